What follows belongs to an exercise in optimizing a design on an open flow for a short achievable clock period and few clock cycles; a production flow would make more cautious choices. RTL that was checked went through simulation tests only; none was proved equivalent to the original. Order is by start time. A run may have started before the one above it ended, and the first run may already hold edits. The series may have gaps, and a smaller design here may also do less where the tests do not look. No functional check of the RTL was part of runs 2 to 9, 12 to 14 and 17 to 20.

==> design/flow/design.v <==
    localparam int ADDR_W     = 32;
    localparam int DATA_W     = 64;
    localparam int BEAT_BYTES = 8;
    localparam int REG_ADDR_W = 5;
    localparam logic [4:0] REG_SRC   = 5'h00;
    localparam logic [4:0] REG_DST   = 5'h08;
    localparam logic [4:0] REG_LEN   = 5'h10;
    localparam logic [4:0] REG_BURST = 5'h18;
    localparam logic [4:0] REG_CTRL  = 5'h1C;
    localparam int CTRL_START = 0;
    localparam int CTRL_DONE  = 1;
    localparam int CTRL_BUSY  = 2;
    localparam int FIFO_DEPTH = 16;
    localparam int FIFO_IDX_W = $clog2(FIFO_DEPTH);
    localparam int FIFO_PTR_W = FIFO_IDX_W + 1;
    localparam logic [1:0] RD_IDLE = 2'd0, RD_REQ = 2'd1, RD_DATA = 2'd2;
    localparam logic [1:0] WR_IDLE = 2'd0, WR_POP = 2'd1, WR_SEND = 2'd2, WR_WAIT = 2'd3;
    function automatic [7:0] burst_beats(input [31:0] rem, input [7:0] burst);
        logic [31:0] left;
        logic [7:0]  eff;
        left = (rem >> 3) + {31'd0, (rem[2:0] != 3'd0)};
        if (burst == 8'd0) begin
            eff = 8'd1;
        end else begin
            eff = burst;
        end
        if (left < {24'd0, eff}) begin
            burst_beats = left[7:0];
        end else begin
            burst_beats = eff;
        end
    endfunction
    function automatic [31:0] rem_after_beat(input [31:0] rem);
        if (rem > 32'd8) begin
            rem_after_beat = rem - 32'd8;
        end else begin
            rem_after_beat = 32'd0;
        end
    endfunction
`timescale 1ns/1ps
module dma_regs (
    input  logic      clk_i,
    input  logic      rst_i,
    input  logic      reg_en_i,
    input  logic      reg_we_i,
    input  logic [4:0] reg_addr_i,
    input  logic [63:0]     reg_wdata_i,
    input  logic      xfer_done_i,
    output logic [63:0]     reg_rdata_o,
    output logic      start_o,
    output logic [31:0]     src_o,
    output logic [31:0]     dst_o,
    output logic [31:0]      len_o,
    output logic [7:0]    burst_o,
    output logic      done_o
);
    localparam int ADDR_W     = 32;
    localparam int DATA_W     = 64;
    localparam int BEAT_BYTES = 8;
    localparam int REG_ADDR_W = 5;
    localparam logic [4:0] REG_SRC   = 5'h00;
    localparam logic [4:0] REG_DST   = 5'h08;
    localparam logic [4:0] REG_LEN   = 5'h10;
    localparam logic [4:0] REG_BURST = 5'h18;
    localparam logic [4:0] REG_CTRL  = 5'h1C;
    localparam int CTRL_START = 0;
    localparam int CTRL_DONE  = 1;
    localparam int CTRL_BUSY  = 2;
    localparam int FIFO_DEPTH = 16;
    localparam int FIFO_IDX_W = $clog2(FIFO_DEPTH);
    localparam int FIFO_PTR_W = FIFO_IDX_W + 1;
    localparam logic [1:0] RD_IDLE = 2'd0, RD_REQ = 2'd1, RD_DATA = 2'd2;
    localparam logic [1:0] WR_IDLE = 2'd0, WR_POP = 2'd1, WR_SEND = 2'd2, WR_WAIT = 2'd3;
    function automatic [7:0] burst_beats(input [31:0] rem, input [7:0] burst);
        logic [31:0] left;
        logic [7:0]  eff;
        left = (rem >> 3) + {31'd0, (rem[2:0] != 3'd0)};
        if (burst == 8'd0) begin
            eff = 8'd1;
        end else begin
            eff = burst;
        end
        if (left < {24'd0, eff}) begin
            burst_beats = left[7:0];
        end else begin
            burst_beats = eff;
        end
    endfunction
    function automatic [31:0] rem_after_beat(input [31:0] rem);
        if (rem > 32'd8) begin
            rem_after_beat = rem - 32'd8;
        end else begin
            rem_after_beat = 32'd0;
        end
    endfunction
    logic [31:0]  src_q;
    logic [31:0]  dst_q;
    logic [31:0]   len_q;
    logic [7:0] burst_q;
    logic   start_q;
    logic   done_q;
    logic   busy_q;
    logic   wr_en;
    logic   start_wr;
    logic [63:0]  ctrl_val;
    logic [63:0]  rd_mux;
    assign wr_en    = reg_en_i && reg_we_i;
    assign start_wr = wr_en && (reg_addr_i == REG_CTRL) && reg_wdata_i[CTRL_START] && !busy_q;
    always_comb begin
        ctrl_val             = '0;
        ctrl_val[CTRL_START] = start_q;
        ctrl_val[CTRL_DONE]  = done_q;
        ctrl_val[CTRL_BUSY]  = busy_q;
    end
    always_comb begin
        case (reg_addr_i)
            REG_SRC:   rd_mux = 64'(src_q);
            REG_DST:   rd_mux = 64'(dst_q);
            REG_LEN:   rd_mux = 64'(len_q);
            REG_BURST: rd_mux = 64'(burst_q);
            REG_CTRL:  rd_mux = ctrl_val;
            default:   rd_mux = '0;
        endcase
    end
    always_ff @(posedge clk_i or negedge rst_i) begin
        if (!rst_i) begin
            src_q   <= '0;
            dst_q   <= '0;
            len_q   <= '0;
            burst_q <= '0;
            start_q <= 1'b0;
            done_q  <= 1'b0;
            busy_q  <= 1'b0;
            start_o <= 1'b0;
        end else begin
            if (wr_en && !busy_q) begin
                case (reg_addr_i)
                    REG_SRC:   src_q   <= reg_wdata_i[ADDR_W-1:0];
                    REG_DST:   dst_q   <= reg_wdata_i[ADDR_W-1:0];
                    REG_LEN:   len_q   <= reg_wdata_i[31:0];
                    REG_BURST: burst_q <= reg_wdata_i[7:0];
                    default: ;
                endcase
            end
            start_o <= start_wr;
            if (start_wr) begin
                start_q <= 1'b1;
                busy_q  <= 1'b1;
                done_q  <= 1'b0;
            end else if (xfer_done_i) begin
                start_q <= 1'b0;
                busy_q  <= 1'b0;
                done_q  <= 1'b1;
            end
        end
    end
    always_ff @(posedge clk_i) begin
        if (reg_en_i && !reg_we_i) begin
            reg_rdata_o <= rd_mux;
        end
    end
    assign src_o   = src_q;
    assign dst_o   = dst_q;
    assign len_o   = len_q;
    assign burst_o = burst_q;
    assign done_o  = done_q;
endmodule
`timescale 1ns/1ps
module dma_fifo (
    input  logic                  clk_i,
    input  logic                  rst_i,
    input  logic                  push_i,
    input  logic [63:0]                 data_i,
    input  logic                  pop_i,
    output logic [63:0]                 data_o,
    output logic                  empty_o,
    output logic [FIFO_PTR_W-1:0] count_o
);
    localparam int ADDR_W     = 32;
    localparam int DATA_W     = 64;
    localparam int BEAT_BYTES = 8;
    localparam int REG_ADDR_W = 5;
    localparam logic [4:0] REG_SRC   = 5'h00;
    localparam logic [4:0] REG_DST   = 5'h08;
    localparam logic [4:0] REG_LEN   = 5'h10;
    localparam logic [4:0] REG_BURST = 5'h18;
    localparam logic [4:0] REG_CTRL  = 5'h1C;
    localparam int CTRL_START = 0;
    localparam int CTRL_DONE  = 1;
    localparam int CTRL_BUSY  = 2;
    localparam int FIFO_DEPTH = 16;
    localparam int FIFO_IDX_W = $clog2(FIFO_DEPTH);
    localparam int FIFO_PTR_W = FIFO_IDX_W + 1;
    localparam logic [1:0] RD_IDLE = 2'd0, RD_REQ = 2'd1, RD_DATA = 2'd2;
    localparam logic [1:0] WR_IDLE = 2'd0, WR_POP = 2'd1, WR_SEND = 2'd2, WR_WAIT = 2'd3;
    function automatic [7:0] burst_beats(input [31:0] rem, input [7:0] burst);
        logic [31:0] left;
        logic [7:0]  eff;
        left = (rem >> 3) + {31'd0, (rem[2:0] != 3'd0)};
        if (burst == 8'd0) begin
            eff = 8'd1;
        end else begin
            eff = burst;
        end
        if (left < {24'd0, eff}) begin
            burst_beats = left[7:0];
        end else begin
            burst_beats = eff;
        end
    endfunction
    function automatic [31:0] rem_after_beat(input [31:0] rem);
        if (rem > 32'd8) begin
            rem_after_beat = rem - 32'd8;
        end else begin
            rem_after_beat = 32'd0;
        end
    endfunction
    logic [63:0]                 mem_q [FIFO_DEPTH];
    logic [FIFO_IDX_W-1:0] wr_ptr_q;
    logic [FIFO_IDX_W-1:0] rd_ptr_q;
    logic [FIFO_PTR_W-1:0] count_q;
    logic                  full;
    assign full    = (count_q == FIFO_PTR_W'(FIFO_DEPTH));
    assign empty_o = (count_q == '0);
    assign count_o = count_q;
    always_ff @(posedge clk_i) begin
        if (push_i) begin
            mem_q[wr_ptr_q] <= data_i;
        end
        if (pop_i) begin
            data_o <= mem_q[rd_ptr_q];
        end
    end
    always_ff @(posedge clk_i or negedge rst_i) begin
        if (!rst_i) begin
            wr_ptr_q <= '0;
            rd_ptr_q <= '0;
            count_q  <= '0;
        end else begin
            if (push_i) begin
                wr_ptr_q <= wr_ptr_q + 1'b1;
            end
            if (pop_i) begin
                rd_ptr_q <= rd_ptr_q + 1'b1;
            end
            case ({push_i, pop_i})
                2'b10:   count_q <= count_q + 1'b1;
                2'b01:   count_q <= count_q - 1'b1;
                default: ;
            endcase
        end
    end
endmodule
`timescale 1ns/1ps
module dma_read_engine (
    input  logic                  clk_i,
    input  logic                  rst_i,
    input  logic                  start_i,
    input  logic [31:0]                 src_i,
    input  logic [31:0]                  len_i,
    input  logic [7:0]                burst_i,
    input  logic [FIFO_PTR_W-1:0] fifo_count_i,
    input  logic                  gnt_i,
    input  logic                  rvalid_i,
    input  logic [63:0]                 rdata_i,
    output logic                  req_o,
    output logic [31:0]                 addr_o,
    output logic [7:0]                beats_o,
    output logic                  push_o,
    output logic [63:0]                 push_data_o
);
    localparam int ADDR_W     = 32;
    localparam int DATA_W     = 64;
    localparam int BEAT_BYTES = 8;
    localparam int REG_ADDR_W = 5;
    localparam logic [4:0] REG_SRC   = 5'h00;
    localparam logic [4:0] REG_DST   = 5'h08;
    localparam logic [4:0] REG_LEN   = 5'h10;
    localparam logic [4:0] REG_BURST = 5'h18;
    localparam logic [4:0] REG_CTRL  = 5'h1C;
    localparam int CTRL_START = 0;
    localparam int CTRL_DONE  = 1;
    localparam int CTRL_BUSY  = 2;
    localparam int FIFO_DEPTH = 16;
    localparam int FIFO_IDX_W = $clog2(FIFO_DEPTH);
    localparam int FIFO_PTR_W = FIFO_IDX_W + 1;
    localparam logic [1:0] RD_IDLE = 2'd0, RD_REQ = 2'd1, RD_DATA = 2'd2;
    localparam logic [1:0] WR_IDLE = 2'd0, WR_POP = 2'd1, WR_SEND = 2'd2, WR_WAIT = 2'd3;
    function automatic [7:0] burst_beats(input [31:0] rem, input [7:0] burst);
        logic [31:0] left;
        logic [7:0]  eff;
        left = (rem >> 3) + {31'd0, (rem[2:0] != 3'd0)};
        if (burst == 8'd0) begin
            eff = 8'd1;
        end else begin
            eff = burst;
        end
        if (left < {24'd0, eff}) begin
            burst_beats = left[7:0];
        end else begin
            burst_beats = eff;
        end
    endfunction
    function automatic [31:0] rem_after_beat(input [31:0] rem);
        if (rem > 32'd8) begin
            rem_after_beat = rem - 32'd8;
        end else begin
            rem_after_beat = 32'd0;
        end
    endfunction
    logic [1:0] state_q;
    logic [31:0]       addr_q;
    logic [31:0]        rem_q;
    logic [7:0]      burst_q;
    logic [7:0]      cnt_q;
    logic [8:0]  need;
    assign beats_o = burst_beats(rem_q, burst_q);
    assign need    = 9'(fifo_count_i) + 9'(beats_o);
    assign req_o   = (state_q == RD_REQ) && (rem_q != '0) && (need <= 9'(FIFO_DEPTH));
    assign addr_o  = addr_q;
    assign push_o      = (state_q == RD_DATA) && rvalid_i;
    assign push_data_o = rdata_i;
    always_ff @(posedge clk_i or negedge rst_i) begin
        if (!rst_i) begin
            state_q <= RD_IDLE;
            addr_q  <= '0;
            rem_q   <= '0;
            burst_q <= '0;
            cnt_q   <= '0;
        end else begin
            case (state_q)
                RD_IDLE: begin
                    if (start_i) begin
                        state_q <= RD_REQ;
                        addr_q  <= src_i;
                        rem_q   <= len_i;
                        if (burst_i > 8'(FIFO_DEPTH)) begin
                            burst_q <= 8'(FIFO_DEPTH);
                        end else begin
                            burst_q <= burst_i;
                        end
                    end
                end
                RD_REQ: begin
                    if (rem_q == '0) begin
                        state_q <= RD_IDLE;
                    end else if (gnt_i) begin
                        state_q <= RD_DATA;
                        cnt_q   <= beats_o;
                    end
                end
                RD_DATA: begin
                    if (rvalid_i) begin
                        addr_q <= addr_q + 32'(BEAT_BYTES);
                        rem_q  <= rem_after_beat(rem_q);
                        cnt_q  <= cnt_q - 1'b1;
                        if (cnt_q == 8'd1) begin
                            state_q <= RD_REQ;
                        end
                    end
                end
                default: state_q <= RD_IDLE;
            endcase
        end
    end
endmodule
`timescale 1ns/1ps
module dma_write_engine (
    input  logic   clk_i,
    input  logic   rst_i,
    input  logic   start_i,
    input  logic [31:0]  dst_i,
    input  logic [31:0]   len_i,
    input  logic [7:0] burst_i,
    input  logic   fifo_empty_i,
    input  logic [63:0]  fifo_data_i,
    input  logic   gnt_i,
    input  logic   bdone_i,
    output logic   pop_o,
    output logic   req_o,
    output logic [31:0]  addr_o,
    output logic [63:0]  wdata_o,
    output logic   last_o,
    output logic   xfer_done_o
);
    localparam int ADDR_W     = 32;
    localparam int DATA_W     = 64;
    localparam int BEAT_BYTES = 8;
    localparam int REG_ADDR_W = 5;
    localparam logic [4:0] REG_SRC   = 5'h00;
    localparam logic [4:0] REG_DST   = 5'h08;
    localparam logic [4:0] REG_LEN   = 5'h10;
    localparam logic [4:0] REG_BURST = 5'h18;
    localparam logic [4:0] REG_CTRL  = 5'h1C;
    localparam int CTRL_START = 0;
    localparam int CTRL_DONE  = 1;
    localparam int CTRL_BUSY  = 2;
    localparam int FIFO_DEPTH = 16;
    localparam int FIFO_IDX_W = $clog2(FIFO_DEPTH);
    localparam int FIFO_PTR_W = FIFO_IDX_W + 1;
    localparam logic [1:0] RD_IDLE = 2'd0, RD_REQ = 2'd1, RD_DATA = 2'd2;
    localparam logic [1:0] WR_IDLE = 2'd0, WR_POP = 2'd1, WR_SEND = 2'd2, WR_WAIT = 2'd3;
    function automatic [7:0] burst_beats(input [31:0] rem, input [7:0] burst);
        logic [31:0] left;
        logic [7:0]  eff;
        left = (rem >> 3) + {31'd0, (rem[2:0] != 3'd0)};
        if (burst == 8'd0) begin
            eff = 8'd1;
        end else begin
            eff = burst;
        end
        if (left < {24'd0, eff}) begin
            burst_beats = left[7:0];
        end else begin
            burst_beats = eff;
        end
    endfunction
    function automatic [31:0] rem_after_beat(input [31:0] rem);
        if (rem > 32'd8) begin
            rem_after_beat = rem - 32'd8;
        end else begin
            rem_after_beat = 32'd0;
        end
    endfunction
    logic [1:0] state_q;
    logic [31:0]        addr_q;
    logic [31:0]         rem_q;
    logic [7:0]       burst_q;
    logic [7:0]       cnt_q;
    assign pop_o       = (state_q == WR_POP) && (rem_q != '0) && !fifo_empty_i;
    assign req_o       = (state_q == WR_SEND);
    assign addr_o      = addr_q;
    assign wdata_o     = fifo_data_i;
    assign last_o      = (state_q == WR_SEND) && (cnt_q == 8'd1);
    assign xfer_done_o = (state_q == WR_POP) && (rem_q == '0);
    always_ff @(posedge clk_i or negedge rst_i) begin
        if (!rst_i) begin
            state_q <= WR_IDLE;
            addr_q  <= '0;
            rem_q   <= '0;
            burst_q <= '0;
            cnt_q   <= '0;
        end else begin
            case (state_q)
                WR_IDLE: begin
                    if (start_i) begin
                        state_q <= WR_POP;
                        addr_q  <= dst_i;
                        rem_q   <= len_i;
                        burst_q <= burst_i;
                        cnt_q   <= '0;
                    end
                end
                WR_POP: begin
                    if (rem_q == '0) begin
                        state_q <= WR_IDLE;
                    end else if (!fifo_empty_i) begin
                        state_q <= WR_SEND;
                        if (cnt_q == '0) begin
                            cnt_q <= burst_beats(rem_q, burst_q);
                        end
                    end
                end
                WR_SEND: begin
                    if (gnt_i) begin
                        addr_q <= addr_q + 32'(BEAT_BYTES);
                        rem_q  <= rem_after_beat(rem_q);
                        cnt_q  <= cnt_q - 1'b1;
                        state_q <= (cnt_q == 8'd1) ? WR_WAIT : WR_POP;
                    end
                end
                WR_WAIT: begin
                    if (bdone_i) begin
                        state_q <= WR_POP;
                    end
                end
                default: state_q <= WR_IDLE;
            endcase
        end
    end
endmodule
`timescale 1ns/1ps
module dma_bus_arbiter (
    input  logic   clk_i,
    input  logic   rst_i,
    input  logic   rd_req_i,
    input  logic [31:0]  rd_addr_i,
    input  logic [7:0] rd_beats_i,
    input  logic   wr_req_i,
    input  logic [31:0]  wr_addr_i,
    input  logic [63:0]  wr_wdata_i,
    input  logic   wr_last_i,
    input  logic   mem_gnt_i,
    output logic   rd_gnt_o,
    output logic   wr_gnt_o,
    output logic   mem_req_o,
    output logic   mem_we_o,
    output logic [31:0]  mem_addr_o,
    output logic [63:0]  mem_wdata_o,
    output logic [7:0] mem_beats_o,
    output logic   mem_last_o
);
    localparam int ADDR_W     = 32;
    localparam int DATA_W     = 64;
    localparam int BEAT_BYTES = 8;
    localparam int REG_ADDR_W = 5;
    localparam logic [4:0] REG_SRC   = 5'h00;
    localparam logic [4:0] REG_DST   = 5'h08;
    localparam logic [4:0] REG_LEN   = 5'h10;
    localparam logic [4:0] REG_BURST = 5'h18;
    localparam logic [4:0] REG_CTRL  = 5'h1C;
    localparam int CTRL_START = 0;
    localparam int CTRL_DONE  = 1;
    localparam int CTRL_BUSY  = 2;
    localparam int FIFO_DEPTH = 16;
    localparam int FIFO_IDX_W = $clog2(FIFO_DEPTH);
    localparam int FIFO_PTR_W = FIFO_IDX_W + 1;
    localparam logic [1:0] RD_IDLE = 2'd0, RD_REQ = 2'd1, RD_DATA = 2'd2;
    localparam logic [1:0] WR_IDLE = 2'd0, WR_POP = 2'd1, WR_SEND = 2'd2, WR_WAIT = 2'd3;
    function automatic [7:0] burst_beats(input [31:0] rem, input [7:0] burst);
        logic [31:0] left;
        logic [7:0]  eff;
        left = (rem >> 3) + {31'd0, (rem[2:0] != 3'd0)};
        if (burst == 8'd0) begin
            eff = 8'd1;
        end else begin
            eff = burst;
        end
        if (left < {24'd0, eff}) begin
            burst_beats = left[7:0];
        end else begin
            burst_beats = eff;
        end
    endfunction
    function automatic [31:0] rem_after_beat(input [31:0] rem);
        if (rem > 32'd8) begin
            rem_after_beat = rem - 32'd8;
        end else begin
            rem_after_beat = 32'd0;
        end
    endfunction
    logic prio_q;
    logic lock_q;
    logic sel_q;
    logic sel;
    always_comb begin
        if (lock_q) begin
            sel = sel_q;
        end else if (rd_req_i && wr_req_i) begin
            sel = prio_q;
        end else begin
            sel = wr_req_i;
        end
    end
    assign mem_req_o   = sel ? wr_req_i : rd_req_i;
    assign mem_we_o    = sel;
    assign mem_addr_o  = sel ? wr_addr_i : rd_addr_i;
    assign mem_wdata_o = sel ? wr_wdata_i : '0;
    assign mem_beats_o = sel ? 8'(1) : rd_beats_i;
    assign mem_last_o  = sel && wr_last_i;
    assign rd_gnt_o = mem_gnt_i && !sel;
    assign wr_gnt_o = mem_gnt_i && sel;
    always_ff @(posedge clk_i or negedge rst_i) begin
        if (!rst_i) begin
            prio_q <= 1'b0;
            lock_q <= 1'b0;
            sel_q  <= 1'b0;
        end else if (mem_gnt_i) begin
            prio_q <= !sel;
            lock_q <= 1'b0;
        end else if (mem_req_o) begin
            lock_q <= 1'b1;
            sel_q  <= sel;
        end
    end
endmodule
`timescale 1ns/1ps
module dma_top (
    input  logic      clk_i,
    input  logic      rst_i,
    input  logic      reg_en_i,
    input  logic      reg_we_i,
    input  logic [4:0] reg_addr_i,
    input  logic [63:0]     reg_wdata_i,
    output logic [63:0]     reg_rdata_o,
    input  logic      mem_gnt_i,
    input  logic      mem_rvalid_i,
    input  logic [63:0]     mem_rdata_i,
    input  logic      mem_bdone_i,
    output logic      mem_req_o,
    output logic      mem_we_o,
    output logic [31:0]     mem_addr_o,
    output logic [63:0]     mem_wdata_o,
    output logic [7:0]    mem_beats_o,
    output logic      mem_last_o,
    output logic      done_o
);
    localparam int ADDR_W     = 32;
    localparam int DATA_W     = 64;
    localparam int BEAT_BYTES = 8;
    localparam int REG_ADDR_W = 5;
    localparam logic [4:0] REG_SRC   = 5'h00;
    localparam logic [4:0] REG_DST   = 5'h08;
    localparam logic [4:0] REG_LEN   = 5'h10;
    localparam logic [4:0] REG_BURST = 5'h18;
    localparam logic [4:0] REG_CTRL  = 5'h1C;
    localparam int CTRL_START = 0;
    localparam int CTRL_DONE  = 1;
    localparam int CTRL_BUSY  = 2;
    localparam int FIFO_DEPTH = 16;
    localparam int FIFO_IDX_W = $clog2(FIFO_DEPTH);
    localparam int FIFO_PTR_W = FIFO_IDX_W + 1;
    localparam logic [1:0] RD_IDLE = 2'd0, RD_REQ = 2'd1, RD_DATA = 2'd2;
    localparam logic [1:0] WR_IDLE = 2'd0, WR_POP = 2'd1, WR_SEND = 2'd2, WR_WAIT = 2'd3;
    function automatic [7:0] burst_beats(input [31:0] rem, input [7:0] burst);
        logic [31:0] left;
        logic [7:0]  eff;
        left = (rem >> 3) + {31'd0, (rem[2:0] != 3'd0)};
        if (burst == 8'd0) begin
            eff = 8'd1;
        end else begin
            eff = burst;
        end
        if (left < {24'd0, eff}) begin
            burst_beats = left[7:0];
        end else begin
            burst_beats = eff;
        end
    endfunction
    function automatic [31:0] rem_after_beat(input [31:0] rem);
        if (rem > 32'd8) begin
            rem_after_beat = rem - 32'd8;
        end else begin
            rem_after_beat = 32'd0;
        end
    endfunction
    logic                  start;
    logic [31:0]                 src;
    logic [31:0]                 dst;
    logic [31:0]                  len;
    logic [7:0]                burst;
    logic                  xfer_done;
    logic                  push;
    logic [63:0]                 push_data;
    logic                  pop;
    logic [63:0]                 pop_data;
    logic                  fifo_empty;
    logic [FIFO_PTR_W-1:0] fifo_count;
    logic                  rd_req;
    logic                  rd_gnt;
    logic [31:0]                 rd_addr;
    logic [7:0]                rd_beats;
    logic                  wr_req;
    logic                  wr_gnt;
    logic [31:0]                 wr_addr;
    logic [63:0]                 wr_wdata;
    logic                  wr_last;
    dma_regs u_regs (
        .clk_i       (clk_i),
        .rst_i       (rst_i),
        .reg_en_i    (reg_en_i),
        .reg_we_i    (reg_we_i),
        .reg_addr_i  (reg_addr_i),
        .reg_wdata_i (reg_wdata_i),
        .xfer_done_i (xfer_done),
        .reg_rdata_o (reg_rdata_o),
        .start_o     (start),
        .src_o       (src),
        .dst_o       (dst),
        .len_o       (len),
        .burst_o     (burst),
        .done_o      (done_o)
    );
    dma_fifo u_fifo (
        .clk_i   (clk_i),
        .rst_i   (rst_i),
        .push_i  (push),
        .data_i  (push_data),
        .pop_i   (pop),
        .data_o  (pop_data),
        .empty_o (fifo_empty),
        .count_o (fifo_count)
    );
    dma_read_engine u_read (
        .clk_i        (clk_i),
        .rst_i        (rst_i),
        .start_i      (start),
        .src_i        (src),
        .len_i        (len),
        .burst_i      (burst),
        .fifo_count_i (fifo_count),
        .gnt_i        (rd_gnt),
        .rvalid_i     (mem_rvalid_i),
        .rdata_i      (mem_rdata_i),
        .req_o        (rd_req),
        .addr_o       (rd_addr),
        .beats_o      (rd_beats),
        .push_o       (push),
        .push_data_o  (push_data)
    );
    dma_write_engine u_write (
        .clk_i        (clk_i),
        .rst_i        (rst_i),
        .start_i      (start),
        .dst_i        (dst),
        .len_i        (len),
        .burst_i      (burst),
        .fifo_empty_i (fifo_empty),
        .fifo_data_i  (pop_data),
        .gnt_i        (wr_gnt),
        .bdone_i      (mem_bdone_i),
        .pop_o        (pop),
        .req_o        (wr_req),
        .addr_o       (wr_addr),
        .wdata_o      (wr_wdata),
        .last_o       (wr_last),
        .xfer_done_o  (xfer_done)
    );
    dma_bus_arbiter u_arb (
        .clk_i       (clk_i),
        .rst_i       (rst_i),
        .rd_req_i    (rd_req),
        .rd_addr_i   (rd_addr),
        .rd_beats_i  (rd_beats),
        .wr_req_i    (wr_req),
        .wr_addr_i   (wr_addr),
        .wr_wdata_i  (wr_wdata),
        .wr_last_i   (wr_last),
        .mem_gnt_i   (mem_gnt_i),
        .rd_gnt_o    (rd_gnt),
        .wr_gnt_o    (wr_gnt),
        .mem_req_o   (mem_req_o),
        .mem_we_o    (mem_we_o),
        .mem_addr_o  (mem_addr_o),
        .mem_wdata_o (mem_wdata_o),
        .mem_beats_o (mem_beats_o),
        .mem_last_o  (mem_last_o)
    );
endmodule
==> design/flow/run.sh <==
#!/bin/bash
# synth_recipe.tcl (not shown) runs the flow's synth.tcl, then flattens the netlist and writes it again
# the make line also repeats each setting of config.mk as NAME=value (left out here)
make -C /OpenROAD-flow-scripts/flow DESIGN_CONFIG=/design/flow/config.mk WORK_HOME=/design/flow/orfs CLKGATE_MAP_FILE= SYNTH_SCRIPT=/design/flow/synth_recipe.tcl finish
==> design/flow/config.mk <==
export PLATFORM = sky130hd
export DESIGN_NAME = dma_top
export DESIGN_NICKNAME = dma_top
export VERILOG_FILES = /design/flow/design.v
export SDC_FILE = /design/flow/constraint.sdc
export NUM_CORES = 4
export LEC_CHECK = 0
export CAP_MARGIN = 20
export CORE_MARGIN = 2
export CORE_UTILIZATION = 40
export SLEW_MARGIN = 20
==> design/flow/constraint.sdc <==
create_clock -name core_clock -period 9.0 [get_ports {clk_i}]
set_input_delay 1.8000 -clock core_clock [delete_from_list [all_inputs] [get_ports {clk_i}]]
set_output_delay 1.8000 -clock core_clock [all_outputs]
set_load 0.01 [all_outputs]
==> run summary, run 1 <==
Clock Latency Late Sink -> 0.79 ns
Pre-CTS WS -> 0.3208 ns
Top cells by area, synth -> edfxtp_1 (56%), dfrtp_1 (12%), mux4_2 (5.1%)
Io pins -> 312
Fin util -> 47.13%
Number of global-route vias before repair -> 36410
GR Util All Layers -> 20.47%
Drt first pass iters -> 7
Clk slew on worst S/H paths -> 0.06 ns
DP HPWL -> 92170 microns
Max-slew violations -> 0
Antenna violations before repair -> 19
CTS max path bufs -> 3
Worst-Margin Slew -> 1.110 ns
Global-route met1 utilization -> 26.18%
Multi-input gate area -> 0.01844 sq mm
Rows -> 142
Period minus WS final -> 8.758 ns
Synth area leader -> edfxtp_1
Number of synthesized flops with an enable pin -> 1120
Share of layout cells above drive strength 1 -> 16.60%
Endpoints failing setup -> 0
CTS buffer count -> 151
Number of nets with antenna violations after routing -> 0
Routing usage on met2 -> 35.01%
Largest net degree at the start of global routing -> 165
FF/Latch Area -> 0.04083 sq mm
Routability-driven placement congestion ratio -> 0.9001
GR peak layer -> met2
Final Hold Viols -> 0
Die width -> 392.1 microns
Wirelength per Cell -> 24.36 microns
Synth-to-layout area growth -> 17.16%
Startpoint class of the critical path -> flip-flop
CTS Hold Bufs -> 0
Rel. slew slack -> 25.80%
Largest stage delay, worst path -> 0.38 ns
Core area -> 0.1498 sq mm
Clock Skew -> 0.05424 ns
Clk sinks -> 1407
Hold Crit Class -> reg -> reg
Top-area cell type share of the netlist area -> 55.82%
Max Cap Viol -> 0
YS warnings -> 5
Most common flop cell mapped by yosys -> edfxtp_1
Slowest cell on crit path -> dfrtp_1
Die Ht -> 392.1 microns
Final worst path period share -> 97.31%
H-tree depth -> 4
Via count -> 36520
CTS tree -> built
Met3 usage -> 3.764%
Final #Nets -> 4598
Post-Syn Instances -> 4131
Drt via density -> 5.581
Worst path most repeated cell -> buf_4
Worst Setup End Kind -> output port
Overflow after GRT -> 0
Final worst slack -> 0.2425 ns
Fill count -> 13050
Critical path arrival -> 6.96 ns
Routed wire length -> 159400 microns
Effective utilization at floorplan -> 40.23%
F_max -> 0.1142 GHz
Register area share after synthesis -> 67.74%
Synth unique cells -> 81
Outcome -> timing/DRC/antenna clean
Root buffer cell -> clkbuf_16
Crit Path Max Fanout -> 12
Synth async-reset ratio -> 20.40%
Number of synthesized register bits -> 1407
CP required -> 7.20 ns
DRC -> 0
First-pass GRT wire length -> 234600 microns
Iter 0 DRT Violations -> 3044
Die footprint -> 0.1537 sq mm
Port Buffers -> 247
Crit path kind -> reg -> out
Post-Syn Area per Cell -> 14.58 sq um
Syn Std Cell Area -> 0.06025 sq mm
[final timing paths]
kind | startpoint | endpoint | slack, ns | cells past startpoint
max in group asynchronous | rst_i | u_regs.len_q[14] | 6.55 | 2
min in group asynchronous | rst_i | u_regs.start_q | 0.99 | 1
hold reg to reg | u_read.addr_q[0] | u_read.addr_q[0] | 0.47 | 2
setup / recovery | u_read.rem_q[2] | mem_wdata_o[47] | 0.24 | 33
setup reg to reg | u_read.rem_q[2] | u_write.rem_q[8] | 2.06 | 31
hold / removal | u_read.addr_q[0] | u_read.addr_q[0] | 0.47 | 2
[flip-flops by register name, summed over array words and instances, names as in the netlist, 2 cells and up]
register            flops
u_read.state_q          2
u_read.addr_q          32
u_regs.len_q           32
u_read.cnt_q            8
u_fifo.data_o          64
u_write.burst_q         8
u_fifo.count_q          5
u_fifo.mem_q         1024
u_write.rem_q          32
u_regs.src_q           32
u_write.cnt_q           8
u_fifo.rd_ptr_q         4
u_write.addr_q         32
u_regs.reg_rdata_o     32
u_regs.burst_q          8
u_read.burst_q          8
u_fifo.wr_ptr_q         4
u_read.rem_q           32
u_regs.dst_q           32
u_write.state_q         2
[per-stage QoR]
stage | TNS (ns) | instances | hold slack [ns] | cell area (sq um)
6_report | 0 | 6543 | 0.4738 | 70590
5_1_grt | -0.9761 | 6541 | 0.5053 | 70580
2_1_floorplan | 0 | 4162 | 0.4402 | 60360
4_1_cts | -2.809 | 6521 | 0.4777 | 70160
3_5_place_dp | 0 | 6240 | 0.4621 | 65090
3_3_place_gp | 0 | 6239 | 0.4602 | 65070
[routing by layer]
metal / up-vias / part of all wire (%)
li1: 16460 / -
met1: 18690 / 42
met2: 1029 / 50
met3: 311 / 5.3
met4: 28 / 2.7
met5: - / 0.12
[kinds of logic after synthesis]
kind of cell	after synthesis	share of synthesized area, %
DFF	1407	67.74
and+or+nand+nor	867	6.851
AOI/OAI and AO/OA	865	8.814
muxes	559	12.51
buffers and inverters	346	2.484
adders and majority gates	50	1.063
xor gates and xnor gates	36	0.5233
other	1	0.006224
[worst max-delay path: cells and delay by family (launching register included)]
kind	cells	cell delay, ns
AOI/OAI and AO/OA	5	1.21
xor gates and xnor gates	2	0.32
adders and majority gates	5	1.01
buffers and inverters	10	1.31
DFF	1	0.38
muxes	1	0.29
and+or+nand+nor	10	1.63
[cell usage after synthesis, types with 23 or more instances]
library cell	instances
a21oi_1	229
a221oi_1	66
a22oi_1	103
a31oi_1	23
and2_1	84
and3_1	26
buf_1	33
buf_4	39
clkbuf_1	179
dfrtp_1	287
edfxtp_1	1120
ha_1	48
inv_1	72
mux2_2	184
mux2i_1	238
mux4_2	136
nand2_1	309
nand3_1	57
nand4_1	24
nor2_1	196
nor3_1	57
nor4_1	34
o21ai_0	309
o22ai_1	31
xnor2_1	23
[cell usage in the layout (no fill, tap or decap), types with 26 or more instances in the layout]
cell type,n
edfxtp_1,1120
nand3_1,55
mux4_2,136
mux2_2,183
dfrtp_1,283
nor2_1,180
o22ai_1,31
dlymetal6s2s_1,50
nor3_1,51
clkdlybuf4s50_1,148
and2_1,81
clkbuf_1,36
a221oi_1,65
conb_1,32
and3_1,26
clkbuf_16,155
mux2i_1,235
nand2_1,304
o21ai_0,308
inv_1,71
dlygate4sd2_1,35
ha_1,41
nor4_1,31
a21oi_1,227
a22oi_1,103
buf_4,98
[cell type report]
cell class / instances / area share [%]
sequential: 1407 / 57.84
timing repair inverter: 1 / 0.008863
inverter: 74 / 0.4112
clock inverter: 72 / 1.127
antenna: 4 / 0.01418
tap: 2016 / 3.574
timing repair buffer: 364 / 5.128
multi-input combinational: 2409 / 26.13
clock buffer: 196 / 5.768
[what timing repair did]
action,in CTS,in global routing
gates resized for setup,71,99
cloned,4,1
setup buffers,9,17
setup endpoints to repair,107,107
pin swaps,4,15
Testbench counts, summed over its fixed seeds: cycles 42,292.
Power of run 1 is not shown: the default activity estimate is doubtful for this run.
==> run 2, diff against run 1 <==
==> design/flow/design.v (replaced) <==
    localparam int ADDR_W     = 32;
    localparam int DATA_W     = 64;
    localparam int BEAT_BYTES = 8;
    localparam int REG_ADDR_W = 5;
    localparam logic [4:0] REG_SRC   = 5'h00;
    localparam logic [4:0] REG_DST   = 5'h08;
    localparam logic [4:0] REG_LEN   = 5'h10;
    localparam logic [4:0] REG_BURST = 5'h18;
    localparam logic [4:0] REG_CTRL  = 5'h1C;
    localparam int CTRL_START = 0;
    localparam int CTRL_DONE  = 1;
    localparam int CTRL_BUSY  = 2;
    localparam int FIFO_DEPTH = 32;
    localparam int FIFO_IDX_W = $clog2(FIFO_DEPTH);
    localparam int FREE_W     = FIFO_IDX_W + 1;
    localparam int BEATS_W    = 30;
`timescale 1ns/1ps
module dma_regs (
    input  logic        clk_i,
    input  logic        rst_i,
    input  logic        reg_en_i,
    input  logic        reg_we_i,
    input  logic [4:0]  reg_addr_i,
    input  logic [63:0] reg_wdata_i,
    input  logic        xfer_done_i,
    output logic [63:0] reg_rdata_o,
    output logic        start_o,
    output logic        busy_o,
    output logic [31:0] src_o,
    output logic [31:0] dst_o,
    output logic [31:0] len_o,
    output logic [7:0]  burst_o,
    output logic        done_o
);
    localparam int ADDR_W     = 32;
    localparam int DATA_W     = 64;
    localparam int BEAT_BYTES = 8;
    localparam int REG_ADDR_W = 5;
    localparam logic [4:0] REG_SRC   = 5'h00;
    localparam logic [4:0] REG_DST   = 5'h08;
    localparam logic [4:0] REG_LEN   = 5'h10;
    localparam logic [4:0] REG_BURST = 5'h18;
    localparam logic [4:0] REG_CTRL  = 5'h1C;
    localparam int CTRL_START = 0;
    localparam int CTRL_DONE  = 1;
    localparam int CTRL_BUSY  = 2;
    localparam int FIFO_DEPTH = 32;
    localparam int FIFO_IDX_W = $clog2(FIFO_DEPTH);
    localparam int FREE_W     = FIFO_IDX_W + 1;
    localparam int BEATS_W    = 30;
    logic [31:0] src_q;
    logic [31:0] dst_q;
    logic [31:0] len_q;
    logic [7:0]  burst_q;
    logic        start_q;
    logic        done_q;
    logic        busy_q;
    logic        wr_en;
    logic        start_wr;
    logic [63:0] ctrl_val;
    logic [63:0] rd_mux;
    assign wr_en    = reg_en_i && reg_we_i;
    assign start_wr = wr_en && (reg_addr_i == REG_CTRL) && reg_wdata_i[CTRL_START] && !busy_q;
    always_comb begin
        ctrl_val             = '0;
        ctrl_val[CTRL_START] = start_q;
        ctrl_val[CTRL_DONE]  = done_q;
        ctrl_val[CTRL_BUSY]  = busy_q;
    end
    always_comb begin
        case (reg_addr_i)
            REG_SRC:   rd_mux = 64'(src_q);
            REG_DST:   rd_mux = 64'(dst_q);
            REG_LEN:   rd_mux = 64'(len_q);
            REG_BURST: rd_mux = 64'(burst_q);
            REG_CTRL:  rd_mux = ctrl_val;
            default:   rd_mux = '0;
        endcase
    end
    always_ff @(posedge clk_i or negedge rst_i) begin
        if (!rst_i) begin
            src_q   <= '0;
            dst_q   <= '0;
            len_q   <= '0;
            burst_q <= '0;
            start_q <= 1'b0;
            done_q  <= 1'b0;
            busy_q  <= 1'b0;
        end else begin
            if (wr_en && !busy_q) begin
                case (reg_addr_i)
                    REG_SRC:   src_q   <= reg_wdata_i[ADDR_W-1:0];
                    REG_DST:   dst_q   <= reg_wdata_i[ADDR_W-1:0];
                    REG_LEN:   len_q   <= reg_wdata_i[31:0];
                    REG_BURST: burst_q <= reg_wdata_i[7:0];
                    default: ;
                endcase
            end
            if (start_wr) begin
                start_q <= 1'b1;
                busy_q  <= 1'b1;
                done_q  <= 1'b0;
            end else if (xfer_done_i) begin
                start_q <= 1'b0;
                busy_q  <= 1'b0;
                done_q  <= 1'b1;
            end
        end
    end
    always_ff @(posedge clk_i) begin
        if (reg_en_i && !reg_we_i) begin
            reg_rdata_o <= rd_mux;
        end
    end
    assign start_o = start_wr;
    assign busy_o  = busy_q;
    assign src_o   = src_q;
    assign dst_o   = dst_q;
    assign len_o   = len_q;
    assign burst_o = burst_q;
    assign done_o  = done_q;
endmodule
`timescale 1ns/1ps
module dma_fifo (
    input  logic        clk_i,
    input  logic        rst_i,
    input  logic        push_i,
    input  logic [63:0] data_i,
    input  logic        pop_i,
    output logic [63:0] head_o,
    output logic        empty_o
);
    localparam int ADDR_W     = 32;
    localparam int DATA_W     = 64;
    localparam int BEAT_BYTES = 8;
    localparam int REG_ADDR_W = 5;
    localparam logic [4:0] REG_SRC   = 5'h00;
    localparam logic [4:0] REG_DST   = 5'h08;
    localparam logic [4:0] REG_LEN   = 5'h10;
    localparam logic [4:0] REG_BURST = 5'h18;
    localparam logic [4:0] REG_CTRL  = 5'h1C;
    localparam int CTRL_START = 0;
    localparam int CTRL_DONE  = 1;
    localparam int CTRL_BUSY  = 2;
    localparam int FIFO_DEPTH = 32;
    localparam int FIFO_IDX_W = $clog2(FIFO_DEPTH);
    localparam int FREE_W     = FIFO_IDX_W + 1;
    localparam int BEATS_W    = 30;
    logic [63:0]           mem_q [FIFO_DEPTH];
    logic [FIFO_IDX_W-1:0] wr_ptr_q;
    logic [FIFO_IDX_W-1:0] rd_ptr_q;
    logic [FREE_W-1:0]     count_q;
    logic                  empty_q;
    assign head_o  = mem_q[rd_ptr_q];
    assign empty_o = empty_q;
    always_ff @(posedge clk_i) begin
        if (push_i) begin
            mem_q[wr_ptr_q] <= data_i;
        end
    end
    always_ff @(posedge clk_i or negedge rst_i) begin
        if (!rst_i) begin
            wr_ptr_q <= '0;
            rd_ptr_q <= '0;
            count_q  <= '0;
            empty_q  <= 1'b1;
        end else begin
            if (push_i) begin
                wr_ptr_q <= wr_ptr_q + 1'b1;
            end
            if (pop_i) begin
                rd_ptr_q <= rd_ptr_q + 1'b1;
            end
            case ({push_i, pop_i})
                2'b10: begin
                    count_q <= count_q + 1'b1;
                    empty_q <= 1'b0;
                end
                2'b01: begin
                    count_q <= count_q - 1'b1;
                    empty_q <= (count_q == FREE_W'(1));
                end
                default: ;
            endcase
        end
    end
endmodule
`timescale 1ns/1ps
module dma_read_engine (
    input  logic              clk_i,
    input  logic              rst_i,
    input  logic              busy_i,
    input  logic [31:0]       src_i,
    input  logic [31:0]       len_i,
    input  logic [7:0]        burst_i,
    input  logic              load_i,       
    input  logic              free_i,       
    output logic              avail_o,      
    output logic [31:0]       addr_o,
    output logic [7:0]        beats_o,
    output logic [7:0]        first_beats_o
);
    localparam int ADDR_W     = 32;
    localparam int DATA_W     = 64;
    localparam int BEAT_BYTES = 8;
    localparam int REG_ADDR_W = 5;
    localparam logic [4:0] REG_SRC   = 5'h00;
    localparam logic [4:0] REG_DST   = 5'h08;
    localparam logic [4:0] REG_LEN   = 5'h10;
    localparam logic [4:0] REG_BURST = 5'h18;
    localparam logic [4:0] REG_CTRL  = 5'h1C;
    localparam int CTRL_START = 0;
    localparam int CTRL_DONE  = 1;
    localparam int CTRL_BUSY  = 2;
    localparam int FIFO_DEPTH = 32;
    localparam int FIFO_IDX_W = $clog2(FIFO_DEPTH);
    localparam int FREE_W     = FIFO_IDX_W + 1;
    localparam int BEATS_W    = 30;
    logic [31:0]        addr_q;
    logic [BEATS_W-1:0] left_q;      
    logic [4:0]         bmax_q;      
    logic [FREE_W-1:0]  free_q;      
    logic               first_q;     
    logic [4:0]         bmax_cfg;
    logic [BEATS_W-1:0] beats_cfg;
    logic [4:0]         size;
    logic               left_ge;
    logic               take;
    always_comb begin
        if (burst_i == 8'd0) begin
            bmax_cfg = 5'd1;
        end else if (burst_i > 8'd16) begin
            bmax_cfg = 5'd16;
        end else begin
            bmax_cfg = burst_i[4:0];
        end
    end
    assign beats_cfg = BEATS_W'(len_i[31:3]) + BEATS_W'(len_i[2:0] != 3'd0);
    always_comb begin
        if ((len_i[31:7] != '0) || ({1'b0, len_i[6:0]} > {bmax_cfg - 5'd1, 3'b000})) begin
            first_beats_o = 8'(bmax_cfg);
        end else begin
            first_beats_o = 8'(len_i[7:3]) + 8'(len_i[2:0] != 3'd0);
        end
    end
    assign left_ge = (left_q[BEATS_W-1:5] != '0) || (left_q[4:0] >= bmax_q);
    assign size    = left_ge ? bmax_q : left_q[4:0];
    assign avail_o = !first_q && (left_q != '0) && (free_q >= FREE_W'(size));
    assign addr_o  = addr_q;
    assign beats_o = 8'(size);
    assign take = load_i || first_q;
    always_ff @(posedge clk_i or negedge rst_i) begin
        if (!rst_i) begin
            addr_q  <= '0;
            left_q  <= '0;
            bmax_q  <= 5'd1;
            free_q  <= FREE_W'(FIFO_DEPTH);
            first_q <= 1'b0;
        end else if (!busy_i) begin
            addr_q  <= src_i;
            left_q  <= beats_cfg;
            bmax_q  <= bmax_cfg;
            free_q  <= FREE_W'(FIFO_DEPTH);
            first_q <= (len_i != '0);
        end else begin
            first_q <= 1'b0;
            if (take) begin
                addr_q <= addr_q + {24'd0, size, 3'b000};
                left_q <= left_ge ? (left_q - BEATS_W'(bmax_q)) : '0;
            end
            case ({take, free_i})
                2'b10:   free_q <= free_q - FREE_W'(size);
                2'b11:   free_q <= free_q - FREE_W'(size) + 1'b1;
                2'b01:   free_q <= free_q + 1'b1;
                default: ;
            endcase
        end
    end
endmodule
`timescale 1ns/1ps
module dma_write_engine (
    input  logic        clk_i,
    input  logic        rst_i,
    input  logic        busy_i,
    input  logic [31:0] dst_i,
    input  logic [31:0] len_i,
    input  logic [7:0]  burst_i,
    input  logic        load_i,       
    input  logic        wr_pend_i,    
    input  logic        burst_end_i,  
    input  logic        bdone_i,
    output logic [31:0] addr_o,
    output logic        last_o,
    output logic        xfer_done_o
);
    localparam int ADDR_W     = 32;
    localparam int DATA_W     = 64;
    localparam int BEAT_BYTES = 8;
    localparam int REG_ADDR_W = 5;
    localparam logic [4:0] REG_SRC   = 5'h00;
    localparam logic [4:0] REG_DST   = 5'h08;
    localparam logic [4:0] REG_LEN   = 5'h10;
    localparam logic [4:0] REG_BURST = 5'h18;
    localparam logic [4:0] REG_CTRL  = 5'h1C;
    localparam int CTRL_START = 0;
    localparam int CTRL_DONE  = 1;
    localparam int CTRL_BUSY  = 2;
    localparam int FIFO_DEPTH = 32;
    localparam int FIFO_IDX_W = $clog2(FIFO_DEPTH);
    localparam int FREE_W     = FIFO_IDX_W + 1;
    localparam int BEATS_W    = 30;
    logic [31:0]        addr_q;
    logic [BEATS_W-1:0] left_q;      
    logic               left_one_q;  
    logic               left_zero_q; 
    logic [7:0]         b_q;         
    logic [7:0]         cnt_q;       
    logic [BEATS_W-1:0] outst_q;     
    logic               outst_zero_q;
    logic               outst_one_q;
    logic [7:0]         b_cfg;
    logic [BEATS_W-1:0] beats_cfg;
    logic [BEATS_W-1:0] left_dec;
    logic [BEATS_W-1:0] outst_nxt;
    assign b_cfg     = (burst_i == 8'd0) ? 8'd1 : burst_i;
    assign beats_cfg = BEATS_W'(len_i[31:3]) + BEATS_W'(len_i[2:0] != 3'd0);
    assign left_dec  = left_q - 1'b1;
    assign addr_o = addr_q;
    assign last_o = (cnt_q == 8'd1) || left_one_q;
    always_comb begin
        case ({burst_end_i, bdone_i})
            2'b10:   outst_nxt = outst_q + 1'b1;
            2'b01:   outst_nxt = outst_q - 1'b1;
            default: outst_nxt = outst_q;
        endcase
    end
    assign xfer_done_o = busy_i && left_zero_q && !wr_pend_i &&
                         (outst_zero_q || (outst_one_q && bdone_i));
    always_ff @(posedge clk_i or negedge rst_i) begin
        if (!rst_i) begin
            addr_q       <= '0;
            left_q       <= '0;
            left_one_q   <= 1'b0;
            left_zero_q  <= 1'b1;
            b_q          <= 8'd1;
            cnt_q        <= 8'd1;
            outst_q      <= '0;
            outst_zero_q <= 1'b1;
            outst_one_q  <= 1'b0;
        end else if (!busy_i) begin
            addr_q       <= dst_i;
            left_q       <= beats_cfg;
            left_one_q   <= (beats_cfg == BEATS_W'(1));
            left_zero_q  <= (len_i == '0);
            b_q          <= b_cfg;
            cnt_q        <= b_cfg;
            outst_q      <= '0;
            outst_zero_q <= 1'b1;
            outst_one_q  <= 1'b0;
        end else begin
            if (load_i) begin
                addr_q      <= addr_q + 32'(BEAT_BYTES);
                left_q      <= left_dec;
                left_one_q  <= (left_q == BEATS_W'(2));
                left_zero_q <= left_one_q;
                cnt_q       <= (cnt_q == 8'd1) ? b_q : (cnt_q - 1'b1);
            end
            outst_q      <= outst_nxt;
            outst_zero_q <= (outst_nxt == '0);
            outst_one_q  <= (outst_nxt == BEATS_W'(1));
        end
    end
endmodule
`timescale 1ns/1ps
module dma_bus_arbiter (
    input  logic        clk_i,
    input  logic        rst_i,
    input  logic        busy_i,
    input  logic        start_i,
    input  logic [31:0] src_i,
    input  logic [7:0]  first_beats_i,
    input  logic        first_valid_i,
    input  logic        rd_avail_i,
    input  logic [31:0] rd_addr_i,
    input  logic [7:0]  rd_beats_i,
    input  logic        wr_avail_i,
    input  logic [31:0] wr_addr_i,
    input  logic [63:0] wr_wdata_i,
    input  logic        wr_last_i,
    input  logic        mem_gnt_i,
    output logic        rd_load_o,
    output logic        wr_load_o,
    output logic        wr_pend_o,
    output logic        burst_end_o,
    output logic        mem_req_o,
    output logic        mem_we_o,
    output logic [31:0] mem_addr_o,
    output logic [63:0] mem_wdata_o,
    output logic [7:0]  mem_beats_o,
    output logic        mem_last_o
);
    localparam int ADDR_W     = 32;
    localparam int DATA_W     = 64;
    localparam int BEAT_BYTES = 8;
    localparam int REG_ADDR_W = 5;
    localparam logic [4:0] REG_SRC   = 5'h00;
    localparam logic [4:0] REG_DST   = 5'h08;
    localparam logic [4:0] REG_LEN   = 5'h10;
    localparam logic [4:0] REG_BURST = 5'h18;
    localparam logic [4:0] REG_CTRL  = 5'h1C;
    localparam int CTRL_START = 0;
    localparam int CTRL_DONE  = 1;
    localparam int CTRL_BUSY  = 2;
    localparam int FIFO_DEPTH = 32;
    localparam int FIFO_IDX_W = $clog2(FIFO_DEPTH);
    localparam int FREE_W     = FIFO_IDX_W + 1;
    localparam int BEATS_W    = 30;
    logic        req_q;
    logic        we_q;
    logic [31:0] addr_q;
    logic [7:0]  beats_q;
    logic [63:0] wdata_q;
    logic        last_q;
    logic        next;
    assign next      = busy_i && (!req_q || mem_gnt_i);
    assign rd_load_o = next && rd_avail_i;
    assign wr_load_o = next && !rd_avail_i && wr_avail_i;
    assign wr_pend_o   = req_q && we_q;
    assign burst_end_o = req_q && we_q && last_q && mem_gnt_i;
    assign mem_req_o   = req_q;
    assign mem_we_o    = we_q;
    assign mem_addr_o  = addr_q;
    assign mem_wdata_o = wdata_q;
    assign mem_beats_o = beats_q;
    assign mem_last_o  = last_q;
    always_ff @(posedge clk_i or negedge rst_i) begin
        if (!rst_i) begin
            req_q   <= 1'b0;
            we_q    <= 1'b0;
            addr_q  <= '0;
            beats_q <= '0;
            last_q  <= 1'b0;
        end else if (!busy_i) begin
            req_q   <= start_i && first_valid_i;
            we_q    <= 1'b0;
            addr_q  <= src_i;
            beats_q <= first_beats_i;
            last_q  <= 1'b0;
        end else if (rd_load_o) begin
            req_q   <= 1'b1;
            we_q    <= 1'b0;
            addr_q  <= rd_addr_i;
            beats_q <= rd_beats_i;
            last_q  <= 1'b0;
        end else if (wr_load_o) begin
            req_q   <= 1'b1;
            we_q    <= 1'b1;
            addr_q  <= wr_addr_i;
            beats_q <= 8'd1;
            last_q  <= wr_last_i;
        end else if (next) begin
            req_q   <= 1'b0;
        end
    end
    always_ff @(posedge clk_i) begin
        if (wr_load_o) begin
            wdata_q <= wr_wdata_i;
        end
    end
endmodule
`timescale 1ns/1ps
module dma_top (
    input  logic        clk_i,
    input  logic        rst_i,
    input  logic        reg_en_i,
    input  logic        reg_we_i,
    input  logic [4:0]  reg_addr_i,
    input  logic [63:0] reg_wdata_i,
    output logic [63:0] reg_rdata_o,
    input  logic        mem_gnt_i,
    input  logic        mem_rvalid_i,
    input  logic [63:0] mem_rdata_i,
    input  logic        mem_bdone_i,
    output logic        mem_req_o,
    output logic        mem_we_o,
    output logic [31:0] mem_addr_o,
    output logic [63:0] mem_wdata_o,
    output logic [7:0]  mem_beats_o,
    output logic        mem_last_o,
    output logic        done_o
);
    localparam int ADDR_W     = 32;
    localparam int DATA_W     = 64;
    localparam int BEAT_BYTES = 8;
    localparam int REG_ADDR_W = 5;
    localparam logic [4:0] REG_SRC   = 5'h00;
    localparam logic [4:0] REG_DST   = 5'h08;
    localparam logic [4:0] REG_LEN   = 5'h10;
    localparam logic [4:0] REG_BURST = 5'h18;
    localparam logic [4:0] REG_CTRL  = 5'h1C;
    localparam int CTRL_START = 0;
    localparam int CTRL_DONE  = 1;
    localparam int CTRL_BUSY  = 2;
    localparam int FIFO_DEPTH = 32;
    localparam int FIFO_IDX_W = $clog2(FIFO_DEPTH);
    localparam int FREE_W     = FIFO_IDX_W + 1;
    localparam int BEATS_W    = 30;
    logic        start;
    logic        busy;
    logic [31:0] src;
    logic [31:0] dst;
    logic [31:0] len;
    logic [7:0]  burst;
    logic        xfer_done;
    logic        push;
    logic        pop;
    logic [63:0] head;
    logic        fifo_empty;
    logic        rd_avail;
    logic [31:0] rd_addr;
    logic [7:0]  rd_beats;
    logic [7:0]  first_beats;
    logic        rd_load;
    logic        wr_load;
    logic        wr_pend;
    logic        burst_end;
    logic        wr_avail;
    logic [31:0] wr_addr;
    logic [63:0] wr_wdata;
    logic        wr_last;
    dma_regs u_regs (
        .clk_i       (clk_i),
        .rst_i       (rst_i),
        .reg_en_i    (reg_en_i),
        .reg_we_i    (reg_we_i),
        .reg_addr_i  (reg_addr_i),
        .reg_wdata_i (reg_wdata_i),
        .xfer_done_i (xfer_done),
        .reg_rdata_o (reg_rdata_o),
        .start_o     (start),
        .busy_o      (busy),
        .src_o       (src),
        .dst_o       (dst),
        .len_o       (len),
        .burst_o     (burst),
        .done_o      (done_o)
    );
    assign wr_avail = !fifo_empty || mem_rvalid_i;
    assign wr_wdata = fifo_empty ? mem_rdata_i : head;
    assign push     = busy && mem_rvalid_i && !(wr_load && fifo_empty);
    assign pop      = wr_load && !fifo_empty;
    dma_fifo u_fifo (
        .clk_i   (clk_i),
        .rst_i   (rst_i),
        .push_i  (push),
        .data_i  (mem_rdata_i),
        .pop_i   (pop),
        .head_o  (head),
        .empty_o (fifo_empty)
    );
    dma_read_engine u_read (
        .clk_i         (clk_i),
        .rst_i         (rst_i),
        .busy_i        (busy),
        .src_i         (src),
        .len_i         (len),
        .burst_i       (burst),
        .load_i        (rd_load),
        .free_i        (wr_load),
        .avail_o       (rd_avail),
        .addr_o        (rd_addr),
        .beats_o       (rd_beats),
        .first_beats_o (first_beats)
    );
    dma_write_engine u_write (
        .clk_i       (clk_i),
        .rst_i       (rst_i),
        .busy_i      (busy),
        .dst_i       (dst),
        .len_i       (len),
        .burst_i     (burst),
        .load_i      (wr_load),
        .wr_pend_i   (wr_pend),
        .burst_end_i (burst_end),
        .bdone_i     (mem_bdone_i),
        .addr_o      (wr_addr),
        .last_o      (wr_last),
        .xfer_done_o (xfer_done)
    );
    dma_bus_arbiter u_arb (
        .clk_i         (clk_i),
        .rst_i         (rst_i),
        .busy_i        (busy),
        .start_i       (start),
        .src_i         (src),
        .first_beats_i (first_beats),
        .first_valid_i (len != '0),
        .rd_avail_i    (rd_avail),
        .rd_addr_i     (rd_addr),
        .rd_beats_i    (rd_beats),
        .wr_avail_i    (wr_avail),
        .wr_addr_i     (wr_addr),
        .wr_wdata_i    (wr_wdata),
        .wr_last_i     (wr_last),
        .mem_gnt_i     (mem_gnt_i),
        .rd_load_o     (rd_load),
        .wr_load_o     (wr_load),
        .wr_pend_o     (wr_pend),
        .burst_end_o   (burst_end),
        .mem_req_o     (mem_req_o),
        .mem_we_o      (mem_we_o),
        .mem_addr_o    (mem_addr_o),
        .mem_wdata_o   (mem_wdata_o),
        .mem_beats_o   (mem_beats_o),
        .mem_last_o    (mem_last_o)
    );
endmodule
==> run summary, run 2 <==
Worst Setup SP -> u_read.left_q[7]
Final worst path period share -> 84.29% (-13 points)
Rel. slew slack -> 26.99% (+1.2 points)
Wirelength per Cell -> 27.52 microns (+13%)
Hold path start -> u_write.b_q[0]
Crit Path Max Fanout -> 19 (+7)
Worst Setup End Kind -> flip-flop
Drt first pass iters -> 6 (-1)
Number of global-route vias before repair -> 55160 (+51%)
Cell with the most instances after synthesis -> edfxtp_1
H-tree depth -> 5 (+1)
CTS resizes -> 0 (-100%)
Syn Std Cell Area -> 0.1023 sq mm (+70%)
Io pins -> 312 (unchanged)
Most frequent cells in the layout -> edfxtp_1 (2144), mux4_2 (648), dfrtp_1 (337)
Root buffer cell -> clkbuf_16
Post-synth top cells -> edfxtp_1 (2144), mux4_2 (648), dfrtp_1 (343)
Most common flop cell mapped by yosys -> edfxtp_1
Via count -> 54390 (+49%)
CTS tree -> built
Post-layout instance count excluding filler cells -> 9485 (+45%)
Die width -> 509.8 microns (+30%)
Clk slew on worst S/H paths -> 0.06 ns (about the same)
Share of layout cells above drive strength 1 -> 22.97% (+6.4 points)
Critical path arrival -> 8.12 ns (+1.16 ns)
Rows -> 185 (+30%)
Max reg flops -> 2048 (+100%)
CTS buffer count -> 286 (+89%)
First-pass GRT wire length -> 380100 microns (+62%)
Synth unique cells -> 84 (+3.7%)
Hold Crit Class -> reg -> reg
Setup bufs post-CTS -> 0 (-9)
Endpoints failing setup -> 0 (unchanged)
Clock Latency Late Sink -> 0.95 ns (+0.16 ns)
Antenna violations before repair -> 16 (-3)
YS warnings -> 5 (unchanged)
Die Ht -> 509.8 microns (+30%)
Crit-path cells -> or4_1 > nor4_1 > and2_1 > nand3_1 > nor2_1 > buf_4 > mux2_2 > ha_1 > fa_1 > nand2b_1 > a21boi_0 > o21ai_0 > a211oi_2 > o311a_1 > nand2_1 > nor2_4 > buf_4
Clk sinks -> 2494 (+77%)
CTS max path bufs -> 4 (+1)
Top delay family on crit path -> simple AND/OR/NAND/NOR gates
Crit path kind -> reg -> reg
Regs by FF count -> u_fifo.mem_q: 2048 flops, u_arb.wdata_q: 64 flops
Buffer and inverter count on the worst path -> 2 (-8)
Final Hold Viols -> 0 (unchanged)
GR Util All Layers -> 19.91% (-0.56 points)
Port Buffers -> 245 (-0.81%)
R2R Path Start -> u_read.left_q[7]
Final #Nets -> 6129 (+33%)
Most common cell after layout, fill and taps aside -> edfxtp_1
Max Cap Viol -> 0 (unchanged)
Overflow after GRT -> 0 (unchanged)
Period minus WS final -> 7.586 ns (-1.171 ns)
F_max -> 0.1318 GHz (+15%)
Largest stage delay, worst path -> 0.66 ns (+0.28 ns)
Clock Skew -> 0.06402 ns (+0.009776 ns)
Synth-to-layout area growth -> 15.23%
Effective utilization at floorplan -> 40.27% (+0.044 points)
Synth async-reset ratio -> 14.03% (-6.4 points)
DP HPWL -> 146200 microns (+59%)
Placed cell count -> 8997 (+44%)
RSZ-0062 raised after global routing -> false
Startpoint class of the critical path -> flip-flop
DRC -> 0 (unchanged)
Max-slew violations -> 0 (unchanged)
Worst-Margin Slew -> 1.085 ns (-0.02533 ns)
Top cells by area, synth -> edfxtp_1 (63%), mux4_2 (14%), dfrtp_1 (8.4%)
Top reg by flops -> u_fifo.mem_q
Routability-driven placement congestion ratio -> 0.8337 (-7.4%)
Register area share after synthesis -> 71.47% (+3.7 points)
Outcome -> timing/DRC/antenna clean
Final TNS setup -> 0 ns (unchanged)
Drt via density -> 5.734 (+2.7%)
Iter 0 DRT Violations -> 5646 (+85%)
Routed wire length -> 261000 microns (+64%)
Number of synthesized register bits -> 2494 (+77%)
CP required -> 9.53 ns (+2.33 ns)
Worst path most repeated cell -> buf_4
Die footprint -> 0.2599 sq mm (+69%)
Post-Syn Instances -> 5540 (+34%)
Slowest cell on crit path -> or4_1
Synth area leader -> edfxtp_1
Largest net degree at the start of global routing -> 141 (-15%)
Top-area cell type share of the netlist area -> 62.91% (+7.1 points)
Number of nets with antenna violations after routing -> 0 (unchanged)
Post-Syn Area per Cell -> 18.47 sq um (+27%)
CTS Hold Bufs -> 0 (unchanged)
Core area -> 0.2542 sq mm (+70%)
Fill count -> 21340 (+64%)
Number of synthesized flops with an enable pin -> 2144 (+91%)
## run 2: cell types whose count changed after synthesis, moves of 42 or more
| cell | change |
|---|---|
| dfrtp_1 | +56 |
| edfxtp_1 | +1024 |
| o21ai_0 | -128 |
| a22oi_1 | -101 |
| nor2_1 | +42 |
| a21oi_1 | -92 |
| mux2_2 | -71 |
| mux2i_1 | -110 |
| mux4_2 | +512 |
| a221oi_1 | -65 |
## run 2: metrics by stage
stage / utilization, % / hold WS (ns) / cell area, sq um / setup WS, ns
global route: 46.40 / 0.4778 / 117900 / 0.9990
finish: 46.40 / 0.4682 / 117900 / 1.414
global placement: 43.10 / 0.4535 / 109500 / 1.620
floorplan: - / 0.4438 / 102500 / 1.113
CTS: 46.47 / 0.4668 / 118100 / 1.444
detailed placement: 43.10 / 0.4575 / 109500 / 1.477
## run 2: area by class of cell
| type | instances | area (sq um) | area share (%) |
|---|---|---|---|
| sequential | 2494 | 73180 | 62.05 |
| tap | 3366 | 4212 | 3.571 |
| clock buffer | 366 | 7652 | 6.489 |
| antenna | 6 | 15.01 | 0.01273 |
| multi-input combinational | 2691 | 28030 | 23.77 |
| inverter | 55 | 211.5 | 0.1793 |
| clock inverter | 116 | 912.1 | 0.7734 |
| timing repair buffer | 391 | 3726 | 3.159 |
## run 2: cells by family (layout without fill, tap and decap cells)
group                      count (synthesis)  count (layout)  synth area share (%)
other                                      1              40              0.003664
xor gates and xnor gates                 101             101                0.8643
AOI/OAI and AO/OA                        616             616                 3.853
muxes                                    889             889                 16.75
buffers and inverters                    388             928                 1.571
DFF                                     2494            2494                 71.47
adders and majority gates                 70              70                0.8851
and+or+nand+nor                          981             981                 4.597
## run 2: final timing paths
| kind | depth (start not counted) | endpoint | slack, ns |
|---|---|---|---|
| max in group asynchronous | 3 | u_regs.len_q[8] | 6.33 |
| setup / recovery | 17 | u_fifo.mem_q[28][31] | 1.41 |
| hold / removal | 2 | u_write.b_q[0] | 0.47 |
| hold reg to reg | 2 | u_write.b_q[0] | 0.47 |
| setup reg to reg | 17 | u_fifo.mem_q[28][31] | 1.41 |
| min in group asynchronous | 1 | u_write.outst_q[22] | 0.82 |
## run 2: worst min-delay path, stage by stage, from the launching register on
cell and delay [ns]:
dfstp_2 0.37, inv_1 0.04, a21oi_1 0.06
## run 2: per-layer routing
layer,up-vias,track usage [%],share of wire (%)
met5,-,0,0.026
met4,10,5.230,2.3
met3,391,3.227,5.9
met2,1897,33.72,50
met1,28900,26.81,41
li1,23190,-,-
Power of run 2 is not shown: the default activity estimate is doubtful for this run.
==> run 3, diff against run 2 <==
--- a/design/flow/design.v
+++ b/design/flow/design.v
@@ -156,5 +156,3 @@
     always_ff @(posedge clk_i) begin
-        if (push_i) begin
-            mem_q[wr_ptr_q] <= data_i;
-        end
+        mem_q[wr_ptr_q] <= data_i;
     end
@@ -189,14 +187,14 @@
 module dma_read_engine (
-    input  logic              clk_i,
-    input  logic              rst_i,
-    input  logic              busy_i,
-    input  logic [31:0]       src_i,
-    input  logic [31:0]       len_i,
-    input  logic [7:0]        burst_i,
-    input  logic              load_i,       
-    input  logic              free_i,       
-    output logic              avail_o,      
-    output logic [31:0]       addr_o,
-    output logic [7:0]        beats_o,
-    output logic [7:0]        first_beats_o
+    input  logic        clk_i,
+    input  logic        rst_i,
+    input  logic        busy_i,
+    input  logic [31:0] src_i,
+    input  logic [31:0] len_i,
+    input  logic [7:0]  burst_i,
+    input  logic        load_i,       
+    input  logic        free_i,       
+    output logic        avail_o,      
+    output logic [31:0] addr_o,
+    output logic [7:0]  beats_o,
+    output logic [7:0]  first_beats_o
 );
@@ -218,4 +216,7 @@
     localparam int BEATS_W    = 30;
+    localparam int SL_W = BEATS_W + 1;
     logic [31:0]        addr_q;
     logic [BEATS_W-1:0] left_q;      
+    logic [SL_W-1:0]    l1_q;        
+    logic [SL_W-1:0]    l2_q;        
     logic [4:0]         bmax_q;      
@@ -223,7 +224,14 @@
     logic               first_q;     
+    logic               avail_q;
     logic [4:0]         bmax_cfg;
     logic [BEATS_W-1:0] beats_cfg;
+    logic               full;        
+    logic               full2;       
+    logic               more;        
     logic [4:0]         size;
-    logic               left_ge;
+    logic [4:0]         size2;
     logic               take;
+    logic [FREE_W:0]    free_t0;     
+    logic [FREE_W:0]    free_t1;
+    logic               av_t0, av_t1, av_n0, av_n1;
     always_comb begin
@@ -245,5 +253,8 @@
     end
-    assign left_ge = (left_q[BEATS_W-1:5] != '0) || (left_q[4:0] >= bmax_q);
-    assign size    = left_ge ? bmax_q : left_q[4:0];
-    assign avail_o = !first_q && (left_q != '0) && (free_q >= FREE_W'(size));
+    assign full  = !l1_q[SL_W-1];
+    assign full2 = !l2_q[SL_W-1];
+    assign more  = full && (l1_q != '0);
+    assign size  = full ? bmax_q : left_q[4:0];
+    assign size2 = full2 ? bmax_q : l1_q[4:0];
+    assign avail_o = avail_q;
     assign addr_o  = addr_q;
@@ -251,2 +262,8 @@
     assign take = load_i || first_q;
+    assign free_t0 = {1'b0, free_q} - (FREE_W+1)'(size);
+    assign free_t1 = free_t0 + 1'b1;
+    assign av_t0 = more && (free_t0 >= (FREE_W+1)'(size2));
+    assign av_t1 = more && (free_t1 >= (FREE_W+1)'(size2));
+    assign av_n0 = (left_q != '0) && ({1'b0, free_q} >= (FREE_W+1)'(size));
+    assign av_n1 = (left_q != '0) && ({1'b0, free_q} + 1'b1 >= (FREE_W+1)'(size));
     always_ff @(posedge clk_i or negedge rst_i) begin
@@ -255,5 +272,8 @@
             left_q  <= '0;
+            l1_q    <= '0;
+            l2_q    <= '0;
             bmax_q  <= 5'd1;
-            free_q  <= FREE_W'(FIFO_DEPTH);
+            free_q  <= FREE_W'(FIFO_DEPTH - 1);
             first_q <= 1'b0;
+            avail_q <= 1'b0;
         end else if (!busy_i) begin
@@ -261,5 +281,8 @@
             left_q  <= beats_cfg;
+            l1_q    <= SL_W'(beats_cfg) - SL_W'(bmax_cfg);
+            l2_q    <= SL_W'(beats_cfg) - SL_W'({bmax_cfg, 1'b0});
             bmax_q  <= bmax_cfg;
-            free_q  <= FREE_W'(FIFO_DEPTH);
+            free_q  <= FREE_W'(FIFO_DEPTH - 1);
             first_q <= (len_i != '0);
+            avail_q <= 1'b0;
         end else begin
@@ -268,7 +291,15 @@
                 addr_q <= addr_q + {24'd0, size, 3'b000};
-                left_q <= left_ge ? (left_q - BEATS_W'(bmax_q)) : '0;
+                if (full) begin
+                    left_q <= l1_q[BEATS_W-1:0];
+                    l1_q   <= l2_q;
+                    l2_q   <= l2_q - SL_W'(bmax_q);
+                end else begin
+                    left_q <= '0;
+                    l1_q   <= {SL_W{1'b1}};
+                    l2_q   <= {SL_W{1'b1}};
+                end
             end
             case ({take, free_i})
-                2'b10:   free_q <= free_q - FREE_W'(size);
-                2'b11:   free_q <= free_q - FREE_W'(size) + 1'b1;
+                2'b10:   free_q <= free_t0[FREE_W-1:0];
+                2'b11:   free_q <= free_t1[FREE_W-1:0];
                 2'b01:   free_q <= free_q + 1'b1;
@@ -276,2 +307,8 @@
             endcase
+            case ({take, free_i})
+                2'b10:   avail_q <= av_t0;
+                2'b11:   avail_q <= av_t1;
+                2'b01:   avail_q <= av_n1;
+                default: avail_q <= av_n0;
+            endcase
         end
@@ -324,2 +361,3 @@
     logic [BEATS_W-1:0] outst_nxt;
+    logic               outst_two;
     assign b_cfg     = (burst_i == 8'd0) ? 8'd1 : burst_i;
@@ -327,2 +365,3 @@
     assign left_dec  = left_q - 1'b1;
+    assign outst_two = (outst_q == BEATS_W'(2));
     assign addr_o = addr_q;
@@ -368,4 +407,13 @@
             outst_q      <= outst_nxt;
-            outst_zero_q <= (outst_nxt == '0);
-            outst_one_q  <= (outst_nxt == BEATS_W'(1));
+            case ({burst_end_i, bdone_i})
+                2'b10: begin
+                    outst_zero_q <= 1'b0;
+                    outst_one_q  <= outst_zero_q;
+                end
+                2'b01: begin
+                    outst_zero_q <= outst_one_q;
+                    outst_one_q  <= outst_two;
+                end
+                default: ;
+            endcase
         end
@@ -549,4 +597,4 @@
     assign wr_wdata = fifo_empty ? mem_rdata_i : head;
-    assign push     = busy && mem_rvalid_i && !(wr_load && fifo_empty);
-    assign pop      = wr_load && !fifo_empty;
+    assign push     = busy && mem_rvalid_i;
+    assign pop      = wr_load;
     dma_fifo u_fifo (
--- a/design/flow/config.mk
+++ b/design/flow/config.mk
@@ -7,5 +7,8 @@
 export LEC_CHECK = 0
+export ABC_CLOCK_PERIOD_IN_PS = 2500
 export CAP_MARGIN = 20
 export CORE_MARGIN = 2
-export CORE_UTILIZATION = 40
+export CORE_UTILIZATION = 50
+export SETUP_SLACK_MARGIN = 5
 export SLEW_MARGIN = 20
+export TNS_END_PERCENT = 100
==> run summary, run 3 <==
Outcome -> timing/DRC/antenna clean
Synth async-reset ratio -> 16.15% (+2.1 points)
CTS max path bufs -> 4 (unchanged)
Overflow after GRT -> 0 (unchanged)
Iter 0 DRT Violations -> 5949 (+5.4%)
Post-layout instance count excluding filler cells -> 9370 (-1.2%)
Period minus WS final -> 4.017 ns (-3.569 ns)
Flop-to-flop setup slack -> 4.98 ns (+3.57 ns)
Cell with the most instances after synthesis -> edfxtp_1
Die Ht -> 464.6 microns (-8.9%)
Synth-to-layout area growth -> 14.78%
Io pins -> 312 (unchanged)
Worst-Margin Slew -> 1.175 ns (+0.08951 ns)
R2R Path Start -> u_read.l1_q[30]
Syn Std Cell Area -> 0.1061 sq mm (+3.6%)
CTS buffer count -> 285 (-0.35%)
YS warnings -> 5 (unchanged)
GR Util All Layers -> 25.92% (+6.0 points)
Max reg flops -> 2048 (unchanged)
Most frequent cells in the layout -> edfxtp_1 (2144), mux4_2 (648), dfrtp_1 (391)
Post-synth top cells -> edfxtp_1 (2144), mux4_2 (648), dfrtp_1 (402)
Final worst path period share -> 44.63% (-40 points)
Most common cell after layout, fill and taps aside -> edfxtp_1
Root buffer cell -> clkbuf_16
Share of layout cells above drive strength 1 -> 23.40% (+0.44 points)
Hold EP -> u_write.left_q[26]
Regs by FF count -> u_fifo.mem_q: 2048 flops, u_arb.wdata_q: 64 flops
Top-area cell type share of the netlist area -> 60.70% (-2.2 points)
Critical path arrival -> 4.80 ns (-3.32 ns)
Final #Nets -> 6587 (+7.5%)
Synth unique cells -> 103 (+23%)
CTS Hold Bufs -> 0 (unchanged)
Largest net degree at the start of global routing -> 157 (+11%)
Number of global-route vias before repair -> 57790 (+4.8%)
Number of synthesized register bits -> 2557 (+2.5%)
Max-slew violations -> 0 (unchanged)
First-pass GRT wire length -> 406500 microns (+6.9%)
Placed cell count -> 8830 (-1.9%)
Post-Syn Area per Cell -> 17.82 sq um (-3.5%)
Most common flop cell mapped by yosys -> edfxtp_1
Final TNS setup -> 0 ns (unchanged)
Clk slew on worst S/H paths -> 0.06 ns (about the same)
Die footprint -> 0.2158 sq mm (-17%)
CTS tree -> built
Area of placed instances -> 0.1123 sq mm (+2.5%)
Drt via density -> 6.159 (+7.4%)
Endpoints failing setup -> 0 (unchanged)
Clock Latency Late Sink -> 0.93 ns (-0.02 ns)
DRC -> 0 (unchanged)
Final Cell Area -> 0.1217 sq mm (+3.2%)
Effective utilization at floorplan -> 50.16% (+9.9 points)
Routed wire length -> 281500 microns (+7.9%)
Via count -> 57710 (+6.1%)
RSZ-0062 raised after global routing -> true
Drt first pass iters -> 6 (unchanged)
Hold Crit Class -> reg -> reg
Startpoint class of the critical path -> flip-flop
Post-Syn Instances -> 5951 (+7.4%)
DP HPWL -> 152700 microns (+4.4%)
F_max -> 0.2489 GHz (+89%)
Hold path start -> u_write.left_q[26]
Number of nets with antenna violations after routing -> 0 (unchanged)
Number of synthesized flops with an enable pin -> 2144 (unchanged)
Clk sinks -> 2557 (+2.5%)
Top reg by flops -> u_fifo.mem_q
Clock Skew -> 0.04260 ns (-0.02142 ns)
Register area share after synthesis -> 70.46% (-1.0 points)
Min Hold Slack -> 0.4589 ns (-0.009209 ns)
Worst Setup End Kind -> flip-flop
Die width -> 464.6 microns (-8.9%)
Wirelength per Cell -> 30.04 microns (+9.2%)
Synth area leader -> edfxtp_1
Port Buffers -> 245 (unchanged)
Crit path kind -> reg -> reg
Antenna violations before repair -> 26 (+10)
Reg-to-reg endpoint -> u_read.avail_q
Rel. slew slack -> 21.69% (-5.3 points)
Core area -> 0.2115 sq mm (-17%)
CP required -> 9.78 ns (+0.25 ns)
Routability-driven placement congestion ratio -> 0.8281 (-0.67%)
Rows -> 169 (-8.6%)
H-tree depth -> 5 (unchanged)
Hold path depth -> 1 (-1)
Reg2reg path depth -> 14 (-3)
Final Hold Viols -> 0 (unchanged)
Top cells by area, synth -> edfxtp_1 (61%), mux4_2 (14%), dfrtp_1 (9.5%)
Crit Path Max Fanout -> 6 (-13)
Max Cap Viol -> 0 (unchanged)
[run 3: changes by cell type in the layout (fill, tap and decap cells not counted), moves of 39 or more]
cell / change
a21oi_1: +139
nor2_1: +102
xnor2_1: +58
dfrtp_1: +54
buf_4: +48
and2_1: -40
o21ai_0: +40
nor3_1: -39
[run 3: cell families after synthesis]
group,count (synthesis),share of synthesized area [%]
multiplexers,878,16.06
other,1,0.003535
flip-flops,2557,70.46
AO/OA/AOI/OAI,743,4.092
XOR/XNOR,197,1.655
adder cells (fa/ha/maj),97,1.187
buffers and inverters,424,1.681
AND/OR/NAND/NOR,1054,4.866
[run 3: cell type report]
type	count	area (sq um)
Fill cell	16020	89710
Sequential cell	2557	74770
Multi-Input combinational cell	3003	30550
Clock buffer	356	7679
Timing Repair Buffer	430	3998
Tap cell	2821	3530
Clock inverter	123	892.1
Inverter	71	296.5
Antenna cell	7	17.52
Timing Repair inverter	2	16.27
[run 3: routing by layer]
| layer | global-route usage (%) | up-vias | routed length [microns] |
|---|---|---|---|
| met5 | 0 | - | 81 |
| met4 | 7.768 | 12 | 7527 |
| met3 | 4.056 | 430 | 17920 |
| met2 | 42.77 | 2073 | 140700 |
| met1 | 35.88 | 30700 | 115200 |
| li1 | - | 24500 | - |
[run 3: what timing repair did]
action	4_1_cts	5_1_grt
hold endpoints to repair	0	0
endpoints found under the setup margin	147	50
setup buffers	35	15
pin swaps	24	21
resized for setup	84	26
gates cloned	2	1
[run 3: worst max-delay path, cell delays in order (launching register included)]
cell and delay [ns]:
dfrtp_4 0.48, mux2i_4 0.42, ha_1 0.32, nor2b_1 0.13, o21ai_0 0.19, a21boi_0 0.15, nor2_1 0.44, and3_1 0.31
xor2_1 0.22, ha_1 0.30, a2111oi_4 0.43, nor2b_1 0.19, o21bai_1 0.07, a21oi_1 0.14, o31ai_1 0.09
[run 3: worst max path at each step]
stage	start	endpoint	slack [ns]	cells after the start
after floorplan	u_fifo.wr_ptr_q[0]	u_fifo.mem_q[11][0]	3.35	3
after global placement	mem_gnt_i	u_write.outst_q[29]	2.82	14
after detailed placement	mem_gnt_i	u_write.outst_q[29]	2.81	14
after CTS	u_read.l1_q[30]	u_read.avail_q	4.87	15
after global routing	u_read.l1_q[30]	u_read.avail_q	4.77	15
final	u_read.l1_q[30]	u_read.avail_q	4.98	14
[run 3: stage by stage]
| stage | utilization [%] | setup slack (ns) |
|---|---|---|
| global route | 57.57 | 4.775 |
| global placement | 53.08 | 2.823 |
| CTS | 57.49 | 4.866 |
| detailed placement | 53.11 | 2.813 |
| floorplan | - | 3.349 |
| finish | 57.58 | 4.983 |
Power of run 3 is not shown: the default activity estimate is doubtful for this run.
==> run 4, diff against run 3 <==
==> design/flow/config.mk (replaced) <==
export PLATFORM = sky130hd
export DESIGN_NAME = dma_top
export DESIGN_NICKNAME = dma_top
export VERILOG_FILES = /design/flow/design.v
export SDC_FILE = /design/flow/constraint.sdc
export NUM_CORES = 4
export LEC_CHECK = 0
export CAP_MARGIN = 20
export CORE_MARGIN = 2
export CORE_UTILIZATION = 40
export SLEW_MARGIN = 20
==> run summary, run 4 <==
DRC -> 0 (unchanged)
GR Util All Layers -> 19.97% (-6.0 points)
Top cells by area, synth -> edfxtp_1 (61%), mux4_2 (14%), dfrtp_1 (9.5%)
DP HPWL -> 147700 microns (-3.3%)
Period minus WS final -> 5.361 ns (+1.344 ns)
Synth-to-layout area growth -> 15.02%
Top-area cell type share of the netlist area -> 60.70% (unchanged)
Most common flop cell mapped by yosys -> edfxtp_1
Slowest cell on crit path -> dfrtp_1
Final Hold Viols -> 0 (unchanged)
Crit-path cells -> mux2i_1 > ha_1 > nor2b_1 > o21ai_0 > a21boi_0 > nor2_1 > and3_1 > xor2_1 > ha_1 > a2111oi_0 > nor2b_1 > o21bai_1 > a21oi_1 > o31ai_1
Final worst path period share -> 59.57% (+15 points)
CTS max path bufs -> 4 (unchanged)
Die Ht -> 518.9 microns (+12%)
Outcome -> timing/DRC/antenna clean
Effective utilization at floorplan -> 40.12% (-10 points)
Endpoints failing setup -> 0 (unchanged)
Share of layout cells above drive strength 1 -> 21.69% (-1.7 points)
Post-synth top cells -> edfxtp_1 (2144), mux4_2 (648), dfrtp_1 (402)
Routability-driven placement congestion ratio -> 0.8407 (+1.5%)
Routed wire length -> 273500 microns (-2.8%)
Final TNS setup -> 0 ns (unchanged)
Final #Nets -> 6529 (-0.88%)
Port Buffers -> 245 (unchanged)
F_max -> 0.1865 GHz (-25%)
Die width -> 518.9 microns (+12%)
Root buffer cell -> clkbuf_16
Worst-Margin Slew -> 1.136 ns (-0.03864 ns)
CTS resizes -> 0 (-100%)
Clk sinks -> 2557 (unchanged)
Startpoint class of the critical path -> flip-flop
Clk slew on worst S/H paths -> 0.06 ns (about the same)
Clock Latency Late Sink -> 0.94 ns (about the same)
Die footprint -> 0.2693 sq mm (+25%)
Syn Std Cell Area -> 0.1061 sq mm (unchanged)
H-tree depth -> 5 (unchanged)
Largest net degree at the start of global routing -> 169 (+7.6%)
Regs by FF count -> u_fifo.mem_q: 2048 flops, u_arb.wdata_q: 64 flops
Synth async-reset ratio -> 16.15% (unchanged)
Wirelength per Cell -> 27.28 microns (-9.2%)
Most frequent cells in the layout -> edfxtp_1 (2144), mux4_2 (648), dfrtp_1 (396)
Via count -> 56910 (-1.4%)
Max-slew violations -> 0 (unchanged)
Critical path arrival -> 6.07 ns (+1.27 ns)
Cell with the most instances after synthesis -> edfxtp_1
YS warnings -> 5 (unchanged)
Crit Path Max Fanout -> 14 (+8)
Overflow after GRT -> 0 (unchanged)
Setup bufs post-CTS -> 0 (-100%)
Rel. slew slack -> 24.09% (+2.4 points)
Drt via density -> 5.676 (-7.8%)
Number of synthesized flops with an enable pin -> 2144 (unchanged)
Top delay family on crit path -> compound AO/OA/AOI/OAI gates
Hold Crit Class -> reg -> reg
Rows -> 189 (+12%)
Synth unique cells -> 103 (unchanged)
RSZ-0062 raised after global routing -> false
Number of nets with antenna violations after routing -> 0 (unchanged)
Number of global-route vias before repair -> 57350 (-0.75%)
Max Cap Viol -> 0 (unchanged)
First-pass GRT wire length -> 397700 microns (-2.2%)
Core area -> 0.2644 sq mm (+25%)
Top reg by flops -> u_fifo.mem_q
Iter 0 DRT Violations -> 5916 (-0.55%)
Number of synthesized register bits -> 2557 (unchanged)
Post-Syn Area per Cell -> 17.82 sq um (unchanged)
CTS Hold Bufs -> 0 (unchanged)
CP required -> 9.71 ns (-0.07 ns)
Worst Setup End Kind -> flip-flop
Crit path kind -> reg -> reg
Drt first pass iters -> 6 (unchanged)
Most common cell after layout, fill and taps aside -> edfxtp_1
Clock Skew -> 0.1087 ns (+0.06612 ns)
CTS buffer count -> 288 (+1.1%)
Post-Syn Instances -> 5951 (unchanged)
Register area share after synthesis -> 70.46% (unchanged)
Buffer and inverter count on the worst path -> 0 (unchanged)
Io pins -> 312 (unchanged)
Largest stage delay, worst path -> 0.90 ns (+0.42 ns)
Max reg flops -> 2048 (unchanged)
Synth area leader -> edfxtp_1
Antenna violations before repair -> 21 (-19%)
CTS tree -> built
-- run 4: cell counts after synthesis --
Identical to the previous run, type by type.
-- run 4: metrics by stage --
step	setup WS, ns	util, %	hold WS (ns)	instance area, sq um	cells
global route	3.420	46.14	0.4984	122000	10030
floorplan	2.514	-	0.4255	106200	5984
CTS	3.770	46.17	0.4750	122100	10020
global placement	3.336	42.70	0.4525	112900	9530
finish	3.639	46.14	0.4771	122000	10030
detailed placement	3.198	42.74	0.4631	113000	9534
-- run 4: tightest hold or removal path, cell delays in order, from the launching register on --
cell	delay (ns)
dfstp_2	0.35
inv_1	0.06
a21oi_1	0.06
-- run 4: final cells by class --
cell class              instances  area [sq um]
fillers                     22410        142400
well taps                    3533          4420
flip-flops and latches       2557         74760
clock inverters               125          1281
clock buffers                 363          7789
diodes                          4         10.01
multi-input cells            3003         29950
inverters                      71         272.8
repair buffers                371          3518
-- run 4: logic make-up (layout without fill, tap and decap cells) --
group | count (synthesis) | in the layout | share of synthesized area [%]
simple gates | 1054 | 1054 | 4.866
mux | 878 | 878 | 16.06
xor+xnor | 197 | 197 | 1.655
other cells | 1 | 38 | 0.003535
flops | 2557 | 2557 | 70.46
compound gates | 743 | 743 | 4.092
fa+ha+maj | 97 | 97 | 1.187
buf+inv | 424 | 930 | 1.681
-- run 4: path summary, 6_finish.rpt --
path / start / to / slack, ns / depth (start not counted)
setup / recovery: u_read.l1_q[30] / u_read.avail_q / 3.64 / 14
hold / removal: u_write.b_q[0] / u_write.b_q[0] / 0.48 / 2
setup reg to reg: u_read.l1_q[30] / u_read.avail_q / 3.64 / 14
hold reg to reg: u_write.b_q[0] / u_write.b_q[0] / 0.48 / 2
max in group asynchronous: rst_i / u_fifo.rd_ptr_q[2] / 6.47 / 2
min in group asynchronous: rst_i / u_write.outst_q[16] / 0.93 / 1
-- run 4: routing by layer --
layer,global-route usage [%],share of wire (%),vias up
li1,-,-,24340
met1,26.84,41,30290
met2,34.01,51,1906
met3,3.418,6.1,362
met4,4.445,1.8,14
met5,0,0.031,-
Power of run 4 is not shown: the default activity estimate is doubtful for this run.
==> run 5, diff against run 4 <==
--- a/design/flow/design.v
+++ b/design/flow/design.v
@@ -12,3 +12,3 @@
     localparam int CTRL_BUSY  = 2;
-    localparam int FIFO_DEPTH = 32;
+    localparam int FIFO_DEPTH = 24;
     localparam int FIFO_IDX_W = $clog2(FIFO_DEPTH);
@@ -46,3 +46,3 @@
     localparam int CTRL_BUSY  = 2;
-    localparam int FIFO_DEPTH = 32;
+    localparam int FIFO_DEPTH = 24;
     localparam int FIFO_IDX_W = $clog2(FIFO_DEPTH);
@@ -144,3 +144,3 @@
     localparam int CTRL_BUSY  = 2;
-    localparam int FIFO_DEPTH = 32;
+    localparam int FIFO_DEPTH = 24;
     localparam int FIFO_IDX_W = $clog2(FIFO_DEPTH);
@@ -166,6 +166,6 @@
             if (push_i) begin
-                wr_ptr_q <= wr_ptr_q + 1'b1;
+                wr_ptr_q <= (wr_ptr_q == FIFO_IDX_W'(FIFO_DEPTH - 1)) ? '0 : wr_ptr_q + 1'b1;
             end
             if (pop_i) begin
-                rd_ptr_q <= rd_ptr_q + 1'b1;
+                rd_ptr_q <= (rd_ptr_q == FIFO_IDX_W'(FIFO_DEPTH - 1)) ? '0 : rd_ptr_q + 1'b1;
             end
@@ -212,3 +212,3 @@
     localparam int CTRL_BUSY  = 2;
-    localparam int FIFO_DEPTH = 32;
+    localparam int FIFO_DEPTH = 24;
     localparam int FIFO_IDX_W = $clog2(FIFO_DEPTH);
@@ -222,2 +222,3 @@
     logic [4:0]         bmax_q;      
+    logic [5:0]         bmax2_q;     
     logic [FREE_W-1:0]  free_q;      
@@ -228,9 +229,5 @@
     logic               full;        
-    logic               full2;       
     logic               more;        
     logic [4:0]         size;
-    logic [4:0]         size2;
     logic               take;
-    logic [FREE_W:0]    free_t0;     
-    logic [FREE_W:0]    free_t1;
     logic               av_t0, av_t1, av_n0, av_n1;
@@ -254,6 +251,4 @@
     assign full  = !l1_q[SL_W-1];
-    assign full2 = !l2_q[SL_W-1];
     assign more  = full && (l1_q != '0);
     assign size  = full ? bmax_q : left_q[4:0];
-    assign size2 = full2 ? bmax_q : l1_q[4:0];
     assign avail_o = avail_q;
@@ -262,19 +257,8 @@
     assign take = load_i || first_q;
-    assign free_t0 = {1'b0, free_q} - (FREE_W+1)'(size);
-    assign free_t1 = free_t0 + 1'b1;
-    assign av_t0 = more && (free_t0 >= (FREE_W+1)'(size2));
-    assign av_t1 = more && (free_t1 >= (FREE_W+1)'(size2));
-    assign av_n0 = (left_q != '0) && ({1'b0, free_q} >= (FREE_W+1)'(size));
+    assign av_t0 = more && ({1'b0, free_q} >= (FREE_W+1)'(bmax2_q));
+    assign av_t1 = more && ({1'b0, free_q} + 1'b1 >= (FREE_W+1)'(bmax2_q));
+    assign av_n0 = (left_q != '0) && (free_q >= FREE_W'(size));
     assign av_n1 = (left_q != '0) && ({1'b0, free_q} + 1'b1 >= (FREE_W+1)'(size));
-    always_ff @(posedge clk_i or negedge rst_i) begin
-        if (!rst_i) begin
-            addr_q  <= '0;
-            left_q  <= '0;
-            l1_q    <= '0;
-            l2_q    <= '0;
-            bmax_q  <= 5'd1;
-            free_q  <= FREE_W'(FIFO_DEPTH - 1);
-            first_q <= 1'b0;
-            avail_q <= 1'b0;
-        end else if (!busy_i) begin
+    always_ff @(posedge clk_i) begin
+        if (!busy_i) begin
             addr_q  <= src_i;
@@ -284,7 +268,5 @@
             bmax_q  <= bmax_cfg;
+            bmax2_q <= {bmax_cfg, 1'b0};
             free_q  <= FREE_W'(FIFO_DEPTH - 1);
-            first_q <= (len_i != '0);
-            avail_q <= 1'b0;
         end else begin
-            first_q <= 1'b0;
             if (take) begin
@@ -302,4 +284,4 @@
             case ({take, free_i})
-                2'b10:   free_q <= free_t0[FREE_W-1:0];
-                2'b11:   free_q <= free_t1[FREE_W-1:0];
+                2'b10:   free_q <= free_q - FREE_W'(size);
+                2'b11:   free_q <= free_q - FREE_W'(size) + 1'b1;
                 2'b01:   free_q <= free_q + 1'b1;
@@ -307,2 +289,13 @@
             endcase
+        end
+    end
+    always_ff @(posedge clk_i or negedge rst_i) begin
+        if (!rst_i) begin
+            first_q <= 1'b0;
+            avail_q <= 1'b0;
+        end else if (!busy_i) begin
+            first_q <= (len_i != '0);
+            avail_q <= 1'b0;
+        end else begin
+            first_q <= 1'b0;
             case ({take, free_i})
@@ -344,3 +337,3 @@
     localparam int CTRL_BUSY  = 2;
-    localparam int FIFO_DEPTH = 32;
+    localparam int FIFO_DEPTH = 24;
     localparam int FIFO_IDX_W = $clog2(FIFO_DEPTH);
@@ -377,14 +370,4 @@
                          (outst_zero_q || (outst_one_q && bdone_i));
-    always_ff @(posedge clk_i or negedge rst_i) begin
-        if (!rst_i) begin
-            addr_q       <= '0;
-            left_q       <= '0;
-            left_one_q   <= 1'b0;
-            left_zero_q  <= 1'b1;
-            b_q          <= 8'd1;
-            cnt_q        <= 8'd1;
-            outst_q      <= '0;
-            outst_zero_q <= 1'b1;
-            outst_one_q  <= 1'b0;
-        end else if (!busy_i) begin
+    always_ff @(posedge clk_i) begin
+        if (!busy_i) begin
             addr_q       <= dst_i;
@@ -461,3 +444,3 @@
     localparam int CTRL_BUSY  = 2;
-    localparam int FIFO_DEPTH = 32;
+    localparam int FIFO_DEPTH = 24;
     localparam int FIFO_IDX_W = $clog2(FIFO_DEPTH);
@@ -485,9 +468,11 @@
         if (!rst_i) begin
-            req_q   <= 1'b0;
-            we_q    <= 1'b0;
-            addr_q  <= '0;
-            beats_q <= '0;
-            last_q  <= 1'b0;
+            req_q <= 1'b0;
         end else if (!busy_i) begin
-            req_q   <= start_i && first_valid_i;
+            req_q <= start_i && first_valid_i;
+        end else if (next) begin
+            req_q <= rd_load_o || wr_load_o;
+        end
+    end
+    always_ff @(posedge clk_i) begin
+        if (!busy_i) begin
             we_q    <= 1'b0;
@@ -497,3 +482,2 @@
         end else if (rd_load_o) begin
-            req_q   <= 1'b1;
             we_q    <= 1'b0;
@@ -503,3 +487,2 @@
         end else if (wr_load_o) begin
-            req_q   <= 1'b1;
             we_q    <= 1'b1;
@@ -508,7 +491,3 @@
             last_q  <= wr_last_i;
-        end else if (next) begin
-            req_q   <= 1'b0;
         end
-    end
-    always_ff @(posedge clk_i) begin
         if (wr_load_o) begin
@@ -551,3 +530,3 @@
     localparam int CTRL_BUSY  = 2;
-    localparam int FIFO_DEPTH = 32;
+    localparam int FIFO_DEPTH = 24;
     localparam int FIFO_IDX_W = $clog2(FIFO_DEPTH);
@@ -595,4 +574,4 @@
     );
-    assign wr_avail = !fifo_empty || mem_rvalid_i;
-    assign wr_wdata = fifo_empty ? mem_rdata_i : head;
+    assign wr_avail = !fifo_empty;
+    assign wr_wdata = head;
     assign push     = busy && mem_rvalid_i;
--- a/design/flow/config.mk
+++ b/design/flow/config.mk
@@ -10,2 +10,4 @@
 export CORE_UTILIZATION = 40
+export SETUP_SLACK_MARGIN = 5
 export SLEW_MARGIN = 20
+export TNS_END_PERCENT = 100
==> run summary, run 5 <==
Synth-to-layout area growth -> 15.35%
Hold path depth -> 1 (-1)
Drt via density -> 5.528 (-2.6%)
Multi-input gate area -> 0.02463 sq mm (-18%)
Number of synthesized register bits -> 2045 (-20%)
GR Util All Layers -> 19.24% (-0.72 points)
Register area share after synthesis -> 70.28% (-0.18 points)
Most frequent cells in the layout -> edfxtp_1 (1879), mux4_2 (454), nor2_1 (332)
Slowest cell on crit path -> or3_1
Endpoints failing setup -> 0 (unchanged)
Number of synthesized flops with an enable pin -> 1879 (-12%)
Post-synth top cells -> edfxtp_1 (1879), mux4_2 (454), nor2_1 (347)
Largest stage delay, worst path -> 0.39 ns (-0.51 ns)
Hold EP -> u_fifo.count_q[5]
Iter 0 DRT Violations -> 4549 (-23%)
DP HPWL -> 120200 microns (-19%)
Buffer and inverter count on the worst path -> 2 (+2)
Clk sinks -> 2045 (-20%)
CTS max path bufs -> 3 (-1)
First-pass GRT wire length -> 311600 microns (-22%)
Synth unique cells -> 105 (+1.9%)
Top cells by area, synth -> edfxtp_1 (66%), mux4_2 (12%), dfrtp_1 (3.6%)
Outcome -> timing/DRC/antenna clean
F_max -> 0.2560 GHz (+37%)
Crit-path cells -> buf_4 > nand4_1 > ha_4 > buf_4 > ha_1 > a21oi_2 > nand2b_1 > o211ai_1 > a21oi_2 > or3_1 > a311o_1 > xor2_1 > mux2i_1 > nor2_1
Root buffer cell -> clkbuf_16
Rows -> 170 (-10%)
Crit Path Max Fanout -> 6 (-8)
Fill count -> 18290 (-18%)
Overflow after GRT -> 0 (unchanged)
Final Cell Area -> 0.09910 sq mm (-19%)
Hold path start -> u_fifo.count_q[5]
Top delay family on crit path -> compound AO/OA/AOI/OAI gates
YS warnings -> 5 (unchanged)
Worst-Margin Slew -> 1.092 ns (-0.04410 ns)
Die width -> 467.5 microns (-9.9%)
Largest net degree at the start of global routing -> 107 (-37%)
Clock Skew -> 0.06157 ns (-0.04715 ns)
Wirelength per Cell -> 25.82 microns (-5.3%)
Clk slew on worst S/H paths -> 0.06 ns (about the same)
Final TNS setup -> 0 ns (unchanged)
Area of placed instances -> 0.09176 sq mm (-19%)
Routability-driven placement congestion ratio -> 0.8400 (about the same)
Startpoint class of the critical path -> primary input
Max-slew violations -> 0 (unchanged)
Via count -> 45360 (-20%)
Effective utilization at floorplan -> 40.15% (about the same)
CTS buffer count -> 209 (-27%)
Crit path kind -> in -> reg
Routed wire length -> 211900 microns (-23%)
Reg-to-reg endpoint -> u_read.l1_q[22]
RSZ-0062 raised after global routing -> true
Die Ht -> 467.5 microns (-9.9%)
Worst Setup End Kind -> flip-flop
Final Hold Viols -> 0 (unchanged)
Die footprint -> 0.2185 sq mm (-19%)
Most common flop cell mapped by yosys -> edfxtp_1
H-tree depth -> 4 (-1)
Rel. slew slack -> 27.04% (+2.9 points)
Critical path arrival -> 4.61 ns (-1.46 ns)
Antenna violations before repair -> 32 (+52%)
Number of global-route vias before repair -> 45960 (-20%)
Number of nets with antenna violations after routing -> 0 (unchanged)
FF/Latch Area -> 0.06041 sq mm (-19%)
Port Buffers -> 245 (unchanged)
Max Cap Viol -> 0 (unchanged)
Reg2reg path depth -> 15 (+1)
Period minus WS final -> 3.907 ns (-1.454 ns)
R2R Path Start -> u_regs.len_q[2]
Post-Syn Area per Cell -> 17.65 sq um (-0.98%)
Drt first pass iters -> 5 (-1)
Synth area leader -> edfxtp_1
Post-Syn Instances -> 4868 (-18%)
Synth async-reset ratio -> 6.161% (-10 points)
CP required -> 9.70 ns (about the same)
Io pins -> 312 (unchanged)
Cell with the most instances after synthesis -> edfxtp_1
CTS tree -> built
Final #Nets -> 5411 (-17%)
Most common cell after layout, fill and taps aside -> edfxtp_1
Regs by FF count -> u_fifo.mem_q: 1536 flops, u_arb.wdata_q: 64 flops
Share of layout cells above drive strength 1 -> 20.57% (-1.1 points)
DRC -> 0 (unchanged)
Hold Crit Class -> reg -> reg
Max reg flops -> 1536 (-25%)
Syn Std Cell Area -> 0.08591 sq mm (-19%)
Final worst path period share -> 43.41% (-16 points)
Core area -> 0.2140 sq mm (-19%)
Flop-to-flop setup slack -> 5.14 ns (+1.50 ns)
Top reg by flops -> u_fifo.mem_q
Fin util -> 46.31% (+0.17 points)
Clock Latency Late Sink -> 0.87 ns (-0.07 ns)
Top-area cell type share of the netlist area -> 65.68% (+5.0 points)
[run 5: cell type report]
type                       instances  share of cell area (%)
clock inverter                   131                   1.361
timing repair buffer             350                   3.371
sequential                      2045                   60.95
antenna                           10                 0.02525
multi-input combinational       2509                   24.86
clock buffer                     260                   5.608
inverter                          62                  0.2399
tap                             2838                   3.583
[run 5: how the worst max path moves through the flow]
stage / start / endpoint / slack (ns) / cells after the start
2_1_floorplan: mem_gnt_i / u_write.outst_q[28] / 4.65 / 13
5_1_grt: mem_gnt_i / u_write.outst_q[25] / 4.94 / 14
3_3_place_gp: mem_gnt_i / u_read.l1_q[9] / 2.99 / 6
4_1_cts: u_regs.burst_q[2] / u_read.l1_q[22] / 4.93 / 15
3_5_place_dp: mem_gnt_i / u_read.l1_q[5] / 2.95 / 6
6_report: mem_gnt_i / u_write.outst_q[25] / 5.09 / 14
[run 5: cell families after synthesis]
kind of cell               count (synthesis)  synth area share, %
and+or+nand+nor                          929                5.317
xor gates and xnor gates                 239                2.454
other                                      1             0.004365
DFF                                     2045                70.28
muxes                                    689                14.83
AOI/OAI and AO/OA                        522                3.855
adders and majority gates                 95                1.433
buffers and inverters                    348                1.825
[run 5: metal layers]
layer | global-route usage (%) | up-vias | share of wire (%)
met5 | 0 | - | 0.059
li1 | - | 19920 | -
met3 | 3.154 | 300 | 5.5
met4 | 5.010 | 20 | 2.3
met1 | 26.29 | 23810 | 43
met2 | 32.07 | 1300 | 49
[run 5: what timing repair did]
action,in CTS,in global routing
setup buffers,15,1
setup endpoints to repair,240,47
gates resized for setup,28,38
hold buffers,0,0
gates cloned,0,1
pin swaps,4,4
[run 5: through the flow]
step	hold slack, ns	setup slack [ns]	cells
after CTS	0.4849	4.933	8192
after global placement	0.4678	2.992	7786
after global routing	0.5038	4.943	8198
after floorplan	0.4474	4.654	4902
after detailed placement	0.4730	2.953	7786
final	0.4822	5.093	8205
[run 5: worst register-to-register path: stages, from the launching register on]
cell and delay, ns:
dfrtp_1 0.41, or3_4 0.42, ha_2 0.32, inv_1 0.09, ha_1 0.19, inv_1 0.08, fa_1 0.45, a21o_1 0.21
a21oi_1 0.21, nor2b_1 0.08, nor3_2 0.37, nand2b_4 0.15, nor2_4 0.19, nand2_1 0.09, xor2_1 0.15, o22a_1 0.23
Power of run 5 is not shown: the default activity estimate is doubtful for this run.
==> run 6, diff against run 5 <==
==> design/flow/flow/run.sh (new file) <==
#!/bin/bash
set -euo pipefail
bash standard.sh SETUP_SLACK_MARGIN=6.0 finish > make.log 2>&1
==> design/flow/standard.sh (new file) <==
#!/bin/bash
# synth_recipe.tcl (not shown) runs the flow's synth.tcl, then flattens the netlist and writes it again
# the make line also repeats each setting of config.mk as NAME=value (left out here)
make -C /OpenROAD-flow-scripts/flow DESIGN_CONFIG=/design/flow/config.mk WORK_HOME=/design/flow/orfs CLKGATE_MAP_FILE= SYNTH_SCRIPT=/design/flow/synth_recipe.tcl "${@:-finish}"
--- a/design/flow/config.mk
+++ b/design/flow/config.mk
@@ -10,3 +10,2 @@
 export CORE_UTILIZATION = 40
-export SETUP_SLACK_MARGIN = 5
 export SLEW_MARGIN = 20
removed: design/flow/run.sh
==> run summary, run 6 <==
Outcome -> timing/DRC/antenna clean
Most common cell after layout, fill and taps aside -> edfxtp_1
Endpoints failing setup -> 0 (unchanged)
Reg-to-reg endpoint -> u_read.l2_q[28]
H-tree depth -> 4 (unchanged)
Root buffer cell -> clkbuf_16
Cell with the most instances after synthesis -> edfxtp_1
Clock Skew -> 0.07498 ns (+0.01342 ns)
Number of synthesized flops with an enable pin -> 1879 (unchanged)
Number of synthesized register bits -> 2045 (unchanged)
Io pins -> 312 (unchanged)
R2R Path Start -> u_regs.len_q[0]
Worst-Margin Slew -> 1.082 ns (-0.009416 ns)
Antenna violations before repair -> 24 (-25%)
Drt first pass iters -> 5 (unchanged)
DRC -> 0 (unchanged)
Routed wire length -> 226400 microns (+6.8%)
YS warnings -> 5 (unchanged)
Final #Nets -> 5599 (+3.5%)
Effective utilization at floorplan -> 40.15% (unchanged)
Die footprint -> 0.2185 sq mm (unchanged)
Clock Latency Late Sink -> 0.89 ns (+0.02 ns)
Clk sinks -> 2045 (unchanged)
Crit Path Max Fanout -> 6 (unchanged)
Iter 0 DRT Violations -> 4717 (+3.7%)
Max-slew violations -> 0 (unchanged)
Core area -> 0.2140 sq mm (unchanged)
Synth-to-layout area growth -> 19.88%
Rel. slew slack -> 27.84% (+0.80 points)
Overflow after GRT -> 0 (unchanged)
Share of layout cells above drive strength 1 -> 30.55% (+10 points)
Max reg flops -> 1536 (unchanged)
Syn Std Cell Area -> 0.08591 sq mm (unchanged)
Routability-driven placement congestion ratio -> 0.8328 (-0.86%)
Xor and xnor area share after synthesis -> 2.454% (unchanged)
CTS buffer count -> 211 (+0.96%)
Wirelength per Cell -> 26.97 microns (+4.4%)
CTS max path bufs -> 3 (unchanged)
Post-layout instance count excluding filler cells -> 8393 (+2.3%)
Die Ht -> 467.5 microns (unchanged)
Critical path arrival -> 4.42 ns (-0.19 ns)
Worst Setup End Kind -> flip-flop
Startpoint class of the critical path -> primary input
F_max -> 0.2712 GHz (+6.0%)
Top-area cell type share of the netlist area -> 65.68% (unchanged)
Final worst path period share -> 40.96% (-2.4 points)
Crit path kind -> in -> reg
Area fraction in compound gates after synthesis -> 3.855% (unchanged)
Period minus WS final -> 3.687 ns (-0.2202 ns)
Post-Syn Area per Cell -> 17.65 sq um (unchanged)
Top reg by flops -> u_fifo.mem_q
Regs by FF count -> u_fifo.mem_q: 1536 flops, u_arb.wdata_q: 64 flops
Number of nets with antenna violations after routing -> 0 (unchanged)
GR Util All Layers -> 20.15% (+0.91 points)
Most common flop cell mapped by yosys -> edfxtp_1
Multiplexer area fraction after synthesis -> 14.83% (unchanged)
First-pass GRT wire length -> 324300 microns (+4.1%)
Reg2reg path depth -> 13 (-2)
Synth async-reset ratio -> 6.161% (unchanged)
Die width -> 467.5 microns (unchanged)
Clk slew on worst S/H paths -> 0.06 ns (about the same)
Flop-to-flop setup slack -> 5.53 ns (+0.39 ns)
Max Cap Viol -> 0 (unchanged)
CP required -> 9.73 ns (+0.03 ns)
Adder-cell share of the synthesized area -> 1.433% (unchanged)
Post-synthesis simple-gate area fraction -> 5.317% (unchanged)
Register area share after synthesis -> 70.28% (unchanged)
Largest net degree at the start of global routing -> 129 (+21%)
Post-synth top cells -> edfxtp_1 (1879), mux4_2 (454), nor2_1 (347)
Number of global-route vias before repair -> 47240 (+2.8%)
Final TNS setup -> 0 ns (unchanged)
Top cells by area, synth -> edfxtp_1 (66%), mux4_2 (12%), dfrtp_1 (3.6%)
Final Hold Viols -> 0 (unchanged)
Synth area leader -> edfxtp_1
Post-Syn Instances -> 4868 (unchanged)
DP HPWL -> 117400 microns (-2.3%)
Rows -> 170 (unchanged)
CTS tree -> built
CTS Hold Bufs -> 0 (unchanged)
Port Buffers -> 245 (unchanged)
Drt via density -> 5.618 (+1.6%)
Largest family of logic cells by synthesized area -> multiplexers
RSZ-0062 raised after global routing -> true
Hold Crit Class -> reg -> reg
Placed cell count -> 7772 (-0.18%)
Worst setup endpoint -> u_write.outst_q[25]
Worst Setup SP -> mem_gnt_i
Via count -> 47150 (+4.0%)
Synth unique cells -> 105 (unchanged)
Most frequent cells in the layout -> edfxtp_1 (1879), mux4_2 (454), nor2_1 (306)
[run 6: cell counts after synthesis]
No cell type changed its count.
[run 6: worst min path at each step]
stage	startpoint	endpoint	depth (start not counted)
after floorplan	u_fifo.empty_q	u_fifo.empty_q	2
after global placement	u_fifo.count_q[5]	u_fifo.count_q[5]	1
after detailed placement	u_fifo.count_q[5]	u_fifo.count_q[5]	1
after CTS	u_fifo.count_q[5]	u_fifo.count_q[5]	1
after global routing	u_fifo.count_q[5]	u_fifo.count_q[5]	1
final	u_fifo.count_q[5]	u_fifo.count_q[5]	1
[run 6: area by class of cell]
type                       instances  area (sq um)
timing repair buffer             521          4735
multi-input combinational       2524         26920
sequential                      2045         60430
inverter                          62         256.5
tap                             2838          3551
clock inverter                   143          1548
antenna                            6         15.01
clock buffer                     254          5543
fill                           17850        111000
[run 6: what timing repair did]
action	4_1_cts	5_1_grt
pin swaps	147	138
gates cloned	15	6
setup buffers	126	70
hold endpoints to repair	0	0
setup endpoints to repair	1333	677
gates resized for setup	881	196
[run 6: critical path: stages]
cell and delay [ns]:
buf_8 0.07, nand4_1 0.12, ha_4 0.22, buf_12 0.14, buf_8 0.12, ha_4 0.17
a21oi_4 0.24, nand2b_4 0.09, o211ai_1 0.29, a21oi_2 0.12, or3_4 0.42, a311o_1 0.29
xor2_1 0.14, mux2i_1 0.12, nor2_1 0.05
[run 6: logic make-up after synthesis]
family	Yosys count
flip-flops	2045
buffers and inverters	348
other	1
AO/OA/AOI/OAI	522
AND/OR/NAND/NOR	929
adder cells (fa/ha/maj)	95
multiplexers	689
XOR/XNOR	239
[run 6: through the flow]
stage                     worst slack, ns  utilization, %  hold slack (ns)  cell area (sq um)
final                               5.313           48.13           0.4772             103000
after detailed placement            3.746           43.11           0.4705              92240
after global placement              3.699           43.11           0.4663              92240
after CTS                           5.409           47.42           0.4808             101500
after floorplan                     4.700               -           0.4470              87130
after global routing                5.277           48.13           0.4986             103000
[run 6: routing by layer]
metal	wire, microns	track usage (%)
met5	174	0
met1	94960	27.35
met2	113200	33.94
met4	4804	4.800
met3	13210	3.356
Power of run 6 is not shown: the default activity estimate is doubtful for this run.
==> run 7, diff against run 6 <==
==> design/flow/flow/run.sh (replaced) <==
#!/bin/bash
set -euo pipefail
bash standard.sh SETUP_SLACK_MARGIN=6.5 finish > make.log 2>&1
==> run summary, run 7 <==
Post-Syn Area per Cell -> 17.65 sq um (unchanged)
Adder-cell share of the synthesized area -> 1.433% (unchanged)
Reg-to-reg endpoint -> u_read.l2_q[24]
Clk sinks -> 2045 (unchanged)
Endpoints failing setup -> 0 (unchanged)
R2R Path Start -> u_regs.len_q[0]
Clk slew on worst S/H paths -> 0.06 ns (about the same)
First-pass GRT wire length -> 352800 microns (+8.8%)
Slowest cell on crit path -> nand3_4
Die footprint -> 0.2185 sq mm (unchanged)
F_max -> 0.2661 GHz (-1.9%)
Number of nets with antenna violations after routing -> 0 (unchanged)
Final #Nets -> 5835 (+4.2%)
CTS tree -> built
CP required -> 9.50 ns (-0.23 ns)
CTS Hold Bufs -> 0 (unchanged)
Top-area cell type share of the netlist area -> 65.68% (unchanged)
CTS max path bufs -> 3 (unchanged)
Root buffer cell -> clkbuf_16
Routed wire length -> 250800 microns (+11%)
Max-slew violations -> 0 (unchanged)
Overflow after GRT -> 0 (unchanged)
Synth unique cells -> 105 (unchanged)
Buffer and inverter count on the worst path -> 17 (+14)
Flop-to-flop setup slack -> 5.42 ns (-0.11 ns)
Hold path start -> u_fifo.count_q[5]
RSZ-0062 raised after global routing -> true
Met3 routed WL -> 17110 microns (+30%)
Top reg by flops -> u_fifo.mem_q
Final TNS setup -> 0 ns (unchanged)
Drt first pass iters -> 6 (+1)
Number of synthesized register bits -> 2045 (unchanged)
Crit Path Max Fanout -> 5 (-1)
Cell with the most instances after synthesis -> edfxtp_1
Number of global-route vias before repair -> 48710 (+3.1%)
Largest stage delay, worst path -> 0.20 ns (-0.22 ns)
Outcome -> timing/DRC/antenna clean
Crit-path cells -> buf_8 > buf_4 > buf_6 > buf_6 > buf_6 > buf_6 > buf_6 > buf_6 > buf_6 > buf_6 > buf_6 > buf_6 > nand2b_4 > buf_8 > nand3_4 > buf_12 > buf_12 > buf_8 > buf_16 > nand2_8
Register area share after synthesis -> 70.28% (unchanged)
Drt via density -> 5.706 (+1.6%)
Wirelength per Cell -> 29.09 microns (+7.8%)
Syn Std Cell Area -> 0.08591 sq mm (unchanged)
DRC -> 0 (unchanged)
Rows -> 170 (unchanged)
Final Hold Viols -> 0 (unchanged)
Hold Crit Class -> reg -> reg
Rel. slew slack -> 34.81% (+7.0 points)
Critical path arrival -> 4.26 ns (-0.16 ns)
Hold path depth -> 1 (unchanged)
Effective utilization at floorplan -> 40.15% (unchanged)
Most frequent cells in the layout -> edfxtp_1 (1879), mux4_2 (456), nor2_1 (245)
Top delay family on crit path -> buffers and inverters
Number of synthesized flops with an enable pin -> 1879 (unchanged)
Regs by FF count -> u_fifo.mem_q: 1536 flops, u_arb.wdata_q: 64 flops
Worst path most repeated cell -> buf_6
Clock Latency Late Sink -> 0.89 ns (about the same)
Worst Setup End Kind -> flip-flop
Max reg flops -> 1536 (unchanged)
Die Ht -> 467.5 microns (unchanged)
Via count -> 49210 (+4.4%)
Largest family of logic cells by synthesized area -> multiplexers
Hold EP -> u_fifo.count_q[5]
Clock Skew -> 0.09345 ns (+0.01847 ns)
Antenna violations before repair -> 27 (+13%)
Met2 routed wirelength -> 125200 microns (+11%)
GR Util All Layers -> 22.34% (+2.2 points)
Post-Syn Instances -> 4868 (unchanged)
Iter 0 DRT Violations -> 4805 (+1.9%)
Largest net degree at the start of global routing -> 171 (+33%)
Xor and xnor area share after synthesis -> 2.454% (unchanged)
Max Cap Viol -> 0 (unchanged)
Share of layout cells above drive strength 1 -> 35.83% (+5.3 points)
M1 WL -> 101700 microns (+7.1%)
Die width -> 467.5 microns (unchanged)
Top cells by area, synth -> edfxtp_1 (66%), mux4_2 (12%), dfrtp_1 (3.6%)
Synth-to-layout area growth -> 26.06%
DP HPWL -> 117500 microns (+0.13%)
Period minus WS final -> 3.757 ns (+0.07057 ns)
Io pins -> 312 (unchanged)
YS warnings -> 5 (unchanged)
Worst-Margin Slew -> 0.9677 ns (-0.1148 ns)
Most common cell after layout, fill and taps aside -> edfxtp_1
Synth area leader -> edfxtp_1
Reg2reg path depth -> 13 (unchanged)
Port Buffers -> 245 (unchanged)
Synth async-reset ratio -> 6.161% (unchanged)
Top sig layer -> met5
Most common flop cell mapped by yosys -> edfxtp_1
Post-synth top cells -> edfxtp_1 (1879), mux4_2 (454), nor2_1 (347)
Core area -> 0.2140 sq mm (unchanged)
Routability-driven placement congestion ratio -> 0.8217 (-1.3%)
CTS buffer count -> 211 (unchanged)
Multiplexer area fraction after synthesis -> 14.83% (unchanged)
H-tree depth -> 4 (unchanged)
Crit path kind -> in -> reg
Area fraction in compound gates after synthesis -> 3.855% (unchanged)
Post-synthesis simple-gate area fraction -> 5.317% (unchanged)
Startpoint class of the critical path -> primary input
Final worst path period share -> 41.75% (+0.78 points)
==> run 7: cell types whose count changed in the layout (fill, tap and decap cells not counted), sizes merged, moves of 4 or more <==
cell           previous run  this run
clkinv                  108        94
inv                      69        73
buf                     412       604
bufinv                   22        16
bufbuf                    3         8
nand2                   169       198
clkbuf                  257       272
and3                     39        46
clkdlybuf4s50           103        96
==> run 7: per-stage QoR <==
| stage | instance area (sq um) | setup slack [ns] | hold WS [ns] | std cells | utilization (%) |
|---|---|---|---|---|---|
| 4_1_cts | 105600 | 5.265 | 0.4739 | 8479 | 49.35 |
| 5_1_grt | 108300 | 5.217 | 0.4829 | 8619 | 50.61 |
| 3_5_place_dp | 92730 | 3.699 | 0.4715 | 7771 | 43.34 |
| 6_report | 108300 | 5.243 | 0.4651 | 8624 | 50.61 |
| 3_3_place_gp | 92730 | 3.655 | 0.4694 | 7771 | 43.34 |
| 2_1_floorplan | 87880 | 4.700 | 0.4470 | 4902 | - |
==> run 7: timing repair <==
action,CTS,global route
setup endpoints to repair,1806,969
gates resized for setup,1208,315
hold endpoints to repair,0,0
gates cloned,88,23
pin swaps,191,173
setup buffers,231,113
==> run 7: how the worst max path moves through the flow <==
stage	startpoint	endpoint	slack, ns	depth (start not counted)
final	mem_gnt_i	u_write.addr_q[7]	5.24	20
after floorplan	mem_gnt_i	u_write.outst_q[25]	4.70	12
after detailed placement	mem_gnt_i	u_write.outst_q[25]	3.70	13
after CTS	mem_gnt_i	u_write.outst_q[25]	5.27	15
after global placement	mem_gnt_i	u_write.outst_q[25]	3.65	13
after global routing	mem_gnt_i	u_write.outst_q[29]	5.22	16
==> run 7: final cells by class <==
class                      count  area [sq um]
antenna                        9         22.52
clock buffer                 264          5540
clock inverter               125          1360
fill                       17350        105700
inverter                      62         259.0
multi-input combinational   2557         28570
sequential                  2045         60440
tap                         2838          3551
timing repair buffer         720          8492
timing repair inverter         4         76.32
==> run 7: kinds of logic after synthesis <==
kind of cell	after synthesis
compound gates	522
flops	2045
xor+xnor	239
simple gates	929
buf+inv	348
other cells	1
fa+ha+maj	95
mux	689
==> run 7: per-layer routing <==
| metal | vias to the layer above | GRT usage (%) |
|---|---|---|
| li1 | 20910 | - |
| met1 | 26050 | 29.98 |
| met2 | 1824 | 37.47 |
| met3 | 400 | 4.044 |
| met4 | 26 | 5.934 |
| met5 | - | 0 |
Power of run 7 is not shown: the default activity estimate is doubtful for this run.
==> run 8, diff against run 7 <==
--- a/design/flow/design.v
+++ b/design/flow/design.v
@@ -149,10 +149,19 @@
     logic [63:0]           mem_q [FIFO_DEPTH];
-    logic [FIFO_IDX_W-1:0] wr_ptr_q;
-    logic [FIFO_IDX_W-1:0] rd_ptr_q;
+    logic [FIFO_DEPTH-1:0] wr_oh_q;
+    logic [FIFO_DEPTH-1:0] rd_oh_q;
     logic [FREE_W-1:0]     count_q;
     logic                  empty_q;
-    assign head_o  = mem_q[rd_ptr_q];
+    always_comb begin
+        head_o = '0;
+        for (int i = 0; i < FIFO_DEPTH; i++) begin
+            head_o = head_o | (mem_q[i] & {64{rd_oh_q[i]}});
+        end
+    end
     assign empty_o = empty_q;
     always_ff @(posedge clk_i) begin
-        mem_q[wr_ptr_q] <= data_i;
+        for (int i = 0; i < FIFO_DEPTH; i++) begin
+            if (wr_oh_q[i]) begin
+                mem_q[i] <= data_i;
+            end
+        end
     end
@@ -160,12 +169,12 @@
         if (!rst_i) begin
-            wr_ptr_q <= '0;
-            rd_ptr_q <= '0;
-            count_q  <= '0;
-            empty_q  <= 1'b1;
+            wr_oh_q <= FIFO_DEPTH'(1);
+            rd_oh_q <= FIFO_DEPTH'(1);
+            count_q <= '0;
+            empty_q <= 1'b1;
         end else begin
             if (push_i) begin
-                wr_ptr_q <= (wr_ptr_q == FIFO_IDX_W'(FIFO_DEPTH - 1)) ? '0 : wr_ptr_q + 1'b1;
+                wr_oh_q <= {wr_oh_q[FIFO_DEPTH-2:0], wr_oh_q[FIFO_DEPTH-1]};
             end
             if (pop_i) begin
-                rd_ptr_q <= (rd_ptr_q == FIFO_IDX_W'(FIFO_DEPTH - 1)) ? '0 : rd_ptr_q + 1'b1;
+                rd_oh_q <= {rd_oh_q[FIFO_DEPTH-2:0], rd_oh_q[FIFO_DEPTH-1]};
             end
@@ -228,2 +237,4 @@
     logic [BEATS_W-1:0] beats_cfg;
+    logic [SL_W-1:0]    l1_off;
+    logic [SL_W-1:0]    l2_off;
     logic               full;        
@@ -243,2 +254,4 @@
     assign beats_cfg = BEATS_W'(len_i[31:3]) + BEATS_W'(len_i[2:0] != 3'd0);
+    assign l1_off = (len_i[2:0] != 3'd0) ? (SL_W'(1) - SL_W'(bmax_cfg)) : (SL_W'(0) - SL_W'(bmax_cfg));
+    assign l2_off = (len_i[2:0] != 3'd0) ? (SL_W'(1) - SL_W'({bmax_cfg, 1'b0})) : (SL_W'(0) - SL_W'({bmax_cfg, 1'b0}));
     always_comb begin
@@ -265,4 +278,4 @@
             left_q  <= beats_cfg;
-            l1_q    <= SL_W'(beats_cfg) - SL_W'(bmax_cfg);
-            l2_q    <= SL_W'(beats_cfg) - SL_W'({bmax_cfg, 1'b0});
+            l1_q    <= SL_W'(len_i[31:3]) + l1_off;
+            l2_q    <= SL_W'(len_i[31:3]) + l2_off;
             bmax_q  <= bmax_cfg;
@@ -354,2 +367,4 @@
     logic [BEATS_W-1:0] outst_nxt;
+    logic [BEATS_W-1:0] outst_inc;
+    logic [BEATS_W-1:0] outst_dec;
     logic               outst_two;
@@ -361,6 +376,8 @@
     assign last_o = (cnt_q == 8'd1) || left_one_q;
+    assign outst_inc = outst_q + 1'b1;
+    assign outst_dec = outst_q - 1'b1;
     always_comb begin
         case ({burst_end_i, bdone_i})
-            2'b10:   outst_nxt = outst_q + 1'b1;
-            2'b01:   outst_nxt = outst_q - 1'b1;
+            2'b10:   outst_nxt = outst_inc;
+            2'b01:   outst_nxt = outst_dec;
             default: outst_nxt = outst_q;
@@ -454,6 +471,13 @@
     logic        last_q;
-    logic        next;
-    assign next      = busy_i && (!req_q || mem_gnt_i);
-    assign rd_load_o = next && rd_avail_i;
-    assign wr_load_o = next && !rd_avail_i && wr_avail_i;
+    logic        want;
+    logic        rd_g, rd_ng, wr_g, wr_ng;
+    logic        load;
+    assign want  = rd_avail_i || wr_avail_i;
+    assign rd_g  = busy_i && rd_avail_i;
+    assign rd_ng = rd_g && !req_q;
+    assign wr_g  = busy_i && !rd_avail_i && wr_avail_i;
+    assign wr_ng = wr_g && !req_q;
+    assign rd_load_o = (mem_gnt_i && rd_g) || rd_ng;
+    assign wr_load_o = (mem_gnt_i && wr_g) || wr_ng;
+    assign load      = !busy_i || rd_load_o || wr_load_o;
     assign wr_pend_o   = req_q && we_q;
@@ -471,4 +495,4 @@
             req_q <= start_i && first_valid_i;
-        end else if (next) begin
-            req_q <= rd_load_o || wr_load_o;
+        end else begin
+            req_q <= (busy_i && want) || (req_q && !mem_gnt_i);
         end
@@ -476,17 +500,19 @@
     always_ff @(posedge clk_i) begin
-        if (!busy_i) begin
-            we_q    <= 1'b0;
-            addr_q  <= src_i;
-            beats_q <= first_beats_i;
-            last_q  <= 1'b0;
-        end else if (rd_load_o) begin
-            we_q    <= 1'b0;
-            addr_q  <= rd_addr_i;
-            beats_q <= rd_beats_i;
-            last_q  <= 1'b0;
-        end else if (wr_load_o) begin
-            we_q    <= 1'b1;
-            addr_q  <= wr_addr_i;
-            beats_q <= 8'd1;
-            last_q  <= wr_last_i;
+        if (load) begin
+            if (!busy_i) begin
+                we_q    <= 1'b0;
+                addr_q  <= src_i;
+                beats_q <= first_beats_i;
+                last_q  <= 1'b0;
+            end else if (rd_avail_i) begin
+                we_q    <= 1'b0;
+                addr_q  <= rd_addr_i;
+                beats_q <= rd_beats_i;
+                last_q  <= 1'b0;
+            end else begin
+                we_q    <= 1'b1;
+                addr_q  <= wr_addr_i;
+                beats_q <= 8'd1;
+                last_q  <= wr_last_i;
+            end
         end
==> design/flow/flow/run.sh (replaced) <==
#!/bin/bash
set -euo pipefail
bash standard.sh SETUP_SLACK_MARGIN=6.0 finish > make.log 2>&1
==> run summary, run 8 <==
Overflow after GRT -> 0 (unchanged)
Most common flop cell mapped by yosys -> edfxtp_1
Max Cap Viol -> 0 (unchanged)
Most common cell after layout, fill and taps aside -> edfxtp_1
Final Hold Viols -> 0 (unchanged)
Outcome -> timing/DRC/antenna clean
Post-synth top cells -> edfxtp_1 (1881), a22oi_1 (529), nor2_1 (340)
Final #Nets -> 6373 (+9.2%)
Synth async-reset ratio -> 7.873% (+1.7 points)
Synth-to-layout area growth -> 19.78%
Clock Latency Late Sink -> 0.93 ns (+0.04 ns)
CTS tree -> built
Port Buffers -> 245 (unchanged)
H-tree depth -> 4 (unchanged)
Number of global-route vias before repair -> 52770 (+8.3%)
Io pins -> 312 (unchanged)
Number of synthesized register bits -> 2083 (+1.9%)
Core area -> 0.2117 sq mm (-1.1%)
GR Util All Layers -> 23.68% (+1.3 points)
First-pass GRT wire length -> 375600 microns (+6.4%)
Clk sinks -> 2083 (+1.9%)
Crit path kind -> reg -> reg
RSZ-0062 raised after global routing -> true
Final worst path period share -> 44.85% (+3.1 points)
Crit Path Max Fanout -> 4 (-1)
Die Ht -> 465.1 microns (-0.50%)
Wirelength per Cell -> 29.02 microns (-0.23%)
Routability-driven placement congestion ratio -> 0.8389 (+2.1%)
CTS max path bufs -> 3 (unchanged)
Period minus WS final -> 4.037 ns (+0.2795 ns)
Largest net degree at the start of global routing -> 110 (-36%)
Final TNS setup -> 0 ns (unchanged)
Rows -> 169 (-0.59%)
Synth unique cells -> 92 (-12%)
Effective utilization at floorplan -> 40.18% (about the same)
Register area share after synthesis -> 72.14% (+1.9 points)
Die footprint -> 0.2163 sq mm (-1.0%)
Critical path arrival -> 4.65 ns (+0.39 ns)
Top cells by area, synth -> edfxtp_1 (66%), dfrtp_1 (4.7%), a22oi_1 (4.7%)
Root buffer cell -> clkbuf_16
Regs by FF count -> u_fifo.mem_q: 1536 flops, u_arb.wdata_q: 64 flops
Iter 0 DRT Violations -> 6066 (+26%)
Synth area leader -> edfxtp_1
F_max -> 0.2477 GHz (-6.9%)
Top-area cell type share of the netlist area -> 66.41% (+0.74 points)
Syn Std Cell Area -> 0.08505 sq mm (-1.0%)
DP HPWL -> 134500 microns (+14%)
Startpoint class of the critical path -> flip-flop
CTS buffer count -> 212 (+0.47%)
Largest stage delay, worst path -> 0.43 ns (+0.23 ns)
Hold Crit Class -> reg -> reg
Rel. slew slack -> 22.98% (-12 points)
Drt via density -> 5.977 (+4.7%)
R2R Path Start -> u_regs.burst_q[6]
CTS Hold Bufs -> 0 (unchanged)
Max reg flops -> 1536 (unchanged)
Hold path start -> u_fifo.count_q[5]
CP required -> 9.61 ns (+0.11 ns)
YS warnings -> 6 (+1)
Drt first pass iters -> 5 (-1)
Flop-to-flop setup slack -> 4.96 ns (-0.46 ns)
Via count -> 54370 (+10%)
Post-Syn Area per Cell -> 15.04 sq um (-15%)
Number of synthesized flops with an enable pin -> 1881 (+0.11%)
Worst Setup End Kind -> flip-flop
Share of layout cells above drive strength 1 -> 20.49% (-15 points)
Clock Skew -> 0.1083 ns (+0.01489 ns)
Clk slew on worst S/H paths -> 0.06 ns (about the same)
Worst Setup SP -> u_regs.burst_q[6]
Post-Syn Instances -> 5654 (+16%)
Slowest cell on crit path -> dfrtp_2
Cell with the most instances after synthesis -> edfxtp_1
Number of nets with antenna violations after routing -> 0 (unchanged)
Routed wire length -> 264000 microns (+5.2%)
Antenna violations before repair -> 31 (+15%)
Die width -> 465.1 microns (-0.50%)
Endpoints failing setup -> 0 (unchanged)
Max-slew violations -> 0 (unchanged)
DRC -> 0 (unchanged)
Top reg by flops -> u_fifo.mem_q
Crit-path cells -> nor4_4 > buf_4 > inv_4 > buf_6 > nor3_4 > buf_12 > buf_12 > o21ai_4 > buf_6 > ha_4 > nand3_2 > o22ai_4 > a41o_1 > o211ai_1 > buf_4 > a211oi_4 > o211ai_1 > and3_1 > o32a_1
Most frequent cells in the layout -> edfxtp_1 (1881), a22oi_1 (526), nor2_1 (332)
Worst-Margin Slew -> 1.155 ns (+0.1876 ns)
## run 8: changes by cell type in the layout (fill, tap and decap cells not counted), sizes merged, moves of 32 or more
cell,delta
a22oi,+506
mux4,-448
buf,-194
nand4,+142
a221oi,+127
a22o,+127
nand2,+70
nand3,+65
ha,+50
o21ai,+50
dfrtp,+36
mux2i,-34
mux2,+32
## run 8: per-layer routing
layer	global-route usage (%)	share of wire, %	routed length (microns)
met5	0	0.087	230
met2	39.55	49	129400
met4	7.399	2.8	7428
met3	3.992	8.1	21280
met1	31.60	40	105700
## run 8: per-stage QoR
stage                     instance area, sq um  util [%]  setup WS [ns]  hold slack (ns)  cells
final                                   101900     48.13          4.963           0.4770   9097
after global routing                    101900     48.13          4.784           0.5000   9093
after CTS                               100600     47.51          5.001           0.4792   9023
after detailed placement                 91650     43.30          3.336           0.4668   8487
after global placement                   91650     43.30          3.305           0.4665   8487
after floorplan                          86620         -          4.732           0.4468   5688
## run 8: kinds of logic (layout without fill, tap and decap cells)
group	count (synthesis)	count (layout)	share of synthesized area, %
flip-flops	2083	2083	72.14
AO/OA/AOI/OAI	1368	1371	11.41
AND/OR/NAND/NOR	1182	1185	6.839
buffers and inverters	416	989	2.030
multiplexers	239	239	3.135
XOR/XNOR	221	221	2.276
adder cells (fa/ha/maj)	144	144	2.171
other	1	44	0.004409
## run 8: worst max-delay path, delay by kind of cell, from the launching register on
| kind | cells | cell delay [ns] |
|---|---|---|
| DFF | 1 | 0.43 |
| and+or+nand+nor | 4 | 0.79 |
| AOI/OAI and AO/OA | 7 | 1.40 |
| adders and majority gates | 1 | 0.27 |
| buffers and inverters | 7 | 0.92 |
## run 8: what timing repair did
action / CTS / global route
pin swaps: 158 / 163
endpoints found under the setup margin: 685 / 337
setup buffers: 135 / 63
gates cloned: 9 / 2
gates resized for setup: 823 / 163
## run 8: layout make-up
type	instances	area [sq um]
timing repair buffer	518	4385
clock inverter	114	1257
clock buffer	278	5767
antenna	9	22.52
fill	17990	109800
tap	2821	3530
timing repair inverter	2	17.52
multi-input combinational	3195	25000
inverter	77	344.1
sequential	2083	61550
## run 8: path summary, 6_finish.rpt
kind / cells after the start / end
max reg2reg: 19 / u_read.l1_q[30]
min in group asynchronous: 1 / u_regs.done_q
min: 1 / u_fifo.count_q[5]
min reg2reg: 1 / u_fifo.count_q[5]
max in group asynchronous: 2 / u_fifo.wr_oh_q[23]
max: 19 / u_read.l1_q[30]
Power of run 8 is not shown: the default activity estimate is doubtful for this run.
==> run 9, diff against run 8 <==
--- a/design/flow/config.mk
+++ b/design/flow/config.mk
@@ -9,3 +9,3 @@
 export CORE_MARGIN = 2
-export CORE_UTILIZATION = 40
+export CORE_UTILIZATION = 55
 export SLEW_MARGIN = 20
==> run summary, run 9 <==
Area of placed instances -> 0.09078 sq mm (-0.94%)
Min Hold Slack -> 0.4770 ns (+0.00008000 ns)
Endpoints failing setup -> 0 (unchanged)
RSZ-0062 raised after global routing -> true
Register area share after synthesis -> 72.14% (unchanged)
Hold EP -> u_fifo.count_q[5]
Final worst path period share -> 47.22% (+2.4 points)
Outcome -> timing/DRC/antenna clean
Max reg flops -> 1536 (unchanged)
Synth unique cells -> 92 (unchanged)
Routed wire length -> 264000 microns (about the same)
First-pass GRT wire length -> 372900 microns (-0.73%)
Crit path kind -> reg -> reg
Hold path start -> u_fifo.count_q[5]
Number of nets with antenna violations after routing -> 0 (unchanged)
Die Ht -> 397.2 microns (-15%)
Rel. slew slack -> 22.29% (-0.69 points)
Largest net degree at the start of global routing -> 91 (-17%)
Clk sinks -> 2083 (unchanged)
Final Hold Viols -> 0 (unchanged)
Via count -> 54520 (+0.28%)
Post-Syn Instances -> 5654 (unchanged)
Buffer and inverter count on the worst path -> 8 (+1)
Most common flop cell mapped by yosys -> edfxtp_1
DP HPWL -> 136300 microns (+1.4%)
F_max -> 0.2353 GHz (-5.0%)
H-tree depth -> 4 (unchanged)
Clock Skew -> 0.05509 ns (-0.05326 ns)
Top sig layer -> met5
Port Buffers -> 245 (unchanged)
CTS tree -> built
Synth async-reset ratio -> 7.873% (unchanged)
Final Cell Area -> 0.1007 sq mm (-1.2%)
Reg-to-reg endpoint -> u_read.l1_q[30]
Met3 routed WL -> 19840 microns (-6.8%)
CTS max path bufs -> 3 (unchanged)
Max Cap Viol -> 0 (unchanged)
Period minus WS final -> 4.250 ns (+0.2130 ns)
R2R Path Start -> u_regs.burst_q[4]
Number of synthesized flops with an enable pin -> 1881 (unchanged)
Drt first pass iters -> 5 (unchanged)
Met2 routed wirelength -> 131300 microns (+1.4%)
Flop-to-flop setup slack -> 4.75 ns (-0.21 ns)
Number of global-route vias before repair -> 52710 (-0.11%)
Reg2reg path depth -> 19 (unchanged)
Cell with the most instances after synthesis -> edfxtp_1
Die footprint -> 0.1578 sq mm (-27%)
Io pins -> 312 (unchanged)
Worst path most repeated cell -> buf_4
DRC -> 0 (unchanged)
Synth area leader -> edfxtp_1
Synth-to-layout area growth -> 18.37%
Worst Setup End Kind -> flip-flop
Die width -> 397.2 microns (-15%)
Most common cell after layout, fill and taps aside -> edfxtp_1
Core area -> 0.1539 sq mm (-27%)
Worst-Margin Slew -> 1.166 ns (+0.01034 ns)
Crit-path cells -> nor4_4 > inv_2 > buf_4 > nor3_4 > buf_6 > buf_8 > o21ai_4 > buf_12 > buf_16 > buf_4 > ha_1 > nand2_1 > nor2_1 > o211ai_1 > buf_4 > a211oi_4 > o211ai_1 > and3_1 > o32a_1
Max-slew violations -> 0 (unchanged)
YS warnings -> 6 (unchanged)
Critical path arrival -> 4.83 ns (+0.18 ns)
Final #Nets -> 6384 (+0.17%)
Iter 0 DRT Violations -> 5738 (-5.4%)
CTS Hold Bufs -> 0 (unchanged)
Crit Path Max Fanout -> 6 (+2)
Hold Crit Class -> reg -> reg
Clk slew on worst S/H paths -> 0.06 ns (about the same)
CP required -> 9.58 ns (-0.03 ns)
Startpoint class of the critical path -> flip-flop
Antenna violations before repair -> 21 (-32%)
Number of synthesized register bits -> 2083 (unchanged)
Top delay family on crit path -> buffers and inverters
Post-synth top cells -> edfxtp_1 (1881), a22oi_1 (529), nor2_1 (340)
Final TNS setup -> 0 ns (unchanged)
Regs by FF count -> u_fifo.mem_q: 1536 flops, u_arb.wdata_q: 64 flops
Root buffer cell -> clkbuf_16
Wirelength per Cell -> 31.70 microns (+9.2%)
Overflow after GRT -> 0 (unchanged)
M1 WL -> 103100 microns (-2.4%)
Largest stage delay, worst path -> 0.44 ns (about the same)
Hold path depth -> 1 (unchanged)
Post-Syn Area per Cell -> 15.04 sq um (unchanged)
Top cells by area, synth -> edfxtp_1 (66%), dfrtp_1 (4.7%), a22oi_1 (4.7%)
Top-area cell type share of the netlist area -> 66.41% (unchanged)
Routability-driven placement congestion ratio -> 0.8629 (+2.9%)
Slowest cell on crit path -> dfrtp_2
Clock Latency Late Sink -> 0.86 ns (-0.07 ns)
Effective utilization at floorplan -> 55.28% (+15 points)
Rows -> 144 (-15%)
Syn Std Cell Area -> 0.08505 sq mm (unchanged)
Drt via density -> 6.545 (+9.5%)
Share of layout cells above drive strength 1 -> 20.46% (-0.029 points)
CTS buffer count -> 209 (-1.4%)
GR Util All Layers -> 32.83% (+9.1 points)
Top reg by flops -> u_fifo.mem_q
Most frequent cells in the layout -> edfxtp_1 (1881), a22oi_1 (527), nor2_1 (328)
## run 9: cell counts after synthesis
No cell type changed its count.
## run 9: cells by family after synthesis
| logic type | Yosys count | synth area share, % |
|---|---|---|
| DFF | 2083 | 72.14 |
| and+or+nand+nor | 1182 | 6.839 |
| buffers and inverters | 416 | 2.030 |
| muxes | 239 | 3.135 |
| adders and majority gates | 144 | 2.171 |
| AOI/OAI and AO/OA | 1368 | 11.41 |
| xor gates and xnor gates | 221 | 2.276 |
| other | 1 | 0.004409 |
## run 9: cell type report
| type | count | area, sq um |
|---|---|---|
| Sequential cell | 2083 | 61560 |
| Fill cell | 11100 | 53190 |
| Multi-Input combinational cell | 3198 | 25080 |
| Clock buffer | 279 | 5742 |
| Timing Repair Buffer | 529 | 4443 |
| Tap cell | 2044 | 2557 |
| Clock inverter | 108 | 925.9 |
| Inverter | 77 | 329.1 |
| Antenna cell | 10 | 25.02 |
| Timing Repair inverter | 2 | 17.52 |
## run 9: timing repair
action / in CTS / in global routing
setup buffers: 119 / 77
endpoints found under the setup margin: 705 / 405
pin swaps: 131 / 169
resized for setup: 797 / 194
cloned: 9 / 3
## run 9: metrics by stage
step,util (%),worst slack (ns),instances
6_report,65.43,4.750,8330
5_1_grt,65.43,4.624,8328
4_1_cts,64.32,4.947,8240
3_5_place_dp,59.00,3.211,7725
3_3_place_gp,59.00,3.147,7725
2_1_floorplan,-,4.732,5688
## run 9: worst max path at each step
stage | endpoint | depth (start not counted) | from
2_1_floorplan | u_write.outst_q[27] | 11 | mem_gnt_i
4_1_cts | u_read.l1_q[30] | 18 | u_regs.burst_q[7]
6_report | u_read.l1_q[30] | 19 | u_regs.burst_q[4]
3_5_place_dp | u_write.outst_q[26] | 12 | mem_gnt_i
3_3_place_gp | u_write.outst_q[26] | 12 | mem_gnt_i
5_1_grt | u_read.l1_q[30] | 19 | u_regs.burst_q[4]
## run 9: routing by layer
layer / global-route usage (%) / up-vias
met5: 0 / -
li1: - / 23300
met1: 43.66 / 28230
met4: 11.67 / 16
met2: 55.35 / 2449
met3: 4.886 / 530
Power of run 9 is not shown: the default activity estimate is doubtful for this run.
==> run 10, diff against run 9 <==
--- a/design/flow/design.v
+++ b/design/flow/design.v
@@ -233,2 +233,3 @@
     logic [FREE_W-1:0]  free_q;      
+    logic               prep_q;      
     logic               first_q;     
@@ -237,4 +238,2 @@
     logic [BEATS_W-1:0] beats_cfg;
-    logic [SL_W-1:0]    l1_off;
-    logic [SL_W-1:0]    l2_off;
     logic               full;        
@@ -254,4 +253,2 @@
     assign beats_cfg = BEATS_W'(len_i[31:3]) + BEATS_W'(len_i[2:0] != 3'd0);
-    assign l1_off = (len_i[2:0] != 3'd0) ? (SL_W'(1) - SL_W'(bmax_cfg)) : (SL_W'(0) - SL_W'(bmax_cfg));
-    assign l2_off = (len_i[2:0] != 3'd0) ? (SL_W'(1) - SL_W'({bmax_cfg, 1'b0})) : (SL_W'(0) - SL_W'({bmax_cfg, 1'b0}));
     always_comb begin
@@ -278,4 +275,2 @@
             left_q  <= beats_cfg;
-            l1_q    <= SL_W'(len_i[31:3]) + l1_off;
-            l2_q    <= SL_W'(len_i[31:3]) + l2_off;
             bmax_q  <= bmax_cfg;
@@ -283,2 +278,5 @@
             free_q  <= FREE_W'(FIFO_DEPTH - 1);
+        end else if (prep_q) begin
+            l1_q <= SL_W'(left_q) - SL_W'(bmax_q);
+            l2_q <= SL_W'(left_q) - SL_W'(bmax2_q);
         end else begin
@@ -306,2 +304,3 @@
         if (!rst_i) begin
+            prep_q  <= 1'b0;
             first_q <= 1'b0;
@@ -309,3 +308,8 @@
         end else if (!busy_i) begin
-            first_q <= (len_i != '0);
+            prep_q  <= (len_i != '0);
+            first_q <= 1'b0;
+            avail_q <= 1'b0;
+        end else if (prep_q) begin
+            prep_q  <= 1'b0;
+            first_q <= 1'b1;
             avail_q <= 1'b0;
@@ -360,5 +364,4 @@
     logic [7:0]         cnt_q;       
-    logic [BEATS_W-1:0] outst_q;     
-    logic               outst_zero_q;
-    logic               outst_one_q;
+    logic [BEATS_W-1:0] iss_q;       
+    logic [BEATS_W-1:0] ack_q;       
     logic [7:0]         b_cfg;
@@ -366,6 +369,4 @@
     logic [BEATS_W-1:0] left_dec;
-    logic [BEATS_W-1:0] outst_nxt;
-    logic [BEATS_W-1:0] outst_inc;
-    logic [BEATS_W-1:0] outst_dec;
-    logic               outst_two;
+    logic               acked;       
+    logic               acked1;      
     assign b_cfg     = (burst_i == 8'd0) ? 8'd1 : burst_i;
@@ -373,16 +374,8 @@
     assign left_dec  = left_q - 1'b1;
-    assign outst_two = (outst_q == BEATS_W'(2));
     assign addr_o = addr_q;
     assign last_o = (cnt_q == 8'd1) || left_one_q;
-    assign outst_inc = outst_q + 1'b1;
-    assign outst_dec = outst_q - 1'b1;
-    always_comb begin
-        case ({burst_end_i, bdone_i})
-            2'b10:   outst_nxt = outst_inc;
-            2'b01:   outst_nxt = outst_dec;
-            default: outst_nxt = outst_q;
-        endcase
-    end
+    assign acked  = (iss_q == ack_q);
+    assign acked1 = (iss_q == ack_q + 1'b1);
     assign xfer_done_o = busy_i && left_zero_q && !wr_pend_i &&
-                         (outst_zero_q || (outst_one_q && bdone_i));
+                         (acked || (acked1 && bdone_i));
     always_ff @(posedge clk_i) begin
@@ -391,3 +384,3 @@
             left_q       <= beats_cfg;
-            left_one_q   <= (beats_cfg == BEATS_W'(1));
+            left_one_q   <= (len_i[31:4] == '0) && (len_i[3] ? (len_i[2:0] == 3'd0) : (len_i[2:0] != 3'd0));
             left_zero_q  <= (len_i == '0);
@@ -395,5 +388,4 @@
             cnt_q        <= b_cfg;
-            outst_q      <= '0;
-            outst_zero_q <= 1'b1;
-            outst_one_q  <= 1'b0;
+            iss_q        <= '0;
+            ack_q        <= '0;
         end else begin
@@ -406,14 +398,8 @@
             end
-            outst_q      <= outst_nxt;
-            case ({burst_end_i, bdone_i})
-                2'b10: begin
-                    outst_zero_q <= 1'b0;
-                    outst_one_q  <= outst_zero_q;
-                end
-                2'b01: begin
-                    outst_zero_q <= outst_one_q;
-                    outst_one_q  <= outst_two;
-                end
-                default: ;
-            endcase
+            if (burst_end_i) begin
+                iss_q <= iss_q + 1'b1;
+            end
+            if (bdone_i) begin
+                ack_q <= ack_q + 1'b1;
+            end
         end
--- a/design/flow/config.mk
+++ b/design/flow/config.mk
@@ -9,3 +9,3 @@
 export CORE_MARGIN = 2
-export CORE_UTILIZATION = 55
+export CORE_UTILIZATION = 40
 export SLEW_MARGIN = 20
==> run summary, run 10 <==
Global-route met1 utilization -> 31.26% (-12 points)
Routability-driven placement congestion ratio -> 0.8544 (-0.99%)
Io pins -> 312 (unchanged)
Crit-path cells -> buf_2
DP HPWL -> 132800 microns (-2.6%)
Clk sinks -> 2112 (+1.4%)
Area fraction in compound gates after synthesis -> 10.07% (-1.3 points)
Most frequent cells in the layout -> edfxtp_1 (1881), a22oi_1 (526), nor2_1 (339)
Max-slew violations -> 0 (unchanged)
Wirelength per Cell -> 29.12 microns (-8.1%)
Rel. slew slack -> 24.23% (+1.9 points)
Largest net degree at the start of global routing -> 104 (+14%)
CP required -> 7.20 ns (-2.38 ns)
Post-Syn Instances -> 5495 (-2.8%)
Core area -> 0.2096 sq mm (+36%)
Post-synth top cells -> edfxtp_1 (1881), a22oi_1 (526), nor2_1 (347)
Most common cell after layout, fill and taps aside -> edfxtp_1
Final TNS setup -> 0 ns (unchanged)
H-tree depth -> 4 (unchanged)
Post-Syn Area per Cell -> 15.33 sq um (+1.9%)
Largest stage delay, worst path -> 0.54 ns (+0.10 ns)
Top reg by flops -> u_fifo.mem_q
Drt via density -> 5.978 (-8.7%)
Worst Setup End Kind -> output port
Most common flop cell mapped by yosys -> edfxtp_1
First-pass GRT wire length -> 364700 microns (-2.2%)
Buffer and inverter count on the worst path -> 1 (-7)
Adder-cell share of the synthesized area -> 1.010% (-1.2 points)
Crit Path Max Fanout -> 1 (-5)
Multiplexer area fraction after synthesis -> 3.146% (+0.011 points)
YS warnings -> 6 (unchanged)
FF/Latch Area -> 0.06213 sq mm (+0.94%)
Die footprint -> 0.2143 sq mm (+36%)
Worst-Margin Slew -> 1.137 ns (-0.02906 ns)
Via count -> 52610 (-3.5%)
Final worst path period share -> 37.69% (-9.5 points)
F_max -> 0.2948 GHz (+25%)
Clock Latency Late Sink -> 0.88 ns (+0.02 ns)
Register area share after synthesis -> 73.51% (+1.4 points)
CTS max path bufs -> 3 (unchanged)
Top delay family on crit path -> flip-flops
Clk slew on worst S/H paths -> 0.06 ns (about the same)
Synth async-reset ratio -> 7.813% (-0.061 points)
Root buffer cell -> clkbuf_16
Xor and xnor area share after synthesis -> 2.848% (+0.57 points)
Clock Skew -> 0.09002 ns (+0.03493 ns)
Routing usage on met2 -> 38.29% (-17 points)
Fill count -> 18090 (+63%)
Number of global-route vias before repair -> 51040 (-3.2%)
Startpoint class of the critical path -> flip-flop
Cell with the most instances after synthesis -> edfxtp_1
Met3 usage -> 4.238% (-0.65 points)
Outcome -> timing/DRC/antenna clean
Final Hold Viols -> 0 (unchanged)
Post-synthesis simple-gate area fraction -> 7.411% (+0.57 points)
Hold Crit Class -> reg -> reg
Regs by FF count -> u_fifo.mem_q: 1536 flops, u_arb.wdata_q: 64 flops
Hold path depth -> 1 (unchanged)
Max reg flops -> 1536 (unchanged)
Share of layout cells above drive strength 1 -> 16.22% (-4.2 points)
Drt first pass iters -> 6 (+1)
Port Buffers -> 245 (unchanged)
Max Cap Viol -> 0 (unchanged)
Top-area cell type share of the netlist area -> 67.03% (+0.62 points)
Number of synthesized flops with an enable pin -> 1881 (unchanged)
Number of synthesized register bits -> 2112 (+1.4%)
Crit path kind -> reg -> out
Rows -> 168 (+17%)
CTS buffer count -> 213 (+1.9%)
Critical path arrival -> 1.59 ns (-3.24 ns)
Largest family of logic cells by synthesized area -> compound AO/OA/AOI/OAI gates
Die width -> 463.0 microns (+17%)
Slowest cell on crit path -> edfxtp_1
Final #Nets -> 6013 (-5.8%)
RSZ-0062 raised after global routing -> true
DRC -> 0 (unchanged)
GR Util All Layers -> 23.18% (-9.6 points)
Routed wire length -> 256300 microns (-2.9%)
Top cells by area, synth -> edfxtp_1 (67%), dfrtp_1 (4.8%), a22oi_1 (4.7%)
Period minus WS final -> 3.392 ns (-0.8580 ns)
GR peak layer -> met2
Crit path depth -> 1 (-18)
Number of nets with antenna violations after routing -> 0 (unchanged)
Antenna violations before repair -> 31 (+48%)
Reg2reg path depth -> 11 (-8)
Overflow after GRT -> 0 (unchanged)
Synth-to-layout area growth -> 16.65%
CTS Hold Bufs -> 0 (unchanged)
Effective utilization at floorplan -> 40.21% (-15 points)
CTS tree -> built
Synth unique cells -> 78 (-15%)
Endpoints failing setup -> 0 (unchanged)
Multi-input gate area -> 0.02192 sq mm (-13%)
Synth area leader -> edfxtp_1
Iter 0 DRT Violations -> 6164 (+7.4%)
Die Ht -> 463.0 microns (+17%)
Syn Std Cell Area -> 0.08426 sq mm (-0.93%)
-- run 10: changes by cell type after synthesis, sizes merged, moves of 19 or more --
cell	before	now
nand2	266	220
buf	99	118
o21ai	133	76
a21oi	248	185
dfxtp	38	66
ha	138	60
xor2	91	132
a21o	37	9
-- run 10: worst paths after layout --
| path | slack (ns) | to | startpoint |
|---|---|---|---|
| worst max-delay path | 5.61 | mem_wdata_o[27] | u_arb.wdata_q[27] |
| worst min register to register | 0.47 | u_fifo.count_q[5] | u_fifo.count_q[5] |
| worst min-delay path | 0.47 | u_fifo.count_q[5] | u_fifo.count_q[5] |
| worst max register to register | 5.95 | u_arb.beats_q[2] | u_regs.burst_q[6] |
| min in group asynchronous | 0.96 | u_regs.dst_q[29] | rst_i |
| max in group asynchronous | 6.62 | u_fifo.wr_oh_q[10] | rst_i |
-- run 10: cell families (layout without fill, tap and decap cells) --
logic type	count (synthesis)	in the layout
AO/OA/AOI/OAI	1166	1169
XOR/XNOR	274	274
adder cells (fa/ha/maj)	65	65
buffers and inverters	408	860
flip-flops	2112	2112
multiplexers	237	237
other	1	45
AND/OR/NAND/NOR	1232	1233
-- run 10: routing by layer --
layer	part of all wire, %	vias up
met3	8.6	448
met1	40	27310
met5	0.054	-
met2	48	2507
met4	2.7	22
li1	-	22320
-- run 10: what timing repair did --
action / 4_1_cts / 5_1_grt
setup buffers: 49 / 30
pin swaps: 27 / 42
setup endpoints to repair: 674 / 318
gates cloned: 8 / 2
resized for setup: 680 / 105
-- run 10: final cells by class --
cell class	instances	share of cell area [%]
clock buffers	285	5.961
diodes	10	0.02546
multi-input cells	3013	22.30
inverters	58	0.2584
repair inverters	1	0.008910
well taps	2805	3.571
flip-flops and latches	2112	63.21
clock inverters	107	1.281
repair buffers	409	3.386
-- run 10: metrics by stage --
step                      setup slack, ns  util (%)  std cells  cell area [sq um]  hold WS [ns]
after CTS                           5.543     46.53       8757              97510        0.4627
after detailed placement            3.457     42.97       8308              90050        0.4528
after floorplan                     5.271         -       5529              84940        0.4288
final                               5.608     46.90       8800              98290        0.4730
after global placement              3.475     42.97       8308              90050        0.4577
after global routing                5.560     46.90       8798              98290        0.4828
Testbench counts for the RTL of run 10, summed over its fixed seeds: cycles 23,733.
Power of run 10 is not shown: the default activity estimate is doubtful for this run.
==> run 11, diff against run 10 <==
--- a/design/flow/config.mk
+++ b/design/flow/config.mk
@@ -9,3 +9,3 @@
 export CORE_MARGIN = 2
-export CORE_UTILIZATION = 40
+export CORE_UTILIZATION = 60
 export SLEW_MARGIN = 20
==> run summary, run 11 <==
Outcome -> timing/DRC/antenna clean
Slowest cell on crit path -> edfxtp_1
Final worst slack -> 5.649 ns (+0.04060 ns)
Via count -> 52280 (-0.62%)
Register area share after synthesis -> 73.51% (unchanged)
Clk slew on worst S/H paths -> 0.06 ns (about the same)
Most common cell after layout, fill and taps aside -> edfxtp_1
Crit-path cells -> buf_2
Multi-input gate area -> 0.02176 sq mm (-0.73%)
Overflow after GRT -> 0 (unchanged)
CTS max path bufs -> 3 (unchanged)
GR Util All Layers -> 33.69% (+11 points)
Max-slew violations -> 0 (unchanged)
Effective utilization at floorplan -> 60.39% (+20 points)
CTS tree -> built
Fill count -> 9561 (-47%)
Routing usage on met2 -> 55.01% (+17 points)
Io pins -> 312 (unchanged)
First-pass GRT wire length -> 346200 microns (-5.1%)
Clock Skew -> 0.04080 ns (-0.04922 ns)
YS warnings -> 6 (unchanged)
Clock Latency Late Sink -> 0.85 ns (-0.03 ns)
Top delay family on crit path -> flip-flops
Period minus WS final -> 3.351 ns (-0.04060 ns)
Top reg by flops -> u_fifo.mem_q
Final TNS setup -> 0 ns (unchanged)
Rows -> 137 (-18%)
Number of synthesized flops with an enable pin -> 1881 (unchanged)
Syn Std Cell Area -> 0.08426 sq mm (unchanged)
Most frequent cells in the layout -> edfxtp_1 (1881), a22oi_1 (526), nor2_1 (339)
Die footprint -> 0.1435 sq mm (-33%)
Buffer and inverter count on the worst path -> 1 (unchanged)
Number of global-route vias before repair -> 50200 (-1.6%)
Routed wire length -> 243000 microns (-5.2%)
Port Buffers -> 245 (unchanged)
Post-Syn Instances -> 5495 (unchanged)
Crit Path Max Fanout -> 1 (unchanged)
Post-Syn Area per Cell -> 15.33 sq um (unchanged)
Die width -> 378.8 microns (-18%)
Largest net degree at the start of global routing -> 95 (-8.7%)
Critical path arrival -> 1.55 ns (-0.04 ns)
Synth-to-layout area growth -> 14.07%
Top cells by area, synth -> edfxtp_1 (67%), dfrtp_1 (4.8%), a22oi_1 (4.7%)
F_max -> 0.2984 GHz (+1.2%)
Wirelength per Cell -> 31.08 microns (+6.7%)
Top-area cell type share of the netlist area -> 67.03% (unchanged)
Met3 usage -> 5.813% (+1.6 points)
Drt first pass iters -> 6 (unchanged)
Drt via density -> 6.685 (+12%)
Post-synth top cells -> edfxtp_1 (1881), a22oi_1 (526), nor2_1 (347)
Iter 0 DRT Violations -> 6087 (-1.2%)
Clk sinks -> 2112 (unchanged)
Hold Crit Class -> reg -> reg
Max reg flops -> 1536 (unchanged)
Cell with the most instances after synthesis -> edfxtp_1
Final worst path period share -> 37.24% (-0.45 points)
CP required -> 7.20 ns (about the same)
Synth unique cells -> 78 (unchanged)
Startpoint class of the critical path -> flip-flop
Endpoints failing setup -> 0 (unchanged)
Antenna violations before repair -> 19 (-39%)
Rel. slew slack -> 17.31% (-6.9 points)
DRC -> 0 (unchanged)
Worst-Margin Slew -> 1.231 ns (+0.09428 ns)
GR peak layer -> met2
Number of nets with antenna violations after routing -> 0 (unchanged)
Most common flop cell mapped by yosys -> edfxtp_1
Die Ht -> 378.8 microns (-18%)
Pre-CTS WS -> 4.015 ns (+0.5584 ns)
CTS Hold Bufs -> 0 (unchanged)
DP HPWL -> 126200 microns (-5.0%)
Share of layout cells above drive strength 1 -> 15.43% (-0.80 points)
Root buffer cell -> clkbuf_16
H-tree depth -> 4 (unchanged)
Largest stage delay, worst path -> 0.51 ns (-0.03 ns)
RSZ-0062 raised after global routing -> true
CTS buffer count -> 205 (-3.8%)
Synth async-reset ratio -> 7.813% (unchanged)
Global-route met1 utilization -> 46.40% (+15 points)
Crit path kind -> reg -> out
Regs by FF count -> u_fifo.mem_q: 1536 flops, u_arb.wdata_q: 64 flops
Core area -> 0.1395 sq mm (-33%)
FF/Latch Area -> 0.06213 sq mm (about the same)
Max Cap Viol -> 0 (unchanged)
Final Hold Viols -> 0 (unchanged)
Routability-driven placement congestion ratio -> 0.8747 (+2.4%)
Worst Setup End Kind -> output port
Synth area leader -> edfxtp_1
Number of synthesized register bits -> 2112 (unchanged)
Final #Nets -> 5973 (-0.67%)
==> run 11: changes by cell type in the layout (fill, tap and decap cells not counted), moves of 5 or more <==
| cell | change |
|---|---|
| buf_6 | -6 |
| nor4_2 | -7 |
| clkbuf_16 | -10 |
| nor4_1 | +5 |
| buf_4 | -26 |
| bufinv_16 | -9 |
| clkinv_8 | +6 |
| clkbuf_1 | -11 |
| clkinv_2 | +11 |
==> run 11: cell type report <==
| type | instances | share of cell area (%) |
|---|---|---|
| Antenna cell | 8 | 0.02083 |
| Clock buffer | 266 | 5.821 |
| Clock inverter | 110 | 1.057 |
| Inverter | 58 | 0.2668 |
| Multi-Input combinational cell | 3013 | 22.64 |
| Sequential cell | 2112 | 64.64 |
| Tap cell | 1876 | 2.442 |
| Timing Repair Buffer | 376 | 3.099 |
| Timing Repair inverter | 2 | 0.01822 |
==> run 11: final timing paths <==
path,to,cells past startpoint,from,slack (ns)
hold / removal,u_fifo.count_q[5],1,u_fifo.count_q[5],0.46
setup reg to reg,u_read.addr_q[31],13,u_read.l1_q[30],5.95
hold reg to reg,u_fifo.count_q[5],1,u_fifo.count_q[5],0.46
min in group asynchronous,u_fifo.count_q[5],1,rst_i,1.09
max in group asynchronous,u_regs.burst_q[6],2,rst_i,6.30
setup / recovery,mem_wdata_o[43],1,u_arb.wdata_q[43],5.65
==> run 11: kinds of logic after synthesis <==
kind of cell | synth area share (%)
buf+inv | 2.000
xor+xnor | 2.848
compound gates | 10.07
mux | 3.146
simple gates | 7.411
flops | 73.51
other cells | 0.004450
fa+ha+maj | 1.010
==> run 11: layer usage <==
layer	share of wire, %	wire, microns
met1	39	94300
met2	48	117400
met3	9.7	23590
met4	3.1	7656
met5	0.052	126
==> run 11: repair_timing <==
item | in CTS | in global routing
pin swaps | 20 | 33
cloned | 7 | 0
setup endpoints to repair | 662 | 372
gates resized for setup | 660 | 77
setup buffers | 33 | 23
==> run 11: metrics by stage <==
stage          instances  hold WS, ns  util [%]  cell area, sq um
2_1_floorplan       5529       0.4288         -             84940
3_3_place_gp        7373       0.4607     63.67             88840
3_5_place_dp        7374       0.4550     63.68             88850
4_1_cts             7790       0.4714     68.48             95550
5_1_grt             7819       0.5029     68.88             96120
6_report            7821       0.4616     68.89             96120
==> run 11: worst reg2reg max path, cell delays in order (launching register included) <==
cell and delay (ns):
edfxtp_1 0.44, buf_12 0.18, mux2_4 0.29, ha_4 0.16, inv_2 0.04, fa_2 0.36
nor2b_2 0.13, o21ai_2 0.08, a21boi_2 0.23, o2111ai_4 0.22, buf_12 0.24, nor4_4 0.15
xnor2_1 0.15, a21oi_1 0.08
Power of run 11 is not shown: the default activity estimate is doubtful for this run.
==> run 12, diff against run 11 <==
--- a/design/flow/design.v
+++ b/design/flow/design.v
@@ -109,4 +109,6 @@
     end
-    always_ff @(posedge clk_i) begin
-        if (reg_en_i && !reg_we_i) begin
+    always_ff @(posedge clk_i or negedge rst_i) begin
+        if (!rst_i) begin
+            reg_rdata_o <= '0;
+        end else if (reg_en_i && !reg_we_i) begin
             reg_rdata_o <= rd_mux;
@@ -485,23 +487,31 @@
     end
-    always_ff @(posedge clk_i) begin
-        if (load) begin
-            if (!busy_i) begin
-                we_q    <= 1'b0;
-                addr_q  <= src_i;
-                beats_q <= first_beats_i;
-                last_q  <= 1'b0;
-            end else if (rd_avail_i) begin
-                we_q    <= 1'b0;
-                addr_q  <= rd_addr_i;
-                beats_q <= rd_beats_i;
-                last_q  <= 1'b0;
-            end else begin
-                we_q    <= 1'b1;
-                addr_q  <= wr_addr_i;
-                beats_q <= 8'd1;
-                last_q  <= wr_last_i;
+    always_ff @(posedge clk_i or negedge rst_i) begin
+        if (!rst_i) begin
+            we_q    <= 1'b0;
+            addr_q  <= '0;
+            beats_q <= '0;
+            last_q  <= 1'b0;
+            wdata_q <= '0;
+        end else begin
+            if (load) begin
+                if (!busy_i) begin
+                    we_q    <= 1'b0;
+                    addr_q  <= src_i;
+                    beats_q <= first_beats_i;
+                    last_q  <= 1'b0;
+                end else if (rd_avail_i) begin
+                    we_q    <= 1'b0;
+                    addr_q  <= rd_addr_i;
+                    beats_q <= rd_beats_i;
+                    last_q  <= 1'b0;
+                end else begin
+                    we_q    <= 1'b1;
+                    addr_q  <= wr_addr_i;
+                    beats_q <= 8'd1;
+                    last_q  <= wr_last_i;
+                end
+            end
+            if (wr_load_o) begin
+                wdata_q <= wr_wdata_i;
             end
-        end
-        if (wr_load_o) begin
-            wdata_q <= wr_wdata_i;
         end
==> run summary, run 12 <==
DP HPWL -> 130100 microns (+3.1%)
Post-synth top cells -> edfxtp_1 (1745), a22o_1 (365), a221oi_1 (321)
Root buffer cell -> clkbuf_16
Top reg by flops -> u_fifo.mem_q
Area fraction in compound gates after synthesis -> 12.00% (+1.9 points)
Core area -> 0.1395 sq mm (unchanged)
Crit-path cells -> buf_6
Most frequent cells in the layout -> edfxtp_1 (1745), a22o_1 (365), a221oi_1 (321)
Clk slew on worst S/H paths -> 0.06 ns (about the same)
Cell with the most instances after synthesis -> edfxtp_1
F_max -> 0.3037 GHz (+1.8%)
Routing usage on met2 -> 56.10% (+1.1 points)
Most common flop cell mapped by yosys -> edfxtp_1
Drt first pass iters -> 8 (+2)
Number of synthesized register bits -> 2112 (unchanged)
Global-route met1 utilization -> 49.20% (+2.8 points)
Io pins -> 312 (unchanged)
Max Cap Viol -> 0 (unchanged)
Routed wire length -> 253300 microns (+4.2%)
CTS max path bufs -> 3 (unchanged)
Worst Setup End Kind -> output port
Antenna violations before repair -> 13 (-6)
Multiplexer area fraction after synthesis -> 2.975% (-0.17 points)
Top cells by area, synth -> edfxtp_1 (62%), dfrtp_1 (8.8%), a22o_1 (3.8%)
Post-synthesis simple-gate area fraction -> 6.349% (-1.1 points)
Critical path arrival -> 1.49 ns (-0.06 ns)
H-tree depth -> 4 (unchanged)
Drt via density -> 6.783 (+1.5%)
CTS Hold Bufs -> 0 (unchanged)
RSZ-0062 raised after global routing -> true
Wirelength per Cell -> 31.92 microns (+2.7%)
Final Hold Viols -> 0 (unchanged)
Rows -> 137 (unchanged)
Routability-driven placement congestion ratio -> 0.8765 (+0.21%)
Regs by FF count -> u_fifo.mem_q: 1536 flops, u_arb.wdata_q: 64 flops
Final worst path period share -> 36.59% (-0.65 points)
Die footprint -> 0.1438 sq mm (+0.22%)
Via count -> 53830 (+3.0%)
Worst-Margin Slew -> 1.138 ns (-0.09293 ns)
Xor and xnor area share after synthesis -> 3.018% (+0.17 points)
Fill count -> 9392 (-1.8%)
Top-area cell type share of the netlist area -> 62.05% (-5.0 points)
Buffer and inverter count on the worst path -> 1 (unchanged)
YS warnings -> 6 (unchanged)
Endpoints failing setup -> 0 (unchanged)
Max reg flops -> 1536 (unchanged)
Outcome -> timing/DRC/antenna clean
Slowest cell on crit path -> dfrtp_2
Port Buffers -> 245 (unchanged)
Period minus WS final -> 3.293 ns (-0.05848 ns)
Final #Nets -> 6079 (+1.8%)
Effective utilization at floorplan -> 60.52% (+0.13 points)
Largest family of logic cells by synthesized area -> compound AO/OA/AOI/OAI gates
Crit Path Max Fanout -> 2 (+1)
Final TNS setup -> 0 ns (unchanged)
Iter 0 DRT Violations -> 6061 (-0.43%)
Clock Latency Late Sink -> 0.86 ns (about the same)
Syn Std Cell Area -> 0.08445 sq mm (+0.22%)
Rel. slew slack -> 24.14% (+6.8 points)
Die Ht -> 379.2 microns (+0.11%)
Register area share after synthesis -> 72.54% (-0.97 points)
Largest net degree at the start of global routing -> 141 (+48%)
Hold Crit Class -> reg -> reg
Overflow after GRT -> 0 (unchanged)
Post-Syn Instances -> 5513 (+0.33%)
CP required -> 7.20 ns (about the same)
Startpoint class of the critical path -> flip-flop
Crit path kind -> reg -> out
Number of synthesized flops with an enable pin -> 1745 (-7.2%)
Number of nets with antenna violations after routing -> 0 (unchanged)
Largest stage delay, worst path -> 0.49 ns (-0.02 ns)
Die width -> 379.2 microns (+0.11%)
Max-slew violations -> 0 (unchanged)
CTS buffer count -> 208 (+1.5%)
First-pass GRT wire length -> 360300 microns (+4.1%)
Share of layout cells above drive strength 1 -> 17.23% (+1.8 points)
Synth area leader -> edfxtp_1
GR peak layer -> met2
Synth-to-layout area growth -> 15.73%
Clk sinks -> 2112 (unchanged)
CTS tree -> built
DRC -> 0 (unchanged)
Top delay family on crit path -> flip-flops
Post-Syn Area per Cell -> 15.32 sq um (-0.11%)
Synth async-reset ratio -> 14.25% (+6.4 points)
Met3 usage -> 6.298% (+0.48 points)
Number of global-route vias before repair -> 51200 (+2.0%)
Adder-cell share of the synthesized area -> 1.007% (-0.0022 points)
Synth unique cells -> 81 (+3.8%)
GR Util All Layers -> 35.02% (+1.3 points)
Most common cell after layout, fill and taps aside -> edfxtp_1
Clock Skew -> 0.05812 ns (+0.01732 ns)
## run 12: cell count changes in the layout (fill, tap and decap cells not counted), moves of 53 or more
cell      before   now
dfrtp_1      109   222
a22oi_1      526   153
mux2_2       100    46
a221oi_1     128   321
o22a_1         0    65
edfxtp_1    1881  1745
mux2_4        43    96
a22o_1       146   365
buf_4        108   223
nor2_1       339   266
nand3_1      140    65
buf_2        133    80
## run 12: area by class of cell
| class | count | area [sq um] | share of cell area [%] |
|---|---|---|---|
| timing repair inverter | 2 | 32.53 | 0.03329 |
| sequential | 2112 | 61480 | 62.90 |
| clock buffer | 297 | 5720 | 5.853 |
| clock inverter | 92 | 879.6 | 0.9000 |
| multi-input combinational | 2998 | 22690 | 23.22 |
| timing repair buffer | 496 | 4328 | 4.428 |
| tap | 1876 | 2347 | 2.402 |
| inverter | 56 | 241.5 | 0.2471 |
| antenna | 7 | 17.52 | 0.01792 |
## run 12: worst paths after layout
check	depth (start not counted)	startpoint	to	slack [ns]
worst max-delay path	1	u_arb.wdata_q[31]	mem_wdata_o[31]	5.71
worst min-delay path	1	u_arb.addr_q[24]	u_arb.addr_q[24]	0.47
worst max register to register	14	u_regs.burst_q[4]	u_arb.beats_q[4]	6.02
worst min register to register	1	u_arb.addr_q[24]	u_arb.addr_q[24]	0.47
max in group asynchronous	2	rst_i	u_arb.wdata_q[46]	6.72
min in group asynchronous	1	rst_i	u_arb.wdata_q[48]	0.98
## run 12: cell families (layout without fill, tap and decap cells)
| logic type | Yosys count | after routing |
|---|---|---|
| and+or+nand+nor | 1070 | 1072 |
| AOI/OAI and AO/OA | 1309 | 1309 |
| muxes | 227 | 227 |
| adders and majority gates | 65 | 65 |
| other | 1 | 41 |
| buffers and inverters | 438 | 943 |
| DFF | 2112 | 2112 |
| xor gates and xnor gates | 291 | 291 |
## run 12: timing repair
action / CTS / global route
setup endpoints to repair: 658 / 330
setup buffers: 110 / 58
gates resized for setup: 716 / 103
pin swaps: 23 / 44
gates cloned: 7 / 1
## run 12: per-layer routing
metal | vias to the layer above | wire length [microns]
met5 | - | 54
met3 | 433 | 24990
li1 | 22600 | -
met1 | 27840 | 99420
met2 | 2947 | 121500
met4 | 8 | 7385
## run 12: metrics by stage
stage               hold slack (ns)  std cells  cell area, sq um  setup WS, ns  util (%)
floorplan                    0.4474       5546             85420         5.312         -
global placement             0.4584       7364             89210         3.836     63.93
detailed placement           0.4692       7364             89210         3.806     63.93
CTS                          0.4780       7870             96790         5.682     69.37
global route                 0.4922       7933             97730         5.685     70.04
finish                       0.4711       7936             97740         5.707     70.05
Power of run 12 is not shown: the default activity estimate is doubtful for this run.
==> run 13, diff against run 12 <==
==> design/flow/flow/run.sh (replaced) <==
#!/bin/bash
set -euo pipefail
bash standard.sh SETUP_SLACK_MARGIN=6.5 finish > make.log 2>&1
==> run summary, run 13 <==
Outcome -> timing/DRC/antenna clean
Drt first pass iters -> 5 (-3)
CTS max path bufs -> 3 (unchanged)
Number of synthesized flops with an enable pin -> 1745 (unchanged)
Routed wire length -> 267400 microns (+5.6%)
Most common cell after layout, fill and taps aside -> edfxtp_1
Largest net degree at the start of global routing -> 104 (-26%)
F_max -> 0.3049 GHz (+0.41%)
Period minus WS final -> 3.279 ns (-0.01344 ns)
CTS tree -> built
Most common flop cell mapped by yosys -> edfxtp_1
Worst-Margin Slew -> 1.235 ns (+0.09679 ns)
Syn Std Cell Area -> 0.08445 sq mm (unchanged)
Synth unique cells -> 81 (unchanged)
Number of synthesized register bits -> 2112 (unchanged)
Most frequent cells in the layout -> edfxtp_1 (1745), a22o_1 (365), a221oi_1 (321)
Antenna violations before repair -> 19 (+6)
Endpoints failing setup -> 0 (unchanged)
Pre-CTS WS -> 3.632 ns (-0.1740 ns)
Port Buffers -> 245 (unchanged)
Startpoint class of the critical path -> flip-flop
YS warnings -> 6 (unchanged)
Regs by FF count -> u_fifo.mem_q: 1536 flops, u_arb.wdata_q: 64 flops
Min Hold Slack -> 0.4751 ns (+0.004033 ns)
Overflow after GRT -> 0 (unchanged)
DRC -> 0 (unchanged)
Clk sinks -> 2112 (unchanged)
Max Cap Viol -> 0 (unchanged)
Worst Setup End Kind -> output port
Iter 0 DRT Violations -> 6671 (+10%)
Register area share after synthesis -> 72.54% (unchanged)
Die footprint -> 0.1438 sq mm (unchanged)
Critical path arrival -> 1.48 ns (about the same)
Crit Path Max Fanout -> 2 (unchanged)
Top-area cell type share of the netlist area -> 62.05% (unchanged)
Final #Nets -> 6242 (+2.7%)
Crit path kind -> reg -> out
Via count -> 55240 (+2.6%)
Synth area leader -> edfxtp_1
H-tree depth -> 4 (unchanged)
Post-synth top cells -> edfxtp_1 (1745), a22o_1 (365), a221oi_1 (321)
Final Hold Viols -> 0 (unchanged)
Buffer and inverter count on the worst path -> 1 (unchanged)
Synth-to-layout area growth -> 20.04%
CTS Hold Bufs -> 0 (unchanged)
Top cells by area, synth -> edfxtp_1 (62%), dfrtp_1 (8.8%), a22o_1 (3.8%)
Post-Syn Instances -> 5513 (unchanged)
First-pass GRT wire length -> 374200 microns (+3.9%)
Share of layout cells above drive strength 1 -> 22.95% (+5.7 points)
Die Ht -> 379.2 microns (unchanged)
Rel. slew slack -> 17.69% (-6.5 points)
Cell with the most instances after synthesis -> edfxtp_1
Io pins -> 312 (unchanged)
Placed cell count -> 7359 (-0.068%)
Max-slew violations -> 0 (unchanged)
Rows -> 137 (unchanged)
Max reg flops -> 1536 (unchanged)
RSZ-0062 raised after global routing -> true
Wirelength per Cell -> 32.99 microns (+3.4%)
Post-Syn Area per Cell -> 15.32 sq um (unchanged)
Core area -> 0.1395 sq mm (unchanged)
Routability-driven placement congestion ratio -> 0.8595 (-1.9%)
CP required -> 7.20 ns (about the same)
Number of global-route vias before repair -> 52930 (+3.4%)
Root buffer cell -> clkbuf_16
Drt via density -> 6.815 (+0.47%)
Largest stage delay, worst path -> 0.49 ns (about the same)
Post-layout instance count excluding filler cells -> 8106 (+2.1%)
Die width -> 379.2 microns (unchanged)
Final TNS setup -> 0 ns (unchanged)
GR Util All Layers -> 36.49% (+1.5 points)
Synth async-reset ratio -> 14.25% (unchanged)
Clock Latency Late Sink -> 0.85 ns (about the same)
Final worst path period share -> 36.44% (-0.15 points)
Crit-path cells -> buf_6
CTS buffer count -> 205 (-1.4%)
Effective utilization at floorplan -> 60.52% (unchanged)
Final worst slack -> 5.721 ns (+0.01344 ns)
Top delay family on crit path -> flip-flops
Slowest cell on crit path -> dfrtp_2
Number of nets with antenna violations after routing -> 0 (unchanged)
Hold Crit Class -> reg -> reg
Clock Skew -> 0.03193 ns (-0.02619 ns)
DP HPWL -> 132000 microns (+1.5%)
Clk slew on worst S/H paths -> 0.06 ns (about the same)
Top reg by flops -> u_fifo.mem_q
run 13: changes by cell type in the layout (fill, tap and decap cells not counted), sizes merged, moves of 4 or more:
cell,change
buf,+163
bufinv,+8
clkbuf,-5
clkdlybuf4s50,-4
clkinv,+10
clkinvlp,-4
run 13: metrics by stage:
stage               cell area, sq um  util, %
floorplan                      86120        -
global placement               89470    64.12
detailed placement             89470    64.12
CTS                            98930    70.90
global route                  101400    72.65
finish                        101400    72.65
run 13: path summary, 6_finish.rpt:
path | cells past startpoint | slack [ns] | from | endpoint
max | 1 | 5.72 | u_arb.wdata_q[44] | mem_wdata_o[44]
min | 1 | 0.48 | u_arb.addr_q[27] | u_arb.addr_q[27]
max reg2reg | 14 | 5.88 | u_read.l1_q[30] | u_read.addr_q[31]
min reg2reg | 1 | 0.48 | u_arb.addr_q[27] | u_arb.addr_q[27]
max in group asynchronous | 2 | 6.64 | rst_i | u_fifo.wr_oh_q[20]
min in group asynchronous | 1 | 0.90 | rst_i | u_regs.start_q
run 13: cells by family (layout without fill, tap and decap cells):
kind of cell / count (synthesis) / in the layout / synth area share [%]
AO/OA/AOI/OAI: 1309 / 1309 / 12.00
multiplexers: 227 / 227 / 2.975
buffers and inverters: 438 / 1110 / 2.108
XOR/XNOR: 291 / 291 / 3.018
AND/OR/NAND/NOR: 1070 / 1073 / 6.349
adder cells (fa/ha/maj): 65 / 65 / 1.008
other: 1 / 43 / 0.004441
flip-flops: 2112 / 2112 / 72.54
run 13: area by class of cell:
cell class / instances / area (sq um)
multi-input combinational: 2999 / 24060
inverter: 56 / 270.3
fill: 9029 / 38160
clock inverter: 105 / 1111
clock buffer: 286 / 5748
timing repair inverter: 4 / 71.32
timing repair buffer: 659 / 6220
antenna: 9 / 22.52
tap: 1876 / 2347
sequential: 2112 / 61520
run 13: what timing repair did:
item | 4_1_cts | 5_1_grt
cloned | 15 | 6
pin swaps | 121 | 136
setup buffers | 190 | 135
setup endpoints to repair | 833 | 728
gates resized for setup | 921 | 253
run 13: per-layer routing:
metal / share of wire [%] / GRT usage [%] / vias to the layer above
met5: 0.039 / 0 / -
met4: 4.0 / 13.81 / 16
met3: 9.8 / 6.307 / 591
met2: 49 / 59.40 / 3149
met1: 38 / 49.61 / 28570
li1: - / - / 22920
Power of run 13 is not shown: the default activity estimate is doubtful for this run.
==> run 14, diff against run 13 <==
==> design/flow/flow/run.sh (replaced) <==
#!/bin/bash
set -euo pipefail
bash standard.sh SETUP_SLACK_MARGIN=7.0 finish > make.log 2>&1
==> run summary, run 14 <==
Outcome -> timing/DRC/antenna clean
Die Ht -> 379.2 microns (unchanged)
Hold Crit Class -> reg -> reg
CTS buffer count -> 206 (+0.49%)
Port Buffers -> 245 (unchanged)
Area of placed instances -> 0.08991 sq mm (+0.49%)
CTS max path bufs -> 3 (unchanged)
Worst-Margin Slew -> 0.9374 ns (-0.2973 ns)
Clk sinks -> 2112 (unchanged)
Number of global-route vias before repair -> 55760 (+5.4%)
Clock Latency Late Sink -> 0.85 ns (about the same)
Most common flop cell mapped by yosys -> edfxtp_1
Die width -> 379.2 microns (unchanged)
Number of synthesized register bits -> 2112 (unchanged)
YS warnings -> 6 (unchanged)
Most frequent cells in the layout -> edfxtp_1 (1745), a22o_1 (365), a221oi_1 (320)
Slowest cell on crit path -> dfrtp_2
CTS Hold Bufs -> 0 (unchanged)
Max reg flops -> 1536 (unchanged)
Startpoint class of the critical path -> flip-flop
DP HPWL -> 130600 microns (-1.1%)
Worst Setup SP -> u_regs.done_q
R2R Path Start -> u_read.l1_q[30]
Fin util -> 76.90% (+4.2 points)
Clock Skew -> 0.03970 ns (+0.007764 ns)
Most common cell after layout, fill and taps aside -> edfxtp_1
Routed wire length -> 294300 microns (+10%)
Largest stage delay, worst path -> 0.57 ns (+0.08 ns)
H-tree depth -> 4 (unchanged)
Rows -> 137 (unchanged)
Final Hold Viols -> 0 (unchanged)
Top delay family on crit path -> flip-flops
CP required -> 7.20 ns (about the same)
Final TNS setup -> 0 ns (unchanged)
Crit Path Max Fanout -> 2 (unchanged)
Largest net degree at the start of global routing -> 95 (-8.7%)
Endpoints failing setup -> 0 (unchanged)
DRC -> 0 (unchanged)
Critical path arrival -> 1.54 ns (+0.06 ns)
Overflow after GRT -> 0 (unchanged)
Top reg by flops -> u_fifo.mem_q
Worst Setup End Kind -> output port
Final #Nets -> 6476 (+3.7%)
Io pins -> 312 (unchanged)
Post-synth top cells -> edfxtp_1 (1745), a22o_1 (365), a221oi_1 (321)
Flop-to-flop setup slack -> 5.92 ns (+0.04 ns)
Buffer and inverter count on the worst path -> 1 (unchanged)
Synth-to-layout area growth -> 27.06%
Synth area leader -> edfxtp_1
Regs by FF count -> u_fifo.mem_q: 1536 flops, u_arb.wdata_q: 64 flops
Number of synthesized flops with an enable pin -> 1745 (unchanged)
Syn Std Cell Area -> 0.08445 sq mm (unchanged)
GR Util All Layers -> 39.38% (+2.9 points)
Hold path start -> u_arb.addr_q[27]
Rel. slew slack -> 37.51% (+20 points)
Share of layout cells above drive strength 1 -> 30.13% (+7.2 points)
Synth async-reset ratio -> 14.25% (unchanged)
Top-area cell type share of the netlist area -> 62.05% (unchanged)
CTS tree -> built
Crit path kind -> reg -> out
Drt first pass iters -> 6 (+1)
Final Cell Area -> 0.1073 sq mm (+5.8%)
Die footprint -> 0.1438 sq mm (unchanged)
Number of nets with antenna violations after routing -> 0 (unchanged)
Drt via density -> 7.019 (+3.0%)
Via count -> 58540 (+6.0%)
Clk slew on worst S/H paths -> 0.06 ns (about the same)
Max Cap Viol -> 0 (unchanged)
Final worst path period share -> 37.12% (+0.69 points)
Crit-path cells -> buf_6
Post-layout instance count excluding filler cells -> 8340 (+2.9%)
Placed cell count -> 7357 (-0.027%)
Register area share after synthesis -> 72.54% (unchanged)
Effective utilization at floorplan -> 60.52% (unchanged)
Antenna violations before repair -> 26 (+7)
Post-Syn Instances -> 5513 (unchanged)
Iter 0 DRT Violations -> 7721 (+16%)
Root buffer cell -> clkbuf_16
Fill count -> 7992 (-11%)
Period minus WS final -> 3.341 ns (+0.06165 ns)
Max-slew violations -> 0 (unchanged)
Post-Syn Area per Cell -> 15.32 sq um (unchanged)
First-pass GRT wire length -> 399700 microns (+6.8%)
Routability-driven placement congestion ratio -> 0.8468 (-1.5%)
F_max -> 0.2993 GHz (-1.8%)
RSZ-0062 raised after global routing -> true
Core area -> 0.1395 sq mm (unchanged)
Cell with the most instances after synthesis -> edfxtp_1
Synth unique cells -> 81 (unchanged)
Wirelength per Cell -> 35.28 microns (+6.9%)
Top cells by area, synth -> edfxtp_1 (62%), dfrtp_1 (8.8%), a22o_1 (3.8%)
-- run 14: cell counts after synthesis --
Identical to the previous run, type by type.
-- run 14: timing repair --
item,CTS,global route
resized for setup,1446,448
pin swaps,230,231
setup endpoints to repair,3477,1419
setup buffers,353,141
cloned,69,19
-- run 14: final cells by class --
| class | instances | area (sq um) | share of cell area, % |
|---|---|---|---|
| repair inverters | 8 | 211.5 | 0.1971 |
| well taps | 1876 | 2347 | 2.188 |
| multi-input cells | 3007 | 25980 | 24.21 |
| inverters | 56 | 264.0 | 0.2460 |
| clock inverters | 98 | 1032 | 0.9620 |
| repair buffers | 880 | 10220 | 9.526 |
| clock buffers | 288 | 5655 | 5.271 |
| diodes | 15 | 37.54 | 0.03498 |
| flip-flops and latches | 2112 | 61550 | 57.36 |
-- run 14: kinds of logic (layout without fill, tap and decap cells) --
kind of cell | Yosys count | in the layout | share of synthesized area [%]
flops | 2112 | 2112 | 72.54
compound gates | 1309 | 1309 | 12.00
simple gates | 1070 | 1081 | 6.349
buf+inv | 438 | 1330 | 2.108
xor+xnor | 291 | 291 | 3.018
mux | 227 | 227 | 2.975
fa+ha+maj | 65 | 65 | 1.008
other cells | 1 | 49 | 0.004441
-- run 14: per-layer routing --
layer  wire length [microns]  GRT usage, %
met5                     126             0
met4                   17940         18.44
met3                   33380         7.326
met2                  140100         64.05
met1                  102800         51.74
-- run 14: worst paths after layout --
path                                     end  cells past startpoint
max                                   done_o                      1
min                         u_arb.addr_q[27]                      1
max reg2reg                u_read.addr_q[31]                     14
min reg2reg                 u_arb.addr_q[27]                      1
max in group asynchronous  u_arb.wdata_q[17]                      2
min in group asynchronous      u_regs.done_q                      1
-- run 14: through the flow --
stage	hold slack (ns)	worst slack, ns
2_1_floorplan	0.4474	5.313
5_1_grt	0.5071	5.631
3_3_place_gp	0.4594	3.766
3_5_place_dp	0.4656	3.688
4_1_cts	0.4756	5.700
6_report	0.4687	5.659
-- run 14: worst register-to-register path: cells and delay by family, from the launching register on --
kind | cells | cell delay, ns
AO/OA/AOI/OAI | 4 | 0.66
AND/OR/NAND/NOR | 3 | 0.54
adder cells (fa/ha/maj) | 2 | 0.51
flip-flops | 1 | 0.42
buffers and inverters | 3 | 0.35
multiplexers | 1 | 0.24
XOR/XNOR | 1 | 0.14
Power of run 14 is not shown: the default activity estimate is doubtful for this run.
==> run 15, diff against run 14 <==
--- a/design/flow/design.v
+++ b/design/flow/design.v
@@ -596,4 +596,4 @@
     );
-    assign wr_avail = !fifo_empty;
-    assign wr_wdata = head;
+    assign wr_avail = !fifo_empty || mem_rvalid_i;
+    assign wr_wdata = fifo_empty ? mem_rdata_i : head;
     assign push     = busy && mem_rvalid_i;
==> design/flow/flow/run.sh (replaced) <==
#!/bin/bash
set -euo pipefail
bash standard.sh SETUP_SLACK_MARGIN=6.0 finish > make.log 2>&1
--- a/design/flow/config.mk
+++ b/design/flow/config.mk
@@ -9,3 +9,3 @@
 export CORE_MARGIN = 2
-export CORE_UTILIZATION = 60
+export CORE_UTILIZATION = 75
 export SLEW_MARGIN = 20
==> run summary, run 15 <==
Outcome -> timing/DRC/antenna clean
Die Ht -> 340.6 microns (-10%)
Worst Setup SP -> u_arb.req_q
Largest stage delay, worst path -> 0.48 ns (-0.09 ns)
Drt first pass iters -> 10 (+4)
Slowest cell on crit path -> dfrtp_2
Rel. slew slack -> 17.55% (-20 points)
Core area -> 0.1125 sq mm (-19%)
Critical path arrival -> 1.47 ns (-0.07 ns)
CTS Hold Bufs -> 0 (unchanged)
Top cells by area, synth -> edfxtp_1 (62%), dfrtp_1 (8.8%), a22o_1 (3.1%)
Reg-to-reg endpoint -> u_read.addr_q[26]
Most frequent cells in the layout -> edfxtp_1 (1745), nand2_1 (310), a22o_1 (303)
Number of nets with antenna violations after routing -> 0 (unchanged)
Final #Nets -> 6251 (-3.5%)
Die footprint -> 0.1160 sq mm (-19%)
Max-slew violations -> 0 (unchanged)
Post-Syn Area per Cell -> 14.94 sq um (-2.5%)
Reg2reg path depth -> 12 (-2)
GR Util All Layers -> 44.83% (+5.5 points)
CTS tree -> built
Period minus WS final -> 3.267 ns (-0.07425 ns)
Max Cap Viol -> 0 (unchanged)
Max reg flops -> 1536 (unchanged)
CTS max path bufs -> 3 (unchanged)
RSZ-0062 raised after global routing -> true
Synth unique cells -> 78 (-3.7%)
Effective utilization at floorplan -> 75.55% (+15 points)
Clock Latency Late Sink -> 0.84 ns (about the same)
H-tree depth -> 4 (unchanged)
R2R Path Start -> u_read.l1_q[30]
Overflow after GRT -> 0 (unchanged)
Number of synthesized register bits -> 2112 (unchanged)
Regs by FF count -> u_fifo.mem_q: 1536 flops, u_arb.wdata_q: 64 flops
DRC -> 0 (unchanged)
Worst-Margin Slew -> 1.237 ns (+0.2994 ns)
Iter 0 DRT Violations -> 10450 (+35%)
Most common flop cell mapped by yosys -> edfxtp_1
Top-area cell type share of the netlist area -> 61.65% (-0.40 points)
Share of layout cells above drive strength 1 -> 16.56% (-14 points)
Post-Syn Instances -> 5688 (+3.2%)
Clock Skew -> 0.05303 ns (+0.01333 ns)
Startpoint class of the critical path -> flip-flop
Hold Crit Class -> reg -> reg
Number of global-route vias before repair -> 57400 (+2.9%)
Cell with the most instances after synthesis -> edfxtp_1
Via count -> 58530 (-0.012%)
Port Buffers -> 245 (unchanged)
Drt via density -> 7.564 (+7.8%)
Rows -> 123 (-10%)
Crit Path Max Fanout -> 5 (+3)
Crit path depth -> 1 (unchanged)
Final TNS setup -> 0 ns (unchanged)
Root buffer cell -> clkbuf_16
Fill count -> 4770 (-40%)
Number of synthesized flops with an enable pin -> 1745 (unchanged)
Top reg by flops -> u_fifo.mem_q
CP required -> 7.20 ns (about the same)
Final Hold Viols -> 0 (unchanged)
Antenna violations before repair -> 28 (+7.7%)
Synth-to-layout area growth -> 15.14%
Endpoints failing setup -> 0 (unchanged)
Clk slew on worst S/H paths -> 0.06 ns (about the same)
Worst setup endpoint -> mem_req_o
Post-synth top cells -> edfxtp_1 (1745), nand2_1 (317), a22o_1 (303)
Most common cell after layout, fill and taps aside -> edfxtp_1
Crit path kind -> reg -> out
Routability-driven placement congestion ratio -> 0.8842 (+4.4%)
Clk sinks -> 2112 (unchanged)
Largest net degree at the start of global routing -> 158 (+66%)
DP HPWL -> 130000 microns (-0.43%)
CTS buffer count -> 199 (-3.4%)
Synth area leader -> edfxtp_1
F_max -> 0.3061 GHz (+2.3%)
Synth async-reset ratio -> 14.25% (unchanged)
Final worst path period share -> 36.30% (-0.82 points)
Buffer and inverter count on the worst path -> 1 (unchanged)
Worst Setup End Kind -> output port
Register area share after synthesis -> 72.07% (-0.46 points)
Syn Std Cell Area -> 0.08499 sq mm (+0.64%)
Crit-path cells -> buf_6
Wirelength per Cell -> 33.89 microns (-3.9%)
Top delay family on crit path -> flip-flops
Die width -> 340.6 microns (-10%)
YS warnings -> 6 (unchanged)
Flop-to-flop setup slack -> 5.84 ns (-0.08 ns)
First-pass GRT wire length -> 377900 microns (-5.5%)
Routed wire length -> 262200 microns (-11%)
Io pins -> 312 (unchanged)
-- run 15: changes by cell type after synthesis, sizes merged, moves of 33 or more --
cell    before  now
clkbuf     285  252
buf         97  138
o22ai        8   70
a21oi      142  194
a22o       365  303
nand2      268  317
o22a        65    1
o21ai      124  190
a222oi       0   64
a221oi     321  257
-- run 15: worst min path at each step --
stage / end / cells after the start / from / slack, ns
3_3_place_gp: u_arb.wdata_q[10] / 2 / u_arb.wdata_q[10] / 0.46
5_1_grt: u_arb.wdata_q[55] / 2 / u_arb.wdata_q[55] / 0.50
3_5_place_dp: u_arb.addr_q[29] / 1 / u_arb.addr_q[29] / 0.47
6_report: u_arb.wdata_q[55] / 2 / u_arb.wdata_q[55] / 0.48
4_1_cts: u_arb.wdata_q[55] / 2 / u_arb.wdata_q[55] / 0.48
2_1_floorplan: u_fifo.count_q[5] / 1 / u_fifo.count_q[5] / 0.44
-- run 15: layout make-up --
type	instances	area (sq um)	area share (%)
clock inverter	102	1066	1.089
timing repair inverter	1	16.27	0.01662
inverter	56	241.5	0.2468
sequential	2112	61460	62.81
multi-input combinational	3167	23090	23.59
antenna	17	42.54	0.04347
timing repair buffer	509	4496	4.594
tap	1500	1877	1.918
clock buffer	274	5570	5.692
-- run 15: worst reg2reg max path, cell delays in order (launching register included) --
cell and delay [ns]:
edfxtp_1 0.38, buf_12 0.16, mux2i_4 0.40, inv_2 0.07, ha_1 0.28, a21o_1 0.14, a21oi_2 0.07, o21bai_1 0.14
a21oi_1 0.08, buf_4 0.16, or4_4 0.47, or4_1 0.43, a31oi_1 0.22
-- run 15: logic make-up after synthesis --
| kind of cell | share of synthesized area [%] |
|---|---|
| AOI/OAI and AO/OA | 12.21 |
| adders and majority gates | 1.001 |
| buffers and inverters | 2.163 |
| muxes | 2.810 |
| xor gates and xnor gates | 2.865 |
| DFF | 72.07 |
| and+or+nand+nor | 6.878 |
| other | 0.004412 |
-- run 15: metal layers --
layer	vias to the layer above	share of wire [%]	GRT usage [%]	routed length, microns
met5	-	0.059	0	155
met4	24	6.9	27.69	18130
met3	1208	15	10.73	38780
met2	5647	47	69.52	122400
met1	28380	32	58.26	82820
li1	23270	-	-	-
-- run 15: per-stage QoR --
| stage | area (sq um) | utilization [%] | setup slack, ns | hold WS, ns | instances |
|---|---|---|---|---|---|
| after floorplan | 85870 | - | 5.306 | 0.4384 | 5721 |
| after global placement | 89170 | 79.27 | 3.662 | 0.4607 | 7154 |
| after detailed placement | 89170 | 79.27 | 3.586 | 0.4678 | 7154 |
| after CTS | 96910 | 86.14 | 5.701 | 0.4788 | 7658 |
| after global routing | 97850 | 86.97 | 5.720 | 0.4969 | 7733 |
| final | 97860 | 86.99 | 5.733 | 0.4757 | 7738 |
-- run 15: timing repair --
| action | CTS | global route |
|---|---|---|
| pin swaps | 32 | 40 |
| setup endpoints to repair | 586 | 406 |
| setup buffers | 117 | 61 |
| resized for setup | 709 | 93 |
| gates cloned | 11 | 2 |
Testbench counts for the RTL of run 15, summed over its fixed seeds: cycles 23,605.
Power of run 15 is not shown: the default activity estimate is doubtful for this run.
==> run 16, diff against run 15 <==
--- a/design/flow/config.mk
+++ b/design/flow/config.mk
@@ -9,3 +9,3 @@
 export CORE_MARGIN = 2
-export CORE_UTILIZATION = 75
+export CORE_UTILIZATION = 60
 export SLEW_MARGIN = 20
==> run summary, run 16 <==
Outcome -> timing/DRC/antenna clean
Number of global-route vias before repair -> 53230 (-7.3%)
Reg-to-reg endpoint -> u_read.addr_q[26]
Crit path kind -> reg -> out
Most frequent cells in the layout -> edfxtp_1 (1745), nand2_1 (309), a22o_1 (303)
Core area -> 0.1411 sq mm (+25%)
Synth area leader -> edfxtp_1
Synth-to-layout area growth -> 16.00%
Register area share after synthesis -> 72.07% (unchanged)
Rows -> 138 (+12%)
Largest net degree at the start of global routing -> 144 (-8.9%)
Synth unique cells -> 78 (unchanged)
Post-Syn Area per Cell -> 14.94 sq um (unchanged)
CTS buffer count -> 207 (+4.0%)
Post-synth top cells -> edfxtp_1 (1745), nand2_1 (317), a22o_1 (303)
Flop-to-flop setup slack -> 5.90 ns (+0.06 ns)
DRC -> 0 (unchanged)
Period minus WS final -> 3.262 ns (-0.004270 ns)
Top cells by area, synth -> edfxtp_1 (62%), dfrtp_1 (8.8%), a22o_1 (3.1%)
Wirelength per Cell -> 31.84 microns (-6.0%)
Number of synthesized register bits -> 2112 (unchanged)
Drt via density -> 6.814 (-9.9%)
First-pass GRT wire length -> 369800 microns (-2.1%)
Number of synthesized flops with an enable pin -> 1745 (unchanged)
Synth async-reset ratio -> 14.25% (unchanged)
Worst Setup SP -> u_arb.req_q
Largest stage delay, worst path -> 0.49 ns (about the same)
Io pins -> 312 (unchanged)
Max Cap Viol -> 0 (unchanged)
Reg2reg path depth -> 10 (-2)
Hold EP -> u_fifo.count_q[5]
Crit Path Max Fanout -> 2 (-3)
Final #Nets -> 6273 (+0.35%)
Port Buffers -> 245 (unchanged)
Die width -> 380.4 microns (+12%)
H-tree depth -> 4 (unchanged)
Hold Crit Class -> reg -> reg
Final worst path period share -> 36.25% (-0.047 points)
Slowest cell on crit path -> dfrtp_2
Effective utilization at floorplan -> 60.25% (-15 points)
Final TNS setup -> 0 ns (unchanged)
Final Cell Area -> 0.09859 sq mm (+0.75%)
Routability-driven placement congestion ratio -> 0.8799 (-0.49%)
Routed wire length -> 259300 microns (-1.1%)
Area of placed instances -> 0.08970 sq mm (+0.59%)
Clk slew on worst S/H paths -> 0.06 ns (about the same)
CTS tree -> built
Max reg flops -> 1536 (unchanged)
Crit-path cells -> buf_6
Clock Latency Late Sink -> 0.84 ns (about the same)
Worst Setup End Kind -> output port
Fill count -> 9660 (+100%)
Drt first pass iters -> 6 (-4)
Number of nets with antenna violations after routing -> 0 (unchanged)
Die footprint -> 0.1447 sq mm (+25%)
Cell with the most instances after synthesis -> edfxtp_1
Hold path start -> u_fifo.count_q[5]
Die Ht -> 380.4 microns (+12%)
Top delay family on crit path -> flip-flops
F_max -> 0.3065 GHz (+0.13%)
Share of layout cells above drive strength 1 -> 17.03% (+0.47 points)
Critical path arrival -> 1.46 ns (about the same)
DP HPWL -> 134200 microns (+3.2%)
Rel. slew slack -> 18.74% (+1.2 points)
Iter 0 DRT Violations -> 6985 (-33%)
Root buffer cell -> clkbuf_16
RSZ-0062 raised after global routing -> true
Hold path depth -> 1 (-1)
Max-slew violations -> 0 (unchanged)
Syn Std Cell Area -> 0.08499 sq mm (unchanged)
Top-area cell type share of the netlist area -> 61.65% (unchanged)
Antenna violations before repair -> 23 (-18%)
Most common cell after layout, fill and taps aside -> edfxtp_1
Via count -> 55480 (-5.2%)
Overflow after GRT -> 0 (unchanged)
CTS max path bufs -> 3 (unchanged)
Post-Syn Instances -> 5688 (unchanged)
R2R Path Start -> u_read.l1_q[30]
Final Hold Viols -> 0 (unchanged)
YS warnings -> 6 (unchanged)
Regs by FF count -> u_fifo.mem_q: 1536 flops, u_arb.wdata_q: 64 flops
Clk sinks -> 2112 (unchanged)
Top reg by flops -> u_fifo.mem_q
Startpoint class of the critical path -> flip-flop
CP required -> 7.20 ns (about the same)
GR Util All Layers -> 35.18% (-9.7 points)
Clock Skew -> 0.03933 ns (-0.01370 ns)
Most common flop cell mapped by yosys -> edfxtp_1
Worst-Margin Slew -> 1.219 ns (-0.01788 ns)
Endpoints failing setup -> 0 (unchanged)
Buffer and inverter count on the worst path -> 1 (unchanged)
Min Hold Slack -> 0.4748 ns (-0.0008540 ns)
==> run 16: cell type report <==
cell class | instances | area (sq um) | share of cell area (%)
diodes | 3 | 7.507 | 0.007615
flip-flops and latches | 2112 | 61460 | 62.34
well taps | 1890 | 2365 | 2.399
clock inverters | 126 | 1340 | 1.359
multi-input cells | 3168 | 23020 | 23.35
inverters | 56 | 244.0 | 0.2475
clock buffers | 264 | 5660 | 5.741
repair inverters | 2 | 27.53 | 0.02792
repair buffers | 521 | 4458 | 4.522
==> run 16: cell families (layout without fill, tap and decap cells) <==
kind of cell	after synthesis	count (layout)	share of synthesized area, %
adders and majority gates	65	65	1.001
and+or+nand+nor	1167	1171	6.878
DFF	2112	2112	72.07
AOI/OAI and AO/OA	1404	1405	12.21
buffers and inverters	446	969	2.163
xor gates and xnor gates	278	278	2.865
other	1	37	0.004412
muxes	215	215	2.810
==> run 16: stage by stage <==
step | std cells | setup slack (ns) | utilization, %
2_1_floorplan | 5721 | 5.306 | -
3_3_place_gp | 7549 | 3.657 | 63.58
3_5_place_dp | 7550 | 3.609 | 63.59
6_report | 8142 | 5.738 | 69.89
4_1_cts | 8066 | 5.703 | 69.21
5_1_grt | 8142 | 5.720 | 69.89
==> run 16: what timing repair did <==
item,in CTS,in global routing
endpoints found under the setup margin,608,355
setup buffers,115,70
cloned,11,2
resized for setup,692,79
pin swaps,29,37
hold buffers,0,0
==> run 16: worst max-delay path by stage <==
stage,endpoint,slack [ns],cells after the start
floorplan,u_fifo.count_q[5],5.31,11
global placement,u_read.free_q[4],3.66,14
detailed placement,u_read.free_q[4],3.61,14
CTS,mem_req_o,5.70,1
global route,mem_req_o,5.72,1
finish,mem_req_o,5.74,1
==> run 16: routing by layer <==
| metal | up-vias | global-route usage, % | routed length, microns | part of all wire (%) |
|---|---|---|---|---|
| li1 | 23390 | - | - | - |
| met5 | - | 0 | 173 | 0.067 |
| met3 | 560 | 6.128 | 25990 | 10 |
| met2 | 3223 | 56.60 | 124700 | 48 |
| met1 | 28270 | 48.68 | 98600 | 38 |
| met4 | 30 | 12.79 | 9818 | 3.8 |
Power of run 16 is not shown: the default activity estimate is doubtful for this run.
==> run 17, diff against run 16 <==
--- a/design/flow/design.v
+++ b/design/flow/design.v
@@ -229,2 +229,3 @@
     logic [31:0]        addr_q;
+    logic [31:0]        addr_nx_q;   
     logic [BEATS_W-1:0] left_q;      
@@ -234,2 +235,5 @@
     logic [5:0]         bmax2_q;     
+    logic [7:0]         taken_q;     
+    logic [7:0]         given_q;     
+    logic [7:0]         used;        
     logic [FREE_W-1:0]  free_q;      
@@ -269,2 +273,4 @@
     assign take = load_i || first_q;
+    assign used   = taken_q - given_q;
+    assign free_q = FREE_W'(FIFO_DEPTH - 1) - FREE_W'(used);
     assign av_t0 = more && ({1'b0, free_q} >= (FREE_W+1)'(bmax2_q));
@@ -276,2 +282,3 @@
             addr_q  <= src_i;
+            addr_nx_q <= src_i + {24'd0, bmax_cfg, 3'b000};
             left_q  <= beats_cfg;
@@ -279,3 +286,4 @@
             bmax2_q <= {bmax_cfg, 1'b0};
-            free_q  <= FREE_W'(FIFO_DEPTH - 1);
+            taken_q <= '0;
+            given_q <= '0;
         end else if (prep_q) begin
@@ -285,3 +293,4 @@
             if (take) begin
-                addr_q <= addr_q + {24'd0, size, 3'b000};
+                addr_q    <= addr_nx_q;
+                addr_nx_q <= addr_nx_q + {24'd0, bmax_q, 3'b000};
                 if (full) begin
@@ -296,8 +305,8 @@
             end
-            case ({take, free_i})
-                2'b10:   free_q <= free_q - FREE_W'(size);
-                2'b11:   free_q <= free_q - FREE_W'(size) + 1'b1;
-                2'b01:   free_q <= free_q + 1'b1;
-                default: ;
-            endcase
+            if (take) begin
+                taken_q <= taken_q + 8'(size);
+            end
+            if (free_i) begin
+                given_q <= given_q + 1'b1;
+            end
         end
==> run summary, run 17 <==
Routability-driven placement congestion ratio -> 0.8843 (+0.50%)
First-pass GRT wire length -> 385500 microns (+4.2%)
Most common flop cell mapped by yosys -> edfxtp_1
Rows -> 140 (+1.4%)
Clk slew on worst S/H paths -> 0.06 ns (about the same)
Cell with the most instances after synthesis -> edfxtp_1
Max Cap Viol -> 0 (unchanged)
Effective utilization at floorplan -> 60.26% (about the same)
Met2 routed wirelength -> 129500 microns (+3.8%)
Overflow after GRT -> 0 (unchanged)
Antenna violations before repair -> 14 (-39%)
Max-slew violations -> 0 (unchanged)
Port Buffers -> 245 (unchanged)
Die Ht -> 386.1 microns (+1.5%)
CTS max path bufs -> 3 (unchanged)
Crit path kind -> reg -> out
Number of synthesized register bits -> 2150 (+1.8%)
CTS buffer count -> 207 (unchanged)
Synth unique cells -> 84 (+7.7%)
Syn Std Cell Area -> 0.08761 sq mm (+3.1%)
Slowest cell on crit path -> dfrtp_2
Top delay family on crit path -> flip-flops
Final #Nets -> 6538 (+4.2%)
Hold Crit Class -> reg -> reg
Final Hold Viols -> 0 (unchanged)
YS warnings -> 6 (unchanged)
Top reg by flops -> u_fifo.mem_q
Critical path arrival -> 1.48 ns (+0.02 ns)
Die width -> 386.1 microns (+1.5%)
Clk sinks -> 2150 (+1.8%)
Io pins -> 312 (unchanged)
Largest stage delay, worst path -> 0.49 ns (about the same)
Crit-path cells -> buf_6
Number of global-route vias before repair -> 54990 (+3.3%)
Routed wire length -> 270200 microns (+4.2%)
Final Cell Area -> 0.1009 sq mm (+2.3%)
Area of placed instances -> 0.09191 sq mm (+2.5%)
Rel. slew slack -> 18.33% (-0.41 points)
Synth async-reset ratio -> 14.00% (-0.25 points)
Iter 0 DRT Violations -> 7322 (+4.8%)
Crit Path Max Fanout -> 2 (unchanged)
Clock Skew -> 0.05501 ns (+0.01568 ns)
DRC -> 0 (unchanged)
RSZ-0062 raised after global routing -> true
Most common cell after layout, fill and taps aside -> edfxtp_1
Most frequent cells in the layout -> edfxtp_1 (1777), nand2_1 (379), a22o_1 (302)
Top cells by area, synth -> edfxtp_1 (61%), dfrtp_1 (8.5%), a22o_1 (3.0%)
DP HPWL -> 140800 microns (+4.9%)
Post-synth top cells -> edfxtp_1 (1777), nand2_1 (386), a22o_1 (302)
Startpoint class of the critical path -> flip-flop
Top-area cell type share of the netlist area -> 60.91% (-0.74 points)
Worst-Margin Slew -> 1.225 ns (+0.006171 ns)
Synth-to-layout area growth -> 15.13%
Buffer and inverter count on the worst path -> 1 (unchanged)
Outcome -> timing/DRC/antenna clean
Endpoints failing setup -> 0 (unchanged)
Die footprint -> 0.1491 sq mm (+3.0%)
Post-Syn Area per Cell -> 14.70 sq um (-1.6%)
Max reg flops -> 1536 (unchanged)
Number of synthesized flops with an enable pin -> 1777 (+1.8%)
Regs by FF count -> u_fifo.mem_q: 1536 flops, u_arb.wdata_q: 64 flops
M1 WL -> 103900 microns (+5.4%)
Drt first pass iters -> 6 (unchanged)
CTS tree -> built
Worst Setup End Kind -> output port
Root buffer cell -> clkbuf_16
Register area share after synthesis -> 71.16% (-0.92 points)
Period minus WS final -> 3.281 ns (+0.01851 ns)
H-tree depth -> 4 (unchanged)
Synth area leader -> edfxtp_1
Final TNS setup -> 0 ns (unchanged)
Wirelength per Cell -> 32.10 microns (+0.83%)
Largest net degree at the start of global routing -> 76 (-47%)
F_max -> 0.3048 GHz (-0.56%)
Share of layout cells above drive strength 1 -> 17.09% (+0.058 points)
Top sig layer -> met5
Drt via density -> 6.846 (+0.47%)
Number of nets with antenna violations after routing -> 0 (unchanged)
Core area -> 0.1454 sq mm (+3.1%)
GR Util All Layers -> 35.85% (+0.67 points)
Final worst path period share -> 36.46% (+0.21 points)
CP required -> 7.20 ns (about the same)
Clock Latency Late Sink -> 0.84 ns (about the same)
Via count -> 57610 (+3.8%)
Post-Syn Instances -> 5961 (+4.8%)
Met3 routed WL -> 26330 microns (+1.3%)
run 17: through the flow:
stage                     worst slack, ns  cells  hold WS [ns]  util [%]
after floorplan                     4.980   5994        0.4474         -
after global placement              4.240   7836        0.4601     63.21
after detailed placement            4.180   7836        0.4701     63.21
after CTS                           5.689   8340        0.4782     68.59
after global routing                5.683   8413        0.5049     69.37
final                               5.719   8415        0.4723     69.37
run 17: what timing repair did:
action,CTS,global route
setup buffers,103,66
gates resized for setup,766,118
hold buffers,0,0
gates cloned,13,2
pin swaps,39,52
endpoints found under the setup margin,657,340
run 17: layout make-up:
type	count	area (sq um)
Multi-Input combinational cell	3352	24370
Clock buffer	297	5844
Clock inverter	91	753.2
Sequential cell	2150	62570
Timing Repair Buffer	523	4598
Inverter	78	314.1
Fill cell	9950	44530
Tap cell	1917	2399
Antenna cell	7	17.52
run 17: path summary, 6_finish.rpt:
kind,startpoint,end,slack (ns),depth (start not counted)
setup / recovery,u_arb.wdata_q[28],mem_wdata_o[28],5.72,1
hold / removal,u_arb.addr_q[10],u_arb.addr_q[10],0.47,2
setup reg to reg,u_regs.burst_q[7],u_read.addr_nx_q[21],5.88,16
hold reg to reg,u_arb.addr_q[10],u_arb.addr_q[10],0.47,2
max in group asynchronous,rst_i,u_arb.wdata_q[54],6.31,3
min in group asynchronous,rst_i,u_fifo.count_q[0],0.97,1
run 17: per-layer routing:
layer	up-vias	GRT usage [%]
met4	10	12.78
met5	-	0
met1	29470	50.00
met3	583	5.231
met2	3378	58.15
li1	24170	-
run 17: cell families (layout without fill, tap and decap cells):
| group | Yosys count | in the layout | share of synthesized area (%) |
|---|---|---|---|
| DFF | 2150 | 2150 | 71.16 |
| other | 1 | 41 | 0.004280 |
| AOI/OAI and AO/OA | 1391 | 1393 | 11.64 |
| muxes | 251 | 251 | 3.209 |
| buffers and inverters | 497 | 989 | 2.311 |
| xor gates and xnor gates | 313 | 313 | 3.129 |
| and+or+nand+nor | 1272 | 1275 | 7.259 |
| adders and majority gates | 86 | 86 | 1.288 |
Power of run 17 is not shown: the default activity estimate is doubtful for this run.
==> run 18, diff against run 17 <==
==> design/flow/flow/run.sh (replaced) <==
#!/bin/bash
set -euo pipefail
bash standard.sh SETUP_SLACK_MARGIN=6.0 MATCH_CELL_FOOTPRINT=0 "BUFFER_PORTS_ARGS=-buffer_cell sky130_fd_sc_hd__buf_4" finish > make.log 2>&1
==> run summary, run 18 <==
Most common flop cell mapped by yosys -> edfxtp_1
CTS max path bufs -> 3 (unchanged)
Routability-driven placement congestion ratio -> 0.8482 (-4.1%)
Post-layout instance count excluding filler cells -> 8411 (-0.048%)
Clk sinks -> 2150 (unchanged)
Number of nets with antenna violations after routing -> 0 (unchanged)
Clk slew on worst S/H paths -> 0.06 ns (about the same)
Largest net degree at the start of global routing -> 124 (+63%)
CTS Hold Bufs -> 0 (unchanged)
Rel. slew slack -> 20.32% (+2.0 points)
Rows -> 140 (unchanged)
Largest stage delay, worst path -> 0.53 ns (+0.04 ns)
RSZ-0062 raised after global routing -> true
Placed cell count -> 7824 (-0.15%)
Crit Path Max Fanout -> 2 (unchanged)
Post-Syn Area per Cell -> 14.70 sq um (unchanged)
Clock Skew -> 0.04899 ns (-0.006023 ns)
Syn Std Cell Area -> 0.08761 sq mm (unchanged)
Top reg by flops -> u_fifo.mem_q
Worst-Margin Slew -> 1.195 ns (-0.02989 ns)
Synth unique cells -> 84 (unchanged)
Routed wire length -> 269500 microns (-0.24%)
Overflow after GRT -> 0 (unchanged)
H-tree depth -> 4 (unchanged)
Effective utilization at floorplan -> 60.26% (unchanged)
Crit path kind -> reg -> out
Most frequent cells in the layout -> edfxtp_1 (1777), nand2_1 (383), buf_4 (317)
Port Buffers -> 245 (unchanged)
Crit-path cells -> buf_6
Final TNS setup -> 0 ns (unchanged)
Number of synthesized flops with an enable pin -> 1777 (unchanged)
Synth async-reset ratio -> 14.00% (unchanged)
Top cells by area, synth -> edfxtp_1 (61%), dfrtp_1 (8.5%), a22o_1 (3.0%)
Final #Nets -> 6526 (-0.18%)
Max-slew violations -> 0 (unchanged)
Root buffer cell -> clkbuf_16
Register area share after synthesis -> 71.16% (unchanged)
Share of layout cells above drive strength 1 -> 18.59% (+1.5 points)
Buffer and inverter count on the worst path -> 1 (unchanged)
Die Ht -> 386.1 microns (unchanged)
Regs by FF count -> u_fifo.mem_q: 1536 flops, u_arb.wdata_q: 64 flops
Outcome -> timing/DRC/antenna clean
CP required -> 7.20 ns (about the same)
F_max -> 0.3013 GHz (-1.2%)
Period minus WS final -> 3.319 ns (+0.03827 ns)
Wirelength per Cell -> 32.04 microns (-0.19%)
Core area -> 0.1454 sq mm (unchanged)
Post-Syn Instances -> 5961 (unchanged)
Antenna violations before repair -> 13 (-1)
GR Util All Layers -> 35.84% (about the same)
Drt via density -> 6.801 (-0.66%)
Final worst path period share -> 36.88% (+0.43 points)
Most common cell after layout, fill and taps aside -> edfxtp_1
Top delay family on crit path -> flip-flops
Io pins -> 312 (unchanged)
Die footprint -> 0.1491 sq mm (unchanged)
Synth-to-layout area growth -> 15.58%
Max Cap Viol -> 0 (unchanged)
Endpoints failing setup -> 0 (unchanged)
Critical path arrival -> 1.52 ns (+0.04 ns)
CTS buffer count -> 210 (+1.4%)
Post-synth top cells -> edfxtp_1 (1777), nand2_1 (386), a22o_1 (302)
Via count -> 57200 (-0.71%)
Drt first pass iters -> 6 (unchanged)
Clock Latency Late Sink -> 0.88 ns (+0.04 ns)
Worst Setup End Kind -> output port
Max reg flops -> 1536 (unchanged)
Final Hold Viols -> 0 (unchanged)
Cell with the most instances after synthesis -> edfxtp_1
First-pass GRT wire length -> 384000 microns (-0.39%)
Number of synthesized register bits -> 2150 (unchanged)
Synth area leader -> edfxtp_1
Top-area cell type share of the netlist area -> 60.91% (unchanged)
YS warnings -> 6 (unchanged)
CTS tree -> built
DP HPWL -> 139800 microns (-0.71%)
Slowest cell on crit path -> dfrtp_4
Die width -> 386.1 microns (unchanged)
Hold Crit Class -> reg -> reg
Number of global-route vias before repair -> 54820 (-0.31%)
Startpoint class of the critical path -> flip-flop
Iter 0 DRT Violations -> 6477 (-12%)
DRC -> 0 (unchanged)
-- run 18: cell counts after synthesis --
Identical to the previous run, type by type.
-- run 18: timing repair --
item | CTS | global route
cloned | 6 | 1
setup endpoints to repair | 562 | 451
resized for setup | 281 | 105
setup buffers | 111 | 63
endpoints found under the hold margin | 0 | 0
pin swaps | 37 | 43
-- run 18: cell families (layout without fill, tap and decap cells) --
| group | count (synthesis) | in the layout | synth area share, % |
|---|---|---|---|
| buf+inv | 497 | 987 | 2.311 |
| compound gates | 1391 | 1392 | 11.64 |
| simple gates | 1272 | 1274 | 7.259 |
| xor+xnor | 313 | 313 | 3.129 |
| mux | 251 | 251 | 3.209 |
| fa+ha+maj | 86 | 86 | 1.288 |
| flops | 2150 | 2150 | 71.16 |
| other cells | 1 | 41 | 0.004280 |
-- run 18: worst paths after layout --
check | startpoint | end | slack (ns) | depth (start not counted)
worst max register to register | u_regs.burst_q[5] | u_read.addr_nx_q[31] | 5.77 | 15
worst max-delay path | u_regs.done_q | done_o | 5.68 | 1
min in group asynchronous | rst_i | u_read.avail_q | 0.90 | 1
worst min register to register | u_fifo.count_q[5] | u_fifo.count_q[5] | 0.49 | 1
max in group asynchronous | rst_i | u_arb.wdata_q[28] | 6.78 | 2
worst min-delay path | u_fifo.count_q[5] | u_fifo.count_q[5] | 0.49 | 1
-- run 18: area by class of cell --
class                   instances  area (sq um)
flip-flops and latches       2150         62570
fillers                      9866         44130
multi-input cells            3350         24140
clock buffers                 272          5664
repair buffers                510          4750
well taps                    1917          2399
clock inverters               127          1401
inverters                      78         311.5
diodes                          7         17.52
-- run 18: metrics by stage --
| stage | hold WS [ns] | util [%] | area [sq um] | worst slack (ns) |
|---|---|---|---|---|
| after detailed placement | 0.4713 | 62.76 | 91250 | 3.702 |
| after CTS | 0.4841 | 69.01 | 100300 | 5.627 |
| after global routing | 0.5075 | 69.64 | 101300 | 5.642 |
| after floorplan | 0.4474 | - | 87790 | 4.980 |
| final | 0.4854 | 69.64 | 101300 | 5.681 |
| after global placement | 0.4630 | 62.73 | 91210 | 3.726 |
-- run 18: metal layers --
layer  vias to the layer above  GRT usage (%)  share of wire [%]
met4                         8          14.43                4.3
met5                         -              0              0.021
li1                      24140              -                  -
met3                       614          5.894                9.5
met2                      3196          58.63                 48
met1                     29240          48.33                 38
Power of run 18 is not shown: the default activity estimate is doubtful for this run.
==> run 19, diff against run 18 <==
==> design/flow/flow/run.sh (replaced) <==
#!/bin/bash
set -euo pipefail
bash standard.sh SETUP_SLACK_MARGIN=6.0 finish > make.log 2>&1
--- a/design/flow/config.mk
+++ b/design/flow/config.mk
@@ -10,2 +10,4 @@
 export CORE_UTILIZATION = 60
+export CTS_CLUSTER_DIAMETER = 60
+export CTS_CLUSTER_SIZE = 30
 export SLEW_MARGIN = 20
==> run summary, run 19 <==
GR Util All Layers -> 35.57% (-0.26 points)
Largest stage delay, worst path -> 0.50 ns (-0.03 ns)
Clk slew on worst S/H paths -> 0.10 ns (+0.04 ns)
Core area -> 0.1454 sq mm (unchanged)
Final worst path period share -> 36.19% (-0.69 points)
Top delay family on crit path -> flip-flops
First-pass GRT wire length -> 381900 microns (-0.55%)
Rel. slew slack -> 21.76% (+1.4 points)
CP required -> 7.20 ns (about the same)
Die Ht -> 386.1 microns (unchanged)
Synth-to-layout area growth -> 13.22%
Io pins -> 312 (unchanged)
Slowest cell on crit path -> dfrtp_2
Endpoints failing setup -> 0 (unchanged)
Hold Crit Class -> reg -> reg
Routed wire length -> 268100 microns (-0.53%)
YS warnings -> 6 (unchanged)
Number of synthesized register bits -> 2150 (unchanged)
Period minus WS final -> 3.257 ns (-0.06181 ns)
H-tree depth -> 4 (unchanged)
Number of global-route vias before repair -> 54080 (-1.3%)
Largest net degree at the start of global routing -> 76 (-39%)
Top reg by flops -> u_fifo.mem_q
Top-area cell type share of the netlist area -> 60.91% (unchanged)
Crit-path cells -> buf_6
Drt first pass iters -> 8 (+2)
Die footprint -> 0.1491 sq mm (unchanged)
DRC -> 0 (unchanged)
Most common flop cell mapped by yosys -> edfxtp_1
Most common cell after layout, fill and taps aside -> edfxtp_1
Via count -> 56990 (-0.36%)
Post-Syn Area per Cell -> 14.70 sq um (unchanged)
Post-synth top cells -> edfxtp_1 (1777), nand2_1 (386), a22o_1 (302)
Crit path kind -> reg -> out
Synth area leader -> edfxtp_1
Clock Latency Late Sink -> 0.81 ns (-0.07 ns)
CTS tree -> built
Port Buffers -> 245 (unchanged)
Fill count -> 10130 (+2.7%)
Max Cap Viol -> 0 (unchanged)
Overflow after GRT -> 0 (unchanged)
Effective utilization at floorplan -> 60.26% (unchanged)
Max reg flops -> 1536 (unchanged)
Outcome -> timing/DRC/antenna clean
Worst Setup End Kind -> output port
Final TNS setup -> 0 ns (unchanged)
Number of synthesized flops with an enable pin -> 1777 (unchanged)
Critical path arrival -> 1.46 ns (-0.06 ns)
Root buffer cell -> clkbuf_16
Startpoint class of the critical path -> flip-flop
CTS Hold Bufs -> 0 (unchanged)
Most frequent cells in the layout -> edfxtp_1 (1777), nand2_1 (378), a22o_1 (302)
CTS max path bufs -> 3 (unchanged)
Post-Syn Instances -> 5961 (unchanged)
Number of nets with antenna violations after routing -> 0 (unchanged)
CTS buffer count -> 140 (-33%)
Clock Skew -> 0.04799 ns (-0.0009954 ns)
Iter 0 DRT Violations -> 7302 (+13%)
Synth async-reset ratio -> 14.00% (unchanged)
Syn Std Cell Area -> 0.08761 sq mm (unchanged)
Regs by FF count -> u_fifo.mem_q: 1536 flops, u_arb.wdata_q: 64 flops
Antenna violations before repair -> 15 (+2)
Die width -> 386.1 microns (unchanged)
Max-slew violations -> 0 (unchanged)
Clk sinks -> 2150 (unchanged)
Synth unique cells -> 84 (unchanged)
Buffer and inverter count on the worst path -> 1 (unchanged)
Top cells by area, synth -> edfxtp_1 (61%), dfrtp_1 (8.5%), a22o_1 (3.0%)
Register area share after synthesis -> 71.16% (unchanged)
Worst-Margin Slew -> 1.174 ns (-0.02158 ns)
Share of layout cells above drive strength 1 -> 16.64% (-2.0 points)
Cell with the most instances after synthesis -> edfxtp_1
RSZ-0062 raised after global routing -> true
DP HPWL -> 140800 microns (+0.71%)
Final Hold Viols -> 0 (unchanged)
Crit Path Max Fanout -> 2 (unchanged)
F_max -> 0.3070 GHz (+1.9%)
Final #Nets -> 6463 (-0.97%)
Wirelength per Cell -> 32.38 microns (+1.1%)
Routability-driven placement congestion ratio -> 0.8843 (+4.3%)
Drt via density -> 6.884 (+1.2%)
Rows -> 140 (unchanged)
run 19: cell counts after synthesis:
No cell type changed its count.
run 19: worst paths after layout:
| kind | start | end | slack (ns) | cells after the start |
|---|---|---|---|---|
| max | u_arb.wdata_q[28] | mem_wdata_o[28] | 5.74 | 1 |
| min | u_arb.addr_q[10] | u_arb.addr_q[10] | 0.48 | 2 |
| max reg2reg | u_regs.burst_q[7] | u_read.addr_nx_q[31] | 5.86 | 16 |
| min reg2reg | u_arb.addr_q[10] | u_arb.addr_q[10] | 0.48 | 2 |
| max in group asynchronous | rst_i | u_arb.wdata_q[54] | 6.29 | 3 |
| min in group asynchronous | rst_i | u_fifo.count_q[2] | 0.99 | 1 |
run 19: area by class of cell:
class	instances	area, sq um	area share [%]
clock inverters	100	1199	1.208
diodes	8	20.02	0.02018
well taps	1917	2399	2.418
flip-flops and latches	2150	62570	63.08
repair buffers	515	4563	4.601
multi-input cells	3352	24350	24.55
inverters	78	307.8	0.3103
clock buffers	159	3785	3.816
run 19: logic make-up (layout without fill, tap and decap cells):
kind of cell,after synthesis,count (layout),share of synthesized area (%)
DFF,2150,2150,71.16
AOI/OAI and AO/OA,1391,1393,11.64
and+or+nand+nor,1272,1275,7.259
buffers and inverters,497,852,2.311
xor gates and xnor gates,313,313,3.129
muxes,251,251,3.209
adders and majority gates,86,86,1.288
other,1,42,0.004280
run 19: repair_timing:
action	in CTS	in global routing
setup endpoints to repair	637	433
gates cloned	16	1
pin swaps	33	54
resized for setup	762	122
setup buffers	96	63
run 19: stage by stage:
| step | cells | hold WS (ns) | cell area, sq um | setup WS, ns | util [%] |
|---|---|---|---|---|---|
| 3_5_place_dp | 7836 | 0.4701 | 91910 | 4.180 | 63.21 |
| 6_report | 8279 | 0.4751 | 99190 | 5.743 | 68.22 |
| 4_1_cts | 8207 | 0.4818 | 98070 | 5.711 | 67.45 |
| 3_3_place_gp | 7836 | 0.4601 | 91890 | 4.240 | 63.21 |
| 2_1_floorplan | 5994 | 0.4474 | 87790 | 4.980 | - |
| 5_1_grt | 8276 | 0.4963 | 99180 | 5.691 | 68.22 |
run 19: per-layer routing:
layer / routed length (microns) / vias up / share of wire, % / track usage (%)
met5: 69 / - / 0.026 / 0
met4: 10320 / 10 / 3.9 / 12.34
met3: 25730 / 531 / 9.6 / 5.335
met2: 128300 / 3217 / 48 / 57.43
met1: 103700 / 29240 / 39 / 49.92
li1: - / 23990 / - / -
Power of run 19 is not shown: the default activity estimate is doubtful for this run.
==> run 20, diff against run 19 <==
--- a/design/flow/config.mk
+++ b/design/flow/config.mk
@@ -10,4 +10,4 @@
 export CORE_UTILIZATION = 60
-export CTS_CLUSTER_DIAMETER = 60
-export CTS_CLUSTER_SIZE = 30
+export CTS_CLUSTER_DIAMETER = 80
+export CTS_CLUSTER_SIZE = 24
 export SLEW_MARGIN = 20
==> run summary, run 20 <==
Outcome -> timing/DRC/antenna clean
Hold path depth -> 2 (unchanged)
Clk slew on worst S/H paths -> 0.10 ns (about the same)
Die Ht -> 386.1 microns (unchanged)
Buffer and inverter count on the worst path -> 1 (unchanged)
Iter 0 DRT Violations -> 7107 (-2.7%)
Wirelength per Cell -> 32.32 microns (-0.18%)
Share of layout cells above drive strength 1 -> 15.13% (-1.5 points)
Die footprint -> 0.1491 sq mm (unchanged)
Die width -> 386.1 microns (unchanged)
Regs by FF count -> u_fifo.mem_q: 1536 flops, u_arb.wdata_q: 64 flops
Top-area cell type share of the netlist area -> 60.91% (unchanged)
Syn Std Cell Area -> 0.08761 sq mm (unchanged)
Max Cap Viol -> 0 (unchanged)
Antenna violations before repair -> 15 (unchanged)
Clk sinks -> 2150 (unchanged)
Port Buffers -> 245 (unchanged)
Via count -> 56830 (-0.28%)
Register area share after synthesis -> 71.16% (unchanged)
R2R Path Start -> u_regs.burst_q[7]
H-tree depth -> 3 (-1)
Final #Nets -> 6432 (-0.48%)
Routed wire length -> 265800 microns (-0.85%)
Rel. slew slack -> 19.71% (-2.1 points)
Synth area leader -> edfxtp_1
DP HPWL -> 140800 microns (unchanged)
DRC -> 0 (unchanged)
CTS Hold Bufs -> 0 (unchanged)
Final TNS setup -> 0 ns (unchanged)
Critical path arrival -> 1.45 ns (about the same)
Max reg flops -> 1536 (unchanged)
First-pass GRT wire length -> 378900 microns (-0.79%)
Effective utilization at floorplan -> 60.26% (unchanged)
CTS tree -> built
Top cells by area, synth -> edfxtp_1 (61%), dfrtp_1 (8.5%), a22o_1 (3.0%)
RSZ-0062 raised after global routing -> true
F_max -> 0.3081 GHz (+0.35%)
Flop-to-flop setup slack -> 5.77 ns (-0.09 ns)
Crit path kind -> reg -> out
Most common cell after layout, fill and taps aside -> edfxtp_1
Worst Setup SP -> u_arb.wdata_q[28]
Top reg by flops -> u_fifo.mem_q
Synth unique cells -> 84 (unchanged)
Most frequent cells in the layout -> edfxtp_1 (1777), nand2_1 (380), a22o_1 (302)
Final Hold Viols -> 0 (unchanged)
Final worst path period share -> 36.07% (-0.13 points)
Clock Latency Late Sink -> 0.79 ns (-0.02 ns)
Endpoints failing setup -> 0 (unchanged)
Top delay family on crit path -> flip-flops
Worst-Margin Slew -> 1.204 ns (+0.03080 ns)
Hold EP -> u_arb.wdata_q[58]
Worst Setup End Kind -> output port
Number of synthesized register bits -> 2150 (unchanged)
Largest net degree at the start of global routing -> 76 (unchanged)
Cell with the most instances after synthesis -> edfxtp_1
CTS buffer count -> 108 (-23%)
Overflow after GRT -> 0 (unchanged)
Largest stage delay, worst path -> 0.50 ns (about the same)
Crit Path Max Fanout -> 2 (unchanged)
Post-Syn Area per Cell -> 14.70 sq um (unchanged)
Reg2reg path depth -> 17 (+1)
Synth-to-layout area growth -> 11.36%
CTS max path bufs -> 3 (unchanged)
Max-slew violations -> 0 (unchanged)
Most common flop cell mapped by yosys -> edfxtp_1
Period minus WS final -> 3.246 ns (-0.01132 ns)
Number of synthesized flops with an enable pin -> 1777 (unchanged)
Hold path start -> u_arb.wdata_q[58]
Routability-driven placement congestion ratio -> 0.8843 (unchanged)
Io pins -> 312 (unchanged)
Reg-to-reg endpoint -> u_read.addr_nx_q[27]
GR Util All Layers -> 35.20% (-0.37 points)
Core area -> 0.1454 sq mm (unchanged)
Synth async-reset ratio -> 14.00% (unchanged)
Rows -> 140 (unchanged)
Number of global-route vias before repair -> 53560 (-0.97%)
Startpoint class of the critical path -> flip-flop
Clock Skew -> 0.06472 ns (+0.01673 ns)
Drt first pass iters -> 8 (unchanged)
Crit-path cells -> buf_6
Number of nets with antenna violations after routing -> 0 (unchanged)
Post-Syn Instances -> 5961 (unchanged)
Hold Crit Class -> reg -> reg
Drt via density -> 6.910 (+0.38%)
Slowest cell on crit path -> dfrtp_2
CP required -> 7.20 ns (about the same)
Root buffer cell -> clkbuf_16
Post-synth top cells -> edfxtp_1 (1777), nand2_1 (386), a22o_1 (302)
YS warnings -> 6 (unchanged)
==> run 20: cell types whose count changed in the layout (fill, tap and decap cells not counted), moves of 8 or more <==
cell        previous run  this run
inv_8                 12         4
clkinv_8              14         2
clkbuf_16            149       109
inv_6                 27         6
clkbuf_1               7        54
clkinvlp_4            14         2
==> run 20: logic make-up (layout without fill, tap and decap cells) <==
kind of cell	count (synthesis)	after routing	share of synthesized area [%]
flip-flops	2150	2150	71.16
multiplexers	251	251	3.209
buffers and inverters	497	797	2.311
AND/OR/NAND/NOR	1272	1275	7.259
adder cells (fa/ha/maj)	86	86	1.288
AO/OA/AOI/OAI	1391	1392	11.64
XOR/XNOR	313	313	3.129
other	1	43	0.004280
==> run 20: what timing repair did <==
item                       4_1_cts  5_1_grt
setup endpoints to repair      697      335
pin swaps                       44       46
setup buffers                   99       65
gates cloned                    12        1
hold endpoints to repair         0        0
gates resized for setup        766      111
==> run 20: per-layer routing <==
layer	vias to the layer above	routed length, microns	global-route usage, %
li1	23850	-	-
met1	29260	103200	49.74
met2	3208	127500	57.26
met3	501	24850	4.533
met4	8	10170	11.68
met5	-	45	0
==> run 20: area by class of cell <==
| class | count | area (sq um) |
|---|---|---|
| flip-flops and latches | 2150 | 62570 |
| fillers | 10310 | 47830 |
| multi-input cells | 3351 | 24300 |
| repair buffers | 517 | 4498 |
| clock buffers | 165 | 2947 |
| well taps | 1917 | 2399 |
| clock inverters | 37 | 519.2 |
| inverters | 78 | 309.0 |
| diodes | 9 | 22.52 |
==> run 20: worst max path at each step <==
stage,end,slack [ns],cells past startpoint
after global placement,u_regs.done_q,4.24,7
after floorplan,u_read.addr_nx_q[10],4.98,3
after detailed placement,u_regs.len_q[20],4.18,6
after global routing,u_read.addr_nx_q[21],5.66,16
after CTS,mem_wdata_o[28],5.72,1
final,mem_wdata_o[28],5.75,1
==> run 20: through the flow <==
stage | hold WS (ns) | util, % | cell area (sq um) | instances | worst slack, ns
floorplan | 0.4474 | - | 87790 | 5994 | 4.980
global placement | 0.4601 | 63.21 | 91890 | 7836 | 4.240
detailed placement | 0.4701 | 63.21 | 91910 | 7836 | 4.180
CTS | 0.4862 | 66.38 | 96520 | 8149 | 5.718
global route | 0.4992 | 67.09 | 97550 | 8221 | 5.663
finish | 0.4810 | 67.10 | 97560 | 8224 | 5.754
Power of run 20 is not shown: the default activity estimate is doubtful for this run.

[what the ideal ports hide]
The flow's constraints put no driver on any port. The routed layouts listed below were extracted and timed again, unchanged, in two steps. Step 1: set_driving_cell puts a clkbuf_16 on clk_i and a buf_2 on each other input, an assumption about the parent block. Step 2 adds t to the input delays and takes it off the output delays; t is the mean of the earliest and latest rising clock arrival at the registers after step 1. Input paths then give back, and output paths get back, about the clock's delay inside the block. Three values: ideal, step 1, step 2; two values: the first two.
run | t, ns | setup WS [ns] | clock arrival spread, ns | slew at the worst register clock pin (ns) | worst data-port slew with drivers (ns)
run 1 | 0.846 | 0.242 / 0.164 / 1.010 | 0.055 / 0.054 | 0.06 / 0.06 | 0.19
run 2 | 0.998 | 1.414 / 1.414 / 1.414 | 0.077 / 0.077 | 0.06 / 0.06 | 0.18
run 3 | 0.992 | 4.983 / 4.983 / 4.084 | 0.050 / 0.051 | 0.06 / 0.06 | 0.23
run 4 | 0.980 | 3.639 / 3.639 / 3.134 | 0.110 / 0.110 | 0.07 / 0.07 | 0.17
run 5 | 0.927 | 5.093 / 5.035 / 4.225 | 0.073 / 0.073 | 0.07 / 0.07 | 0.22
run 6 | 0.942 | 5.313 / 5.343 / 4.402 | 0.079 / 0.079 | 0.07 / 0.07 | 0.22
run 7 | 0.924 | 5.243 / 5.282 / 4.357 | 0.105 / 0.105 | 0.07 / 0.07 | 0.19
run 8 | 0.961 | 4.963 / 4.963 / 4.223 | 0.114 / 0.114 | 0.07 / 0.07 | 0.19
run 9 | 0.928 | 4.750 / 4.750 / 4.042 | 0.060 / 0.060 | 0.07 / 0.07 | 0.17
run 10 | 0.927 | 5.608 / 5.519 / 5.164 | 0.091 / 0.092 | 0.06 / 0.06 | 0.19
run 11 | 0.911 | 5.649 / 5.567 / 5.174 | 0.043 / 0.044 | 0.07 / 0.07 | 0.17
run 12 | 0.915 | 5.707 / 5.618 / 5.162 | 0.061 / 0.061 | 0.07 / 0.07 | 0.15
run 13 | 0.922 | 5.721 / 5.636 / 5.172 | 0.035 / 0.034 | 0.07 / 0.07 | 0.18
run 14 | 0.915 | 5.659 / 5.576 / 5.121 | 0.045 / 0.045 | 0.07 / 0.07 | 0.16
run 15 | 0.887 | 5.733 / 5.653 / 5.003 | 0.061 / 0.061 | 0.07 / 0.07 | 0.20
run 16 | 0.910 | 5.738 / 5.647 / 5.068 | 0.046 / 0.046 | 0.07 / 0.07 | 0.18
run 17 | 0.911 | 5.719 / 5.625 / 5.175 | 0.057 / 0.057 | 0.07 / 0.07 | 0.18
run 18 | 0.935 | 5.681 / 5.599 / 5.090 | 0.055 / 0.055 | 0.07 / 0.07 | 0.19
run 19 | 0.877 | 5.743 / 5.652 / 5.096 | 0.055 / 0.055 | 0.11 / 0.11 | 0.20
run 20 | 0.843 | 5.754 / 5.670 / 5.134 | 0.072 / 0.071 | 0.10 / 0.10 | 0.18
After both steps setup and hold are still met in every run listed. The setup slack of run 6, which loses most, moves by +0.030 ns with the drivers and by -0.911 ns with both steps.
